This is an optimization exercise on Yosys and OpenROAD, whose aim is small area, not a production implementation. RTL that was checked went through simulation tests only; none was proved equivalent to the original. Order is by start time. A run may have started before the one above it ended, and the first run may already hold edits. Not every run is shown, and edits may drop behaviour that the tests do not exercise. Only the layout flow was run in run 7; the RTL was not checked for function there. Power and IR drop assume default switching activity.

===== flow/design.v =====
package csma_pkg;
  localparam int SUB_SLOTS_DEF = 90;
  localparam int KIND_W = 3;
  localparam int MED_W = 2;
  localparam int ADDR_W = 48;
  localparam int DRAW_W = 32;
  localparam int ACT_W = 4;
  localparam int MST_W = 3;
  localparam int CFG_IDX_W = 3;
  localparam int CFG_DATA_W = 16;
  localparam int TIME_W = 16;
  localparam int CW_W = 10;
  localparam int RETRY_W = 4;
  localparam int CW_FULL_W = 26;
  localparam int CW_TOP = 1021;
  localparam logic [KIND_W-1:0] K_TICK = 3'd0;
  localparam logic [KIND_W-1:0] K_FRAME = 3'd1;
  localparam logic [KIND_W-1:0] K_MEDIUM = 3'd2;
  localparam logic [KIND_W-1:0] K_RX_END = 3'd3;
  localparam logic [KIND_W-1:0] K_TX_DONE = 3'd4;
  localparam logic [MED_W-1:0] MED_IDLE = 2'd0;
  localparam logic [MED_W-1:0] MED_RECV = 2'd2;
  localparam logic [MST_W-1:0] M_IDLE = 3'd0;
  localparam logic [MST_W-1:0] M_DEFER = 3'd1;
  localparam logic [MST_W-1:0] M_DIFS = 3'd2;
  localparam logic [MST_W-1:0] M_BACKOFF = 3'd3;
  localparam logic [MST_W-1:0] M_TRANSMIT = 3'd4;
  localparam logic [MST_W-1:0] M_ACKWAIT = 3'd5;
  localparam logic [MST_W-1:0] M_RECEIVE = 3'd6;
  localparam logic [MST_W-1:0] M_SIFS = 3'd7;
  localparam logic [ACT_W-1:0] A_NONE = 4'd0;
  localparam logic [ACT_W-1:0] A_SEND_DATA = 4'd1;
  localparam logic [ACT_W-1:0] A_SEND_ACK = 4'd2;
  localparam logic [ACT_W-1:0] A_DELIVER = 4'd3;
  localparam logic [ACT_W-1:0] A_DROP_FCS = 4'd4;
  localparam logic [ACT_W-1:0] A_DROP_ADDR = 4'd5;
  localparam logic [ACT_W-1:0] A_TX_OK = 4'd6;
  localparam logic [ACT_W-1:0] A_TX_BCAST = 4'd7;
  localparam logic [ACT_W-1:0] A_GIVE_UP = 4'd8;
  localparam logic [ACT_W-1:0] A_RETRY = 4'd9;
  localparam logic [CFG_IDX_W-1:0] R_USE_ACK = 3'd0;
  localparam logic [CFG_IDX_W-1:0] R_DIFS = 3'd1;
  localparam logic [CFG_IDX_W-1:0] R_SIFS = 3'd2;
  localparam logic [CFG_IDX_W-1:0] R_ACK_TO = 3'd3;
  localparam logic [CFG_IDX_W-1:0] R_CW_MIN = 3'd4;
  localparam logic [CFG_IDX_W-1:0] R_CW_MAX = 3'd5;
  localparam logic [CFG_IDX_W-1:0] R_CW_MC = 3'd6;
  localparam logic [CFG_IDX_W-1:0] R_RETRY = 3'd7;
  typedef struct packed {
    logic capture;   
    logic eval;      
    logic load;      
    logic step;      
    logic commit;    
  } cmd_t;
  typedef struct packed {
    logic gen_needed;
    logic div_last;
    logic out_free;
  } status_t;
endpackage
module csma_ctrl (
  input  logic               clk,
  input  logic               rst,
  input  logic               in_valid,
  output logic               in_ready,
  input  csma_pkg::status_t  status,
  output csma_pkg::cmd_t     cmd
);
  localparam logic [2:0] C_IDLE = 3'd0;
  localparam logic [2:0] C_EVAL = 3'd1;
  localparam logic [2:0] C_LOAD = 3'd2;
  localparam logic [2:0] C_DIV = 3'd3;
  localparam logic [2:0] C_DONE = 3'd4;
  logic [2:0] state, state_next;
  always_comb begin
    state_next = state;
    cmd = '0;
    in_ready = (state == C_IDLE);
    unique case (state)
      C_IDLE: begin
        if (in_valid) begin
          cmd.capture = 1'b1;
          state_next = C_EVAL;
        end
      end
      C_EVAL: begin
        cmd.eval = 1'b1;
        state_next = status.gen_needed ? C_LOAD : C_DONE;
      end
      C_LOAD: begin
        cmd.load = 1'b1;
        state_next = C_DIV;
      end
      C_DIV: begin
        cmd.step = 1'b1;
        if (status.div_last) state_next = C_DONE;
      end
      C_DONE: begin
        if (status.out_free) begin
          cmd.commit = 1'b1;
          state_next = C_IDLE;
        end
      end
      default: state_next = C_IDLE;
    endcase
  end
  always_ff @(posedge clk) begin
    if (rst) state <= C_IDLE;
    else state <= state_next;
  end
endmodule
module csma_dp #(
  parameter int SUB_SLOTS = csma_pkg::SUB_SLOTS_DEF
) (
  input  logic                             clk,
  input  logic                             rst,
  input  csma_pkg::cmd_t                   cmd,
  output csma_pkg::status_t                status,
  input  logic                             cfg_valid,
  input  logic [csma_pkg::CFG_IDX_W-1:0]   cfg_index,
  input  logic [csma_pkg::CFG_DATA_W-1:0]  cfg_data,
  input  logic [csma_pkg::KIND_W-1:0]      kind,
  input  logic [csma_pkg::MED_W-1:0]       medium_req,
  input  logic                             fcs_ok,
  input  logic                             for_us,
  input  logic                             frame_is_ack,
  input  logic                             dest_broadcast,
  input  logic                             dest_multicast,
  input  logic [csma_pkg::ADDR_W-1:0]      source_address,
  input  logic [csma_pkg::DRAW_W-1:0]      random_draw,
  output logic                             out_valid,
  input  logic                             out_ready,
  output logic [csma_pkg::ACT_W-1:0]       action,
  output logic [csma_pkg::MST_W-1:0]       mac_state,
  output logic [csma_pkg::ADDR_W-1:0]      ack_destination,
  output logic                             want_frame
);
  localparam int DW = $clog2(csma_pkg::CW_TOP * SUB_SLOTS + 2);
  localparam int TW = (DW > csma_pkg::TIME_W) ? DW : csma_pkg::TIME_W;
  localparam int EW = (SUB_SLOTS > 1) ? $clog2(SUB_SLOTS) : 1;
  localparam int CNT_W = $clog2(csma_pkg::DRAW_W);
  logic                          use_ack;
  logic [csma_pkg::TIME_W-1:0]   difs_ticks, sifs_ticks, ack_timeout_ticks;
  logic [csma_pkg::CW_W-1:0]     cw_min, cw_max, cw_multicast;
  logic [csma_pkg::RETRY_W-1:0]  retry_limit;
  logic [csma_pkg::KIND_W-1:0]   i_kind;
  logic [csma_pkg::MED_W-1:0]    i_med;
  logic                          i_fcs, i_forus, i_isack, i_bc, i_mc;
  logic [csma_pkg::ADDR_W-1:0]   i_src;
  logic [csma_pkg::DRAW_W-1:0]   quot;
  logic [csma_pkg::MST_W-1:0]    mst;
  logic [DW-1:0]                 bo_left;
  logic                          bo_valid;
  logic [DW-1:0]                 el_slots;
  logic [EW-1:0]                 el_sub;
  logic [TW-1:0]                 timer;
  logic [csma_pkg::RETRY_W-1:0]  retry;
  logic [2:0]                    flags;   
  logic [csma_pkg::ADDR_W-1:0]   ack_addr;
  logic [csma_pkg::CW_W-1:0]     cw_reg;
  logic [DW-1:0]                 divisor, rem;
  logic [CNT_W-1:0]              cnt;
  logic [csma_pkg::MST_W-1:0]    st;
  logic [DW-1:0]                 bl, es;
  logic [EW-1:0]                 et;
  logic                          bv, sf, eb, gen, gmc, free_m, recv_m;
  logic [TW-1:0]                 tl;
  logic [csma_pkg::RETRY_W-1:0]  rc, grc;
  logic [2:0]                    fl;
  logic [csma_pkg::ADDR_W-1:0]   aa;
  logic [csma_pkg::ACT_W-1:0]    act;
  logic [2*DW-1:0]               whole;
  logic [csma_pkg::CW_FULL_W-1:0] cw_full;
  logic [csma_pkg::CW_W-1:0]     cw;
  logic [DW:0]                   trial;
  always_comb begin
    st = mst; bl = bo_left; bv = bo_valid; es = el_slots; et = el_sub;
    tl = timer; rc = retry; fl = flags; aa = ack_addr; act = csma_pkg::A_NONE;
    sf = 1'b0; eb = 1'b0; gen = 1'b0; gmc = 1'b0; grc = retry;
    whole = '0;
    free_m = (i_med == csma_pkg::MED_IDLE);
    recv_m = (i_med == csma_pkg::MED_RECV);
    if (i_kind == csma_pkg::K_FRAME) begin
      if (!fl[0]) begin
        fl = {i_mc, i_bc, 1'b1};
        bv = 1'b0; bl = '0; rc = '0;
        if (st == csma_pkg::M_IDLE) sf = 1'b1;
      end
    end else begin
      case (st)
        csma_pkg::M_DEFER: begin
          if (i_kind == csma_pkg::K_MEDIUM) begin
            if (free_m) sf = 1'b1;
            else if (recv_m) st = csma_pkg::M_RECEIVE;
          end
        end
        csma_pkg::M_DIFS: begin
          if (i_kind == csma_pkg::K_TICK) begin
            if (tl != '0) tl = tl - TW'(1);
            if (tl == '0) eb = 1'b1;
          end else if (i_kind == csma_pkg::K_MEDIUM) begin
            if (recv_m) st = csma_pkg::M_RECEIVE;
            else if (!free_m) st = csma_pkg::M_DEFER;
          end
        end
        csma_pkg::M_BACKOFF: begin
          if (i_kind == csma_pkg::K_TICK) begin
            if (et == EW'(SUB_SLOTS - 1)) begin
              et = '0;
              es = es + DW'(1);
            end else begin
              et = et + EW'(1);
            end
            if (tl != '0) tl = tl - TW'(1);
            if (tl == '0) begin
              bv = 1'b0; bl = '0;
              st = csma_pkg::M_TRANSMIT;
              act = csma_pkg::A_SEND_DATA;
            end
          end else if (i_kind == csma_pkg::K_MEDIUM && !free_m) begin
            whole = {{DW{1'b0}}, es} * (2*DW)'(SUB_SLOTS);
            if (whole > {{DW{1'b0}}, bl}) whole = {{DW{1'b0}}, bl};
            bl = bl - whole[DW-1:0];
            es = '0; et = '0;
            st = recv_m ? csma_pkg::M_RECEIVE : csma_pkg::M_DEFER;
          end
        end
        csma_pkg::M_TRANSMIT: begin
          if (i_kind == csma_pkg::K_TX_DONE) begin
            if (fl[1]) begin
              fl = '0; bv = 1'b0; bl = '0; rc = '0;
              st = csma_pkg::M_IDLE; act = csma_pkg::A_TX_BCAST;
            end else if (!use_ack) begin
              fl = '0; bv = 1'b0; bl = '0; rc = '0;
              st = csma_pkg::M_IDLE; act = csma_pkg::A_TX_OK;
            end else begin
              tl = TW'(ack_timeout_ticks);
              st = csma_pkg::M_ACKWAIT;
            end
          end
        end
        csma_pkg::M_ACKWAIT: begin
          if (i_kind == csma_pkg::K_RX_END) begin
            if (i_fcs && i_forus && i_isack) begin
              fl = '0; bv = 1'b0; bl = '0; rc = '0;
              st = csma_pkg::M_IDLE; act = csma_pkg::A_TX_OK;
            end
          end else if (i_kind == csma_pkg::K_TICK) begin
            if (tl != '0) tl = tl - TW'(1);
            if (tl == '0) begin
              st = csma_pkg::M_IDLE;
              if (rc >= retry_limit) begin
                fl = '0; bv = 1'b0; bl = '0; rc = '0;
                act = csma_pkg::A_GIVE_UP;
              end else begin
                rc = rc + csma_pkg::RETRY_W'(1);
                gen = 1'b1; gmc = fl[1] | fl[2]; grc = rc;
                bl = rem; bv = 1'b1;
                act = csma_pkg::A_RETRY;
              end
            end
          end
        end
        csma_pkg::M_RECEIVE: begin
          if (i_kind == csma_pkg::K_RX_END) begin
            st = csma_pkg::M_IDLE;
            if (!i_fcs) act = csma_pkg::A_DROP_FCS;
            else if (i_isack) act = csma_pkg::A_NONE;
            else if (i_bc) act = csma_pkg::A_DELIVER;
            else if (i_forus) begin
              act = csma_pkg::A_DELIVER;
              if (use_ack) begin
                aa = i_src;
                tl = TW'(sifs_ticks);
                st = csma_pkg::M_SIFS;
              end
            end else act = csma_pkg::A_DROP_ADDR;
          end
        end
        csma_pkg::M_SIFS: begin
          if (i_kind == csma_pkg::K_TICK) begin
            if (tl != '0) tl = tl - TW'(1);
            if (tl == '0) begin
              st = csma_pkg::M_IDLE;
              act = csma_pkg::A_SEND_ACK;
            end
          end
        end
        default: ;
      endcase
    end
    if (!sf && st == csma_pkg::M_IDLE) begin
      if (recv_m) st = csma_pkg::M_RECEIVE;
      else if (fl[0]) sf = 1'b1;
    end
    if (sf) begin
      if (!free_m) st = csma_pkg::M_DEFER;
      else if (use_ack) begin
        tl = TW'(difs_ticks);
        st = csma_pkg::M_DIFS;
      end else eb = 1'b1;
    end
    if (eb) begin
      if (!bv) begin
        gen = 1'b1; gmc = fl[1] | fl[2]; grc = rc;
        bl = rem; bv = 1'b1;
      end
      tl = TW'(bl);
      es = '0; et = '0;
      st = csma_pkg::M_BACKOFF;
    end
  end
  always_comb begin
    cw_full = ((csma_pkg::CW_FULL_W)'(cw_min) + csma_pkg::CW_FULL_W'(1)) << grc;
    cw_full = cw_full - csma_pkg::CW_FULL_W'(1);
    if (gmc) cw = cw_multicast;
    else if (cw_full > csma_pkg::CW_FULL_W'(cw_max)) cw = cw_max;
    else cw = cw_full[csma_pkg::CW_W-1:0];
    if (cw < csma_pkg::CW_W'(2)) cw = csma_pkg::CW_W'(2);
  end
  assign trial = {rem, quot[csma_pkg::DRAW_W-1]};
  assign status.gen_needed = gen;
  assign status.div_last = (cnt == CNT_W'(csma_pkg::DRAW_W - 1));
  assign status.out_free = !out_valid || out_ready;
  always_ff @(posedge clk) begin
    if (rst) begin
      use_ack <= 1'b1;
      difs_ticks <= '0; sifs_ticks <= '0; ack_timeout_ticks <= '0;
      cw_min <= csma_pkg::CW_W'(31); cw_max <= csma_pkg::CW_W'(1023);
      cw_multicast <= csma_pkg::CW_W'(31); retry_limit <= csma_pkg::RETRY_W'(7);
    end else if (cfg_valid) begin
      unique case (cfg_index)
        csma_pkg::R_USE_ACK: use_ack <= cfg_data[0];
        csma_pkg::R_DIFS:    difs_ticks <= cfg_data;
        csma_pkg::R_SIFS:    sifs_ticks <= cfg_data;
        csma_pkg::R_ACK_TO:  ack_timeout_ticks <= cfg_data;
        csma_pkg::R_CW_MIN:  cw_min <= cfg_data[csma_pkg::CW_W-1:0];
        csma_pkg::R_CW_MAX:  cw_max <= cfg_data[csma_pkg::CW_W-1:0];
        csma_pkg::R_CW_MC:   cw_multicast <= cfg_data[csma_pkg::CW_W-1:0];
        csma_pkg::R_RETRY:   retry_limit <= cfg_data[csma_pkg::RETRY_W-1:0];
        default: ;
      endcase
    end
  end
  always_ff @(posedge clk) begin
    if (cmd.capture) begin
      i_kind <= kind; i_med <= medium_req; i_fcs <= fcs_ok; i_forus <= for_us;
      i_isack <= frame_is_ack; i_bc <= dest_broadcast; i_mc <= dest_multicast;
      i_src <= source_address;
      quot <= random_draw;
      rem <= '0;
    end else if (cmd.step) begin
      quot <= {quot[csma_pkg::DRAW_W-2:0], 1'b0};
      if (trial >= {1'b0, divisor}) rem <= DW'(trial - {1'b0, divisor});
      else rem <= trial[DW-1:0];
    end
    if (cmd.eval) cw_reg <= cw;
    if (cmd.load) divisor <= DW'(cw_reg - csma_pkg::CW_W'(2)) * DW'(SUB_SLOTS) + DW'(1);
  end
  always_ff @(posedge clk) begin
    if (rst) cnt <= '0;
    else if (cmd.load) cnt <= '0;
    else if (cmd.step) cnt <= cnt + CNT_W'(1);
  end
  always_ff @(posedge clk) begin
    if (rst) begin
      mst <= csma_pkg::M_IDLE; bo_left <= '0; bo_valid <= 1'b0;
      el_slots <= '0; el_sub <= '0; timer <= '0; retry <= '0;
      flags <= '0; ack_addr <= '0; out_valid <= 1'b0;
    end else begin
      if (out_valid && out_ready) out_valid <= 1'b0;
      if (cmd.commit) begin
        mst <= st; bo_left <= bl; bo_valid <= bv; el_slots <= es; el_sub <= et;
        timer <= tl; retry <= rc; flags <= fl; ack_addr <= aa;
        out_valid <= 1'b1;
      end
    end
  end
  always_ff @(posedge clk) begin
    if (cmd.commit) begin
      action <= act;
      mac_state <= st;
      ack_destination <= (act == csma_pkg::A_SEND_ACK) ? aa : '0;
      want_frame <= (st == csma_pkg::M_IDLE) && !fl[0];
    end
  end
endmodule
module csma_ca_mac_controller #(
  parameter int SUB_SLOTS = csma_pkg::SUB_SLOTS_DEF
) (
  input  logic                             clk,
  input  logic                             rst,
  input  logic                             in_valid,
  output logic                             in_ready,
  input  logic [csma_pkg::KIND_W-1:0]      kind,
  input  logic [csma_pkg::MED_W-1:0]       medium_req,
  input  logic                             fcs_ok,
  input  logic                             for_us,
  input  logic                             frame_is_ack,
  input  logic                             dest_broadcast,
  input  logic                             dest_multicast,
  input  logic [csma_pkg::ADDR_W-1:0]      source_address,
  input  logic [csma_pkg::DRAW_W-1:0]      random_draw,
  output logic                             out_valid,
  input  logic                             out_ready,
  output logic [csma_pkg::ACT_W-1:0]       action,
  output logic [csma_pkg::MST_W-1:0]       mac_state,
  output logic [csma_pkg::ADDR_W-1:0]      ack_destination,
  output logic                             want_frame,
  input  logic                             cfg_valid,
  output logic                             cfg_ready,
  input  logic [csma_pkg::CFG_IDX_W-1:0]   cfg_index,
  input  logic [csma_pkg::CFG_DATA_W-1:0]  cfg_data
);
  csma_pkg::cmd_t    cmd;
  csma_pkg::status_t status;
  assign cfg_ready = 1'b1;
  csma_ctrl u_ctrl (
    .clk      (clk),
    .rst      (rst),
    .in_valid (in_valid),
    .in_ready (in_ready),
    .status   (status),
    .cmd      (cmd)
  );
  csma_dp #(.SUB_SLOTS(SUB_SLOTS)) u_dp (
    .clk             (clk),
    .rst             (rst),
    .cmd             (cmd),
    .status          (status),
    .cfg_valid       (cfg_valid),
    .cfg_index       (cfg_index),
    .cfg_data        (cfg_data),
    .kind            (kind),
    .medium_req      (medium_req),
    .fcs_ok          (fcs_ok),
    .for_us          (for_us),
    .frame_is_ack    (frame_is_ack),
    .dest_broadcast  (dest_broadcast),
    .dest_multicast  (dest_multicast),
    .source_address  (source_address),
    .random_draw     (random_draw),
    .out_valid       (out_valid),
    .out_ready       (out_ready),
    .action          (action),
    .mac_state       (mac_state),
    .ack_destination (ack_destination),
    .want_frame      (want_frame)
  );
endmodule

===== flow/run.sh =====
#!/bin/bash
# synth_recipe.tcl (not shown) runs the flow's synth.tcl, then flattens the netlist and writes it again
# the make line also repeats each setting of config.mk as NAME=value (left out here)
make -C /OpenROAD-flow-scripts/flow DESIGN_CONFIG=/design/flow/config.mk WORK_HOME=/design/flow/orfs CLKGATE_MAP_FILE= SYNTH_SCRIPT=/design/flow/synth_recipe.tcl finish

===== flow/config.mk =====
export PLATFORM = sky130hd
export DESIGN_NAME = csma_ca_mac_controller
export DESIGN_NICKNAME = csma_ca_mac_controller
export VERILOG_FILES = /design/flow/design.v
export SDC_FILE = /design/flow/constraint.sdc
export NUM_CORES = 4
export LEC_CHECK = 0
export CAP_MARGIN = 20
export CORE_MARGIN = 2
export CORE_UTILIZATION = 40
export SLEW_MARGIN = 20

===== flow/constraint.sdc =====
create_clock -name core_clock -period 11.0 [get_ports {clk}]
set_input_delay 2.2000 -clock core_clock [delete_from_list [all_inputs] [get_ports {clk}]]
set_output_delay 2.2000 -clock core_clock [all_outputs]
set_load 0.01 [all_outputs]

==> results of run 1 <==
[report_power, final]
group / internal, mW / total (mW) / switching, mW
Sequential: 1.63 / 1.67 / 0.0422
Combinational: 0.383 / 0.933 / 0.550
Clock: 0.925 / 1.59 / 0.663
[cells in the final DEF, fill, tap and decap left out, types with 13 or more instances in the layout]
cell type and count:
o31ai_1 14, nor3_1 64, nand3b_1 17, o211ai_1 31, or3_1 13, fa_1 49, mux2_2 38, mux2i_1 52
a21boi_0 19, nand2_1 495, o21ai_0 155, dfxtp_1 226, nand3_1 63, o21bai_1 13, ha_1 144, nor4_1 21
nor2_1 233, xnor2_1 54, nand4_1 20, o21a_1 13, buf_4 41, clkdlybuf4s50_1 170, nor2b_1 27, inv_1 218
and3_1 20, nand2b_1 20, edfxtp_1 172, a221oi_1 15, a211o_1 21, a22oi_1 24, a211oi_1 51, a21o_1 26
xor2_1 41, a21oi_1 310, clkbuf_16 49, a31oi_1 18
[routing by layer]
metal / up-vias / GRT usage, % / wire [um] / share of wire, %
met5: - / 0 / 9 / 0.011
met4: 2 / 7.820 / 2586 / 3.1
met3: 147 / 3.541 / 5151 / 6.2
met2: 783 / 39.95 / 38560 / 46
met1: 11170 / 33.29 / 36890 / 44
li1: 11020 / - / - / -
[metrics by stage]
stage / area, um^2 / hold slack, ps / utilization (%) / cells / setup WS (ps)
3_3_place_gp: 28380 / 440.9 / 44.19 / 3959 / 1534
4_1_cts: 30000 / 454.9 / 46.70 / 4049 / 1177
5_1_grt: 30020 / 468.7 / 46.73 / 4049 / 162.3
6_report: 30020 / 454.1 / 46.73 / 4049 / 1084
2_1_floorplan: 25880 / 433.2 / - / 3045 / 2181
3_5_place_dp: 28410 / 446.7 / 44.24 / 3961 / 1270
[cell type report]
class                   count  share of cell area [%]
inverters                 219                   2.747
flip-flops and latches    398                   32.28
clock inverters            24                  0.8712
well taps                 855                   3.564
clock buffers              64                   4.406
repair buffers            213                   6.799
multi-input cells        2276                   49.33
[worst max-delay path by stage]
stage / end / cells after the start
after CTS: u_dp.timer[14] / 47
after global placement: u_dp.bo_left[16] / 49
after detailed placement: u_dp.timer[14] / 47
after floorplan: u_dp.bo_left[16] / 50
after global routing: u_dp.bo_left[14] / 47
final: u_dp.timer[14] / 47
[worst max-delay path, delay by kind of cell, from the launching register on]
| family | cells | cell delay, ps |
|---|---|---|
| adder cells (fa/ha/maj) | 6 | 2000 |
| AND/OR/NAND/NOR | 4 | 400 |
| AO/OA/AOI/OAI | 34 | 6730 |
| buffers and inverters | 3 | 190 |
| flip-flops | 1 | 440 |
[logic make-up after synthesis]
group	count (synthesis)	synth area share (%)
DFF	398	37.44
and+or+nand+nor	1078	19.26
muxes	91	3.718
buffers and inverters	371	5.604
adders and majority gates	193	10.75
xor gates and xnor gates	95	3.215
other	2	0.02902
AOI/OAI and AO/OA	817	19.98
==> impl_metrics.toml, run 1 <==
[critical_path]
cp_common_cell = "o21ai_0"
slowest_stage = "dfxtp_1"
cp-start-kind = "register"
cp_data_required_time_ps = 11420
ff2ff_path_depth = 47
critPathLaunch = "u_dp.el_slots[2]"
crit_type = "reg -> reg"
rr_endpoint = "u_dp.timer[14]"
cp.arrival_ps = 10330
cp_max_fo = 6
cp_slowest_stage_delay_ps = 440
r2r-start = "u_dp.el_slots[2]"
endpoint_kind = "register"
r2r_slack_ps = 1080

[global_routing]
grt_max_degree = 91
track_usage_pct = 24.42
grt_pass1_wl_um = 129200
antenna_found_initial = 1
grt.overflow.total = 0
grt_pass1_vias = 22410

[final_layout]
num-fill-cells = 6263
drive_gt1_share_pct = 6.951
multi_input_area_um2 = 14810
reg_top3 = "u_dp.ack_addr: 48 flops, u_dp.ack_destination: 48 flops, u_dp.i_src: 48 flops"
area_growth_pct = 15.99
layout.nets = 3462
regArea_um2 = 9689
n_antenna_cell = 0

[placement]
gp_congestion = 0.9807
io_buffers = 171
place_hpwl_um = 61780

[worst_hold_path]
hold_depth = 2
hold_path_class = "reg -> reg"
hold_end = "u_dp.ack_addr[46]"
hold_start = "u_dp.ack_addr[46]"

[synth]
ys_seq_area_share_pct = 37.44
synth_top_cell_area_share_pct = 19.96
syn_inst = 3045
synthFlopType = "dfxtp_1"
synth_common_cells = "nand2_1, a21oi_1, nor2_1"
netlist_area_um2 = 25880
synthMostInstantiatedCell = "nand2_1"
ys_seq_elements = 398
synth.distinct_cells = 105
syn_nets = 3352
yosysTopAreaCell = "edfxtp_1"
synthTopCellsByArea = "edfxtp_1, dfxtp_1, nand2_1"
synth-async-reset-ratio_pct = 0
yosysWarnings = 2
synth-edff-count = 172
avgSynthCellArea_um2 = 8.498

[floorplan]
dieArea_um2 = 66740
initial_utilization_pct = 40.29
die_w_um = 258.4
fp.coreArea_um2 = 64230
die_y_um = 258.4
placementRows = 93
io_pins = 173

[sta]
tightest_slew_ps = 1188
finalSetupViolations = 0
max-slew-margin-rel_pct = 18.78
grt_setup_unrepaired = "no"
fin_tns_setup_ps = 0
finClkSkew_ps = 38.38
hold_violations = 0
drv_slew = 0
post-route-min-period_ps = 9916
fin_crit_sh_pct = 90.15
max_freq_mhz = 100.8

[clock_tree]
post_cts_buffers = 0
cts_sinks = 398
cts_tree = "done"
clk_pin_slew_ps = 60
clk_latency_ps = 610
cts_resized = 0
ctsHoldBuffers = 0
htreeDepth = 2
cts_root_buf = "clkbuf_16"
cts.path.max_buffers = 3
cts_inserted_buffers = 47

[pwr]
p_leak_nw = 11.26
peakVddDrop_mv = 0.1249
p_per_area_nw_per_um2 = 139.8
p_total_mw = 4.195

[detailed_routing]
ant_nets = 0
drt_iter0_drc = 1993
drc = 0
dr.pass1.iters = 8
drt-vias-per-instance = 5.710
routedWlPerCell_um = 20.55
vias = 23120
totalWireLength_um = 83200

[job]
maxCapViolCount = 0

[run_status]
outcome = "timing/DRC/antenna clean"
==> run 2, diff against run 1 <==
==> flow/design.v (replaced) <==
package csma_pkg;
  localparam int SUB_SLOTS_DEF = 90;
  localparam int KIND_W = 3;
  localparam int MED_W = 2;
  localparam int ADDR_W = 48;
  localparam int DRAW_W = 32;
  localparam int ACT_W = 4;
  localparam int MST_W = 3;
  localparam int CFG_IDX_W = 3;
  localparam int CFG_DATA_W = 16;
  localparam int TIME_W = 16;
  localparam int CW_W = 10;
  localparam int RETRY_W = 4;
  localparam int CW_FULL_W = 26;
  localparam int CW_TOP = 1021;
  localparam logic [KIND_W-1:0] K_TICK = 3'd0;
  localparam logic [KIND_W-1:0] K_FRAME = 3'd1;
  localparam logic [KIND_W-1:0] K_MEDIUM = 3'd2;
  localparam logic [KIND_W-1:0] K_RX_END = 3'd3;
  localparam logic [KIND_W-1:0] K_TX_DONE = 3'd4;
  localparam logic [MED_W-1:0] MED_IDLE = 2'd0;
  localparam logic [MED_W-1:0] MED_RECV = 2'd2;
  localparam logic [MST_W-1:0] M_IDLE = 3'd0;
  localparam logic [MST_W-1:0] M_DEFER = 3'd1;
  localparam logic [MST_W-1:0] M_DIFS = 3'd2;
  localparam logic [MST_W-1:0] M_BACKOFF = 3'd3;
  localparam logic [MST_W-1:0] M_TRANSMIT = 3'd4;
  localparam logic [MST_W-1:0] M_ACKWAIT = 3'd5;
  localparam logic [MST_W-1:0] M_RECEIVE = 3'd6;
  localparam logic [MST_W-1:0] M_SIFS = 3'd7;
  localparam logic [ACT_W-1:0] A_NONE = 4'd0;
  localparam logic [ACT_W-1:0] A_SEND_DATA = 4'd1;
  localparam logic [ACT_W-1:0] A_SEND_ACK = 4'd2;
  localparam logic [ACT_W-1:0] A_DELIVER = 4'd3;
  localparam logic [ACT_W-1:0] A_DROP_FCS = 4'd4;
  localparam logic [ACT_W-1:0] A_DROP_ADDR = 4'd5;
  localparam logic [ACT_W-1:0] A_TX_OK = 4'd6;
  localparam logic [ACT_W-1:0] A_TX_BCAST = 4'd7;
  localparam logic [ACT_W-1:0] A_GIVE_UP = 4'd8;
  localparam logic [ACT_W-1:0] A_RETRY = 4'd9;
  localparam logic [CFG_IDX_W-1:0] R_USE_ACK = 3'd0;
  localparam logic [CFG_IDX_W-1:0] R_DIFS = 3'd1;
  localparam logic [CFG_IDX_W-1:0] R_SIFS = 3'd2;
  localparam logic [CFG_IDX_W-1:0] R_ACK_TO = 3'd3;
  localparam logic [CFG_IDX_W-1:0] R_CW_MIN = 3'd4;
  localparam logic [CFG_IDX_W-1:0] R_CW_MAX = 3'd5;
  localparam logic [CFG_IDX_W-1:0] R_CW_MC = 3'd6;
  localparam logic [CFG_IDX_W-1:0] R_RETRY = 3'd7;
  typedef struct packed {
    logic capture;   
    logic eval;      
    logic load;      
    logic step;      
    logic commit;    
  } cmd_t;
  typedef struct packed {
    logic gen_needed;
    logic div_last;
    logic out_free;
  } status_t;
endpackage
module csma_ctrl (
  input  logic       clk,
  input  logic       rst,
  input  logic       take,    
  input  logic       run,     
  output logic [5:0] cnt
);
  always_ff @(posedge clk) begin
    if (rst || take) cnt <= '0;
    else if (run && !(cnt[5] && cnt[4])) cnt <= cnt + 6'd1;
  end
endmodule
module csma_dp #(
  parameter int SUB_SLOTS = csma_pkg::SUB_SLOTS_DEF
) (
  input  logic                             clk,
  input  logic                             rst,
  input  logic [5:0]                       cnt,
  output logic                             run,
  output logic                             take,
  input  logic                             cfg_valid,
  input  logic [csma_pkg::CFG_IDX_W-1:0]   cfg_index,
  input  logic [csma_pkg::CFG_DATA_W-1:0]  cfg_data,
  input  logic                             in_valid,
  input  logic [csma_pkg::KIND_W-1:0]      kind,
  input  logic [csma_pkg::MED_W-1:0]       medium_req,
  input  logic                             fcs_ok,
  input  logic                             for_us,
  input  logic                             frame_is_ack,
  input  logic                             dest_broadcast,
  input  logic                             dest_multicast,
  input  logic [csma_pkg::ADDR_W-1:0]      source_address,
  input  logic [csma_pkg::DRAW_W-1:0]      random_draw,
  input  logic                             out_ready,
  output logic [csma_pkg::ACT_W-1:0]       action,
  output logic [csma_pkg::MST_W-1:0]       mac_state,
  output logic [csma_pkg::ADDR_W-1:0]      ack_destination,
  output logic                             want_frame
);
  localparam logic [6:0] SUB_TOP = 7'(SUB_SLOTS - 1);
  logic                          use_ack;
  logic [csma_pkg::TIME_W-1:0]   difs_ticks, sifs_ticks, ack_timeout_ticks;
  logic [csma_pkg::CW_W-1:0]     cw_min, cw_max, cw_multicast;
  logic [csma_pkg::RETRY_W-1:0]  retry_limit;
  logic [csma_pkg::MST_W-1:0]    mst;
  logic                          held, hbc, hmc;
  logic                          bo_valid;
  logic [9:0]                    bo_slots;
  logic [6:0]                    bo_sub;
  logic [csma_pkg::TIME_W-1:0]   timer;
  logic [csma_pkg::RETRY_W-1:0]  retry;
  logic [csma_pkg::ADDR_W-1:0]   ack_addr;
  logic [csma_pkg::MST_W-1:0]    st;
  logic                          fl_held, fl_bc, fl_mc, bv;
  logic [csma_pkg::RETRY_W-1:0]  rc, grc;
  logic [csma_pkg::ACT_W-1:0]    act;
  logic                          sf, eb, gen, gmc, free_m, recv_m, tz, running;
  logic                          ld_difs, ld_sifs, ld_ack, ld_bo, ld_aa, slot_dec;
  logic [csma_pkg::TIME_W-1:0]   tdec;
  logic [9:0]                    slots_dec;
  assign running = (cnt != 6'd0);
  assign tz = (timer[csma_pkg::TIME_W-1:1] == '0) || running;
  assign tdec = (timer == '0) ? csma_pkg::TIME_W'(SUB_TOP) : timer - csma_pkg::TIME_W'(1);
  assign slots_dec = bo_slots - 10'd1;
  always_comb begin
    st = mst; fl_held = held; fl_bc = hbc; fl_mc = hmc; bv = bo_valid; rc = retry;
    act = csma_pkg::A_NONE;
    sf = 1'b0; eb = 1'b0; gen = 1'b0; gmc = 1'b0; grc = retry;
    ld_difs = 1'b0; ld_sifs = 1'b0; ld_ack = 1'b0; ld_bo = 1'b0; ld_aa = 1'b0;
    slot_dec = 1'b0;
    free_m = (medium_req == csma_pkg::MED_IDLE);
    recv_m = (medium_req == csma_pkg::MED_RECV);
    if (kind == csma_pkg::K_FRAME) begin
      if (!fl_held) begin
        fl_held = 1'b1; fl_bc = dest_broadcast; fl_mc = dest_multicast;
        bv = 1'b0; rc = '0;
        if (st == csma_pkg::M_IDLE) sf = 1'b1;
      end
    end else begin
      case (st)
        csma_pkg::M_DEFER: begin
          if (kind == csma_pkg::K_MEDIUM) begin
            if (free_m) sf = 1'b1;
            else if (recv_m) st = csma_pkg::M_RECEIVE;
          end
        end
        csma_pkg::M_DIFS: begin
          if (kind == csma_pkg::K_TICK) begin
            if (tz) eb = 1'b1;
          end else if (kind == csma_pkg::K_MEDIUM) begin
            if (recv_m) st = csma_pkg::M_RECEIVE;
            else if (!free_m) st = csma_pkg::M_DEFER;
          end
        end
        csma_pkg::M_BACKOFF: begin
          if (kind == csma_pkg::K_TICK) begin
            slot_dec = (timer == '0);
            if (((timer == '0) ? (bo_slots == 10'd1) : (bo_slots == 10'd0)) &&
                (tdec[6:0] == bo_sub || bo_sub == SUB_TOP)) begin
              bv = 1'b0;
              st = csma_pkg::M_TRANSMIT;
              act = csma_pkg::A_SEND_DATA;
            end
          end else if (kind == csma_pkg::K_MEDIUM && !free_m) begin
            st = recv_m ? csma_pkg::M_RECEIVE : csma_pkg::M_DEFER;
          end
        end
        csma_pkg::M_TRANSMIT: begin
          if (kind == csma_pkg::K_TX_DONE) begin
            if (fl_bc) begin
              fl_held = 1'b0; fl_bc = 1'b0; fl_mc = 1'b0; bv = 1'b0; rc = '0;
              st = csma_pkg::M_IDLE; act = csma_pkg::A_TX_BCAST;
            end else if (!use_ack) begin
              fl_held = 1'b0; fl_bc = 1'b0; fl_mc = 1'b0; bv = 1'b0; rc = '0;
              st = csma_pkg::M_IDLE; act = csma_pkg::A_TX_OK;
            end else begin
              ld_ack = 1'b1;
              st = csma_pkg::M_ACKWAIT;
            end
          end
        end
        csma_pkg::M_ACKWAIT: begin
          if (kind == csma_pkg::K_RX_END) begin
            if (fcs_ok && for_us && frame_is_ack) begin
              fl_held = 1'b0; fl_bc = 1'b0; fl_mc = 1'b0; bv = 1'b0; rc = '0;
              st = csma_pkg::M_IDLE; act = csma_pkg::A_TX_OK;
            end
          end else if (kind == csma_pkg::K_TICK) begin
            if (tz) begin
              st = csma_pkg::M_IDLE;
              if (rc >= retry_limit) begin
                fl_held = 1'b0; fl_bc = 1'b0; fl_mc = 1'b0; bv = 1'b0; rc = '0;
                act = csma_pkg::A_GIVE_UP;
              end else begin
                rc = rc + csma_pkg::RETRY_W'(1);
                gen = 1'b1; gmc = fl_bc | fl_mc; grc = rc;
                bv = 1'b1;
                act = csma_pkg::A_RETRY;
              end
            end
          end
        end
        csma_pkg::M_RECEIVE: begin
          if (kind == csma_pkg::K_RX_END) begin
            st = csma_pkg::M_IDLE;
            if (!fcs_ok) act = csma_pkg::A_DROP_FCS;
            else if (frame_is_ack) act = csma_pkg::A_NONE;
            else if (dest_broadcast) act = csma_pkg::A_DELIVER;
            else if (for_us) begin
              act = csma_pkg::A_DELIVER;
              if (use_ack) begin
                ld_aa = 1'b1;
                ld_sifs = 1'b1;
                st = csma_pkg::M_SIFS;
              end
            end else act = csma_pkg::A_DROP_ADDR;
          end
        end
        csma_pkg::M_SIFS: begin
          if (kind == csma_pkg::K_TICK) begin
            if (tz) begin
              st = csma_pkg::M_IDLE;
              act = csma_pkg::A_SEND_ACK;
            end
          end
        end
        default: ;
      endcase
    end
    if (!sf && st == csma_pkg::M_IDLE) begin
      if (recv_m) st = csma_pkg::M_RECEIVE;
      else if (fl_held) sf = 1'b1;
    end
    if (sf) begin
      if (!free_m) st = csma_pkg::M_DEFER;
      else if (use_ack) begin
        ld_difs = 1'b1;
        st = csma_pkg::M_DIFS;
      end else eb = 1'b1;
    end
    if (eb) begin
      if (!bv) begin
        gen = 1'b1; gmc = fl_bc | fl_mc; grc = rc;
        bv = 1'b1;
      end
      ld_difs = 1'b0;
      ld_bo = 1'b1;
      st = csma_pkg::M_BACKOFF;
    end
  end
  assign run = in_valid && gen && !rst;
  assign take = in_valid && out_ready && !rst && (!gen || (cnt[5] && cnt[4]));
  assign action = act;
  assign mac_state = st;
  assign ack_destination = (act == csma_pkg::A_SEND_ACK) ? ack_addr : '0;
  assign want_frame = (st == csma_pkg::M_IDLE) && !fl_held;
  logic        ph_load, ph_win, ph_div, win_it;
  logic [10:0] z;
  logic [9:0]  cw, cw_eff;
  logic [3:0]  it_n;
  assign ph_load = (cnt == 6'd0);
  assign ph_win  = (cnt[5:4] == 2'b00) && !ph_load;
  assign ph_div  = (cnt[5] ^ cnt[4]);
  assign it_n    = cnt[3:0] - 4'd1;
  assign win_it  = ph_win && !gmc && (it_n <= grc);
  assign z       = timer[10:0];
  assign cw      = z[10:1];
  assign cw_eff  = (cw[9:1] == 9'd0) ? 10'd2 : cw;
  logic [6:0]  s1;
  logic [7:0]  v;
  logic        b, h, e, ge;
  logic [10:0] q1;
  logic [11:0] diff;
  logic [9:0]  q_step;
  logic [6:0]  s_step;
  always_comb begin
    b = random_draw[{cnt[4], ~cnt[3:0]}];
    v = {bo_sub, !b};
    h = (v < 8'(SUB_SLOTS));
    s1 = h ? v[6:0] : 7'(v - 8'(SUB_SLOTS));
    q1 = {bo_slots, h};
    e = (s1 == SUB_TOP);
    diff = {1'b0, q1} + 12'd2 - {2'b0, cw_eff} - {11'd0, e};
    ge = !diff[11];
    q_step = ge ? diff[9:0] : q1[9:0];
    s_step = ge ? (e ? 7'd0 : s1 + 7'd1) : s1;
  end
  always_ff @(posedge clk) begin
    if (rst) begin
      use_ack <= 1'b1;
      difs_ticks <= '0; sifs_ticks <= '0; ack_timeout_ticks <= '0;
      cw_min <= csma_pkg::CW_W'(31); cw_max <= csma_pkg::CW_W'(1023);
      cw_multicast <= csma_pkg::CW_W'(31); retry_limit <= csma_pkg::RETRY_W'(7);
    end else if (cfg_valid) begin
      unique case (cfg_index)
        csma_pkg::R_USE_ACK: use_ack <= cfg_data[0];
        csma_pkg::R_DIFS:    difs_ticks <= cfg_data;
        csma_pkg::R_SIFS:    sifs_ticks <= cfg_data;
        csma_pkg::R_ACK_TO:  ack_timeout_ticks <= cfg_data;
        csma_pkg::R_CW_MIN:  cw_min <= cfg_data[csma_pkg::CW_W-1:0];
        csma_pkg::R_CW_MAX:  cw_max <= cfg_data[csma_pkg::CW_W-1:0];
        csma_pkg::R_CW_MC:   cw_multicast <= cfg_data[csma_pkg::CW_W-1:0];
        csma_pkg::R_RETRY:   retry_limit <= cfg_data[csma_pkg::RETRY_W-1:0];
        default: ;
      endcase
    end
  end
  always_ff @(posedge clk) begin
    if (rst) begin
      mst <= csma_pkg::M_IDLE; held <= 1'b0; bo_valid <= 1'b0;
    end else if (take) begin
      mst <= st; held <= fl_held; bo_valid <= bv;
    end
  end
  always_ff @(posedge clk) begin
    if (take) begin
      hbc <= fl_bc; hmc <= fl_mc; retry <= rc;
      if (ld_aa) ack_addr <= source_address;
    end
    if (take) begin
      if (ld_difs) timer <= difs_ticks;
      else if (ld_sifs) timer <= sifs_ticks;
      else if (ld_ack) timer <= ack_timeout_ticks;
      else if (ld_bo) timer <= csma_pkg::TIME_W'(SUB_TOP);
      else if (kind == csma_pkg::K_TICK) timer <= tdec;
    end else if (run && ph_load) begin
      timer <= gmc ? {5'd0, cw_multicast, 1'b1} : {6'd0, cw_min};
    end else if (run && win_it) begin
      timer <= {5'd0, (z > {1'b0, cw_max}) ? cw_max : z[9:0], 1'b1};
    end
    if (run && ph_load) begin
      bo_slots <= 10'd0; bo_sub <= SUB_TOP;
    end else if (run && ph_div) begin
      bo_slots <= q_step; bo_sub <= s_step;
    end else if (take && slot_dec) begin
      bo_slots <= slots_dec;
    end
  end
endmodule
module csma_ca_mac_controller #(
  parameter int SUB_SLOTS = csma_pkg::SUB_SLOTS_DEF
) (
  input  logic                             clk,
  input  logic                             rst,
  input  logic                             in_valid,
  output logic                             in_ready,
  input  logic [csma_pkg::KIND_W-1:0]      kind,
  input  logic [csma_pkg::MED_W-1:0]       medium_req,
  input  logic                             fcs_ok,
  input  logic                             for_us,
  input  logic                             frame_is_ack,
  input  logic                             dest_broadcast,
  input  logic                             dest_multicast,
  input  logic [csma_pkg::ADDR_W-1:0]      source_address,
  input  logic [csma_pkg::DRAW_W-1:0]      random_draw,
  output logic                             out_valid,
  input  logic                             out_ready,
  output logic [csma_pkg::ACT_W-1:0]       action,
  output logic [csma_pkg::MST_W-1:0]       mac_state,
  output logic [csma_pkg::ADDR_W-1:0]      ack_destination,
  output logic                             want_frame,
  input  logic                             cfg_valid,
  output logic                             cfg_ready,
  input  logic [csma_pkg::CFG_IDX_W-1:0]   cfg_index,
  input  logic [csma_pkg::CFG_DATA_W-1:0]  cfg_data
);
  logic [5:0] cnt;
  logic       run, take;
  assign cfg_ready = 1'b1;
  assign in_ready = take;
  assign out_valid = take;
  csma_ctrl u_ctrl (
    .clk  (clk),
    .rst  (rst),
    .take (take),
    .run  (run),
    .cnt  (cnt)
  );
  csma_dp #(.SUB_SLOTS(SUB_SLOTS)) u_dp (
    .clk             (clk),
    .rst             (rst),
    .cnt             (cnt),
    .run             (run),
    .take            (take),
    .cfg_valid       (cfg_valid),
    .cfg_index       (cfg_index),
    .cfg_data        (cfg_data),
    .in_valid        (in_valid),
    .kind            (kind),
    .medium_req      (medium_req),
    .fcs_ok          (fcs_ok),
    .for_us          (for_us),
    .frame_is_ack    (frame_is_ack),
    .dest_broadcast  (dest_broadcast),
    .dest_multicast  (dest_multicast),
    .source_address  (source_address),
    .random_draw     (random_draw),
    .out_ready       (out_ready),
    .action          (action),
    .mac_state       (mac_state),
    .ack_destination (ack_destination),
    .want_frame      (want_frame)
  );
endmodule
==> run 2 against run 1 <==
Worst setup slack better by 1100 ps. Register-to-register slack better by 3300 ps. Critical endpoint is now want_frame. Clock skew is 20 ps lower. Critical path type is now in -> out. Sequential power is 57% lower. Critical path depth is 37 lower. Synthesized area is 57% lower. Final cell count is 57% lower. First-iteration DRC count is 65% lower. Clock power is 61% lower.
==> impl_metrics.toml, run 2 <==
[pwr]
p_leak_nw = 5.043
p_sw_mw = 0.3939
peakVddDrop_mv = 0.07850
swShare_pct = 26.18
comb_power_share_pct = 10.8
p_seq_share_pct = 47.7
intPower_mw = 1.111
p_per_area_nw_per_um2 = 110.8
power.clock.fraction_pct = 41.6

[synth]
synth-async-reset-ratio_pct = 0
synth-compound-area-share_pct = 18.52
ys_seq_elements = 181
synthTopCellsByArea = "dfxtp_1, edfxtp_1, ha_1"
synth_xor_area_share_pct = 3.935
synth_common_cells = "nand2_1, dfxtp_1, nor2_1"
netlist_area_um2 = 11070
syn_inst = 1253
synth.distinct_cells = 77
synthMostInstantiatedCell = "nand2_1"
synth_top_cell_area_share_pct = 20.08
ys_seq_area_share_pct = 39.08
yosysWarnings = 2
yosysTopAreaCell = "dfxtp_1"
synthAdderAreaFrac_pct = 6.988
synthFlopType = "dfxtp_1"
avgSynthCellArea_um2 = 8.831
synth_comb_area_leader = "simple AND/OR/NAND/NOR gates"
synth_mux_area_share_pct = 4.410
synthSimpleGateAreaFrac_pct = 21.82
syn_nets = 1427
synth-edff-count = 70

[sta]
hold_violations = 0
max-slew-margin-rel_pct = 26.01
finalSetupViolations = 0
tightest_slew_ps = 1100
grt_setup_unrepaired = "no"
max_freq_mhz = 114.1
fin_tns_setup_ps = 0
drv_slew = 0
post-route-min-period_ps = 8766
setup_slack_ps = 2234
finClkSkew_ps = 18.70
fin_crit_sh_pct = 79.69

[detailed_routing]
dr.pass1.iters = 5
drt_iter0_drc = 705
drc = 0
vias = 9590
totalWireLength_um = 31980
ant_nets = 0
drt-vias-per-instance = 5.537
routedWlPerCell_um = 18.46

[clock_tree]
cts.path.max_buffers = 2
cts_resized = 0
post_cts_buffers = 0
clk_latency_ps = 440
cts_sinks = 181
cts_root_buf = "clkbuf_16"
htreeDepth = 4
clk_pin_slew_ps = 80
cts_inserted_buffers = 17
ctsHoldBuffers = 0
cts_tree = "done"

[final_layout]
num-fill-cells = 2575
largest_reg_flops = 48
area_growth_pct = 22.67
final_core_util_pct = 50.23
top_register = "u_dp.ack_addr"
final_common_cell = "clkdlybuf4s50_1"
drive_gt1_share_pct = 5.895
layout.nets = 1552
n_antenna_cell = 0
design_area_um2 = 13570
final_cell_mix = "clkdlybuf4s50_1, nand2_1, dfxtp_1"

[critical_path]
cp_max_fo = 16
slowest_stage = "nor4b_1"
path_cells = "clkdlybuf4s50_1, or3_1, nor4b_1, nor2_1, a2111oi_4, a21oi_1, nor2_2, o21bai_1, nor4_1, clkdlybuf4s50_1"
cp.arrival_ps = 6570
cp_data_required_time_ps = 8800
cp_common_cell = "clkdlybuf4s50_1"
cp-start-kind = "input port"
crit_type = "in -> out"
cp_slowest_stage_delay_ps = 820
endpoint_kind = "output port"

[placement]
dpl_cell_area_um2 = 12970
place_ws_ps = 1958
gp_congestion = 0.8995
io_buffers = 171
place_hpwl_um = 23310

[floorplan]
fp.coreArea_um2 = 27030
die_w_um = 170.3
die_y_um = 170.3
placementRows = 60
io_pins = 173
initial_utilization_pct = 40.94
dieArea_um2 = 29010

[global_routing]
grt.overflow.total = 0
grt_pass1_vias = 9123
track_usage_pct = 21.96
grt_max_degree = 90
antenna_found_initial = 0
grt_pass1_wl_um = 50070

[run_status]
outcome = "timing/DRC/antenna clean"

[worst_hold_path]
hold_path_class = "reg -> reg"

[job]
maxCapViolCount = 0
==> run 2: path summary, 6_finish.rpt <==
path                            from            endpoint  slack [ps]  cells past startpoint
hold / removal    u_dp.sifs_ticks[2]  u_dp.sifs_ticks[2]         460                      2
setup / recovery             kind[0]          want_frame        2230                     10
hold reg to reg   u_dp.sifs_ticks[2]  u_dp.sifs_ticks[2]         460                      2
setup reg to reg       u_dp.timer[0]       u_dp.timer[6]        4390                     21
==> run 2: metrics by stage <==
step | hold slack [ps] | total power, mW | std cells
4_1_cts | 458.0 | 1.517 | 1732
5_1_grt | 478.6 | 1.559 | 1732
3_5_place_dp | 447.4 | 0.8925 | 1700
6_report | 457.5 | 1.505 | 1732
3_3_place_gp | 442.9 | 0.8902 | 1700
2_1_floorplan | 433.2 | 0.8158 | 1253
==> run 2: cells by family (layout without fill, tap and decap cells) <==
logic type | Yosys count | in the layout
buffers and inverters | 142 | 280
AND/OR/NAND/NOR | 487 | 487
adder cells (fa/ha/maj) | 60 | 60
AO/OA/AOI/OAI | 298 | 298
XOR/XNOR | 48 | 48
other | 1 | 1
flip-flops | 181 | 181
multiplexers | 36 | 36
==> run 2: per-layer routing <==
metal  wire length, um  global-route usage, %  vias to the layer above
li1                  -                      -                     4716
met1             14590                  30.32                     4564
met2             15150                  36.25                      282
met3              1855                  3.256                       28
met4               386                  5.240                        0
met5                 0                      0                        -
==> run 2: power by group through the flow <==
stage	Sequential, mW	Combinational (mW)	Clock [mW]
after global routing	0.718	0.178	0.663
final	0.717	0.162	0.626
after global placement	0.732	0.158	0
after floorplan	0.727	0.0888	0
after CTS	0.717	0.161	0.639
after detailed placement	0.732	0.160	0
==> run 2: layout make-up <==
cell class / count / area (um^2) / area share (%)
clock buffers: 17 / 425.4 / 3.134
clock inverters: 15 / 165.2 / 1.217
inverters: 66 / 247.7 / 1.825
multi-input cells: 930 / 6196 / 45.64
flip-flops and latches: 181 / 4324 / 31.86
well taps: 341 / 426.7 / 3.143
repair buffers: 182 / 1789 / 13.18
==> run 2: worst max-delay path, delay by kind of cell <==
family                 cells  cell delay, ps
AND/OR/NAND/NOR            5            2360
buffers and inverters      2            1070
AO/OA/AOI/OAI              3             940
==> run 3, diff against run 2 <==
==> flow/flow/run.sh (new file) <==
#!/bin/bash
# Layout flow: the standard synthesis, then the combinational logic between the
# registers re-mapped by ABC for area (registers, their names and cells kept), then
# the standard layout with the ports buffered by the smallest buffer.
set -euo pipefail
W=$(pwd)
F=$W/flow
R=$W/orfs/results/${FLOW_PLATFORM}/csma_ca_mac_controller/base
LIB=$FLOW_HOME/platforms/${FLOW_PLATFORM}/lib/sky130_fd_sc_hd__tt_025C_1v80.lib

bash standard.sh synth > $W/std_synth.log 2>&1

SEQ=$(python3 $F/seqcells.py $LIB)
DU=$(sed -n '/DONT_USE_CELLS += /,/^#/p' $FLOW_HOME/platforms/${FLOW_PLATFORM}/config.mk \
      | grep -o "sky130_fd_sc_hd__[a-z0-9_]*" | sed 's/^/-dont_use /' | tr '\n' ' ')
cp $R/1_2_yosys.v $W/std_1_2_yosys.v
sed -e "s#@SEQ@#$SEQ#; s#@NET@#$W/std_1_2_yosys.v#; s#@TOP@#$FLOW_TOP#; \
        s#@SCRIPT@#$F/area.abc#; s#@LIB@#$LIB#g; s#@DONTUSE@#$DU#; s#@STAT@#$W/remap_stat.txt#; \
        s#@OUT@#$W/remap.v#" $F/remap.ys.in > $W/remap.ys
yosys -s $W/remap.ys > $W/remap.log 2>&1
cp $W/remap.v $R/1_2_yosys.v
touch $R/1_2_yosys.v

bash standard.sh "BUFFER_PORTS_ARGS=-buffer_cell sky130_fd_sc_hd__buf_1" finish > $W/std_layout.log 2>&1
==> flow/flow/area.abc (new file) <==
strash
dc2
dc2
dch -f
amap
topo
==> flow/flow/remap.ys.in (new file) <==
read_liberty -ignore_miss_func @LIB@
blackbox @SEQ@
read_verilog @NET@
hierarchy -top @TOP@
flatten
hierarchy -top @TOP@
opt -purge
techmap
opt -fast -purge
abc -script @SCRIPT@ -liberty @LIB@ @DONTUSE@
opt_clean -purge
hilomap -singleton -hicell sky130_fd_sc_hd__conb_1 HI -locell sky130_fd_sc_hd__conb_1 LO
insbuf -buf sky130_fd_sc_hd__buf_4 A X
splitnets
opt_clean -purge
tee -o @STAT@ stat -liberty @LIB@
write_verilog -noattr -nohex -nodec @OUT@
==> flow/flow/seqcells.py (new file) <==
#!/usr/bin/env python3
"""Print the names of a liberty file's cells that hold state (ff, latch or statetable groups)."""
import re, sys
txt = open(sys.argv[1]).read()
names = []
for m in re.finditer(r'\n\s*cell\s*\(\s*"?(\w+)"?\s*\)\s*\{', txt):
    start = m.end(); depth = 1; j = start
    while depth:
        c = txt[j]
        if c == '{': depth += 1
        elif c == '}': depth -= 1
        j += 1
    if re.search(r'\b(ff|latch|ff_bank|latch_bank|statetable)\s*\(', txt[start:j - 1]):
        names.append(m.group(1))
print(' '.join(names))
==> flow/standard.sh (new file) <==
#!/bin/bash
# synth_recipe.tcl (not shown) runs the flow's synth.tcl, then flattens the netlist and writes it again
# the make line also repeats each setting of config.mk as NAME=value (left out here)
make -C /OpenROAD-flow-scripts/flow DESIGN_CONFIG=/design/flow/config.mk WORK_HOME=/design/flow/orfs CLKGATE_MAP_FILE= SYNTH_SCRIPT=/design/flow/synth_recipe.tcl "${@:-finish}"
removed: flow/run.sh
==> run 3 against run 2 <==
Still clean on timing, DRC and antenna. Clock-buffer cell count grew 1. Fmax grew 4.0%. Final area shrank 19%. Routed wire length shrank 8.4%. Combinational power shrank 4%. Register-to-register slack lost 890 ps. Clock power grew 5.3%. Critical path depth grew 9. Hold slack lost 14 ps. First-iteration DRC count grew 7.9%. Via count shrank 3.7%. Synthesized cell count shrank 12%. Critical path type unchanged.
==> impl_metrics.toml, run 3 <==
[final_layout]
n_antenna_cell = 0
num-fill-cells = 2257
area_growth_pct = 19.34
top_register = "u_dp.ack_addr"
layout.nets = 1423
multi_input_area_um2 = 4454
regArea_um2 = 4324
drive_gt1_share_pct = 4.236
final_cell_mix = "nor2_1, buf_1, clkinv_1"
final_common_cell = "nor2_1"
largest_reg_flops = 48

[clock_tree]
cts.path.max_buffers = 2
cts_resized = 0
htreeDepth = 4
cts_sinks = 181
cts_root_buf = "clkbuf_16"
ctsHoldBuffers = 0
clk_pin_slew_ps = 80
clk_latency_ps = 460
post_cts_buffers = 0
cts_tree = "done"
cts_inserted_buffers = 17

[pwr]
p_total_mw = 1.537
peakVddDrop_mv = 0.1164
p_per_area_nw_per_um2 = 139.3
p_leak_nw = 3.601

[global_routing]
use_met3_pct = 3.361
grt_pass1_vias = 8558
track_usage_pct = 24.03
busiest_layer = "met2"
use_met1_pct = 33.41
grt_pass1_wl_um = 46110
grt_max_degree = 70
met2_usage_pct = 39.65
grt.overflow.total = 0
antenna_found_initial = 0

[job]
maxCapViolCount = 0

[placement]
place_ws_ps = 2772
gp_congestion = 0.9027
io_buffers = 171
place_hpwl_um = 21100

[sta]
finalSetupViolations = 0
post-route-min-period_ps = 8425
max_freq_mhz = 118.7
tightest_slew_ps = 982.6
drv_slew = 0
hold_violations = 0
grt_setup_unrepaired = "no"
fin_crit_sh_pct = 76.59
fin_tns_setup_ps = 0
finClkSkew_ps = 16.78
setup_slack_ps = 2575
max-slew-margin-rel_pct = 34.25

[detailed_routing]
vias = 9236
ant_nets = 0
totalWireLength_um = 29300
drc = 0
drt_iter0_drc = 761
routedWlPerCell_um = 18.23
drt-vias-per-instance = 5.747
dr.pass1.iters = 7

[critical_path]
cp_data_required_time_ps = 8800
r2r-start = "u_dp.timer[10]"
cp-start-kind = "input port"
crit_type = "in -> out"
cp_max_fo = 29
r2r_slack_ps = 3500
rr_endpoint = "u_dp.bo_sub[3]"
ff2ff_path_depth = 27
endpoint_kind = "output port"
cp.arrival_ps = 6230

[synth]
syn_inst = 1102
netlist_area_um2 = 9246
avgSynthCellArea_um2 = 8.391
syn_nets = 1216
yosysWarnings = 2

[worst_hold_path]
hold_start = "u_dp.cw_min[9]"
hold_depth = 2
hold_path_class = "reg -> reg"
hold_end = "u_dp.cw_min[9]"

[floorplan]
die_w_um = 156.0
fp.coreArea_um2 = 22640
io_pins = 173
dieArea_um2 = 24350
die_y_um = 156.0
initial_utilization_pct = 40.84
placementRows = 55

[run_status]
outcome = "timing/DRC/antenna clean"
==> run 3: worst max path at each step <==
stage,cells after the start,endpoint,startpoint
6_report,19,out_valid,kind[1]
5_1_grt,18,out_valid,frame_is_ack
4_1_cts,18,out_valid,frame_is_ack
3_5_place_dp,19,out_valid,kind[1]
3_3_place_gp,18,out_valid,kind[1]
2_1_floorplan,22,u_dp.ack_addr[0],kind[2]
==> run 3: metal layers <==
layer	part of all wire, %	routed length, um
met2	47	13850
met5	0	0
met1	46	13510
met4	1.2	359
met3	5.4	1583
==> run 3: area by class of cell <==
| type | count | share of cell area (%) |
|---|---|---|
| clock buffers | 18 | 4.082 |
| clock inverters | 14 | 1.724 |
| inverters | 126 | 4.286 |
| multi-input cells | 793 | 40.37 |
| flip-flops and latches | 181 | 39.19 |
| well taps | 285 | 3.232 |
| repair buffers | 190 | 7.121 |
==> run 3: stage by stage <==
step | hold slack, ps | util, % | cells | cell area (um^2)
floorplan | 417.0 | - | 1102 | 9246
global placement | 426.0 | 45.91 | 1575 | 10390
detailed placement | 433.3 | 45.91 | 1575 | 10390
CTS | 446.6 | 48.74 | 1607 | 11030
global route | 471.9 | 48.74 | 1607 | 11030
finish | 444.0 | 48.74 | 1607 | 11030
==> run 3: critical path, stage by stage <==
cell	delay, ps
buf_1	140
nor3_1	560
o21ai_0	260
clkinv_1	190
nor2_1	90
a31o_1	260
nor4b_1	460
nand2_1	120
nor2_1	120
nor2_1	50
nor2_1	190
clkinv_1	110
o21ai_0	360
nor2b_1	260
nor2_1	100
a21oi_1	240
nor2_2	60
buf_4	260
buf_1	180
==> run 3: power by group <==
group	internal, mW	total (mW)	switching, mW
Clock	0.328	0.659	0.331
Sequential	0.710	0.724	0.0137
Combinational	0.0571	0.155	0.0978
Total	1.09	1.54	0.443
==> run 4, diff against run 3 <==
--- a/flow/config.mk
+++ b/flow/config.mk
@@ -8,4 +8,5 @@
 export CAP_MARGIN = 20
 export CORE_MARGIN = 2
-export CORE_UTILIZATION = 40
+export CORE_UTILIZATION = 55
+export CTS_BUF_LIST = sky130_fd_sc_hd__clkbuf_4 sky130_fd_sc_hd__clkbuf_8
 export SLEW_MARGIN = 20
==> run 4 against run 3 <==
Sequential share of layout area is 1.3 points higher. Synthesized cell count stayed put. Final area shrank 3.2%. Clock skew increased by 1.0 ps. Hold slack better by 7.8 ps. Synthesized area unchanged. Via count decreased by 0.31%. Critical endpoint is now want_frame.
==> impl_metrics.toml, run 4 <==
[placement]
place_hpwl_um = 19970
dp_cells = 1503
io_buffers = 171
gp_congestion = 0.9224

[clock_tree]
cts.path.max_buffers = 2
clk_pin_slew_ps = 100
ctsHoldBuffers = 0
clk_latency_ps = 480
cts_sinks = 181
cts_inserted_buffers = 17
cts_resized = 0
htreeDepth = 4
post_cts_buffers = 0
cts_root_buf = "clkbuf_8"
cts_tree = "done"

[final_layout]
instances_no_fill = 1535
drive_gt1_share_pct = 3.726
area_growth_pct = 15.48
top_register = "u_dp.ack_addr"
final_core_util_pct = 64.62
n_antenna_cell = 0
final_common_cell = "nor2_1"
largest_reg_flops = 48
layout.nets = 1416
final_cell_mix = "nor2_1, buf_1, clkinv_1"

[detailed_routing]
routed-wl-met2_um = 12200
drt_iter0_drc = 646
ant_nets = 0
wl_met3_um = 2022
top_layer = "met4"
dr.pass1.iters = 6
drc = 0
wl_met1_um = 11930
vias = 9207
routedWlPerCell_um = 17.42
drt-vias-per-instance = 5.998
totalWireLength_um = 26740

[critical_path]
cp_common_cell = "nor2_1"
worstPathBufferInverterCount = 3
crit_type = "reg -> out"
endpoint_kind = "output port"
cp_slowest_stage_delay_ps = 570
cp-start-kind = "register"
path_delay_family = "simple AND/OR/NAND/NOR gates"
cp_data_required_time_ps = 8800
cp.arrival_ps = 6090
path_cells = "or3_1, or4_1, nor3_1, nand2_1, clkinv_1, nor2_1, a21oi_1, nor4_1, a32oi_1, nand4b_1, nor2_1, nor4b_1, nand2_1, nor2_1, nor2_1, nor2_1, clkinv_1, nor2_1, o21ai_0, nor4_1, buf_1"
slowest_stage = "nor2_1"
cp_max_fo = 10

[sta]
fin_tns_setup_ps = 0
grt_setup_unrepaired = "no"
max-slew-margin-rel_pct = 28.58
finalSetupViolations = 0
tightest_slew_ps = 1063
finClkSkew_ps = 17.83
max_freq_mhz = 120.7
drv_slew = 0
holdWs_ps = 451.9
hold_violations = 0
fin_crit_sh_pct = 75.34
post-route-min-period_ps = 8288

[floorplan]
io_pins = 173
fp.coreArea_um2 = 16520
die_y_um = 133.7
die_w_um = 133.7
placementRows = 47
dieArea_um2 = 17870
initial_utilization_pct = 55.96

[pwr]
peakVddDrop_mv = 0.1170
p_total_mw = 1.357
p_leak_nw = 3.471
p_per_area_nw_per_um2 = 127.1

[synth]
syn_inst = 1102
syn_nets = 1216
avgSynthCellArea_um2 = 8.391
netlist_area_um2 = 9246
yosysWarnings = 2

[job]
maxCapViolCount = 0

[global_routing]
grt.overflow.total = 0
grt_max_degree = 69
track_usage_pct = 30.07
antenna_found_initial = 0
grt_pass1_wl_um = 42720
grt_pass1_vias = 8431

[worst_hold_path]
hold_path_class = "reg -> reg"

[run_status]
outcome = "timing/DRC/antenna clean"
[run 4: final cells by class]
cell class                 instances  area [um^2]
multi-input combinational        793         4454
clock buffer                      17        234.0
clock inverter                    15        183.9
timing repair buffer             183        733.2
inverter                         126        473.0
tap                              220        275.3
fill                            1489         5847
sequential                       181         4324
[run 4: metrics by stage]
step           instance area (um^2)  setup WS, ps
2_1_floorplan                  9246          2284
3_3_place_gp                  10260          3024
3_5_place_dp                  10260          2885
4_1_cts                       10680          2834
5_1_grt                       10680          2382
6_report                      10680          2712
[run 4: path summary, 6_finish.rpt]
path	start	endpoint	slack (ps)	cells past startpoint
worst max-delay path	u_dp.timer[10]	want_frame	2710	21
worst min-delay path	u_dp.cw_min[9]	u_dp.cw_min[9]	450	2
worst max register to register	u_dp.timer[10]	u_dp.bo_sub[3]	3290	27
worst min register to register	u_dp.cw_min[9]	u_dp.cw_min[9]	450	2
[run 4: metal layers]
layer | up-vias | GRT usage (%)
li1 | 4516 | -
met1 | 4291 | 42.06
met2 | 349 | 48.20
met3 | 51 | 5.403
met4 | 0 | 8.452
met5 | - | 0
[run 4: power breakdown]
part / switching [mW] / internal, mW
combinational: 0.0956 / 0.0562
clock: 0.270 / 0.213
sequential: 0.0131 / 0.710
total: 0.378 / 0.979
[run 4: worst register-to-register path: cells and delay by family (launching register included)]
kind / cells / cell delay, ps
DFF: 1 / 530
buffers and inverters: 3 / 1010
and+or+nand+nor: 18 / 4420
AOI/OAI and AO/OA: 6 / 1690
==> run 5, diff against run 4 <==
--- a/flow/flow/remap.ys.in
+++ b/flow/flow/remap.ys.in
@@ -11,5 +11,5 @@
 opt_clean -purge
 hilomap -singleton -hicell sky130_fd_sc_hd__conb_1 HI -locell sky130_fd_sc_hd__conb_1 LO
-insbuf -buf sky130_fd_sc_hd__buf_4 A X
+insbuf -buf sky130_fd_sc_hd__buf_1 A X
 splitnets
 opt_clean -purge
--- a/flow/config.mk
+++ b/flow/config.mk
@@ -8,5 +8,6 @@
 export CAP_MARGIN = 20
 export CORE_MARGIN = 2
-export CORE_UTILIZATION = 55
-export CTS_BUF_LIST = sky130_fd_sc_hd__clkbuf_4 sky130_fd_sc_hd__clkbuf_8
+export CORE_UTILIZATION = 70
+export CTS_BUF_LIST = sky130_fd_sc_hd__clkbuf_8
+export CTS_CLUSTER_SIZE = 30
 export SLEW_MARGIN = 20
==> run 5 against run 4 <==
Non-clock buffer count unchanged. Power down 1.2%. Sequential share of layout area up 0.27 points. Combinational power up 3%. Synthesized area about the same. Clock skew about the same. Hold slack better by 14 ps. Register-to-register slack better by 110 ps. Via count up 6.0%. Critical path type is now in -> out. Largest power group unchanged.
==> impl_metrics.toml, run 5 <==
[global_routing]
grt.overflow.total = 0
grt_pass1_wl_um = 43900
antenna_found_initial = 0
grt_max_degree = 70
track_usage_pct = 38.66
grt_pass1_vias = 9035

[detailed_routing]
totalWireLength_um = 27550
top_layer = "met4"
wl_met3_um = 3118
ant_nets = 0
drt_iter0_drc = 1320
dr.pass1.iters = 6
drc = 0
wl_met1_um = 10500
routed-wl-met2_um = 13040
routedWlPerCell_um = 18.53
drt-vias-per-instance = 6.561
vias = 9756

[floorplan]
placementRows = 41
fp.coreArea_um2 = 12770
initial_utilization_pct = 72.33
die_y_um = 118.9
dieArea_um2 = 14130
die_w_um = 118.9
io_pins = 173

[synth]
yosysWarnings = 2
avgSynthCellArea_um2 = 8.384
syn_nets = 1216
netlist_area_um2 = 9239
syn_inst = 1102

[clock_tree]
clk_pin_slew_ps = 100
htreeDepth = 4
cts_resized = 0
ctsHoldBuffers = 0
clk_latency_ps = 490
cts_inserted_buffers = 17
cts_tree = "done"
cts_sinks = 181
cts_root_buf = "clkbuf_8"
post_cts_buffers = 0
cts.path.max_buffers = 2

[critical_path]
cp-start-kind = "input port"
cp.arrival_ps = 6430
cp_data_required_time_ps = 8800
r2r-start = "u_dp.timer[10]"
cp_max_fo = 17
endpoint_kind = "output port"
critPathLaunch = "kind[1]"
crit_type = "in -> out"
r2r_slack_ps = 3400

[sta]
fin_crit_sh_pct = 78.48
max-slew-margin-rel_pct = 29.36
finalSetupViolations = 0
post-route-min-period_ps = 8633
tightest_slew_ps = 1052
drv_slew = 0
max_freq_mhz = 115.8
grt_setup_unrepaired = "no"
fin_tns_setup_ps = 0
finClkSkew_ps = 18.30
hold_violations = 0

[final_layout]
multi_input_area_um2 = 4459
area_growth_pct = 14.82
layout.nets = 1416
instances_no_fill = 1487
drive_gt1_share_pct = 3.802
num-fill-cells = 852
n_antenna_cell = 0
largest_reg_flops = 48
regArea_um2 = 4324
top_register = "u_dp.ack_addr"
final_common_cell = "nor2_1"
final_cell_mix = "nor2_1, buf_1, clkinv_1"

[pwr]
p_seq_share_pct = 54.0
peakVddDrop_mv = 0.1069
power.clock.fraction_pct = 34.4
p_per_area_nw_per_um2 = 126.4
comb_power_share_pct = 11.6
intPower_mw = 0.9653
p_sw_mw = 0.3752
swShare_pct = 27.99
p_leak_nw = 3.466

[placement]
place_hpwl_um = 19370
dp_cells = 1455
gp_congestion = 1.015
io_buffers = 171

[run_status]
outcome = "timing/DRC/antenna clean"

[worst_hold_path]
hold_path_class = "reg -> reg"
hold_start = "u_dp.ack_timeout_ticks[15]"

[job]
maxCapViolCount = 0
## run 5: worst paths after layout
check,depth (start not counted),to
setup reg to reg,27,u_dp.ack_addr[13]
hold / removal,2,u_dp.ack_timeout_ticks[15]
setup / recovery,21,out_valid
hold reg to reg,2,u_dp.ack_timeout_ticks[15]
## run 5: per-layer routing
layer	global-route usage, %	up-vias
met4	15.77	0
met1	49.61	4492
li1	-	4501
met5	0	-
met3	9.579	122
met2	62.82	641
## run 5: final cells by class
| class | instances | area share, % |
|---|---|---|
| multi-input cells | 793 | 42.04 |
| flip-flops and latches | 181 | 40.76 |
| repair buffers | 183 | 6.912 |
| inverters | 126 | 4.459 |
| clock buffers | 19 | 2.465 |
| well taps | 172 | 2.029 |
| clock inverters | 13 | 1.333 |
## run 5: critical path, cell delays in order
cell and delay, ps:
buf_1 210, nand3_1 160, clkinv_1 90, nand3_1 130
nor3_1 300, clkinv_1 150, nor2_1 360, clkinv_1 400
nand2_1 310, a2111oi_0 120, nand3_1 130, nor2_1 50
nor2_1 80, nor2_1 60, clkinv_1 60, o21ai_0 130
nor2b_1 190, nor2_1 200, a21oi_1 110, nor2_2 740
buf_1 240
## run 5: power by group through the flow
stage               Sequential [mW]  Combinational (mW)  Clock [mW]
floorplan                     0.734              0.0958           0
global placement              0.738               0.143           0
detailed placement            0.738               0.148           0
CTS                           0.723               0.151       0.456
global route                  0.725               0.171       0.484
finish                        0.724               0.156       0.461
## run 5: per-stage QoR
step	total power [mW]	instance area (um^2)	utilization, %	hold WS (ps)	worst slack [ps]
finish	1.340	10610	83.04	465.7	2367
global route	1.380	10610	83.04	479.0	2013
CTS	1.330	10610	83.04	461.5	2563
detailed placement	0.8857	10200	79.89	447.0	2655
global placement	0.8808	10200	79.85	433.4	2840
floorplan	0.8298	9239	-	417.0	2290
==> run 6, diff against run 5 <==
==> flow/flow/area.abc (replaced) <==
strash
dc2
dch -f
if -K 6 -a
mfs
strash
dch -f
amap
topo
--- a/flow/config.mk
+++ b/flow/config.mk
@@ -8,6 +8,5 @@
 export CAP_MARGIN = 20
 export CORE_MARGIN = 2
-export CORE_UTILIZATION = 70
-export CTS_BUF_LIST = sky130_fd_sc_hd__clkbuf_8
-export CTS_CLUSTER_SIZE = 30
+export CORE_UTILIZATION = 55
+export CTS_BUF_LIST = sky130_fd_sc_hd__clkbuf_4 sky130_fd_sc_hd__clkbuf_8
 export SLEW_MARGIN = 20
==> run 6 against run 5 <==
Critical path type is now reg -> out. Sequential power hardly changed. Combinational power is 12% lower. Hold slack better by 2.5 ps. Via count is 6.8% lower. Clock skew is 2.7 ps higher.
==> impl_metrics.toml, run 6 <==
[global_routing]
use_met1_pct = 40.76
grt_pass1_wl_um = 42430
grt.overflow.total = 0
grt_max_degree = 70
grt_pass1_vias = 8320
track_usage_pct = 30.11
use_met3_pct = 6.469
antenna_found_initial = 0
met2_usage_pct = 48.37
busiest_layer = "met2"

[clock_tree]
ctsHoldBuffers = 0
cts_tree = "done"
cts.path.max_buffers = 2
cts_sinks = 181
cts_resized = 0
htreeDepth = 4
post_cts_buffers = 0
cts_inserted_buffers = 17
clk_latency_ps = 480
cts_root_buf = "clkbuf_8"
clk_pin_slew_ps = 100

[pwr]
p_per_area_nw_per_um2 = 124.8
peakVddDrop_mv = 0.07699
p_leak_nw = 3.421

[synth]
avgSynthCellArea_um2 = 8.504
syn_nets = 1195
yosysWarnings = 2
syn_inst = 1081
netlist_area_um2 = 9193

[floorplan]
die_y_um = 133.3
fp.coreArea_um2 = 16470
initial_utilization_pct = 55.83
io_pins = 173
die_w_um = 133.3
dieArea_um2 = 17760
placementRows = 47

[worst_hold_path]
hold_depth = 2
hold_end = "u_dp.ack_timeout_ticks[15]"
hold_start = "u_dp.ack_timeout_ticks[15]"
hold_path_class = "reg -> reg"

[placement]
io_buffers = 171
dpl_cell_area_um2 = 10230
place_hpwl_um = 19990
gp_congestion = 0.9421

[critical_path]
rr_endpoint = "u_dp.timer[0]"
cp.arrival_ps = 6720
r2r_slack_ps = 2710
cp-start-kind = "register"
cp_data_required_time_ps = 8800
crit_type = "reg -> out"
endpoint_kind = "output port"
r2r-start = "u_dp.timer[4]"
ff2ff_path_depth = 29
cp_max_fo = 29

[final_layout]
layout.nets = 1395
design_area_um2 = 10640
largest_reg_flops = 48
multi_input_area_um2 = 4403
drive_gt1_share_pct = 3.941
final_common_cell = "nor2_1"
regArea_um2 = 4324
n_antenna_cell = 0
top_register = "u_dp.ack_addr"
final_cell_mix = "nor2_1, buf_1, clkinv_1"
num-fill-cells = 1493
area_growth_pct = 15.78

[sta]
post-route-min-period_ps = 8917
max-slew-margin-rel_pct = 38.41
drv_slew = 0
finalSetupViolations = 0
fin_tns_setup_ps = 0
fin_crit_sh_pct = 81.06
finClkSkew_ps = 21.01
max_freq_mhz = 112.1
grt_setup_unrepaired = "no"
hold_violations = 0
tightest_slew_ps = 922.8

[detailed_routing]
ant_nets = 0
dr.pass1.iters = 5
vias = 9090
drt-vias-per-instance = 6.004
totalWireLength_um = 26600
routedWlPerCell_um = 17.57
drc = 0
drt_iter0_drc = 705

[run_status]
outcome = "timing/DRC/antenna clean"

[job]
maxCapViolCount = 0
==> run 6: cell count changes in the layout (fill, tap and decap cells not counted), sizes merged, moves of 5 or more <==
cell | before | now
a22o | 10 | 5
nand2 | 88 | 64
o21ai | 94 | 82
clkinv | 132 | 139
o221ai | 15 | 23
nor2 | 191 | 184
nand3 | 11 | 17
nor4 | 10 | 4
a32o | 1 | 9
o22ai | 46 | 52
==> run 6: final cells by class <==
type | count | area share [%]
Clock buffer | 18 | 2.328
Timing Repair Buffer | 183 | 6.889
Multi-Input combinational cell | 767 | 41.37
Inverter | 131 | 4.620
Sequential cell | 181 | 40.63
Clock inverter | 14 | 1.575
Tap cell | 220 | 2.586
==> run 6: how the worst max path moves through the flow <==
| stage | startpoint | slack [ps] | endpoint |
|---|---|---|---|
| finish | u_dp.timer[4] | 2080 | in_ready |
| floorplan | kind[0] | 2190 | u_dp.ack_addr[0] |
| global route | u_dp.timer[9] | 1420 | in_ready |
| CTS | u_dp.timer[4] | 1980 | in_ready |
| detailed placement | kind[0] | 2090 | in_ready |
| global placement | kind[0] | 2180 | in_ready |
==> run 6: through the flow <==
stage	total power, mW	std cells	setup WS [ps]	utilization [%]	hold WS (ps)
2_1_floorplan	0.8187	1081	2193	-	417.0
3_3_place_gp	0.8710	1482	2178	62.10	437.1
3_5_place_dp	0.8722	1482	2091	62.10	446.7
4_1_cts	1.330	1514	1976	64.63	467.6
5_1_grt	1.378	1514	1415	64.64	481.2
6_report	1.328	1514	2083	64.64	468.3
==> run 6: where the power goes <==
group,switching (mW),leakage (nW),total [mW],internal [mW]
sequential,0.0124,1.53,0.722,0.709
combinational,0.0870,1.68,0.138,0.0510
clock,0.272,0.212,0.469,0.197
==> run 6: per-layer routing <==
metal  part of all wire [%]  vias up
li1                       -     4475
met5                      0        -
met1                     44     4157
met4                    2.8        0
met2                     45      396
met3                    7.7       62
==> run 6: worst max-delay path: stages, from the launching register on <==
cell and delay (ps):
edfxtp_1 540, clkinv_1 150, nand2_1 90, nor2_1 140, nand4_1 150, or3_1 370, nor4_1 360, nor2b_1 250
nand2_1 210, o21ai_0 280, o22ai_1 130, a211oi_1 180, a22oi_1 100, a2111oi_1 810, o21ai_0 230, nand2b_1 220
nor2_1 100, nor2_1 40, nor2_1 150, clkinv_1 140, o21ai_0 250, clkinv_1 180, o21ai_0 350, clkinv_1 150
a21oi_1 210, nor2_2 60, buf_4 240, buf_1 180
==> run 7, diff against run 6 <==
--- a/flow/design.v
+++ b/flow/design.v
@@ -314,4 +314,23 @@
     end
   end
+  logic       t_difs, t_sifs, t_ack, t_bo, t_dec, t_wl, t_wi, t_en;
+  logic [csma_pkg::TIME_W-1:0] t_nv;
+  assign t_difs = take && ld_difs;
+  assign t_sifs = take && ld_sifs;
+  assign t_ack  = take && ld_ack;
+  assign t_bo   = take && ld_bo;
+  assign t_dec  = take && (kind == csma_pkg::K_TICK) && !(ld_difs || ld_sifs || ld_ack || ld_bo);
+  assign t_wl   = run && ph_load;
+  assign t_wi   = run && win_it;
+  assign t_en   = t_difs || t_sifs || t_ack || t_bo || t_dec || t_wl || t_wi;
+  assign t_nv   = ({16{t_difs}} & difs_ticks) | ({16{t_sifs}} & sifs_ticks)
+                | ({16{t_ack}} & ack_timeout_ticks) | ({16{t_bo}} & csma_pkg::TIME_W'(SUB_TOP))
+                | ({16{t_dec}} & tdec)
+                | ({16{t_wl}} & (gmc ? {5'd0, cw_multicast, 1'b1} : {6'd0, cw_min}))
+                | ({16{t_wi}} & {5'd0, (z > {1'b0, cw_max}) ? cw_max : z[9:0], 1'b1});
+  logic       b_wl, b_div, b_dec;
+  assign b_wl  = run && ph_load;
+  assign b_div = run && ph_div;
+  assign b_dec = take && slot_dec;
   always_ff @(posedge clk) begin
     if (take) begin
@@ -319,21 +338,10 @@
       if (ld_aa) ack_addr <= source_address;
     end
-    if (take) begin
-      if (ld_difs) timer <= difs_ticks;
-      else if (ld_sifs) timer <= sifs_ticks;
-      else if (ld_ack) timer <= ack_timeout_ticks;
-      else if (ld_bo) timer <= csma_pkg::TIME_W'(SUB_TOP);
-      else if (kind == csma_pkg::K_TICK) timer <= tdec;
-    end else if (run && ph_load) begin
-      timer <= gmc ? {5'd0, cw_multicast, 1'b1} : {6'd0, cw_min};
-    end else if (run && win_it) begin
-      timer <= {5'd0, (z > {1'b0, cw_max}) ? cw_max : z[9:0], 1'b1};
+    if (t_en) timer <= t_nv;
+    if (b_wl || b_div || b_dec) begin
+      bo_slots <= ({10{b_div}} & q_step) | ({10{b_dec}} & slots_dec);
     end
-    if (run && ph_load) begin
-      bo_slots <= 10'd0; bo_sub <= SUB_TOP;
-    end else if (run && ph_div) begin
-      bo_slots <= q_step; bo_sub <= s_step;
-    end else if (take && slot_dec) begin
-      bo_slots <= slots_dec;
+    if (b_wl || b_div) begin
+      bo_sub <= ({7{b_div}} & s_step) | ({7{b_wl}} & SUB_TOP);
     end
   end
--- a/flow/config.mk
+++ b/flow/config.mk
@@ -9,4 +9,6 @@
 export CORE_MARGIN = 2
 export CORE_UTILIZATION = 55
-export CTS_BUF_LIST = sky130_fd_sc_hd__clkbuf_4 sky130_fd_sc_hd__clkbuf_8
+export CTS_BUF_LIST = sky130_fd_sc_hd__clkbuf_8
+export CTS_CLUSTER_DIAMETER = 60
+export CTS_CLUSTER_SIZE = 20
 export SLEW_MARGIN = 20
==> run 7 against run 6 <==
Still clean. Fmax increased by 6.2%. Clock skew decreased by 6.7 ps. Final area about the same. Synthesized cell count decreased by 1.6%. Critical path type is now in -> out. Critical endpoint is now out_valid. Largest power group unchanged.
==> impl_metrics.toml, run 7 <==
[critical_path]
cp_max_fo = 15
cp.depth = 17
r2r-start = "u_dp.timer[4]"
cp-start-kind = "input port"
cp_data_required_time_ps = 8800
worstPathBufferInverterCount = 4
r2r_slack_ps = 3500
cp.arrival_ps = 6200
path_cells = "buf_1, or3_1, nor2_1, clkinv_1, nor2_1, nor2_1, a21oi_1, o21ai_0, nor2b_1, o21ai_0, clkinv_1, a21oi_1, nor2_1, nor2_1, nor2_1, nor2_2, buf_1"
ff2ff_path_depth = 24
cp_slowest_stage_delay_ps = 620
crit_type = "in -> out"
cp_common_cell = "nor2_1"
endpoint_kind = "output port"
path_delay_family = "simple AND/OR/NAND/NOR gates"
rr_endpoint = "u_dp.timer[6]"
slowest_stage = "nor2_2"

[clock_tree]
cts.path.max_buffers = 2
post_cts_buffers = 0
clk_latency_ps = 480
cts_inserted_buffers = 17
cts_tree = "done"
clk_pin_slew_ps = 100
cts_sinks = 181
htreeDepth = 4
ctsHoldBuffers = 0
cts_root_buf = "clkbuf_8"
cts_resized = 0

[job]
maxCapViolCount = 0

[sta]
fin_tns_setup_ps = 0
tightest_slew_ps = 915.0
finalSetupViolations = 0
finClkSkew_ps = 14.35
hold_violations = 0
holdWs_ps = 447.8
max_freq_mhz = 119.1
max-slew-margin-rel_pct = 38.93
post-route-min-period_ps = 8395
grt_setup_unrepaired = "no"
fin_crit_sh_pct = 76.32
drv_slew = 0

[final_layout]
regArea_um2 = 4494
final_core_util_pct = 64.67
n_antenna_cell = 0
top_register = "u_dp.ack_addr"
drive_gt1_share_pct = 3.918
final_cell_mix = "nor2_1, buf_1, clkinv_1"
area_growth_pct = 15.59
multi_input_area_um2 = 4227
largest_reg_flops = 48
final_common_cell = "nor2_1"
num-fill-cells = 1460
layout.nets = 1377

[detailed_routing]
totalWireLength_um = 25810
drc = 0
ant_nets = 0
dr.pass1.iters = 5
routedWlPerCell_um = 17.26
drt-vias-per-instance = 5.992
vias = 8964
drt_iter0_drc = 790

[pwr]
p_per_area_nw_per_um2 = 119.7
p_leak_nw = 3.465
peakVddDrop_mv = 0.07991

[global_routing]
grt_max_degree = 71
grt_pass1_wl_um = 40740
grt.overflow.total = 0
antenna_found_initial = 0
track_usage_pct = 28.96
grt_pass1_vias = 7883

[synth]
syn_inst = 1064
syn_nets = 1178
avgSynthCellArea_um2 = 8.657
yosysWarnings = 2
netlist_area_um2 = 9211

[floorplan]
die_y_um = 133.4
io_pins = 173
die_w_um = 133.4
placementRows = 47
dieArea_um2 = 17800
initial_utilization_pct = 55.94
fp.coreArea_um2 = 16470

[worst_hold_path]
hold_start = "u_dp.difs_ticks[10]"
hold_depth = 2
hold_end = "u_dp.difs_ticks[10]"
hold_path_class = "reg -> reg"

[placement]
place_hpwl_um = 19350
io_buffers = 171
gp_congestion = 0.9264

[run_status]
outcome = "timing/DRC/antenna clean"
run 7: area by class of cell:
class,count,share of cell area [%]
Timing Repair Buffer,182,6.816
Tap cell,220,2.585
Multi-Input combinational cell,746,39.69
Sequential cell,181,42.21
Clock buffer,17,2.197
Inverter,135,4.759
Clock inverter,15,1.739
run 7: layer usage:
metal  vias up  GRT usage, %  routed length (um)
li1       4402             -                   -
met1      4165         41.75               11800
met2       352         44.76               11510
met3        45         4.528                1924
met4         0         9.870                 580
met5         -             0                   0
run 7: how the worst max path moves through the flow:
| stage | start | endpoint | slack, ps |
|---|---|---|---|
| floorplan | kind[0] | out_valid | 3410 |
| global placement | kind[0] | u_dp.timer[11] | 2340 |
| detailed placement | kind[0] | u_dp.timer[13] | 2610 |
| CTS | kind[0] | out_valid | 2630 |
| global route | kind[0] | in_ready | 2260 |
| finish | kind[0] | out_valid | 2600 |
run 7: tightest hold or removal path, delay by kind of cell (launching register included):
kind                   cells  cell delay (ps)
buffers and inverters      1               50
flip-flops                 1              320
AO/OA/AOI/OAI              1               50
run 7: through the flow:
step	cell area (um^2)	power, mW	instances	setup slack, ps
final	10650	1.274	1496	2605
after global routing	10650	1.312	1496	2258
after CTS	10650	1.278	1496	2632
after detailed placement	10230	0.8134	1464	2607
after global placement	10230	0.8125	1464	2338
after floorplan	9211	0.7735	1064	3407
run 7: report_power, final:
part / internal [mW] / switching, mW / leakage (nW)
clock: 0.194 / 0.280 / 0.209
sequential: 0.712 / 0.00623 / 1.58
combinational: 0.0281 / 0.0529 / 1.67
total: 0.935 / 0.339 / 3.46
==> run 8, diff against run 7 <==
--- a/flow/design.v
+++ b/flow/design.v
@@ -281,5 +281,5 @@
     s1 = h ? v[6:0] : 7'(v - 8'(SUB_SLOTS));
     q1 = {bo_slots, h};
-    e = (s1 == SUB_TOP);
+    e = b ? 1'b0 : (bo_sub == SUB_TOP || bo_sub == 7'((SUB_SLOTS - 2) / 2));
     diff = {1'b0, q1} + 12'd2 - {2'b0, cw_eff} - {11'd0, e};
     ge = !diff[11];
--- a/flow/config.mk
+++ b/flow/config.mk
@@ -9,6 +9,4 @@
 export CORE_MARGIN = 2
 export CORE_UTILIZATION = 55
-export CTS_BUF_LIST = sky130_fd_sc_hd__clkbuf_8
-export CTS_CLUSTER_DIAMETER = 60
-export CTS_CLUSTER_SIZE = 20
+export CTS_BUF_LIST = sky130_fd_sc_hd__clkbuf_4 sky130_fd_sc_hd__clkbuf_8
 export SLEW_MARGIN = 20
==> run 8 against run 7 <==
Final area fell by 1.1%. Clock skew increased by 6.7 ps. Still clean on timing, DRC and antenna. Non-clock buffer count is 3 higher. Critical endpoint is now in_ready. Worst setup slack got worse by 590 ps. Die area shrank 1.4%. Global-route usage decreased by 0.50 points. Fmax fell by 6.5%. Critical path type unchanged. Final cell count fell by 1.7%. Highest routed layer unchanged. Sequential share of layout area grew 0.46 points.
==> impl_metrics.toml, run 8 <==
[detailed_routing]
drt-vias-per-instance = 5.816
vias = 8550
drc = 0
routedWlPerCell_um = 16.89
dr.pass1.iters = 6
top_layer = "met4"
ant_nets = 0
drt_iter0_drc = 896
wl_met3_um = 2007
wl_met1_um = 11410
totalWireLength_um = 24830
routed-wl-met2_um = 11090

[job]
maxCapViolCount = 0

[final_layout]
instances_no_fill = 1470
layout.nets = 1355
drive_gt1_share_pct = 4.067
n_antenna_cell = 0
top_register = "u_dp.ack_addr"
area_growth_pct = 16.08
design_area_um2 = 10530
final_core_util_pct = 65.84
largest_reg_flops = 48
final_cell_mix = "buf_1, nor2_1, clkinv_1"
final_common_cell = "buf_1"

[clock_tree]
cts_sinks = 181
clk_pin_slew_ps = 110
cts_resized = 0
ctsHoldBuffers = 0
clk_latency_ps = 470
cts.path.max_buffers = 2
cts_root_buf = "clkbuf_8"
post_cts_buffers = 0
cts_inserted_buffers = 17
htreeDepth = 4
cts_tree = "done"

[pwr]
p_per_area_nw_per_um2 = 119.7
p_sw_mw = 0.3199
swShare_pct = 25.38
p_total_mw = 1.261
p_leak_nw = 3.449
comb_power_share_pct = 6.3
power.clock.fraction_pct = 36.7
peakVddDrop_mv = 0.1027
intPower_mw = 0.9409
p_seq_share_pct = 57.0

[critical_path]
cp_slowest_stage_delay_ps = 730
rr_endpoint = "u_dp.timer[3]"
cp-start-kind = "input port"
path_delay_family = "simple AND/OR/NAND/NOR gates"
cp_max_fo = 7
ff2ff_path_depth = 24
r2r-start = "u_dp.timer[3]"
slowest_stage = "o21ai_0"
worstPathBufferInverterCount = 6
crit_type = "in -> out"
cp_common_cell = "nor3_1"
path_cells = "buf_1, nor3_1, clkinv_1, nor4_1, nand4_1, a2111oi_0, buf_4, nor3_1, nor3_1, clkinv_1, nor2b_1, a41oi_1, nor3_1, a21oi_1, nor2_1, nor2_1, o21ai_0, clkinv_1, buf_1"
r2r_slack_ps = 3470
endpoint_kind = "output port"
cp.arrival_ps = 6780
cp_data_required_time_ps = 8800

[global_routing]
grt_max_degree = 72
track_usage_pct = 28.46
antenna_found_initial = 0
grt_pass1_vias = 7725
grt.overflow.total = 0
grt_pass1_wl_um = 40100

[worst_hold_path]
hold_start = "u_dp.difs_ticks[15]"
hold_depth = 2
hold_path_class = "reg -> reg"
hold_end = "u_dp.difs_ticks[15]"

[sta]
hold_violations = 0
drv_slew = 0
tightest_slew_ps = 976.9
max_freq_mhz = 111.3
finalSetupViolations = 0
post-route-min-period_ps = 8982
fin_tns_setup_ps = 0
finClkSkew_ps = 21.05
setup_slack_ps = 2018
max-slew-margin-rel_pct = 34.38
fin_crit_sh_pct = 81.65
holdWs_ps = 447.5
grt_setup_unrepaired = "no"

[placement]
place_hpwl_um = 18510
io_buffers = 171
place_ws_ps = 2115
dpl_cell_area_um2 = 10100
dp_cells = 1437
gp_congestion = 0.9128

[floorplan]
dieArea_um2 = 17540
die_y_um = 132.5
initial_utilization_pct = 56.72
placementRows = 46
die_w_um = 132.5
fp.coreArea_um2 = 16000
io_pins = 173

[synth]
avgSynthCellArea_um2 = 8.734
syn_inst = 1039
netlist_area_um2 = 9075
yosysWarnings = 2
syn_nets = 1153

[run_status]
outcome = "timing/DRC/antenna clean"
==> run 8: layer usage <==
layer / GRT usage, % / vias up
met3: 5.939 / 28
met4: 6.870 / 0
met2: 44.24 / 317
met5: 0 / -
li1: - / 4292
met1: 40.95 / 3913
==> run 8: layout make-up <==
cell class | instances | area (um^2)
Fill cell | 1380 | 5466
Timing Repair Buffer | 185 | 760.7
Clock buffer | 19 | 255.2
Inverter | 123 | 461.7
Sequential cell | 181 | 4494
Clock inverter | 13 | 157.7
Tap cell | 216 | 270.3
Multi-Input combinational cell | 733 | 4134
==> run 8: tightest hold or removal path, stage by stage (launching register included) <==
cell,delay [ps]
dfxtp_1,320
clkinv_1,50
a21oi_1,50
==> run 8: worst max path at each step <==
stage | end | cells past startpoint | from | slack (ps)
2_1_floorplan | out_valid | 17 | kind[1] | 2860
3_3_place_gp | in_ready | 19 | kind[1] | 2290
3_5_place_dp | in_ready | 19 | kind[1] | 2110
4_1_cts | in_ready | 19 | kind[1] | 2070
5_1_grt | out_valid | 19 | kind[1] | 1610
6_report | in_ready | 19 | kind[1] | 2020
==> run 8: power groups by stage <==
stage / sequential [mW] / combinational (mW) / clock (mW)
global route: 0.720 / 0.0890 / 0.495
floorplan: 0.732 / 0.0403 / 0
CTS: 0.719 / 0.0785 / 0.467
finish: 0.719 / 0.0796 / 0.462
detailed placement: 0.734 / 0.0782 / 0
global placement: 0.734 / 0.0774 / 0
==> run 9, diff against run 8 <==
==> flow/flow/area.abc (replaced) <==
&get -n
&deepsyn -T 240
&put
dch -f
amap
topo
--- a/flow/config.mk
+++ b/flow/config.mk
@@ -10,3 +10,4 @@
 export CORE_UTILIZATION = 55
 export CTS_BUF_LIST = sky130_fd_sc_hd__clkbuf_4 sky130_fd_sc_hd__clkbuf_8
+export GPL_TIMING_DRIVEN = 0
 export SLEW_MARGIN = 20
==> run 9 against run 8 <==
Still clean on timing, DRC and antenna. Synthesized area fell by 3.6%. First-iteration DRC count fell by 19%. Power fell by 1.3%. Combinational power fell by 12%. Clock power fell by 0.9%. Die area fell by 3.5%. Global-route usage fell by 1.9 points. Non-clock buffer count fell by 8. Critical path depth rose by 1. Sequential share of layout area rose by 1.7 points.
==> impl_metrics.toml, run 9 <==
[clock_tree]
cts_sinks = 181
ctsHoldBuffers = 0
post_cts_buffers = 0
cts_root_buf = "clkbuf_8"
cts_tree = "done"
clk_pin_slew_ps = 90
cts_resized = 0
clk_latency_ps = 460
cts_inserted_buffers = 17
htreeDepth = 4
cts.path.max_buffers = 2

[sta]
grt_setup_unrepaired = "no"
finClkSkew_ps = 13.30
fin_tns_setup_ps = 0
max_freq_mhz = 116.7
fin_crit_sh_pct = 77.90
hold_violations = 0
drv_slew = 0
max-slew-margin-rel_pct = 20.70
finalSetupViolations = 0
post-route-min-period_ps = 8569
tightest_slew_ps = 1179

[pwr]
peakVddDrop_mv = 0.1075
p_total_mw = 1.245
p_per_area_nw_per_um2 = 122.8
p_leak_nw = 3.280

[critical_path]
endpoint_kind = "output port"
crit_type = "in -> out"
r2r_slack_ps = 3610
cp-start-kind = "input port"
critPathLaunch = "kind[0]"
rr_endpoint = "u_dp.bo_sub[5]"
cp_slowest_stage_delay_ps = 580
slowest_stage = "nor2_2"
ff2ff_path_depth = 32
cp_max_fo = 13
cp_data_required_time_ps = 8800
r2r-start = "u_ctrl.cnt[2]"
critPathCapture = "out_valid"
cp.arrival_ps = 6370
path_cells = "buf_1, clkinv_1, nor3_1, nand2_1, or3_1, nor2_1, o21ai_0, nor3_1, o21ai_0, o21ai_0, nor3_1, a41oi_1, nor3_1, a21oi_1, o21ai_0, nand2_1, nor2_1, nor2_2, buf_1, buf_1"

[global_routing]
grt_pass1_wl_um = 35180
grt.overflow.total = 0
grt_max_degree = 41
track_usage_pct = 26.53
grt_pass1_vias = 6870
antenna_found_initial = 0

[placement]
gp_congestion = 0.9598
place_hpwl_um = 16930
io_buffers = 171

[synth]
syn_nets = 1129
netlist_area_um2 = 8752
avgSynthCellArea_um2 = 8.623
syn_inst = 1015
yosysWarnings = 2

[floorplan]
die_w_um = 130.1
io_pins = 173
placementRows = 46
fp.coreArea_um2 = 15710
dieArea_um2 = 16940
die_y_um = 130.1
initial_utilization_pct = 55.70

[detailed_routing]
ant_nets = 0
drt_iter0_drc = 727
drt-vias-per-instance = 5.588
totalWireLength_um = 22520
routedWlPerCell_um = 15.66
drc = 0
vias = 8035
dr.pass1.iters = 6

[final_layout]
area_growth_pct = 15.84
layout.nets = 1323
final_common_cell = "clkinv_1"
top_register = "u_dp.ack_addr"
final_core_util_pct = 64.52
final_cell_mix = "clkinv_1, buf_1, nor2_1"
drive_gt1_share_pct = 3.437
n_antenna_cell = 0
largest_reg_flops = 48

[worst_hold_path]
hold_path_class = "reg -> reg"

[run_status]
outcome = "timing/DRC/antenna clean"

[job]
maxCapViolCount = 0
[run 9: where the power goes]
| group | total (mW) | leakage (nW) | switching (mW) | internal [mW] |
|---|---|---|---|---|
| Clock | 0.458 | 0.209 | 0.255 | 0.203 |
| Combinational | 0.0699 | 1.49 | 0.0450 | 0.0249 |
| Sequential | 0.717 | 1.58 | 0.00594 | 0.711 |
[run 9: metal layers]
metal	GRT usage [%]	routed length, um
met3	6.519	1790
met1	38.48	10610
met2	40.47	9856
met5	0	0
met4	5.946	268
[run 9: worst min-delay path by stage]
| stage | from | end | slack [ps] | depth (start not counted) |
|---|---|---|---|---|
| 2_1_floorplan | u_dp.cw_multicast[9] | u_dp.cw_multicast[9] | 430 | 2 |
| 3_3_place_gp | u_dp.cw_min[6] | u_dp.cw_min[6] | 440 | 2 |
| 3_5_place_dp | u_dp.difs_ticks[7] | u_dp.difs_ticks[7] | 450 | 2 |
| 4_1_cts | u_dp.difs_ticks[7] | u_dp.difs_ticks[7] | 460 | 2 |
| 5_1_grt | u_dp.cw_min[6] | u_dp.cw_min[6] | 480 | 2 |
| 6_report | u_dp.cw_min[6] | u_dp.cw_min[6] | 460 | 2 |
[run 9: critical path, delay by kind of cell]
kind,cells,cell delay (ps)
simple gates,10,2310
buf+inv,4,560
compound gates,6,1290
[run 9: stage by stage]
step                      setup WS, ps  instance area (um^2)  cells  hold slack (ps)
after floorplan                   3417                  8752   1015            432.0
after global placement            1877                  9664   1402            443.6
after detailed placement          2244                  9733   1405            448.6
after CTS                         2234                 10130   1437            464.7
after global routing              1915                 10140   1438            476.1
final                             2431                 10140   1438            462.8
[run 9: layout make-up]
cell class,count,area (um^2)
clock inverter,12,128.9
multi-input combinational,647,3581
tap,216,270.3
timing repair buffer,175,691.9
buffer,2,7.507
clock buffer,20,269.0
inverter,185,695.7
fill,1401,5574
sequential,181,4494
==> run 10, diff against run 9 <==
--- a/flow/design.v
+++ b/flow/design.v
@@ -80,4 +80,5 @@
   output logic                             run,
   output logic                             take,
+  output logic                             out_valid,
   input  logic                             cfg_valid,
   input  logic [csma_pkg::CFG_IDX_W-1:0]   cfg_index,
@@ -250,10 +251,19 @@
     end
   end
+  logic [csma_pkg::ACT_W-1:0] act_r;
   assign run = in_valid && gen && !rst;
-  assign take = in_valid && out_ready && !rst && (!gen || (cnt[5] && cnt[4]));
-  assign action = act;
-  assign mac_state = st;
-  assign ack_destination = (act == csma_pkg::A_SEND_ACK) ? ack_addr : '0;
-  assign want_frame = (st == csma_pkg::M_IDLE) && !fl_held;
+  assign take = in_valid && !out_valid && !rst && (!gen || (cnt[5] && cnt[4]));
+  always_ff @(posedge clk) begin
+    if (rst) out_valid <= 1'b0;
+    else if (take) out_valid <= 1'b1;
+    else if (out_ready) out_valid <= 1'b0;
+  end
+  always_ff @(posedge clk) begin
+    if (take) act_r <= act;
+  end
+  assign action = act_r;
+  assign mac_state = mst;
+  assign ack_destination = (act_r == csma_pkg::A_SEND_ACK) ? ack_addr : '0;
+  assign want_frame = (mst == csma_pkg::M_IDLE) && !held;
   logic        ph_load, ph_win, ph_div, win_it;
   logic [10:0] z;
@@ -378,5 +388,4 @@
   assign cfg_ready = 1'b1;
   assign in_ready = take;
-  assign out_valid = take;
   csma_ctrl u_ctrl (
     .clk  (clk),
@@ -392,4 +401,5 @@
     .run             (run),
     .take            (take),
+    .out_valid       (out_valid),
     .cfg_valid       (cfg_valid),
     .cfg_index       (cfg_index),
==> run 10 against run 9 <==
Still clean on timing, DRC and antenna. Clock skew down 1.2 ps. Final area rose by 2.9%. First-iteration DRC count decreased by 4.3%. Critical path depth increased by 1. Critical path type is now in -> reg.
==> impl_metrics.toml, run 10 <==
[critical_path]
cp_data_required_time_ps = 11190
crit_type = "in -> reg"
endpoint_kind = "register"
r2r-start = "u_dp.timer[6]"
slowest_stage = "nor3_1"
critPathLaunch = "kind[1]"
path_cells = "buf_1, clkinv_1, nor3_1, clkinv_1, o22a_1, nor2_1, a311o_1, or2_0, nor3_1, a41oi_1, nor3_1, a21oi_1, clkinv_1, o21ai_0, a21oi_1, nor2_2, clkinv_1, nor3_1, clkinv_1, o21ai_1, buf_4"
path_delay_family = "simple AND/OR/NAND/NOR gates"
worstPathBufferInverterCount = 7
cp_common_cell = "clkinv_1"
cp_slowest_stage_delay_ps = 830
cp-start-kind = "input port"
cp_max_fo = 15
cp.arrival_ps = 8880

[final_layout]
area_growth_pct = 16.14
n_antenna_cell = 0
final_common_cell = "buf_1"
largest_reg_flops = 48
drive_gt1_share_pct = 3.755
multi_input_area_um2 = 3834
num-fill-cells = 1428
final_cell_mix = "buf_1, nor2_1, clkinv_1"
final_core_util_pct = 65.46
regArea_um2 = 4634
layout.nets = 1326
top_register = "u_dp.ack_addr"

[global_routing]
track_usage_pct = 28.49
grt.overflow.total = 0
grt_max_degree = 32
grt_pass1_vias = 7609
antenna_found_initial = 0
grt_pass1_wl_um = 39590

[placement]
io_buffers = 171
place_hpwl_um = 18590
gp_congestion = 0.9183

[clock_tree]
clk_latency_ps = 480
cts_tree = "done"
cts_resized = 0
cts.path.max_buffers = 2
clk_pin_slew_ps = 100
ctsHoldBuffers = 0
cts_root_buf = "clkbuf_8"
post_cts_buffers = 0
htreeDepth = 4
cts_inserted_buffers = 17
cts_sinks = 186

[worst_hold_path]
hold_start = "u_dp.ack_timeout_ticks[0]"
hold_path_class = "reg -> reg"

[run_status]
outcome = "timing/DRC/antenna clean"

[detailed_routing]
drc = 0
ant_nets = 0
drt_iter0_drc = 696
vias = 8373
drt-vias-per-instance = 5.811
dr.pass1.iters = 5
totalWireLength_um = 24640
routedWlPerCell_um = 17.10

[pwr]
peakVddDrop_mv = 0.07809
p_leak_nw = 3.474
p_per_area_nw_per_um2 = 123.9

[floorplan]
die_y_um = 131.8
initial_utilization_pct = 56.36
placementRows = 46
dieArea_um2 = 17380
fp.coreArea_um2 = 15940
io_pins = 173
die_w_um = 131.8

[synth]
avgSynthCellArea_um2 = 8.853
netlist_area_um2 = 8986
yosysWarnings = 2
syn_inst = 1015
syn_nets = 1129

[sta]
post-route-min-period_ps = 8687
hold_violations = 0
max-slew-margin-rel_pct = 28.10
drv_slew = 0
fin_tns_setup_ps = 0
grt_setup_unrepaired = "no"
max_freq_mhz = 115.1
finClkSkew_ps = 12.07
tightest_slew_ps = 1070
finalSetupViolations = 0
fin_crit_sh_pct = 78.97

[job]
maxCapViolCount = 0
run 10: routing by layer:
layer  share of wire, %  global-route usage (%)  vias to the layer above  routed length [um]
met3                6.4                   4.575                       38                1575
met1                 44                   38.12                     3896               10840
li1                   -                       -                     4132                   -
met4                1.9                   8.998                        0                 468
met5                  0                       0                        -                   0
met2                 48                   47.73                      307               11760
run 10: worst paths after layout:
path,slack [ps],cells past startpoint,end
worst max-delay path,2310,21,u_dp.bo_slots[9]
worst min-delay path,470,2,u_dp.ack_timeout_ticks[0]
worst min register to register,470,2,u_dp.ack_timeout_ticks[0]
worst max register to register,2720,23,u_dp.bo_slots[9]
run 10: area by class of cell:
class / count / area share [%]
plain buffers: 8 / 0.2877
clock buffers: 18 / 2.374
clock inverters: 14 / 1.439
inverters: 137 / 4.939
multi-input cells: 684 / 36.73
flip-flops and latches: 186 / 44.41
well taps: 216 / 2.590
repair buffers: 178 / 7.229
run 10: power breakdown:
part	leakage [nW]	total (mW)	internal, mW	switching (mW)
Clock	0.206	0.464	0.195	0.269
Combinational	1.64	0.0869	0.0304	0.0565
Sequential	1.63	0.742	0.734	0.00811
run 10: stage by stage:
stage,hold WS (ps),cells,setup WS (ps),instance area (um^2),total power [mW]
after floorplan,434.0,1015,3697,8986,0.8035
after global placement,454.6,1402,1049,9898,0.8413
after detailed placement,457.6,1409,2249,10040,0.8438
after CTS,470.7,1441,2576,10440,1.299
after global routing,481.7,1441,2065,10440,1.337
final,471.3,1441,2313,10440,1.293
run 10: worst register-to-register path: stages (launching register included):
cell      delay, ps
edfxtp_1        560
nor4_1          360
nand4_1         160
nor2_1          240
nand2_1         170
nor3_1          170
a21oi_1         110
nor2_1          220
clkinv_1        160
nor3_1          440
or2_0           260
nand2_1         120
a41oi_1         270
nor3_1          140
a21oi_1         370
clkinv_1        180
o21ai_0         410
a21oi_1         150
nor2_2          760
clkinv_1        800
nor3_1          840
clkinv_1        520
o21ai_1         330
buf_4           250
==> run 11, diff against run 10 <==
--- a/flow/design.v
+++ b/flow/design.v
@@ -80,5 +80,4 @@
   output logic                             run,
   output logic                             take,
-  output logic                             out_valid,
   input  logic                             cfg_valid,
   input  logic [csma_pkg::CFG_IDX_W-1:0]   cfg_index,
@@ -251,19 +250,10 @@
     end
   end
-  logic [csma_pkg::ACT_W-1:0] act_r;
   assign run = in_valid && gen && !rst;
-  assign take = in_valid && !out_valid && !rst && (!gen || (cnt[5] && cnt[4]));
-  always_ff @(posedge clk) begin
-    if (rst) out_valid <= 1'b0;
-    else if (take) out_valid <= 1'b1;
-    else if (out_ready) out_valid <= 1'b0;
-  end
-  always_ff @(posedge clk) begin
-    if (take) act_r <= act;
-  end
-  assign action = act_r;
-  assign mac_state = mst;
-  assign ack_destination = (act_r == csma_pkg::A_SEND_ACK) ? ack_addr : '0;
-  assign want_frame = (mst == csma_pkg::M_IDLE) && !held;
+  assign take = in_valid && out_ready && !rst && (!gen || (cnt[5] && cnt[4]));
+  assign action = act;
+  assign mac_state = st;
+  assign ack_destination = (act == csma_pkg::A_SEND_ACK) ? ack_addr : '0;
+  assign want_frame = (st == csma_pkg::M_IDLE) && !fl_held;
   logic        ph_load, ph_win, ph_div, win_it;
   logic [10:0] z;
@@ -388,4 +378,5 @@
   assign cfg_ready = 1'b1;
   assign in_ready = take;
+  assign out_valid = take;
   csma_ctrl u_ctrl (
     .clk  (clk),
@@ -401,5 +392,4 @@
     .run             (run),
     .take            (take),
-    .out_valid       (out_valid),
     .cfg_valid       (cfg_valid),
     .cfg_index       (cfg_index),
--- a/flow/config.mk
+++ b/flow/config.mk
@@ -9,5 +9,7 @@
 export CORE_MARGIN = 2
 export CORE_UTILIZATION = 55
-export CTS_BUF_LIST = sky130_fd_sc_hd__clkbuf_4 sky130_fd_sc_hd__clkbuf_8
+export CTS_BUF_LIST = sky130_fd_sc_hd__clkbuf_8
+export CTS_CLUSTER_DIAMETER = 150
+export CTS_CLUSTER_SIZE = 40
 export GPL_TIMING_DRIVEN = 0
 export SLEW_MARGIN = 20
==> run 11 against run 10 <==
Critical endpoint is now out_valid. Still clean on timing, DRC and antenna. Fmax increased by 1.4%. Routed wire length is 8.6% lower. Worst setup slack better by 120 ps. Die area down 2.5%. Power fell by 4.0%. Non-clock buffer count fell by 9. First-iteration DRC count rose by 4.5%. Combinational power decreased by about 20%. Largest cell class unchanged. Clock skew increased by 1.6 ps. Final area down 2.9%. Highest routed layer unchanged.
==> impl_metrics.toml, run 11 <==
[run_status]
outcome = "timing/DRC/antenna clean"

[global_routing]
grt.overflow.total = 0
grt_max_degree = 41
grt_pass1_vias = 6870
antenna_found_initial = 0
grt_pass1_wl_um = 35180
track_usage_pct = 26.53

[detailed_routing]
dr.pass1.iters = 5
routedWlPerCell_um = 15.67
totalWireLength_um = 22530
drt-vias-per-instance = 5.601
vias = 8054
drt_iter0_drc = 727
drc = 0
ant_nets = 0

[worst_hold_path]
hold_path_class = "reg -> reg"

[critical_path]
endpoint_kind = "output port"
cp_max_fo = 13
path_cells = "buf_1, clkinv_1, nor3_1, nand2_1, or3_1, nor2_1, o21ai_0, nor3_1, o21ai_0, o21ai_0, nor3_1, a41oi_1, nor3_1, a21oi_1, o21ai_0, nand2_1, nor2_1, nor2_2, buf_1, buf_1"
worstPathBufferInverterCount = 4
cp_data_required_time_ps = 8800
cp-start-kind = "input port"
crit_type = "in -> out"
cp.arrival_ps = 6370
cp_slowest_stage_delay_ps = 580
path_delay_family = "simple AND/OR/NAND/NOR gates"
slowest_stage = "nor2_2"

[sta]
max-slew-margin-rel_pct = 20.75
finClkSkew_ps = 13.69
tightest_slew_ps = 1178
finalSetupViolations = 0
grt_setup_unrepaired = "no"
fin_crit_sh_pct = 77.89
post-route-min-period_ps = 8568
hold_violations = 0
max_freq_mhz = 116.7
fin_tns_setup_ps = 0
drv_slew = 0

[floorplan]
fp.coreArea_um2 = 15710
dieArea_um2 = 16940
placementRows = 46
initial_utilization_pct = 55.70
io_pins = 173
die_y_um = 130.1
die_w_um = 130.1

[clock_tree]
cts.path.max_buffers = 2
cts_tree = "done"
ctsHoldBuffers = 0
clk_latency_ps = 460
htreeDepth = 4
clk_pin_slew_ps = 90
cts_resized = 0
cts_root_buf = "clkbuf_8"
cts_sinks = 181
post_cts_buffers = 0
cts_inserted_buffers = 17

[placement]
dpl_cell_area_um2 = 9733
dp_cells = 1405
gp_congestion = 0.9598
place_hpwl_um = 16930
io_buffers = 171

[final_layout]
n_antenna_cell = 0
num-fill-cells = 1401
drive_gt1_share_pct = 3.355
multi_input_area_um2 = 3581
top_register = "u_dp.ack_addr"
area_growth_pct = 15.80
largest_reg_flops = 48
final_common_cell = "clkinv_1"
regArea_um2 = 4494
design_area_um2 = 10130
layout.nets = 1323
final_cell_mix = "clkinv_1, buf_1, nor2_1"
instances_no_fill = 1438

[synth]
avgSynthCellArea_um2 = 8.623
yosysWarnings = 2
syn_inst = 1015
netlist_area_um2 = 8752
syn_nets = 1129

[pwr]
peakVddDrop_mv = 0.1076
p_leak_nw = 3.280
p_per_area_nw_per_um2 = 122.5

[job]
maxCapViolCount = 0
==> run 11: path summary, 6_finish.rpt <==
| path | start | endpoint | slack [ps] | cells past startpoint |
|---|---|---|---|---|
| min reg2reg | u_dp.sifs_ticks[4] | u_dp.sifs_ticks[4] | 460 | 2 |
| max | kind[0] | out_valid | 2430 | 20 |
| min | u_dp.sifs_ticks[4] | u_dp.sifs_ticks[4] | 460 | 2 |
| max reg2reg | u_ctrl.cnt[2] | u_dp.bo_sub[5] | 3610 | 32 |
==> run 11: worst reg2reg max path, delay by kind of cell, from the launching register on <==
kind,cells,cell delay (ps)
and+or+nand+nor,12,2710
DFF,1,410
buffers and inverters,4,830
AOI/OAI and AO/OA,16,3180
==> run 11: report_power, final <==
group / internal, mW / switching [mW]
combinational: 0.0249 / 0.0450
clock: 0.199 / 0.255
sequential: 0.711 / 0.00597
==> run 11: area by class of cell <==
| class | count | area share, % |
|---|---|---|
| Sequential cell | 181 | 44.35 |
| Tap cell | 216 | 2.667 |
| Buffer | 2 | 0.07407 |
| Clock inverter | 13 | 1.309 |
| Timing Repair Buffer | 175 | 6.827 |
| Inverter | 185 | 6.864 |
| Clock buffer | 19 | 2.580 |
| Multi-Input combinational cell | 647 | 35.33 |
==> run 11: through the flow <==
stage | hold WS, ps | setup slack, ps | power, mW | util [%]
floorplan | 432.0 | 3417 | 0.7691 | -
global placement | 443.6 | 1877 | 0.7999 | 61.51
CTS | 464.7 | 2234 | 1.247 | 64.45
global route | 476.1 | 1915 | 1.282 | 64.50
detailed placement | 448.6 | 2244 | 0.8014 | 61.94
finish | 464.5 | 2432 | 1.242 | 64.50
==> run 11: metal layers <==
layer | global-route usage, % | vias up | share of wire, %
met5 | 0 | - | 0
met4 | 5.946 | 0 | 1.3
met3 | 6.519 | 29 | 7.8
met2 | 40.47 | 292 | 44
met1 | 38.48 | 3667 | 47
li1 | - | 4066 | -
==> run 12, diff against run 11 <==
--- a/flow/config.mk
+++ b/flow/config.mk
@@ -9,7 +9,5 @@
 export CORE_MARGIN = 2
 export CORE_UTILIZATION = 55
-export CTS_BUF_LIST = sky130_fd_sc_hd__clkbuf_8
-export CTS_CLUSTER_DIAMETER = 150
-export CTS_CLUSTER_SIZE = 40
+export CTS_BUF_LIST = sky130_fd_sc_hd__clkbuf_16
 export GPL_TIMING_DRIVEN = 0
 export SLEW_MARGIN = 20
==> run 12 against run 11 <==
Worst setup slack better by 36 ps. Combinational power about the same. Synthesized cell count unchanged. Clock power grew about 30%.
==> impl_metrics.toml, run 12 <==
[run_status]
outcome = "timing/DRC/antenna clean"

[sta]
max-slew-margin-rel_pct = 18.57
fin_crit_sh_pct = 77.56
max_freq_mhz = 117.2
finClkSkew_ps = 13.93
holdWs_ps = 460.5
finalSetupViolations = 0
hold_violations = 0
drv_slew = 0
tightest_slew_ps = 1210
setup_slack_ps = 2468
post-route-min-period_ps = 8532
fin_tns_setup_ps = 0
grt_setup_unrepaired = "no"

[final_layout]
layout.nets = 1323
final_cell_mix = "clkinv_1, buf_1, nor2_1"
area_growth_pct = 17.76
regArea_um2 = 4494
instances_no_fill = 1438
largest_reg_flops = 48
n_antenna_cell = 0
drive_gt1_share_pct = 3.273
top_register = "u_dp.ack_addr"
multi_input_area_um2 = 3581
num-fill-cells = 1383
final_common_cell = "clkinv_1"

[global_routing]
track_usage_pct = 26.77
grt_pass1_wl_um = 35400
grt.overflow.total = 0
grt_pass1_vias = 6906
grt_max_degree = 41
antenna_found_initial = 0

[clock_tree]
clk_pin_slew_ps = 70
cts_root_buf = "clkbuf_16"
cts_tree = "done"
post_cts_buffers = 0
cts_sinks = 181
cts_resized = 0
clk_latency_ps = 440
htreeDepth = 4
ctsHoldBuffers = 0
cts_inserted_buffers = 17
cts.path.max_buffers = 2

[pwr]
p_total_mw = 1.381
p_per_area_nw_per_um2 = 134.0
peakVddDrop_mv = 0.09593
p_leak_nw = 3.359

[synth]
avgSynthCellArea_um2 = 8.623
netlist_area_um2 = 8752
syn_nets = 1129
yosysWarnings = 2
syn_inst = 1015

[floorplan]
io_pins = 173
initial_utilization_pct = 55.70
die_w_um = 130.1
dieArea_um2 = 16940
placementRows = 46
die_y_um = 130.1
fp.coreArea_um2 = 15710

[critical_path]
cp.arrival_ps = 6330
r2r_slack_ps = 3580
cp_data_required_time_ps = 8800
cp_max_fo = 13
slowest_stage = "nor2_2"
path_cells = "buf_1, clkinv_1, nor3_1, nand2_1, or3_1, nor2_1, o21ai_0, nor3_1, o21ai_0, o21ai_0, nor3_1, a41oi_1, nor3_1, a21oi_1, o21ai_0, nand2_1, nor2_1, nor2_2, buf_1, buf_1"
endpoint_kind = "output port"
ff2ff_path_depth = 32
cp-start-kind = "input port"
crit_type = "in -> out"
cp_slowest_stage_delay_ps = 560

[detailed_routing]
vias = 8047
totalWireLength_um = 22600
drt_iter0_drc = 729
routedWlPerCell_um = 15.72
drc = 0
ant_nets = 0
drt-vias-per-instance = 5.596
dr.pass1.iters = 5

[placement]
dp_cells = 1405
io_buffers = 171
place_ws_ps = 2244
gp_congestion = 0.9598
place_hpwl_um = 16930

[job]
maxCapViolCount = 0

[worst_hold_path]
hold_depth = 2
hold_path_class = "reg -> reg"
-- run 12: area by class of cell --
class | count | area share, %
clock buffers | 17 | 4.128
inverters | 185 | 6.750
flip-flops and latches | 181 | 43.61
plain buffers | 2 | 0.07284
clock inverters | 15 | 1.360
repair buffers | 175 | 6.714
well taps | 216 | 2.622
multi-input cells | 647 | 34.75
-- run 12: power by group --
group	internal [mW]	leakage, nW	total (mW)	switching, mW
sequential	0.712	1.58	0.718	0.00598
clock	0.318	0.289	0.593	0.275
combinational	0.0249	1.49	0.0700	0.0451
total	1.06	3.36	1.38	0.326
-- run 12: critical path, delay by kind of cell --
kind | cells | cell delay (ps)
compound gates | 6 | 1290
buf+inv | 4 | 560
simple gates | 10 | 2290
-- run 12: stage by stage --
step                utilization (%)  area [um^2]
global placement              61.51         9664
global route                  65.59        10310
floorplan                         -         8752
detailed placement            61.94         9733
finish                        65.59        10310
CTS                           65.54        10300
-- run 12: worst paths after layout --
path / to / startpoint
worst max-delay path: out_valid / kind[0]
worst max register to register: u_dp.bo_sub[5] / u_ctrl.cnt[2]
worst min register to register: u_dp.sifs_ticks[4] / u_dp.sifs_ticks[4]
worst min-delay path: u_dp.sifs_ticks[4] / u_dp.sifs_ticks[4]
-- run 12: layer usage --
layer  global-route usage, %  wire length (um)  vias to the layer above
met2                   40.90              9901                      278
met5                       0                 0                        -
met1                   38.53             10730                     3689
li1                        -                 -                     4058
met4                   7.590               324                        0
met3                   5.904              1645                       22
==> run 13, diff against run 12 <==
--- a/flow/design.v
+++ b/flow/design.v
@@ -334,14 +334,19 @@
   assign b_dec = take && slot_dec;
   always_ff @(posedge clk) begin
-    if (take) begin
-      hbc <= fl_bc; hmc <= fl_mc; retry <= rc;
-      if (ld_aa) ack_addr <= source_address;
-    end
-    if (t_en) timer <= t_nv;
-    if (b_wl || b_div || b_dec) begin
-      bo_slots <= ({10{b_div}} & q_step) | ({10{b_dec}} & slots_dec);
-    end
-    if (b_wl || b_div) begin
-      bo_sub <= ({7{b_div}} & s_step) | ({7{b_wl}} & SUB_TOP);
+    if (rst) begin
+      hbc <= 1'b0; hmc <= 1'b0; retry <= '0; ack_addr <= '0;
+      timer <= '0; bo_slots <= '0; bo_sub <= '0;
+    end else begin
+      if (take) begin
+        hbc <= fl_bc; hmc <= fl_mc; retry <= rc;
+        if (ld_aa) ack_addr <= source_address;
+      end
+      if (t_en) timer <= t_nv;
+      if (b_wl || b_div || b_dec) begin
+        bo_slots <= ({10{b_div}} & q_step) | ({10{b_dec}} & slots_dec);
+      end
+      if (b_wl || b_div) begin
+        bo_sub <= ({7{b_div}} & s_step) | ({7{b_wl}} & SUB_TOP);
+      end
     end
   end
--- a/flow/config.mk
+++ b/flow/config.mk
@@ -9,5 +9,5 @@
 export CORE_MARGIN = 2
 export CORE_UTILIZATION = 55
-export CTS_BUF_LIST = sky130_fd_sc_hd__clkbuf_16
+export CTS_BUF_LIST = sky130_fd_sc_hd__clkbuf_4 sky130_fd_sc_hd__clkbuf_8
 export GPL_TIMING_DRIVEN = 0
 export SLEW_MARGIN = 20
==> run 13 against run 12 <==
Still clean. Clock skew is 7.1 ps higher. Sequential power is 6.5% lower. Worst setup slack worse by 340 ps. Via count is 14% higher. Combinational power is 66% higher. Largest cell class is now multi-input combinational cells.
==> impl_metrics.toml, run 13 <==
[clock_tree]
cts_root_buf = "clkbuf_8"
ctsHoldBuffers = 0
clk_latency_ps = 480
cts_tree = "done"
htreeDepth = 4
cts_inserted_buffers = 17
cts.path.max_buffers = 2
cts_resized = 0
clk_pin_slew_ps = 110
post_cts_buffers = 0
cts_sinks = 181

[final_layout]
top_register = "u_dp.ack_addr"
area_growth_pct = 16.36
n_antenna_cell = 0
regArea_um2 = 3623
drive_gt1_share_pct = 3.060
num-fill-cells = 1511
final_cell_mix = "clkinv_1, nor2_1, dfxtp_1"
layout.nets = 1539
multi_input_area_um2 = 4213
largest_reg_flops = 48
design_area_um2 = 10140
final_common_cell = "clkinv_1"

[sta]
grt_setup_unrepaired = "no"
post-route-min-period_ps = 8875
hold_violations = 0
fin_crit_sh_pct = 80.68
finalSetupViolations = 0
tightest_slew_ps = 1084
max-slew-margin-rel_pct = 27.76
setup_slack_ps = 2125
finClkSkew_ps = 20.98
max_freq_mhz = 112.7
drv_slew = 0

[placement]
dpl_cell_area_um2 = 9702
io_buffers = 171
place_hpwl_um = 18490
place_ws_ps = 1707
gp_congestion = 0.9813

[floorplan]
fp.coreArea_um2 = 15660
io_pins = 173
dieArea_um2 = 16860
placementRows = 46
die_y_um = 129.9
initial_utilization_pct = 55.65
die_w_um = 129.9

[pwr]
p_leak_nw = 3.264
p_per_area_nw_per_um2 = 124.2
p_total_mw = 1.259
peakVddDrop_mv = 0.1031

[run_status]
outcome = "timing/DRC/antenna clean"

[detailed_routing]
drt_iter0_drc = 761
dr.pass1.iters = 6
drc = 0
totalWireLength_um = 24750
routedWlPerCell_um = 14.96
vias = 9136
ant_nets = 0
drt-vias-per-instance = 5.524

[global_routing]
grt.overflow.total = 0
track_usage_pct = 29.19
grt_pass1_wl_um = 39060
antenna_found_initial = 0
grt_pass1_vias = 7832
grt_max_degree = 49

[job]
maxCapViolCount = 0

[worst_hold_path]
hold_path_class = "reg -> reg"
hold_start = "u_dp.cw_min[6]"

[critical_path]
r2r-start = "u_dp.timer[3]"
endpoint_kind = "register"
r2r_slack_ps = 3120
path_delay_family = "simple AND/OR/NAND/NOR gates"
slowest_stage = "a2111oi_2"
cp.arrival_ps = 9280
critPathLaunch = "kind[0]"
crit_type = "in -> reg"
cp_slowest_stage_delay_ps = 600
cp-start-kind = "input port"
worstPathBufferInverterCount = 4
cp_max_fo = 12
cp_data_required_time_ps = 11400

[synth]
syn_inst = 1230
yosysWarnings = 2
netlist_area_um2 = 8712
avgSynthCellArea_um2 = 7.083
syn_nets = 1344
-- run 13: area by class of cell --
cell class / count / area share (%)
buffer: 2 / 0.07406
clock buffer: 17 / 2.308
clock inverter: 15 / 1.987
inverter: 237 / 8.788
multi-input combinational: 810 / 41.56
sequential: 181 / 35.74
tap: 216 / 2.666
timing repair buffer: 176 / 6.875
-- run 13: tightest hold or removal path, delay by kind of cell (launching register included) --
family,cells,cell delay [ps]
AOI/OAI and AO/OA,1,60
DFF,1,320
buffers and inverters,1,50
-- run 13: final timing paths --
check / end / cells after the start
min reg2reg: u_dp.cw_min[6] / 2
max reg2reg: u_dp.bo_slots[9] / 31
max: u_dp.bo_slots[9] / 26
min: u_dp.cw_min[6] / 2
-- run 13: power breakdown --
| part | internal [mW] | switching [mW] | leakage [nW] | total (mW) |
|---|---|---|---|---|
| registers | 0.664 | 0.00631 | 1.46 | 0.671 |
| clock network | 0.179 | 0.292 | 0.213 | 0.472 |
| logic | 0.0370 | 0.0791 | 1.59 | 0.116 |
-- run 13: layer usage --
layer / wire [um] / share of wire (%) / vias to the layer above / global-route usage [%]
li1: - / - / 4673 / -
met2: 10910 / 44 / 294 / 46.23
met3: 1473 / 6.0 / 38 / 5.453
met5: 0 / 0 / - / 0
met1: 11870 / 48 / 4131 / 40.59
met4: 492 / 2.0 / 0 / 9.108
-- run 13: stage by stage --
step	cells	setup TNS (ps)	hold WS, ps	utilization, %
after detailed placement	1622	0	446.2	61.97
after CTS	1654	0	466.5	64.75
after global routing	1654	0	483.4	64.75
final	1654	0	465.7	64.75
after floorplan	1230	0	433.2	-
after global placement	1617	-5322	444.9	61.48
==> run 14, diff against run 13 <==
==> flow/flow/area.abc (replaced) <==
&get -n
&deepsyn -T 240
&put
&get -n
&dch -f
&nf -a -R 1000
&put
topo
==> run 14 against run 13 <==
Synthesized cell count is 22% lower. Flip-flop and latch count stayed put. Routed wire length is 2.4% lower. Largest cell class unchanged. Critical endpoint is now out_valid. Power is 6.0% lower. Die area is 3.0% lower.
==> impl_metrics.toml, run 14 <==
[floorplan]
die_w_um = 127.9
placementRows = 45
initial_utilization_pct = 55.94
fp.coreArea_um2 = 15090
dieArea_um2 = 16350
die_y_um = 127.9
io_pins = 173

[final_layout]
design_area_um2 = 9902
n_antenna_cell = 0
final_common_cell = "dfxtp_1"
final_cell_mix = "dfxtp_1, buf_1, a22o_1"
largest_reg_flops = 48
final_core_util_pct = 65.62
instances_no_fill = 1363
drive_gt1_share_pct = 4.936
layout.nets = 1278
area_growth_pct = 17.31
top_register = "u_dp.ack_addr"

[detailed_routing]
drc = 0
dr.pass1.iters = 7
routedWlPerCell_um = 17.71
drt_iter0_drc = 658
ant_nets = 0
totalWireLength_um = 24140
vias = 8295
drt-vias-per-instance = 6.086

[critical_path]
endpoint_kind = "output port"
worstPathBufferInverterCount = 4
critPathLaunch = "kind[0]"
path_cells = "buf_1, nor3_1, o211ai_1, nor2_1, o21ai_0, a21o_1, nand2_1, a21oi_1, nor4_1, nand2_1, nand2_1, a21boi_0, o21ai_0, nand2_1, o21ai_1, clkinv_1, buf_1, buf_1"
ff2ff_path_depth = 33
path_delay_family = "compound AO/OA/AOI/OAI gates"
cp_slowest_stage_delay_ps = 840
crit_type = "in -> out"
cp-start-kind = "input port"
cp_max_fo = 11
cp_data_required_time_ps = 8800
r2r_slack_ps = 3710
r2r-start = "u_ctrl.cnt[0]"
cp.depth = 18
cp_common_cell = "nand2_1"
rr_endpoint = "u_dp.bo_sub[5]"
critPathCapture = "out_valid"
slowest_stage = "o21ai_1"
cp.arrival_ps = 7330

[sta]
fin_crit_sh_pct = 86.62
max_freq_mhz = 105.0
drv_slew = 0
finalSetupViolations = 0
holdWs_ps = 454.5
setup_slack_ps = 1472
post-route-min-period_ps = 9528
fin_tns_setup_ps = 0
finClkSkew_ps = 11.20
hold_violations = 0
grt_setup_unrepaired = "no"
tightest_slew_ps = 1042
max-slew-margin-rel_pct = 29.89

[clock_tree]
clk_latency_ps = 470
cts_root_buf = "clkbuf_8"
cts_resized = 0
cts_sinks = 181
cts_tree = "done"
cts.path.max_buffers = 2
ctsHoldBuffers = 0
clk_pin_slew_ps = 90
htreeDepth = 4
cts_inserted_buffers = 17
post_cts_buffers = 0

[worst_hold_path]
hold_path_class = "reg -> reg"
hold_depth = 2
hold_start = "u_dp.cw_min[0]"

[job]
maxCapViolCount = 0

[global_routing]
grt_pass1_wl_um = 38550
use_met1_pct = 39.71
use_met3_pct = 5.050
grt_max_degree = 28
busiest_layer = "met2"
met2_usage_pct = 47.94
antenna_found_initial = 0
grt_pass1_vias = 7569
track_usage_pct = 29.48
grt.overflow.total = 0

[pwr]
p_total_mw = 1.183
p_per_area_nw_per_um2 = 119.5
p_leak_nw = 3.607
peakVddDrop_mv = 0.09222

[placement]
place_hpwl_um = 17790
dp_cells = 1333
gp_congestion = 0.9124
place_ws_ps = 1578
dpl_cell_area_um2 = 9555
io_buffers = 171

[synth]
netlist_area_um2 = 8441
yosysWarnings = 2
syn_inst = 958
syn_nets = 1072
avgSynthCellArea_um2 = 8.811

[run_status]
outcome = "timing/DRC/antenna clean"
==> run 14: worst min-delay path, delay by kind of cell (launching register included) <==
family                 cells  cell delay, ps
buffers and inverters      1              50
DFF                        1             310
AOI/OAI and AO/OA          1              50
==> run 14: layout make-up <==
type                    instances  area (um^2)
multi-input cells             749         4767
repair buffers                187        824.5
well taps                     188        235.2
fillers                      1363         5187
clock buffers                  18        241.5
plain buffers                   2        7.507
flip-flops and latches        181         3623
clock inverters                12        105.1
inverters                      26        97.59
==> run 14: routing by layer <==
| layer | share of wire [%] | wire [um] | vias up |
|---|---|---|---|
| met2 | 46 | 11040 | 305 |
| li1 | - | - | 4087 |
| met1 | 45 | 10880 | 3865 |
| met3 | 7.1 | 1708 | 38 |
| met5 | 0 | 0 | - |
| met4 | 2.1 | 505 | 0 |
==> run 14: power breakdown <==
part	leakage [nW]	internal, mW	switching, mW	total [mW]
Combinational	1.98	0.0388	0.0652	0.104
Clock	0.168	0.160	0.246	0.406
Sequential	1.46	0.664	0.00902	0.673
Total	3.61	0.862	0.321	1.18
==> run 14: worst min-delay path by stage <==
stage	to	slack, ps
6_report	u_dp.cw_min[0]	450
5_1_grt	u_dp.cw_min[0]	480
4_1_cts	u_dp.cw_min[0]	460
3_5_place_dp	u_dp.cw_min[0]	440
3_3_place_gp	u_dp.cw_min[0]	440
2_1_floorplan	u_dp.cw_min[0]	420
==> run 15, diff against run 14 <==
--- a/flow/design.v
+++ b/flow/design.v
@@ -80,4 +80,5 @@
   output logic                             run,
   output logic                             take,
+  output logic                             out_valid,
   input  logic                             cfg_valid,
   input  logic [csma_pkg::CFG_IDX_W-1:0]   cfg_index,
@@ -250,10 +251,19 @@
     end
   end
+  logic [csma_pkg::ACT_W-1:0] act_r;
   assign run = in_valid && gen && !rst;
-  assign take = in_valid && out_ready && !rst && (!gen || (cnt[5] && cnt[4]));
-  assign action = act;
-  assign mac_state = st;
-  assign ack_destination = (act == csma_pkg::A_SEND_ACK) ? ack_addr : '0;
-  assign want_frame = (st == csma_pkg::M_IDLE) && !fl_held;
+  assign take = in_valid && !out_valid && !rst && (!gen || (cnt[5] && cnt[4]));
+  always_ff @(posedge clk) begin
+    if (rst) out_valid <= 1'b0;
+    else if (take) out_valid <= 1'b1;
+    else if (out_ready) out_valid <= 1'b0;
+  end
+  always_ff @(posedge clk) begin
+    if (take) act_r <= act;
+  end
+  assign action = act_r;
+  assign mac_state = mst;
+  assign ack_destination = (act_r == csma_pkg::A_SEND_ACK) ? ack_addr : '0;
+  assign want_frame = (mst == csma_pkg::M_IDLE) && !held;
   logic        ph_load, ph_win, ph_div, win_it;
   logic [10:0] z;
@@ -383,5 +393,4 @@
   assign cfg_ready = 1'b1;
   assign in_ready = take;
-  assign out_valid = take;
   csma_ctrl u_ctrl (
     .clk  (clk),
@@ -397,4 +406,5 @@
     .run             (run),
     .take            (take),
+    .out_valid       (out_valid),
     .cfg_valid       (cfg_valid),
     .cfg_index       (cfg_index),
==> run 15 against run 14 <==
Register-to-register slack got worse by 1700 ps. Global-route usage increased by 0.14 points. Still clean on timing, DRC and antenna. Critical endpoint is now in_ready. Clock skew increased by 8.8 ps. Largest cell class unchanged. First-iteration DRC count increased by 6.7%. Hold slack improved by 5.3 ps. Sequential share of layout area increased by 0.54 points.
==> impl_metrics.toml, run 15 <==
[global_routing]
grt_pass1_vias = 7597
use_met1_pct = 40.98
busiest_layer = "met2"
grt.overflow.total = 0
grt_max_degree = 33
antenna_found_initial = 0
grt_pass1_wl_um = 39350
met2_usage_pct = 47.40
track_usage_pct = 29.62
use_met3_pct = 5.202

[clock_tree]
clk_latency_ps = 480
htreeDepth = 4
cts_root_buf = "clkbuf_8"
clk_pin_slew_ps = 100
ctsHoldBuffers = 0
cts_tree = "done"
post_cts_buffers = 0
cts_inserted_buffers = 17
cts_sinks = 186
cts.path.max_buffers = 2
cts_resized = 0

[detailed_routing]
routedWlPerCell_um = 17.87
drt_iter0_drc = 702
ant_nets = 0
drt-vias-per-instance = 6.123
totalWireLength_um = 24760
dr.pass1.iters = 6
vias = 8486
drc = 0

[sta]
max-slew-margin-rel_pct = 30.43
grt_setup_unrepaired = "no"
tightest_slew_ps = 1036
hold_violations = 0
fin_crit_sh_pct = 87.93
max_freq_mhz = 103.4
finalSetupViolations = 0
fin_tns_setup_ps = 0
drv_slew = 0
finClkSkew_ps = 19.98
post-route-min-period_ps = 9673

[final_layout]
top_register = "u_dp.ack_addr"
layout.nets = 1277
area_growth_pct = 17.37
final_cell_mix = "dfxtp_1, buf_1, a22o_1"
final_common_cell = "dfxtp_1"
n_antenna_cell = 0
largest_reg_flops = 48
drive_gt1_share_pct = 5.021

[synth]
syn_inst = 961
netlist_area_um2 = 8636
syn_nets = 1075
avgSynthCellArea_um2 = 8.986
yosysWarnings = 2

[floorplan]
die_w_um = 129.3
fp.coreArea_um2 = 15260
dieArea_um2 = 16720
initial_utilization_pct = 56.60
placementRows = 45
die_y_um = 129.3
io_pins = 173

[critical_path]
cp_data_required_time_ps = 8800
path_cells = "nor2_1, nand2_1, nor4_1, nand4_1, nor2_1, o21ai_0, nand4_1, and3_1, nand3_1, nor3_1, o21ai_0, o21ai_0, nor2_1, nor3_1, a21boi_0, or2_0, clkinv_1, buf_1"
endpoint_kind = "output port"
slowest_stage = "nor4_1"
cp_slowest_stage_delay_ps = 780
cp.arrival_ps = 7470
crit_type = "reg -> out"
cp-start-kind = "register"
cp_max_fo = 17

[run_status]
outcome = "timing/DRC/antenna clean"

[placement]
io_buffers = 171
place_hpwl_um = 18080
gp_congestion = 0.9589

[pwr]
p_per_area_nw_per_um2 = 126.7
p_leak_nw = 3.619
peakVddDrop_mv = 0.08888
p_total_mw = 1.284

[worst_hold_path]
hold_path_class = "reg -> reg"

[job]
maxCapViolCount = 0
-- run 15: final cells by class --
class	instances	area, um^2
Buffer	8	30.03
Clock buffer	19	255.2
Clock inverter	12	133.9
Fill cell	1349	5122
Inverter	26	97.59
Multi-Input combinational cell	741	4803
Sequential cell	186	3764
Tap cell	211	264.0
Timing Repair Buffer	183	788.3
-- run 15: power breakdown --
part / internal (mW) / switching (mW) / total [mW]
clock network: 0.193 / 0.258 / 0.451
registers: 0.686 / 0.0132 / 0.699
logic: 0.0494 / 0.0847 / 0.134
total: 0.929 / 0.355 / 1.28
-- run 15: critical path, delay by kind of cell, from the launching register on --
| family | cells | cell delay, ps |
|---|---|---|
| and+or+nand+nor | 12 | 4000 |
| AOI/OAI and AO/OA | 4 | 1640 |
| buffers and inverters | 2 | 960 |
| DFF | 1 | 390 |
-- run 15: through the flow --
stage / setup slack (ps) / std cells / util, % / hold slack, ps / area [um^2]
2_1_floorplan: 3186 / 961 / - / 416.8 / 8636
3_3_place_gp: 234.5 / 1343 / 62.53 / 430.8 / 9542
3_5_place_dp: 1504 / 1355 / 63.88 / 438.7 / 9747
4_1_cts: 1382 / 1386 / 66.43 / 460.2 / 10140
5_1_grt: 759.6 / 1386 / 66.43 / 482.8 / 10140
6_report: 1327 / 1386 / 66.43 / 459.8 / 10140
-- run 15: metal layers --
metal,wire [um],up-vias
met5,0,-
met4,515,0
met3,1952,46
met2,11270,375
met1,11030,3966
li1,-,4099
-- run 15: worst paths after layout --
| check | depth (start not counted) | slack [ps] | from | end |
|---|---|---|---|---|
| max reg2reg | 24 | 1990 | u_dp.timer[10] | u_dp.timer[12] |
| max | 18 | 1330 | u_dp.timer[10] | in_ready |
| min | 2 | 460 | u_dp.bo_valid | u_dp.bo_valid |
| min reg2reg | 2 | 460 | u_dp.bo_valid | u_dp.bo_valid |
==> run 16, diff against run 15 <==
--- a/flow/design.v
+++ b/flow/design.v
@@ -80,5 +80,4 @@
   output logic                             run,
   output logic                             take,
-  output logic                             out_valid,
   input  logic                             cfg_valid,
   input  logic [csma_pkg::CFG_IDX_W-1:0]   cfg_index,
@@ -251,19 +250,10 @@
     end
   end
-  logic [csma_pkg::ACT_W-1:0] act_r;
   assign run = in_valid && gen && !rst;
-  assign take = in_valid && !out_valid && !rst && (!gen || (cnt[5] && cnt[4]));
-  always_ff @(posedge clk) begin
-    if (rst) out_valid <= 1'b0;
-    else if (take) out_valid <= 1'b1;
-    else if (out_ready) out_valid <= 1'b0;
-  end
-  always_ff @(posedge clk) begin
-    if (take) act_r <= act;
-  end
-  assign action = act_r;
-  assign mac_state = mst;
-  assign ack_destination = (act_r == csma_pkg::A_SEND_ACK) ? ack_addr : '0;
-  assign want_frame = (mst == csma_pkg::M_IDLE) && !held;
+  assign take = in_valid && out_ready && !rst && (!gen || (cnt[5] && cnt[4]));
+  assign action = act;
+  assign mac_state = st;
+  assign ack_destination = (act == csma_pkg::A_SEND_ACK) ? ack_addr : '0;
+  assign want_frame = (st == csma_pkg::M_IDLE) && !fl_held;
   logic        ph_load, ph_win, ph_div, win_it;
   logic [10:0] z;
@@ -344,10 +334,14 @@
   assign b_dec = take && slot_dec;
   always_ff @(posedge clk) begin
+    if (take) begin
+      hbc <= fl_bc; hmc <= fl_mc; retry <= rc;
+    end
+  end
+  always_ff @(posedge clk) begin
     if (rst) begin
-      hbc <= 1'b0; hmc <= 1'b0; retry <= '0; ack_addr <= '0;
+      ack_addr <= '0;
       timer <= '0; bo_slots <= '0; bo_sub <= '0;
     end else begin
       if (take) begin
-        hbc <= fl_bc; hmc <= fl_mc; retry <= rc;
         if (ld_aa) ack_addr <= source_address;
       end
@@ -393,4 +387,5 @@
   assign cfg_ready = 1'b1;
   assign in_ready = take;
+  assign out_valid = take;
   csma_ctrl u_ctrl (
     .clk  (clk),
@@ -406,5 +401,4 @@
     .run             (run),
     .take            (take),
-    .out_valid       (out_valid),
     .cfg_valid       (cfg_valid),
     .cfg_index       (cfg_index),
==> run 16 against run 15 <==
Synthesized area down 2.9%. Clock skew down 5.6 ps. Via count is 1.8% lower. Synthesized cell count down 3.6%. Die area shrank 2.8%. Critical path type is now in -> out. Largest power group unchanged. Largest cell class unchanged. Clock power is 5.8% higher. Sequential power decreased by 3.3%. Final area shrank 2.1%. Final cell count decreased by 3.6%. Sequential share of layout area hardly changed. Critical path depth increased by 3.
==> impl_metrics.toml, run 16 <==
[sta]
drv_slew = 0
finalSetupViolations = 0
finClkSkew_ps = 14.37
grt_setup_unrepaired = "no"
fin_crit_sh_pct = 88.58
max-slew-margin-rel_pct = 28.66
max_freq_mhz = 102.6
tightest_slew_ps = 1070
post-route-min-period_ps = 9744
hold_violations = 0

[detailed_routing]
totalWireLength_um = 24730
routedWlPerCell_um = 18.51
ant_nets = 0
dr.pass1.iters = 6
drt_iter0_drc = 860
vias = 8330
drc = 0
drt-vias-per-instance = 6.235

[clock_tree]
cts_root_buf = "clkbuf_8"
cts.path.max_buffers = 2
clk_latency_ps = 460
htreeDepth = 4
cts_sinks = 181
cts_resized = 0
post_cts_buffers = 0
clk_pin_slew_ps = 100
cts_tree = "done"
cts_inserted_buffers = 17
ctsHoldBuffers = 0

[final_layout]
n_antenna_cell = 0
final_cell_mix = "dfxtp_1, buf_1, a22o_1"
final_core_util_pct = 66.01
final_common_cell = "dfxtp_1"
layout.nets = 1249
top_register = "u_dp.ack_addr"
drive_gt1_share_pct = 5.575
area_growth_pct = 18.39
instances_no_fill = 1336
largest_reg_flops = 48
design_area_um2 = 9923

[critical_path]
crit_type = "in -> out"
ff2ff_path_depth = 20
path_delay_family = "simple AND/OR/NAND/NOR gates"
cp_common_cell = "nor3_1"
worstPathBufferInverterCount = 4
r2r-start = "u_ctrl.cnt[0]"
r2r_slack_ps = 3760
cp_slowest_stage_delay_ps = 610
cp_data_required_time_ps = 8800
slowest_stage = "clkinv_1"
cp-start-kind = "input port"
cp.arrival_ps = 7540
cp_max_fo = 17
path_cells = "buf_1, nand3b_1, nor3_1, and3_1, o21ai_0, nor3_1, nor3_1, o22ai_1, nand2_1, nand3_1, or2_0, a31oi_1, nor3_1, nor2_1, nor3b_1, o21ai_0, a21oi_1, or2_0, clkinv_1, buf_1, buf_1"
endpoint_kind = "output port"
rr_endpoint = "u_dp.timer[12]"

[placement]
gp_congestion = 0.9158
io_buffers = 171
place_hpwl_um = 17990
dpl_cell_area_um2 = 9490
dp_cells = 1303

[job]
maxCapViolCount = 0

[global_routing]
track_usage_pct = 30.21
grt.overflow.total = 0
grt_pass1_vias = 7519
grt_max_degree = 36
antenna_found_initial = 0
grt_pass1_wl_um = 39300

[floorplan]
die_w_um = 127.5
initial_utilization_pct = 55.76
fp.coreArea_um2 = 15030
dieArea_um2 = 16240
placementRows = 45
io_pins = 173
die_y_um = 127.5

[synth]
netlist_area_um2 = 8382
syn_nets = 1040
yosysWarnings = 2
avgSynthCellArea_um2 = 9.052
syn_inst = 926

[pwr]
p_per_area_nw_per_um2 = 126.5
p_leak_nw = 3.602
peakVddDrop_mv = 0.09698

[run_status]
outcome = "timing/DRC/antenna clean"

[worst_hold_path]
hold_start = "u_dp.retry_limit[3]"
hold_end = "u_dp.retry_limit[3]"
hold_path_class = "reg -> reg"
hold_depth = 2
## run 16: changes by cell type in the layout (fill, tap and decap cells not counted), moves of 6 or more
cell,delta
a21oi_1,+13
nand2_1,-8
nor2_1,-17
a222oi_1,+17
clkinv_1,+6
dfxtp_1,-7
## run 16: final cells by class
cell class / instances / area [um^2]
tap: 188 / 235.2
fill: 1331 / 5110
sequential: 181 / 3684
buffer: 2 / 7.507
clock inverter: 13 / 166.4
inverter: 32 / 120.1
timing repair buffer: 190 / 827.0
clock buffer: 19 / 255.2
multi-input combinational: 711 / 4628
## run 16: how the worst max path moves through the flow
stage / from / endpoint / cells past startpoint
final: kind[1] / out_valid / 21
after detailed placement: kind[1] / out_valid / 21
after floorplan: kind[2] / u_dp.ack_addr[0] / 7
after CTS: kind[1] / out_valid / 21
after global routing: kind[1] / out_valid / 21
after global placement: kind[1] / u_dp.ack_addr[24] / 8
## run 16: where the power goes
part / total (mW) / leakage [nW] / internal, mW / switching (mW)
registers: 0.676 / 1.47 / 0.667 / 0.00871
clock network: 0.477 / 0.217 / 0.219 / 0.258
logic: 0.102 / 1.92 / 0.0378 / 0.0643
## run 16: per-layer routing
layer | up-vias | global-route usage [%] | wire length, um
met5 | - | 0 | 0
met4 | 0 | 11.38 | 608
met3 | 43 | 4.774 | 1875
met1 | 3891 | 42.24 | 11070
met2 | 374 | 47.31 | 11180
li1 | 4022 | - | -
## run 16: worst register-to-register path: stages (launching register included)
cell and delay (ps):
dfxtp_1 390, nor2_1 620, nand3_1 370, a31oi_1 340, nand3b_1 300, nor2_1 130
a21oi_1 170, or2_0 290, nand3_1 110, nor2_1 100, a31oi_1 50, nor3_1 340
nor2_1 230, nor3b_1 220, o21ai_0 260, a21oi_1 580, or2_0 470, clkinv_1 610
and3_1 640, a222oi_1 700, o211ai_1 190
## run 16: stage by stage
stage	setup TNS [ps]	hold WS (ps)	setup slack, ps	total power, mW
floorplan	0	425.0	708.2	0.7448
global placement	-335500	447.5	-6650	0.7874
detailed placement	0	447.7	1441	0.7909
CTS	0	465.5	1436	1.258
global route	0	475.7	632.3	1.301
finish	0	458.9	1256	1.255
==> run 17, diff against run 16 <==
--- a/flow/design.v
+++ b/flow/design.v
@@ -80,4 +80,5 @@
   output logic                             run,
   output logic                             take,
+  output logic                             out_valid,
   input  logic                             cfg_valid,
   input  logic [csma_pkg::CFG_IDX_W-1:0]   cfg_index,
@@ -250,10 +251,19 @@
     end
   end
+  logic [csma_pkg::ACT_W-1:0] act_r;
   assign run = in_valid && gen && !rst;
-  assign take = in_valid && out_ready && !rst && (!gen || (cnt[5] && cnt[4]));
-  assign action = act;
-  assign mac_state = st;
-  assign ack_destination = (act == csma_pkg::A_SEND_ACK) ? ack_addr : '0;
-  assign want_frame = (st == csma_pkg::M_IDLE) && !fl_held;
+  assign take = in_valid && !out_valid && !rst && (!gen || (cnt[5] && cnt[4]));
+  always_ff @(posedge clk) begin
+    if (rst) out_valid <= 1'b0;
+    else if (take) out_valid <= 1'b1;
+    else if (out_ready) out_valid <= 1'b0;
+  end
+  always_ff @(posedge clk) begin
+    if (take) act_r <= act;
+  end
+  assign action = act_r;
+  assign mac_state = mst;
+  assign ack_destination = (act_r == csma_pkg::A_SEND_ACK) ? ack_addr : '0;
+  assign want_frame = (mst == csma_pkg::M_IDLE) && !held;
   logic        ph_load, ph_win, ph_div, win_it;
   logic [10:0] z;
@@ -387,5 +397,4 @@
   assign cfg_ready = 1'b1;
   assign in_ready = take;
-  assign out_valid = take;
   csma_ctrl u_ctrl (
     .clk  (clk),
@@ -401,4 +410,5 @@
     .run             (run),
     .take            (take),
+    .out_valid       (out_valid),
     .cfg_valid       (cfg_valid),
     .cfg_index       (cfg_index),
==> run 17 against run 16 <==
Utilization is 0.53 points higher. Register-to-register slack worse by 100 ps. Final cell count up 4.1%. Critical path type unchanged.
==> impl_metrics.toml, run 17 <==
[final_layout]
largest_reg_flops = 48
final_core_util_pct = 66.54
area_growth_pct = 17.52
layout.nets = 1282
top_register = "u_dp.ack_addr"
num-fill-cells = 1371
instances_no_fill = 1391
final_common_cell = "buf_1"
final_cell_mix = "buf_1, dfxtp_1, a22o_1"
n_antenna_cell = 0
drive_gt1_share_pct = 5.085

[clock_tree]
ctsHoldBuffers = 0
clk_latency_ps = 470
clk_pin_slew_ps = 90
cts.path.max_buffers = 2
cts_inserted_buffers = 17
cts_root_buf = "clkbuf_8"
htreeDepth = 4
cts_sinks = 186
post_cts_buffers = 0
cts_tree = "done"
cts_resized = 0

[critical_path]
r2r-start = "u_ctrl.cnt[0]"
crit_type = "in -> out"
endpoint_kind = "output port"
cp_max_fo = 20
cp_data_required_time_ps = 8800
ff2ff_path_depth = 32
cp.arrival_ps = 7480
cp-start-kind = "input port"
rr_endpoint = "u_dp.bo_slots[9]"
r2r_slack_ps = 3660
critPathLaunch = "kind[1]"

[sta]
grt_setup_unrepaired = "no"
tightest_slew_ps = 980.6
finClkSkew_ps = 17.15
max-slew-margin-rel_pct = 34.12
max_freq_mhz = 103.3
finalSetupViolations = 0
hold_violations = 0
post-route-min-period_ps = 9684
holdWs_ps = 465.5
fin_crit_sh_pct = 88.04
drv_slew = 0

[global_routing]
track_usage_pct = 29.32
grt_pass1_vias = 7451
grt_max_degree = 35
grt.overflow.total = 0
antenna_found_initial = 0
grt_pass1_wl_um = 38890

[synth]
syn_inst = 967
syn_nets = 1081
yosysWarnings = 2
avgSynthCellArea_um2 = 8.967
netlist_area_um2 = 8671

[detailed_routing]
totalWireLength_um = 24560
ant_nets = 0
drt_iter0_drc = 681
routedWlPerCell_um = 17.65
vias = 8379
drc = 0
drt-vias-per-instance = 6.024
dr.pass1.iters = 5

[placement]
gp_congestion = 0.8888
place_hpwl_um = 17960
io_buffers = 171
dp_cells = 1360

[floorplan]
placementRows = 45
die_w_um = 129.6
fp.coreArea_um2 = 15310
dieArea_um2 = 16790
io_pins = 173
die_y_um = 129.6
initial_utilization_pct = 56.62

[worst_hold_path]
hold_depth = 2
hold_end = "u_dp.bo_valid"
hold_start = "u_dp.bo_valid"
hold_path_class = "reg -> reg"

[run_status]
outcome = "timing/DRC/antenna clean"

[pwr]
p_per_area_nw_per_um2 = 130.4
p_leak_nw = 3.637
peakVddDrop_mv = 0.1286

[job]
maxCapViolCount = 0
-- run 17: worst max path at each step --
| stage | slack [ps] | to | cells past startpoint |
|---|---|---|---|
| 4_1_cts | 1430 | in_ready | 18 |
| 5_1_grt | 850 | in_ready | 18 |
| 3_3_place_gp | -2450 | u_dp.ack_addr[36] | 18 |
| 6_report | 1320 | in_ready | 18 |
| 3_5_place_dp | 1450 | in_ready | 18 |
| 2_1_floorplan | 2270 | u_dp.ack_addr[0] | 17 |
-- run 17: layout make-up --
class	instances	area (um^2)	share of cell area [%]
inverters	28	105.1	1.031
flip-flops and latches	186	3824	37.52
well taps	211	264.0	2.591
repair buffers	182	778.2	7.638
multi-input cells	745	4778	46.89
plain buffers	8	30.03	0.2947
clock inverters	11	141.4	1.388
clock buffers	20	269.0	2.640
-- run 17: metrics by stage --
stage / instance area (um^2) / setup TNS (ps) / total power [mW] / worst slack (ps)
after CTS: 10180 / 0 / 1.331 / 1433
after global placement: 9577 / -117050 / 0.8674 / -2446
after detailed placement: 9774 / 0 / 0.8741 / 1446
final: 10190 / 0 / 1.328 / 1316
after global routing: 10190 / 0 / 1.380 / 852.1
after floorplan: 8671 / 0 / 0.8136 / 2274
-- run 17: worst max-delay path, cell delays in order --
cell	delay, ps
buf_1	190
nor3_1	480
nor2b_1	300
nand2_1	130
or2_0	320
nor2_1	460
nor3_1	190
nand2_1	130
a21oi_1	90
a21oi_1	290
nand3_1	190
o21ai_0	330
or2_0	200
and3_1	240
nand2_1	170
nand3_1	450
clkinv_1	790
buf_1	310
-- run 17: metal layers --
metal	wire [um]	part of all wire, %	track usage (%)
met1	11390	46	40.73
met5	0	0	0
met3	1565	6.4	5.533
met2	11180	46	46.69
met4	417	1.7	8.665
-- run 17: power breakdown --
group / internal [mW] / switching, mW / leakage (nW)
registers: 0.692 / 0.0151 / 1.52
clock network: 0.219 / 0.248 / 0.206
logic: 0.0584 / 0.0962 / 1.91

[re-timing with driven ports]
How much do the figures lean on ideal ports? The routed layouts below were timed once more, with nothing changed but the port constraints. Step 1, drivers: a clkbuf_16 drives clk and a buf_2 each remaining input, both assumed. Step 2 moves the port delays by t, midway between the first and last clock arrival at a register: inputs arrive t later, outputs are due t later. That takes back most of the time a late clock gives input paths. Three values: ideal ports, drivers, drivers and shift; two values: the first two.
| run | t (ns) | setup WS [ns] | worst data-port slew with drivers (ns) | cell pins on the clock port's net |
|---|---|---|---|---|
| run 1 | 0.651 | 1.084 / 1.084 / 1.084 | 0.08 | 1 |
| run 2 | 0.479 | 2.234 / 2.211 / 2.211 | 0.06 | 1 |
| run 3 | 0.490 | 2.575 / 2.534 / 2.534 | 0.06 | 1 |
| run 4 | 0.511 | 2.712 / 2.672 / 2.792 | 0.07 | 1 |
| run 5 | 0.520 | 2.367 / 2.334 / 2.334 | 0.07 | 1 |
| run 6 | 0.510 | 2.083 / 2.042 / 2.094 | 0.06 | 1 |
| run 7 | 0.519 | 2.605 / 2.579 / 2.552 | 0.05 | 1 |
| run 8 | 0.502 | 2.018 / 1.998 / 1.998 | 0.06 | 1 |
| run 9 | 0.493 | 2.431 / 2.404 / 2.344 | 0.05 | 1 |
| run 10 | 0.516 | 2.313 / 2.330 / 1.814 | 0.07 | 1 |
| run 11 | 0.494 | 2.432 / 2.405 / 2.342 | 0.05 | 1 |
| run 12 | 0.476 | 2.468 / 2.440 / 2.304 | 0.05 | 1 |
| run 13 | 0.511 | 2.125 / 2.144 / 1.633 | 0.05 | 1 |
| run 14 | 0.506 | 1.472 / 1.450 / 1.450 | 0.05 | 1 |
| run 15 | 0.509 | 1.327 / 1.289 / 1.356 | 0.06 | 1 |
| run 16 | 0.493 | 1.256 / 1.234 / 1.234 | 0.06 | 1 |
| run 17 | 0.502 | 1.316 / 1.296 / 1.296 | 0.04 | 1 |
After both steps setup and hold are still met in every run listed. The setup slack of run 10, which loses most, moves by +0.017 ns with the drivers and by -0.499 ns with both steps.
